Source: an optimization exercise on an open RTL-to-GDS flow (aim: small area, a short achievable clock period and few clock cycles per item). Production flows keep margins and buffers that such runs may drop.
At most, simulation tests tie the RTL to the original design; equivalence was not proved.
The runs stand in the order in which they began. Some may have run side by side, so a run need not build on the results above it, and the first need not be the original design.
Some runs may be left out. An edit can pass the tests and still lose a function that they never use.
Only the layout flow was run in runs 3, 13 and 14; the RTL was not checked for function there.
Power and IR drop assume default switching activity.

==> design/flow/design.v <==
package mer_pkg;
    localparam int COORD_W  = 12;
    localparam int RADIUS_W = 10;
    localparam int OUT_W    = 14;
    localparam int STEP_W   = 11;
    localparam int SQ_W     = 20;
    localparam int TERM_W   = 33;
    localparam int DEC_W    = 44;
    localparam int ACC_W    = 46;
    localparam int TMP_W    = 24;
    localparam int MUL_A_W  = 21;
    localparam int MUL_B_W  = 25;
    localparam int UA_W     = 5;
    localparam int UA_DEPTH = 1 << UA_W;
    typedef logic [UA_W-1:0] uaddr_t;
    typedef enum logic [0:0] {
        OP_START = 1'b0,
        OP_STEP  = 1'b1
    } op_t;
    typedef enum logic [3:0] {
        MUL_NONE,
        MUL_RX_RX,
        MUL_RY_RY,
        MUL_RX2_RY,
        MUL_TX_TX,
        MUL_YM_YM,
        MUL_RY2_TMP,
        MUL_RX2_TMP,
        MUL_RX2_RY2
    } mul_op_t;
    typedef enum logic [3:0] {
        ACC_HOLD,
        ACC_INIT,
        ACC_PLUS_RX2,
        ACC_DEC_PLUS_RY2,
        ACC_DEC_PLUS_RX2,
        ACC_PLUS_XT,
        ACC_MINUS_YT,
        ACC_FROM_PROD,
        ACC_PLUS_4PROD,
        ACC_MINUS_4PROD
    } acc_op_t;
    typedef enum logic [1:0] {
        STP_NONE,
        STP_X,
        STP_Y
    } step_op_t;
    typedef enum logic [3:0] {
        ROP_NONE,
        ROP_RX2_PROD,
        ROP_RY2_PROD,
        ROP_YT_2PROD,
        ROP_TMP_PROD,
        ROP_DEC_TRUNC,
        ROP_DEC_ACC,
        ROP_R2_ENTER,
        ROP_BUSY_UPD
    } reg_op_t;
    typedef enum logic [1:0] {
        JMP_NEVER,
        JMP_ALWAYS,
        JMP_DEC_NEG,
        JMP_DEC_POS
    } jmp_cond_t;
    typedef enum logic [1:0] {
        FIN_NEVER,
        FIN_ALWAYS,
        FIN_XT_LT_YT
    } fin_cond_t;
    typedef struct packed {
        mul_op_t   mul;
        acc_op_t   acc;
        step_op_t  stp;
        reg_op_t   rop;
        jmp_cond_t jmp;
        fin_cond_t fin;
        uaddr_t    target;
    } uword_t;
    typedef struct packed {
        logic   exec;
        uword_t w;
    } ctrl_t;
    typedef struct packed {
        logic busy;
        logic r2;
        logic dec_neg;
        logic dec_pos;
        logic xt_lt_yt;
    } status_t;
    typedef struct packed {
        logic [OUT_W-1:0] left_top_y;
        logic [OUT_W-1:0] left_top_x;
        logic [OUT_W-1:0] right_top_y;
        logic [OUT_W-1:0] right_top_x;
        logic [OUT_W-1:0] left_bottom_y;
        logic [OUT_W-1:0] left_bottom_x;
        logic [OUT_W-1:0] right_bottom_y;
        logic [OUT_W-1:0] right_bottom_x;
        logic             last;
    } result_t;
    localparam uaddr_t UA_START   = 5'd0;
    localparam uaddr_t UA_R1      = 5'd6;
    localparam uaddr_t UA_R1_JOIN = 5'd10;
    localparam uaddr_t UA_R2E     = 5'd11;
    localparam uaddr_t UA_R2      = 5'd18;
    localparam uaddr_t UA_R2_JOIN = 5'd22;
endpackage
import mer_pkg::*;
module mer_datapath
(
    input  logic                aclk,
    input  logic                aresetn,
    input  logic                launch,
    input  logic [COORD_W-1:0]  in_center_x,
    input  logic [COORD_W-1:0]  in_center_y,
    input  logic [RADIUS_W-1:0] in_radius_x,
    input  logic [RADIUS_W-1:0] in_radius_y,
    input  mer_pkg::ctrl_t               ctrl,
    output mer_pkg::status_t             status,
    output mer_pkg::result_t             result
);
    logic [COORD_W-1:0]       cx_reg, cx_next;
    logic [COORD_W-1:0]       cy_reg, cy_next;
    logic [RADIUS_W-1:0]      rx_reg, rx_next;
    logic [RADIUS_W-1:0]      ry_reg, ry_next;
    logic [SQ_W-1:0]          rx2_reg, rx2_next;
    logic [SQ_W-1:0]          ry2_reg, ry2_next;
    logic [STEP_W-1:0]        sx_reg, sx_next;
    logic [STEP_W-1:0]        sy_reg, sy_next;
    logic signed [DEC_W-1:0]  dec_reg, dec_next;
    logic signed [TERM_W-1:0] xt_reg, xt_next;
    logic signed [TERM_W-1:0] yt_reg, yt_next;
    logic [TMP_W-1:0]         tmp_reg, tmp_next;
    logic signed [ACC_W-1:0]  prod_reg, prod_next;
    logic signed [ACC_W-1:0]  acc_reg, acc_next;
    logic                     r2_reg, r2_next;
    logic                     busy_reg, busy_next;
    logic [STEP_W:0]          tx;
    logic signed [STEP_W:0]   ym;
    logic signed [MUL_A_W-1:0] mul_a;
    logic signed [MUL_B_W-1:0] mul_b;
    logic signed [ACC_W-1:0]  mul_p;
    logic signed [ACC_W-1:0]  dec_w, xt_w, yt_w, rx2_w, ry2_w, prod4, acc_adj;
    logic [DEC_W-1:0]         dec_trunc;
    logic                     last_busy;
    logic [OUT_W-1:0]         cx14, cy14, sx14, sy14;
    assign tx = {sx_reg, 1'b1};
    assign ym = $signed({1'b0, sy_reg}) - (STEP_W+1)'(1);
    always_comb begin
        case (ctrl.w.mul)
            MUL_RX_RX: begin
                mul_a = MUL_A_W'(rx_reg);
                mul_b = MUL_B_W'(rx_reg);
            end
            MUL_RY_RY: begin
                mul_a = MUL_A_W'(ry_reg);
                mul_b = MUL_B_W'(ry_reg);
            end
            MUL_RX2_RY: begin
                mul_a = MUL_A_W'(rx2_reg);
                mul_b = MUL_B_W'(ry_reg);
            end
            MUL_TX_TX: begin
                mul_a = MUL_A_W'(tx);
                mul_b = MUL_B_W'(tx);
            end
            MUL_YM_YM: begin
                mul_a = MUL_A_W'(ym);
                mul_b = MUL_B_W'(ym);
            end
            MUL_RY2_TMP: begin
                mul_a = MUL_A_W'(ry2_reg);
                mul_b = MUL_B_W'(tmp_reg);
            end
            MUL_RX2_TMP: begin
                mul_a = MUL_A_W'(rx2_reg);
                mul_b = MUL_B_W'(tmp_reg);
            end
            MUL_RX2_RY2: begin
                mul_a = MUL_A_W'(rx2_reg);
                mul_b = MUL_B_W'(ry2_reg);
            end
            default: begin
                mul_a = '0;
                mul_b = '0;
            end
        endcase
    end
    assign mul_p = mul_a * mul_b;
    assign dec_w = ACC_W'(dec_reg);
    assign xt_w  = ACC_W'(xt_reg);
    assign yt_w  = ACC_W'(yt_reg);
    assign rx2_w = $signed(ACC_W'(rx2_reg));
    assign ry2_w = $signed(ACC_W'(ry2_reg));
    assign prod4 = prod_reg <<< 2;
    assign acc_adj   = acc_reg + (acc_reg[ACC_W-1] ? ACC_W'(3) : ACC_W'(0));
    assign dec_trunc = acc_adj[ACC_W-1:2];
    always_comb begin
        cx_next   = cx_reg;
        cy_next   = cy_reg;
        rx_next   = rx_reg;
        ry_next   = ry_reg;
        rx2_next  = rx2_reg;
        ry2_next  = ry2_reg;
        sx_next   = sx_reg;
        sy_next   = sy_reg;
        dec_next  = dec_reg;
        xt_next   = xt_reg;
        yt_next   = yt_reg;
        tmp_next  = tmp_reg;
        prod_next = prod_reg;
        acc_next  = acc_reg;
        r2_next   = r2_reg;
        busy_next = busy_reg;
        if (launch) begin
            cx_next   = in_center_x;
            cy_next   = in_center_y;
            rx_next   = in_radius_x;
            ry_next   = in_radius_y;
            sx_next   = '0;
            sy_next   = STEP_W'(in_radius_y);
            xt_next   = '0;
            r2_next   = 1'b0;
            busy_next = 1'b1;
        end else if (ctrl.exec) begin
            if (ctrl.w.mul != MUL_NONE) begin
                prod_next = mul_p;
            end
            case (ctrl.w.stp)
                STP_NONE: ;
                STP_X: begin
                    sx_next = sx_reg + STEP_W'(1);
                    xt_next = xt_reg + $signed(TERM_W'({ry2_reg, 1'b0}));
                end
                STP_Y: begin
                    sy_next = sy_reg - STEP_W'(1);
                    yt_next = yt_reg - $signed(TERM_W'({rx2_reg, 1'b0}));
                end
                default: ;
            endcase
            case (ctrl.w.acc)
                ACC_HOLD:         ;
                ACC_INIT:         acc_next = (ry2_w <<< 2) - prod4;
                ACC_PLUS_RX2:     acc_next = acc_reg + rx2_w;
                ACC_DEC_PLUS_RY2: acc_next = dec_w + ry2_w;
                ACC_DEC_PLUS_RX2: acc_next = dec_w + rx2_w;
                ACC_PLUS_XT:      acc_next = acc_reg + xt_w;
                ACC_MINUS_YT:     acc_next = acc_reg - yt_w;
                ACC_FROM_PROD:    acc_next = prod_reg;
                ACC_PLUS_4PROD:   acc_next = acc_reg + prod4;
                ACC_MINUS_4PROD:  acc_next = acc_reg - prod4;
                default:          ;
            endcase
            case (ctrl.w.rop)
                ROP_NONE:      ;
                ROP_RX2_PROD:  rx2_next = prod_reg[SQ_W-1:0];
                ROP_RY2_PROD:  ry2_next = prod_reg[SQ_W-1:0];
                ROP_YT_2PROD:  yt_next  = $signed({prod_reg[TERM_W-2:0], 1'b0});
                ROP_TMP_PROD:  tmp_next = prod_reg[TMP_W-1:0];
                ROP_DEC_TRUNC: dec_next = $signed(dec_trunc);
                ROP_DEC_ACC:   dec_next = acc_reg[DEC_W-1:0];
                ROP_R2_ENTER: begin
                    dec_next  = $signed(dec_trunc);
                    r2_next   = 1'b1;
                    busy_next = (sy_reg != '0);
                end
                ROP_BUSY_UPD: begin
                    dec_next  = acc_reg[DEC_W-1:0];
                    busy_next = (sy_reg != '0);
                end
                default: ;
            endcase
        end
    end
    always_ff @(posedge aclk) begin
        if (!aresetn) begin
            r2_reg   <= 1'b0;
            busy_reg <= 1'b0;
        end else begin
            r2_reg   <= r2_next;
            busy_reg <= busy_next;
        end
    end
    always_ff @(posedge aclk) begin
        cx_reg   <= cx_next;
        cy_reg   <= cy_next;
        rx_reg   <= rx_next;
        ry_reg   <= ry_next;
        rx2_reg  <= rx2_next;
        ry2_reg  <= ry2_next;
        sx_reg   <= sx_next;
        sy_reg   <= sy_next;
        dec_reg  <= dec_next;
        xt_reg   <= xt_next;
        yt_reg   <= yt_next;
        tmp_reg  <= tmp_next;
        prod_reg <= prod_next;
        acc_reg  <= acc_next;
    end
    assign status.busy     = busy_reg;
    assign status.r2       = r2_reg;
    assign status.dec_neg  = dec_reg[DEC_W-1];
    assign status.dec_pos  = !dec_reg[DEC_W-1] && (dec_reg != '0);
    assign status.xt_lt_yt = (xt_reg < yt_reg);
    assign last_busy = ((ctrl.w.rop == ROP_R2_ENTER) || (ctrl.w.rop == ROP_BUSY_UPD))
                       ? (sy_reg != '0) : busy_reg;
    assign cx14 = OUT_W'(cx_reg);
    assign cy14 = OUT_W'(cy_reg);
    assign sx14 = OUT_W'(sx_reg);
    assign sy14 = OUT_W'(sy_reg);
    assign result.right_bottom_x = cx14 + sx14;
    assign result.right_bottom_y = cy14 + sy14;
    assign result.left_bottom_x  = cx14 - sx14;
    assign result.left_bottom_y  = cy14 + sy14;
    assign result.right_top_x    = cx14 + sx14;
    assign result.right_top_y    = cy14 - sy14;
    assign result.left_top_x     = cx14 - sx14;
    assign result.left_top_y     = cy14 - sy14;
    assign result.last           = !last_busy;
endmodule
import mer_pkg::*;
module mer_sequencer
(
    input  logic    aclk,
    input  logic    aresetn,
    input  logic    in_fire,
    input  mer_pkg::op_t     in_op,
    input  mer_pkg::status_t status,
    input  logic    out_block,
    output logic    running,
    output logic    launch,
    output mer_pkg::ctrl_t   ctrl,
    output logic    emit
);
    logic   running_reg, running_next;
    logic   is_step_reg, is_step_next;
    mer_pkg::uaddr_t pc_reg, pc_next;
    mer_pkg::uword_t word;
    logic   jmp_take;
    logic   fin_hit;
    logic   stall;
    logic   exec;
    logic   step_go;
    always_comb begin
        case (pc_reg)
            5'd0 : word = {4'(MUL_RX_RX), 4'(ACC_HOLD), 2'(STP_NONE), 4'(ROP_NONE), 2'(JMP_NEVER), 2'(FIN_NEVER), 5'(UA_START)};
            5'd1 : word = {4'(MUL_RY_RY), 4'(ACC_HOLD), 2'(STP_NONE), 4'(ROP_RX2_PROD), 2'(JMP_NEVER), 2'(FIN_NEVER), 5'(UA_START)};
            5'd2 : word = {4'(MUL_RX2_RY), 4'(ACC_HOLD), 2'(STP_NONE), 4'(ROP_RY2_PROD), 2'(JMP_NEVER), 2'(FIN_NEVER), 5'(UA_START)};
            5'd3 : word = {4'(MUL_NONE), 4'(ACC_INIT), 2'(STP_NONE), 4'(ROP_YT_2PROD), 2'(JMP_NEVER), 2'(FIN_NEVER), 5'(UA_START)};
            5'd4 : word = {4'(MUL_NONE), 4'(ACC_PLUS_RX2), 2'(STP_NONE), 4'(ROP_NONE), 2'(JMP_NEVER), 2'(FIN_NEVER), 5'(UA_START)};
            5'd5 : word = {4'(MUL_NONE), 4'(ACC_HOLD), 2'(STP_NONE), 4'(ROP_DEC_TRUNC), 2'(JMP_ALWAYS), 2'(FIN_XT_LT_YT), 5'(UA_R2E)};
            5'd6 : word = {4'(MUL_NONE), 4'(ACC_DEC_PLUS_RY2), 2'(STP_X), 4'(ROP_NONE), 2'(JMP_NEVER), 2'(FIN_NEVER), 5'(UA_START)};
            5'd7 : word = {4'(MUL_NONE), 4'(ACC_PLUS_XT), 2'(STP_NONE), 4'(ROP_NONE), 2'(JMP_DEC_NEG), 2'(FIN_NEVER), 5'(UA_R1_JOIN)};
            5'd8 : word = {4'(MUL_NONE), 4'(ACC_HOLD), 2'(STP_Y), 4'(ROP_NONE), 2'(JMP_NEVER), 2'(FIN_NEVER), 5'(UA_START)};
            5'd9 : word = {4'(MUL_NONE), 4'(ACC_MINUS_YT), 2'(STP_NONE), 4'(ROP_NONE), 2'(JMP_NEVER), 2'(FIN_NEVER), 5'(UA_START)};
            5'd10: word = {4'(MUL_NONE), 4'(ACC_HOLD), 2'(STP_NONE), 4'(ROP_DEC_ACC), 2'(JMP_NEVER), 2'(FIN_XT_LT_YT), 5'(UA_START)};
            5'd11: word = {4'(MUL_TX_TX), 4'(ACC_HOLD), 2'(STP_NONE), 4'(ROP_NONE), 2'(JMP_NEVER), 2'(FIN_NEVER), 5'(UA_START)};
            5'd12: word = {4'(MUL_YM_YM), 4'(ACC_HOLD), 2'(STP_NONE), 4'(ROP_TMP_PROD), 2'(JMP_NEVER), 2'(FIN_NEVER), 5'(UA_START)};
            5'd13: word = {4'(MUL_RY2_TMP), 4'(ACC_HOLD), 2'(STP_NONE), 4'(ROP_TMP_PROD), 2'(JMP_NEVER), 2'(FIN_NEVER), 5'(UA_START)};
            5'd14: word = {4'(MUL_RX2_TMP), 4'(ACC_FROM_PROD), 2'(STP_NONE), 4'(ROP_NONE), 2'(JMP_NEVER), 2'(FIN_NEVER), 5'(UA_START)};
            5'd15: word = {4'(MUL_RX2_RY2), 4'(ACC_PLUS_4PROD), 2'(STP_NONE), 4'(ROP_NONE), 2'(JMP_NEVER), 2'(FIN_NEVER), 5'(UA_START)};
            5'd16: word = {4'(MUL_NONE), 4'(ACC_MINUS_4PROD), 2'(STP_NONE), 4'(ROP_NONE), 2'(JMP_NEVER), 2'(FIN_NEVER), 5'(UA_START)};
            5'd17: word = {4'(MUL_NONE), 4'(ACC_HOLD), 2'(STP_NONE), 4'(ROP_R2_ENTER), 2'(JMP_NEVER), 2'(FIN_ALWAYS), 5'(UA_START)};
            5'd18: word = {4'(MUL_NONE), 4'(ACC_DEC_PLUS_RX2), 2'(STP_Y), 4'(ROP_NONE), 2'(JMP_NEVER), 2'(FIN_NEVER), 5'(UA_START)};
            5'd19: word = {4'(MUL_NONE), 4'(ACC_MINUS_YT), 2'(STP_NONE), 4'(ROP_NONE), 2'(JMP_DEC_POS), 2'(FIN_NEVER), 5'(UA_R2_JOIN)};
            5'd20: word = {4'(MUL_NONE), 4'(ACC_HOLD), 2'(STP_X), 4'(ROP_NONE), 2'(JMP_NEVER), 2'(FIN_NEVER), 5'(UA_START)};
            5'd21: word = {4'(MUL_NONE), 4'(ACC_PLUS_XT), 2'(STP_NONE), 4'(ROP_NONE), 2'(JMP_NEVER), 2'(FIN_NEVER), 5'(UA_START)};
            5'd22: word = {4'(MUL_NONE), 4'(ACC_HOLD), 2'(STP_NONE), 4'(ROP_BUSY_UPD), 2'(JMP_NEVER), 2'(FIN_ALWAYS), 5'(UA_START)};
            default: word = {4'(MUL_NONE), 4'(ACC_HOLD), 2'(STP_NONE), 4'(ROP_NONE), 2'(JMP_NEVER), 2'(FIN_ALWAYS), 5'(UA_START)};
        endcase
    end
    always_comb begin
        case (word.jmp)
            JMP_NEVER:   jmp_take = 1'b0;
            JMP_ALWAYS:  jmp_take = 1'b1;
            JMP_DEC_NEG: jmp_take = status.dec_neg;
            JMP_DEC_POS: jmp_take = status.dec_pos;
        endcase
        case (word.fin)
            FIN_NEVER:    fin_hit = 1'b0;
            FIN_ALWAYS:   fin_hit = 1'b1;
            FIN_XT_LT_YT: fin_hit = status.xt_lt_yt;
            default:      fin_hit = 1'b1;
        endcase
    end
    assign stall   = fin_hit && is_step_reg && out_block;
    assign exec    = running_reg && !stall;
    assign launch  = in_fire && (in_op == OP_START);
    assign step_go = in_fire && (in_op == OP_STEP) && status.busy;
    always_comb begin
        running_next = running_reg;
        is_step_next = is_step_reg;
        pc_next      = pc_reg;
        if (launch) begin
            running_next = 1'b1;
            is_step_next = 1'b0;
            pc_next      = UA_START;
        end else if (step_go) begin
            running_next = 1'b1;
            is_step_next = 1'b1;
            pc_next      = status.r2 ? UA_R2 : UA_R1;
        end else if (exec) begin
            if (fin_hit) begin
                running_next = 1'b0;
            end else if (jmp_take) begin
                pc_next = word.target;
            end else begin
                pc_next = pc_reg + UA_W'(1);
            end
        end
    end
    always_ff @(posedge aclk) begin
        if (!aresetn) begin
            running_reg <= 1'b0;
            is_step_reg <= 1'b0;
            pc_reg      <= UA_START;
        end else begin
            running_reg <= running_next;
            is_step_reg <= is_step_next;
            pc_reg      <= pc_next;
        end
    end
    assign running   = running_reg;
    assign ctrl.exec = exec;
    assign ctrl.w    = word;
    assign emit      = exec && fin_hit && is_step_reg;
endmodule
import mer_pkg::*;
module midpoint_ellipse_rasterizer
(
    input  logic         aclk,
    input  logic         aresetn,
    input  logic         s_tvalid,
    output logic         s_tready,
    input  logic [47:0]  s_tdata,
    input  logic [0:0]   s_tuser,
    output logic         m_tvalid,
    input  logic         m_tready,
    output logic [111:0] m_tdata,
    output logic         m_tlast
);
    logic    in_fire;
    mer_pkg::op_t     in_op;
    logic    running;
    logic    launch;
    logic    emit;
    logic    out_block;
    mer_pkg::ctrl_t   ctrl;
    mer_pkg::status_t status;
    mer_pkg::result_t result;
    logic         m_tvalid_reg, m_tvalid_next;
    logic [111:0] m_tdata_reg, m_tdata_next;
    logic         m_tlast_reg, m_tlast_next;
    assign s_tready  = !running;
    assign in_fire   = s_tvalid && s_tready;
    assign in_op     = mer_pkg::op_t'(s_tuser);
    assign out_block = m_tvalid_reg && !m_tready;
    mer_sequencer u_seq (
        .aclk      (aclk),
        .aresetn   (aresetn),
        .in_fire   (in_fire),
        .in_op     (in_op),
        .status    (status),
        .out_block (out_block),
        .running   (running),
        .launch    (launch),
        .ctrl      (ctrl),
        .emit      (emit)
    );
    mer_datapath u_dp (
        .aclk        (aclk),
        .aresetn     (aresetn),
        .launch      (launch),
        .in_center_x (s_tdata[11:0]),
        .in_center_y (s_tdata[23:12]),
        .in_radius_x (s_tdata[33:24]),
        .in_radius_y (s_tdata[43:34]),
        .ctrl        (ctrl),
        .status      (status),
        .result      (result)
    );
    always_comb begin
        m_tvalid_next = m_tvalid_reg;
        m_tdata_next  = m_tdata_reg;
        m_tlast_next  = m_tlast_reg;
        if (emit) begin
            m_tvalid_next = 1'b1;
            m_tdata_next  = {result.left_top_y, result.left_top_x,
                             result.right_top_y, result.right_top_x,
                             result.left_bottom_y, result.left_bottom_x,
                             result.right_bottom_y, result.right_bottom_x};
            m_tlast_next  = result.last;
        end else if (m_tready) begin
            m_tvalid_next = 1'b0;
        end
    end
    always_ff @(posedge aclk) begin
        if (!aresetn) begin
            m_tvalid_reg <= 1'b0;
        end else begin
            m_tvalid_reg <= m_tvalid_next;
        end
    end
    always_ff @(posedge aclk) begin
        m_tdata_reg <= m_tdata_next;
        m_tlast_reg <= m_tlast_next;
    end
    assign m_tvalid = m_tvalid_reg;
    assign m_tdata  = m_tdata_reg;
    assign m_tlast  = m_tlast_reg;
endmodule
==> design/flow/run.sh <==
#!/bin/bash
# synth_recipe.tcl (not shown) runs the flow's synth.tcl, then flattens the netlist and writes it again
# the make line also repeats each setting of config.mk as NAME=value (left out here)
make -C /OpenROAD-flow-scripts/flow DESIGN_CONFIG=/design/flow/config.mk WORK_HOME=/design/flow/orfs CLKGATE_MAP_FILE= SYNTH_SCRIPT=/design/flow/synth_recipe.tcl finish
==> design/flow/config.mk <==
export PLATFORM = sky130hd
export DESIGN_NAME = midpoint_ellipse_rasterizer
export DESIGN_NICKNAME = midpoint_ellipse_rasterizer
export VERILOG_FILES = /design/flow/design.v
export SDC_FILE = /design/flow/constraint.sdc
export NUM_CORES = 4
export LEC_CHECK = 0
export CAP_MARGIN = 20
export CORE_MARGIN = 2
export CORE_UTILIZATION = 40
export SLEW_MARGIN = 20
==> design/flow/constraint.sdc <==
create_clock -name core_clock -period 10.0 [get_ports {aclk}]
set_input_delay 2.0000 -clock core_clock [delete_from_list [all_inputs] [get_ports {aclk}]]
set_output_delay 2.0000 -clock core_clock [all_outputs]
set_load 0.01 [all_outputs]
==> impl_metrics.yaml, run 1 <==
outcome:
  status: "timing/DRC/antenna clean"
cells_and_area:
  final_nets: 7181
  n_antenna_cell: 0
  final_core_util_pct: 44.1
  largest_reg_flops: 50
  area.growth.synth_to_final_pct: 9.80
  drive_gt1_share_pct: 5.01
power:
  pwr-share-comb_pct: 52.1
  intPower_mw: 4.95
  seqPwrFrac_pct: 26.6
  p_sw_mw: 3.76
  cellPowerDensity_nw_per_um2: 149
  switching_share_pct: 43.1
  clock_power_share_pct: 21.2
  leakage_nw: 25.2
  ir_drop_mv: 0.299
worst_setup_path:
  cpPeakStageDelay_ns: 0.58
  worst_setup_path_start_kind: "flop"
  reg2reg_depth: 32
  reg2reg_slack_ns: 0.56
  cp_slowest_cell: "o21ai_0"
  arrival_ns: 9.79
  rr_startpoint: "u_seq.word[22]$_SDFF_PP0_"
  cp_data_required_time_ns: 10.36
  worstSetupPathType: "flop to flop"
  critPathMaxFanout: 11
  cp_common_cell: "inv_1"
  endpoint_kind: "flop"
  r2r-end: "u_dp.prod_reg[44]$_DFFE_PP_"
clock_tree:
  clock_sinks: 413
  cts_made_buffers: 48
  post-cts-setup-buffers: 0
  clock-root-buffer: "clkbuf_16"
  cts_resized: 0
  holdBufCountCts: 0
  insertion_delay_ns: 0.64
  path_clk_slew_ns: 0.06
  htree_levels: 2
  cts_tree: "done"
  clockBufferDepth: 3
detailed_routing:
  route.detailed.drc: 0
  via_count: 44500
  routed_wl_mm: 170
  ant_nets: 0
  dr.pass1.iters: 7
  via_per_inst: 5.59
  drt-initial-drc-count: 4676
  wl_per_cell_um: 21.3
yosys:
  yosysMostFrequentCell: "inv_1"
  synth_cell_types: 111
  synth_flop_cell: "edfxtp_1"
  synthArstFlopShare_pct: 0
  yosysTopAreaCell: "fa_1"
  yosysTopAreaCellShare_pct: 20.6
  postSynthCellCount: 6122
  synth_common_cells: "inv_1 (845), nand2_1 (714), fa_1 (548)"
  netlist_area_um2: 53400
  synth-edff-count: 337
  yosys_register_bits: 413
  synth.area.top_cells: "fa_1 (21%), edfxtp_1 (19%), ha_1 (9.7%)"
  avgSynthCellArea_um2: 8.72
  yosysSeqAreaShare_pct: 21.8
  ys_warn_count: 3
grt:
  antenna_found_initial: 1
  grt_pass1_wl_mm: 261
  grt.total_usage_pct: 24.7
  grt_pass1_vias: 44500
  gr-total-overflow: 0
  grt_max_degree: 67
timing:
  worst_slew_pin_slew_ns: 1.15
  timing.hold.ws_ns: 0.484
  period_needed_ns: 9.44
  skew_ns: 0.0346
  slew_headroom_pct: 22.5
  hold_viol: 0
  setup_viol: 0
  clock.fmax_mhz: 106
  slew_viol_final: 0
  rsz0062_at_grt: "false"
  tns_ns: 0
  timing.final.crit_share_pct: 94.4
job:
  cap_violations: 0
placement:
  port_buffers: 159
  gp_congestion: 0.959
  place_hpwl_mm: 138
floorplan:
  die_w_um: 369
  start_util_pct: 40.1
  core_area_um2: 133000
  die_h_um: 369
  ios: 168
  rows: 134
  dieArea_um2: 136000
worst_hold_path:
  hold_depth: 1
  hold_end: "u_dp.r2_reg$_SDFFE_PP0P_"
  hp-class: "flop to flop"
  min_from: "u_dp.r2_reg$_SDFFE_PP0P_"
-- critical path, delay by kind of cell (launching register included) --
kind / cells / cell delay (ns)
adders and majority gates: 8 / 3.72
buffers and inverters: 9 / 0.86
AOI/OAI and AO/OA: 9 / 2.71
xor gates and xnor gates: 1 / 0.08
DFF: 1 / 0.35
and+or+nand+nor: 5 / 1.41
-- per-layer routing --
layer	vias up	GRT usage [%]	part of all wire [%]
li1	20600	-	-
met1	22000	35.1	44
met2	1707	39.4	45
met3	236	3.43	8.3
met4	2	6.26	2.7
met5	-	0	0.0076
-- metrics by stage --
| stage | power (mW) | setup WS, ns | cell area, um^2 | cells |
|---|---|---|---|---|
| floorplan | 5.40 | 1.09 | 53400 | 6143 |
| global placement | 6.73 | 0.391 | 56900 | 7885 |
| detailed placement | 6.80 | 0.297 | 57000 | 7886 |
| CTS | 8.69 | 0.222 | 58600 | 7974 |
| global route | 9.30 | 0.000441 | 58600 | 7974 |
| finish | 8.71 | 0.561 | 58600 | 7974 |
-- power by group through the flow --
stage | Clock [mW] | Combinational [mW] | Sequential [mW]
floorplan | 0 | 3.17 | 2.22
global placement | 0 | 4.39 | 2.34
detailed placement | 0 | 4.46 | 2.34
CTS | 1.89 | 4.49 | 2.31
global route | 1.94 | 5.04 | 2.32
finish | 1.85 | 4.54 | 2.32
-- worst max path at each step --
| stage | startpoint | to | slack (ns) | cells after the start |
|---|---|---|---|---|
| global placement | u_dp.sy_reg[5]$_DFFE_PP_ | u_dp.prod_reg[45]$_DFFE_PP_ | 0.39 | 35 |
| CTS | u_dp.sy_reg[5]$_DFFE_PP_ | u_dp.prod_reg[45]$_DFFE_PP_ | 0.22 | 35 |
| global route | u_dp.sy_reg[1]$_DFFE_PP_ | u_dp.prod_reg[45]$_DFFE_PP_ | 0.0004 | 36 |
| finish | u_seq.word[22]$_SDFF_PP0_ | u_dp.prod_reg[44]$_DFFE_PP_ | 0.56 | 32 |
| detailed placement | u_dp.sy_reg[5]$_DFFE_PP_ | u_dp.prod_reg[45]$_DFFE_PP_ | 0.30 | 35 |
| floorplan | u_seq.word[19]$_SDFF_PP0_ | u_dp.prod_reg[42]$_DFFE_PP_ | 1.09 | 33 |
-- placed cells by master (no fill, tap or decap), types with 13 or more instances in the layout --
| cell type | n |
|---|---|
| clkdlybuf4s50_1 | 159 |
| o211ai_1 | 19 |
| or2_2 | 25 |
| a21oi_1 | 375 |
| nor2b_1 | 44 |
| a211oi_1 | 42 |
| inv_1 | 844 |
| a221oi_1 | 36 |
| a22oi_1 | 56 |
| xnor2_1 | 287 |
| a211o_1 | 22 |
| nand3_1 | 102 |
| nand2b_1 | 50 |
| o22ai_1 | 20 |
| conb_1 | 23 |
| o31ai_1 | 22 |
| buf_4 | 130 |
| ha_1 | 412 |
| o21ai_0 | 206 |
| nand4_1 | 68 |
| o221ai_1 | 22 |
| o21bai_1 | 36 |
| nor2_1 | 494 |
| nor3_1 | 85 |
| and2_1 | 61 |
| o21a_1 | 52 |
| and3_1 | 50 |
| fa_1 | 548 |
| a21o_1 | 126 |
| o21ai_1 | 47 |
| a31oi_1 | 29 |
| mux2i_1 | 16 |
| xor2_1 | 171 |
| edfxtp_1 | 337 |
| nor4_1 | 33 |
| clkbuf_16 | 48 |
| a222oi_1 | 13 |
| dfxtp_1 | 76 |
| or3_1 | 30 |
| nand2_1 | 714 |
-- area by class of cell --
type	count	area, um^2
Clock buffer	58	1270
Clock inverter	30	349
Fill cell	13100	74400
Inverter	849	3190
Multi-Input combinational cell	4566	37300
Sequential cell	413	11600
Tap cell	1768	2210
Timing Repair Buffer	290	2590
-- cell families after synthesis --
kind of cell	count (synthesis)	share of synthesized area [%]
flip-flops	413	21.8
XOR/XNOR	459	7.55
AND/OR/NAND/NOR	1844	15.9
other	2	0.0141
AO/OA/AOI/OAI	1261	15.5
buffers and inverters	1164	8.66
adder cells (fa/ha/maj)	960	30.2
multiplexers	19	0.368
Testbench counts, summed over its fixed seeds: cycles 79,376, items 16,698.
==> inputs of run 2 (changes only) <==
==> design/flow/design.v (replaced) <==
package mer_pkg;
endpackage
module midpoint_ellipse_rasterizer
(
    input  logic         aclk,
    input  logic         aresetn,
    input  logic         s_tvalid,
    output logic         s_tready,
    input  logic [47:0]  s_tdata,
    input  logic [0:0]   s_tuser,
    output logic         m_tvalid,
    input  logic         m_tready,
    output logic [111:0] m_tdata,
    output logic         m_tlast
);
    localparam logic [2:0] ST_IDLE = 3'd0, ST_PS = 3'd1, ST_PR = 3'd2, ST_PM = 3'd3,
                           ST_F1 = 3'd4, ST_F2 = 3'd5, ST_F3 = 3'd6, ST_F4 = 3'd7;
    logic [31:0] d, T, W, H;
    logic [19:0] U, V;
    logic [13:0] px, mx, py, my;
    logic        mv, lastr, rdy, act, r2, pend, ent, first, spend;
    logic        ryodd, rxodd, fix, posd1, posd2, firstdig, zr;
    logic [2:0]  st;
    logic [2:0]  dig;
    wire fire      = s_tvalid & rdy;
    wire is_start  = fire & ~s_tuser[0];
    wire is_step   = fire & s_tuser[0];
    wire out_free  = ~mv | m_tready;
    wire idle      = (st == ST_IDLE);
    wire busy      = ~idle | ent;
    wire go        = ((is_step & act) | pend) & out_free & ~busy;
    wire pos1      = ~idle & ~posd1;
    wire pos2      = ~idle & posd1 & ~posd2;
    wire adv       = out_free | posd2;
    wire d_m1 = &d;
    wire b    = r2 ? (d[31] & ~(spend & d_m1)) : ~d[31];
    wire aT   = ~r2 | b;
    wire aW   = r2 | b;
    wire sel_t = (idle & ~ent & ~r2) | pos1;
    wire sel_w = (idle & ~ent & r2) | pos2;
    wire sel_h = idle & ent;
    wire [31:0] x0 = ({32{sel_t}} & T) | ({32{sel_w}} & W) | ({32{sel_h}} & H);
    wire        c0 = (st == ST_F3) ? fix : (pos2 | spend);
    wire [31:0] cand0 = d + x0 + {31'b0, c0};
    wire [31:0] cand1 = d + T + W + {31'b0, spend};
    wire [31:0] tadd = T + (ent ? ~{12'b0, U} : {11'b0, U, 1'b0}) + {31'b0, ent};
    wire [31:0] wadd = W + (ent ? {12'b0, V} : {11'b0, V, 1'b0});
    wire        mac  = (st == ST_PS) | (st == ST_PR) | (st == ST_PM);
    wire [19:0] mc   = (st == ST_PS) ? V : U;
    wire [9:0]  mult = (st == ST_PR) ? U[9:0] : V[9:0];
    wire        neg  = (st == ST_PM);
    logic [1:0] dg;
    always_comb begin
        case (dig)
            3'd0:    dg = mult[1:0];
            3'd1:    dg = mult[3:2];
            3'd2:    dg = mult[5:4];
            3'd3:    dg = mult[7:6];
            default: dg = mult[9:8];
        endcase
    end
    function automatic logic [2:0] topdig(input logic [9:0] m);
        if (m[9:8] != 0)      topdig = 3'd4;
        else if (m[7:6] != 0) topdig = 3'd3;
        else if (m[5:4] != 0) topdig = 3'd2;
        else if (m[3:2] != 0) topdig = 3'd1;
        else                  topdig = 3'd0;
    endfunction
    wire [33:0] mce = {14'b0, mc};
    wire [33:0] hx  = {{2{H[31]}}, H};
    logic [33:0] ha, hb, hc;
    logic        hcin;
    always_comb begin
        ha = hx; hb = '0; hc = '0; hcin = 1'b0;
        if (mac) begin
            ha = firstdig ? 34'b0 : {H, 2'b00};
            if (neg) begin
                ha[1:0] = {dg[1] & dg[0], dg[1] ^ dg[0]};
                hb = dg[1] ? ~{mce[32:0], 1'b0} : 34'b0;
                hc = dg[0] ? ~mce : 34'b0;
            end else begin
                hb = dg[1] ? {mce[32:0], 1'b0} : 34'b0;
                hc = dg[0] ? mce : 34'b0;
            end
        end else if (st == ST_F1) begin           
            hc = {14'b0, U};
        end else if (st == ST_F2) begin           
            hc = {16'b0, V[19:2]};
        end else if (st == ST_F3) begin           
            ha = {W[31], W, 1'b0}; hb = ~{{2{T[31]}}, T}; hc = ~{14'b0, V};
        end else if (st == ST_F4) begin           
            hb = {34{fix}};
        end else begin                            
            hb = ~{14'b0, U}; hc = b ? {14'b0, V} : 34'b0; hcin = 1'b1;
        end
    end
    wire [33:0] hs = ha + hb + hc + {33'b0, hcin};
    wire [33:0] ecmp = {{2{T[31]}}, T} + {{2{W[31]}}, W} + ~{14'b0, U}
                       + (b ? 34'b0 : ~{13'b0, V, 1'b0}) + (b ? 34'd1 : 34'd2);
    wire enter = ~r2 & ~ecmp[33];
    wire [13:0] px_n = px + 14'd1;
    wire [13:0] mx_n = mx - 14'd1;
    wire [13:0] py_n = py - 14'd1;
    wire [13:0] my_n = my + 14'd1;
    wire        yz_n = aW ? (py_n == my_n) : (py == my);
    wire lastdig = (dig == 3'd0);
    always_ff @(posedge aclk) begin
        if (!aresetn) begin
            mv    <= 1'b0;
            rdy   <= 1'b1;
            act   <= 1'b0;
            st    <= ST_IDLE;
            ent   <= 1'b0;
            pend  <= 1'b0;
            spend <= 1'b0;
            first <= 1'b0;
        end else begin
            if (go)            mv <= 1'b1;
            else if (m_tready) mv <= 1'b0;
            if (is_start) begin
                st       <= ST_PS;
                act      <= 1'b0;
                ent      <= 1'b0;
                pend     <= 1'b0;
                r2       <= 1'b0;
                spend    <= 1'b0;
                first    <= 1'b0;
                posd1    <= 1'b0;
                posd2    <= 1'b0;
                firstdig <= 1'b1;
                dig      <= topdig(s_tdata[43:34]);
                U        <= {10'b0, s_tdata[33:24]};
                V        <= {10'b0, s_tdata[43:34]};
                T        <= {22'b0, s_tdata[43:34]};
                W        <= ~{22'b0, s_tdata[43:34]};
                d        <= {4'b0, s_tdata[11:0], 4'b0, s_tdata[23:12]};
                rxodd    <= s_tdata[24];
                ryodd    <= s_tdata[34];
                zr       <= (s_tdata[33:24] == 10'd0) | (s_tdata[43:34] == 10'd0);
                rdy      <= 1'b0;
            end else if (~idle) begin
                if (pos1 & out_free) begin
                    px <= cand0[29:16]; mx <= cand0[29:16]; py <= cand0[13:0];
                    posd1 <= 1'b1;
                end
                if (pos2 & out_free) begin
                    my <= cand0[13:0];
                    posd2 <= 1'b1;
                end
                if (adv) begin
                    if (mac) begin
                        H        <= hs[31:0];
                        firstdig <= lastdig;
                        dig      <= lastdig ? ((st == ST_PS) ? topdig(U[9:0]) : topdig(V[9:0]))
                                            : dig - 3'd1;
                        if (lastdig) begin
                            case (st)
                                ST_PS: begin T <= hs[31:0]; st <= ST_PR; end    
                                ST_PR: begin U <= hs[19:0]; st <= ST_PM; end    
                                default: begin                                  
                                    W  <= {hs[30:0], 1'b0};                     
                                    V  <= U;                                    
                                    U  <= T[19:0];                              
                                    st <= ST_F1;
                                end
                            endcase
                        end
                    end
                    case (st)
                        ST_F1: begin H <= hs[31:0]; T <= tadd; W <= wadd; st <= ST_F2; end
                        ST_F2: begin H <= hs[31:0]; d <= hs[31:0]; fix <= rxodd & hs[33]; st <= ST_F3; end
                        ST_F3: begin H <= hs[33:2]; d <= cand0; st <= ST_F4; end
                        ST_F4: begin
                            H   <= hs[31:0];
                            st  <= ST_IDLE;
                            act <= ~zr | (py != my);
                            ent <= zr;
                            rdy <= ~zr;
                        end
                        default: ;
                    endcase
                end
            end else if (ent) begin
                d     <= cand0;
                T     <= tadd;
                W     <= wadd;
                r2    <= 1'b1;
                first <= 1'b1;
                ent   <= 1'b0;
                rdy   <= ~pend;
            end else if (go) begin
                d <= b ? cand1 : cand0;
                if (aT) begin T <= tadd; px <= px_n; mx <= mx_n; end
                if (aW) begin W <= wadd; py <= py_n; my <= my_n; end
                if (~r2) H <= hs[31:0];
                lastr <= yz_n;
                act   <= ~yz_n;
                spend <= first & ryodd & d[31] & ~d_m1;
                first <= 1'b0;
                pend  <= 1'b0;
                ent   <= enter & ~yz_n;
                rdy   <= ~(enter & ~yz_n);
            end else if (is_step & act) begin
                pend <= 1'b1;
                rdy  <= 1'b0;
            end
        end
    end
    assign s_tready = rdy;
    assign m_tvalid = mv;
    assign m_tlast  = lastr;
    assign m_tdata  = {my, mx, my, px, py, mx, py, px};
endmodule
--- a/design/flow/config.mk
+++ b/design/flow/config.mk
@@ -7,2 +7,3 @@
 export LEC_CHECK = 0
+export ABC_CLOCK_PERIOD_IN_PS = 2500
 export CAP_MARGIN = 20
==> run 2 against run 1 <==
Still clean on timing, DRC and antenna. Core utilization increased by 0.86 points. Cell area decreased by 45%. Clock skew decreased by 0.026 ns. Critical path depth decreased by 13. Combinational power decreased by 43%. Non-clock buffer count decreased by 80. Critical path type unchanged. Largest power group unchanged. Highest routed layer is now met4.
==> impl_metrics.yaml, run 2 <==
yosys:
  synth.area.top_cells: "edfxtp_1 (25%), ha_1 (12%), fa_1 (6.5%)"
  avgSynthCellArea_um2: 8.46
  netlist_area_um2: 28800
  synth-edff-count: 236
  yosys_register_bits: 246
  yosysSeqAreaShare_pct: 25.3
  yosysMostFrequentCell: "a21oi_1"
  synth_common_cells: "a21oi_1 (348), nor2_1 (290), ha_1 (267), nand2_1 (267), o21ai_0 (261)"
  yosysTopAreaCellShare_pct: 24.6
  synth_cell_types: 80
  yosysTopAreaCell: "edfxtp_1"
  synth_flop_cell: "edfxtp_1"
  synthArstFlopShare_pct: 0
  ys_warn_count: 1
  postSynthCellCount: 3410
power:
  clock_power_share_pct: 22.2
  switching_share_pct: 43.0
  seqPwrFrac_pct: 26.8
  intPower_mw: 2.91
  ir_drop_mv: 0.151
  pwr-share-comb_pct: 51.0
  leakage_nw: 12.7
  p_sw_mw: 2.20
  cellPowerDensity_nw_per_um2: 159
worst_setup_path:
  reg2reg_depth: 19
  arrival_ns: 8.02
  cp_data_required_time_ns: 10.46
  worst_setup_path_start_kind: "flop"
  endpoint_kind: "flop"
  critPathMaxFanout: 17
  worstSetupPathType: "flop to flop"
clock_tree:
  cts_made_buffers: 31
  cts_tree: "done"
  clock_sinks: 246
  holdBufCountCts: 0
  clockBufferDepth: 3
  cts_resized: 0
  clock-root-buffer: "clkbuf_16"
  htree_levels: 1
  path_clk_slew_ns: 0.06
  post-cts-setup-buffers: 0
  insertion_delay_ns: 0.60
timing:
  slew_viol_final: 0
  timing.final.crit_share_pct: 75.7
  clock.fmax_mhz: 132
  setup_viol: 0
  rsz0062_at_grt: "false"
  worst_slew_pin_slew_ns: 1.14
  skew_ns: 0.00882
  period_needed_ns: 7.57
  slew_headroom_pct: 23.7
  hold_viol: 0
  tns_ns: 0
placement:
  placed_cell_area_um2: 31100
  port_buffers: 163
  place_hpwl_mm: 76.2
  gp_congestion: 0.946
cells_and_area:
  post-route-cell-area_um2: 32100
  layout_commonest_cell: "a21oi_1"
  drive_gt1_share_pct: 4.58
  final_cell_mix: "a21oi_1 (343), nor2_1 (286), nand2_1 (266)"
  final_nets: 3840
  n_antenna_cell: 0
  area.growth.synth_to_final_pct: 11.4
grt:
  grt_pass1_vias: 24800
  gr-total-overflow: 0
  grt_pass1_wl_mm: 150
  grt_max_degree: 65
  grt.total_usage_pct: 25.7
  antenna_found_initial: 0
outcome:
  status: "timing/DRC/antenna clean"
floorplan:
  die_w_um: 272
  rows: 98
  dieArea_um2: 74200
  die_h_um: 272
  start_util_pct: 40.3
  core_area_um2: 71500
  ios: 168
detailed_routing:
  via_count: 26400
  drt-initial-drc-count: 2762
  route.detailed.drc: 0
  via_per_inst: 6.01
  dr.pass1.iters: 9
  routed_wl_mm: 97.9
  wl_per_cell_um: 22.3
  ant_nets: 0
worst_hold_path:
  hold_depth: 2
  hp-class: "flop to flop"
job:
  cap_violations: 0
## run 2: layout make-up
type                    count  area [um^2]
clock buffers              36          795
clock inverters            21          186
fillers                  7134        39400
inverters                 177          666
multi-input cells        2761        20000
flip-flops and latches    246         7290
well taps                 950         1190
repair buffers            210         2020
## run 2: cells by family after synthesis
group | count (synthesis) | synth area share, %
AO/OA/AOI/OAI | 1136 | 25.1
multiplexers | 91 | 3.27
buffers and inverters | 403 | 6.00
adder cells (fa/ha/maj) | 360 | 18.0
XOR/XNOR | 237 | 7.20
flip-flops | 246 | 25.3
AND/OR/NAND/NOR | 937 | 15.1
## run 2: final timing paths
path         slack, ns                 end                 from
min               0.48  spend$_SDFFE_PN0P_   first$_SDFFE_PN0P_
max reg2reg       2.43       fix$_DFFE_PP_  d[31]$_SDFFCE_PP0P_
max               2.43       fix$_DFFE_PP_  d[31]$_SDFFCE_PP0P_
min reg2reg       0.48  spend$_SDFFE_PN0P_   first$_SDFFE_PN0P_
## run 2: per-stage QoR
step	setup WS, ns	total power [mW]	hold WS [ns]	util, %	instances
detailed placement	2.56	3.95	0.489	43.5	4342
global route	2.28	5.46	0.502	44.9	4401
CTS	2.49	5.10	0.490	44.8	4399
floorplan	4.32	3.20	0.447	-	3410
finish	2.43	5.11	0.481	44.9	4401
global placement	2.59	3.93	0.468	43.5	4342
## run 2: power by group through the flow
stage / Sequential (mW) / Clock, mW / Combinational [mW]
floorplan: 1.34 / 0 / 1.86
global placement: 1.39 / 0 / 2.54
detailed placement: 1.39 / 0 / 2.56
CTS: 1.37 / 1.15 / 2.58
global route: 1.38 / 1.18 / 2.90
finish: 1.37 / 1.13 / 2.61
## run 2: per-layer routing
layer	up-vias	part of all wire (%)	global-route usage [%]
met5	-	0	0
met4	0	3.8	9.18
met3	151	6.2	2.78
met2	939	46	41.9
met1	12700	44	35.2
li1	12600	-	-
## run 2: worst max-delay path, cell delays in order, from the launching register on
cell and delay (ns):
edfxtp_1 0.93, inv_1 0.53, o21ai_0 0.65, and3_1 0.75
a21oi_1 0.15, a21oi_1 0.17, a21oi_1 0.07, o21ai_0 0.26
fa_1 0.45, ha_1 0.37, o21ai_0 0.14, o21ai_0 0.28
and2_1 0.25, o211ai_1 0.26, a31oi_1 0.56, nand4_1 0.18
nand2_1 0.20, a31oi_1 0.12, xnor2_1 0.85, and2_1 0.26
Testbench counts for the RTL of run 2, summed over its fixed seeds: cycles 19,320, items 16,698.
==> inputs of run 3 (changes only) <==
--- a/design/flow/design.v
+++ b/design/flow/design.v
@@ -16,4 +16,5 @@
     localparam logic [2:0] ST_IDLE = 3'd0, ST_PS = 3'd1, ST_PR = 3'd2, ST_PM = 3'd3,
-                           ST_F1 = 3'd4, ST_F2 = 3'd5, ST_F3 = 3'd6, ST_F4 = 3'd7;
-    logic [31:0] d, T, W, H;
+                           ST_F1 = 3'd4, ST_F2 = 3'd5;
+    logic [31:0] d, T, W;
+    logic [33:0] H;
     logic [19:0] U, V;
@@ -21,3 +22,3 @@
     logic        mv, lastr, rdy, act, r2, pend, ent, first, spend;
-    logic        ryodd, rxodd, fix, posd1, posd2, firstdig, zr;
+    logic        ryodd, rxodd, fix, fixp, posd1, posd2, firstdig, zr;
     logic [2:0]  st;
@@ -38,7 +39,8 @@
     wire aW   = r2 | b;
-    wire sel_t = (idle & ~ent & ~r2) | pos1;
+    wire pmfirst = (st == ST_PM) & firstdig;
+    wire sel_t = (idle & ~ent & ~r2) | pos1 | pmfirst;
     wire sel_w = (idle & ~ent & r2) | pos2;
-    wire sel_h = idle & ent;
-    wire [31:0] x0 = ({32{sel_t}} & T) | ({32{sel_w}} & W) | ({32{sel_h}} & H);
-    wire        c0 = (st == ST_F3) ? fix : (pos2 | spend);
+    wire sel_h = (idle & ent) | (st == ST_F1);
+    wire [31:0] x0 = ({32{sel_t}} & T) | ({32{sel_w}} & W) | ({32{sel_h}} & H[31:0]);
+    wire        c0 = (st == ST_F2) ? fix : (pos2 | spend);
     wire [31:0] cand0 = d + x0 + {31'b0, c0};
@@ -69,3 +71,3 @@
     wire [33:0] mce = {14'b0, mc};
-    wire [33:0] hx  = {{2{H[31]}}, H};
+    wire [33:0] hx  = H;
     logic [33:0] ha, hb, hc;
@@ -75,3 +77,3 @@
         if (mac) begin
-            ha = firstdig ? 34'b0 : {H, 2'b00};
+            ha = firstdig ? 34'b0 : {H[31:0], 2'b00};
             if (neg) begin
@@ -85,11 +87,7 @@
         end else if (st == ST_F1) begin           
-            hc = {14'b0, U};
+            ha = {H[31:0], 2'b00}; hb = {13'b0, V, 1'b0}; hc = {14'b0, V};
         end else if (st == ST_F2) begin           
-            hc = {16'b0, V[19:2]};
-        end else if (st == ST_F3) begin           
-            ha = {W[31], W, 1'b0}; hb = ~{{2{T[31]}}, T}; hc = ~{14'b0, V};
-        end else if (st == ST_F4) begin           
-            hb = {34{fix}};
+            hb = ~{13'b0, U, 1'b0}; hc = ~{14'b0, U};
         end else begin                            
-            hb = ~{14'b0, U}; hc = b ? {14'b0, V} : 34'b0; hcin = 1'b1;
+            hb = ~{14'b0, U}; hc = b ? {14'b0, V} : 34'b0; hcin = ~fixp;
         end
@@ -127,2 +125,3 @@
                 first    <= 1'b0;
+                fixp     <= 1'b0;
                 posd1    <= 1'b0;
@@ -151,3 +150,3 @@
                     if (mac) begin
-                        H        <= hs[31:0];
+                        H        <= hs;
                         firstdig <= lastdig;
@@ -158,3 +157,7 @@
                                 ST_PS: begin T <= hs[31:0]; st <= ST_PR; end    
-                                ST_PR: begin U <= hs[19:0]; st <= ST_PM; end    
+                                ST_PR: begin                                    
+                                    U  <= hs[19:0];
+                                    d  <= {14'b0, hs[19:2]};
+                                    st <= ST_PM;
+                                end
                                 default: begin                                  
@@ -167,13 +170,21 @@
                         end
+                        if (pmfirst) d <= cand0;                                
                     end
                     case (st)
-                        ST_F1: begin H <= hs[31:0]; T <= tadd; W <= wadd; st <= ST_F2; end
-                        ST_F2: begin H <= hs[31:0]; d <= hs[31:0]; fix <= rxodd & hs[33]; st <= ST_F3; end
-                        ST_F3: begin H <= hs[33:2]; d <= cand0; st <= ST_F4; end
-                        ST_F4: begin
-                            H   <= hs[31:0];
-                            st  <= ST_IDLE;
-                            act <= ~zr | (py != my);
-                            ent <= zr;
-                            rdy <= ~zr;
+                        ST_F1: begin
+                            H   <= hs;
+                            d   <= cand0;                                        
+                            fix <= rxodd & cand0[31];
+                            T   <= tadd;                                         
+                            W   <= wadd;                                         
+                            st  <= ST_F2;
+                        end
+                        ST_F2: begin
+                            H    <= {{2{hs[33]}}, hs[33:2]};
+                            d    <= cand0;                                       
+                            fixp <= fix;
+                            st   <= ST_IDLE;
+                            act  <= ~zr | (py != my);
+                            ent  <= zr;
+                            rdy  <= ~zr;
                         end
@@ -194,3 +205,4 @@
                 if (aW) begin W <= wadd; py <= py_n; my <= my_n; end
-                if (~r2) H <= hs[31:0];
+                if (~r2) H <= hs;
+                fixp <= 1'b0;
                 lastr <= yz_n;
--- a/design/flow/config.mk
+++ b/design/flow/config.mk
@@ -11,2 +11,3 @@
 export CORE_UTILIZATION = 40
+export SETUP_SLACK_MARGIN = 5
 export SLEW_MARGIN = 20
==> run 3 against run 2 <==
Flip-flop and latch count increased by 3. Still clean. Hold slack lost 0.020 ns. Clock power increased by 9%. Critical path depth is 8 higher. Clock skew grew 0.049 ns. Global-route usage is 3.4 points higher. Cell count rose by 1.2%. Total power grew 62%. First-iteration DRC count grew 5.8%. Critical path type unchanged. Sequential power grew about 10%. Die area is 3.4% lower. Setup slack improved by 1.4 ns.
==> impl_metrics.yaml, run 3 <==
outcome:
  status: "timing/DRC/antenna clean"
power:
  ir_drop_mv: 0.134
  switching_share_pct: 46.5
  p_sw_mw: 3.84
  pwr-share-comb_pct: 66.8
  intPower_mw: 4.42
  leakage_nw: 14.0
  seqPwrFrac_pct: 18.3
  clock_power_share_pct: 14.9
  power_mw: 8.26
  cellPowerDensity_nw_per_um2: 235
placement:
  port_buffers: 163
  gp_congestion: 0.962
  place_hpwl_mm: 76.5
  dp.cells: 4217
grt:
  grt.total_usage_pct: 29.1
  grt_pass1_vias: 25400
  grt_pass1_wl_mm: 158
  antenna_found_initial: 2
  gr-total-overflow: 0
  grt_max_degree: 68
cells_and_area:
  layout_commonest_cell: "nand2_1"
  largest_reg_flops: 34
  area.growth.synth_to_final_pct: 25.9
  final_nets: 3907
  final_cell_mix: "nand2_1 (311), nor2_1 (271), a21oi_1 (261)"
  n_antenna_cell: 0
  drive_gt1_share_pct: 17.7
  finalNonFillerCells: 4453
yosys:
  synth_cell_types: 96
  netlist_area_um2: 27900
  synth_common_cells: "nand2_1 (341), a21oi_1 (317), nor2_1 (303)"
  yosys_register_bits: 249
  yosysSeqAreaShare_pct: 26.5
  avgSynthCellArea_um2: 8.49
  ys_warn_count: 1
  synth-edff-count: 239
  yosysTopAreaCell: "edfxtp_1"
  synth.area.top_cells: "edfxtp_1 (26%), ha_1 (12%), fa_1 (6.7%)"
  yosysTopAreaCellShare_pct: 25.8
  postSynthCellCount: 3280
  yosysMostFrequentCell: "nand2_1"
  synthArstFlopShare_pct: 0
  synth_flop_cell: "edfxtp_1"
worst_setup_path:
  crit_family: "compound AO/OA/AOI/OAI gates"
  rr_startpoint: "W[5]$_DFFE_PP_"
  cp_data_required_time_ns: 10.50
  critical_path_cell_count: 27
  endpoint_kind: "flop"
  crit_buf_inv: 2
  cpPeakStageDelay_ns: 0.52
  cp_common_cell: "ha_1"
  reg2reg_depth: 27
  worst_setup_path_start_kind: "flop"
  startpoint: "W[5]$_DFFE_PP_"
  cp_slowest_cell: "edfxtp_1"
  worstSetupPathType: "flop to flop"
  arrival_ns: 6.63
  critPathMaxFanout: 4
detailed_routing:
  via_count: 27100
  ant_nets: 0
  drt-initial-drc-count: 2923
  dr.pass1.iters: 9
  via_per_inst: 6.09
  routed_wl_mm: 108
  route.detailed.drc: 0
  wl_per_cell_um: 24.2
job:
  cap_violations: 0
clock_tree:
  clock_sinks: 249
  clock-root-buffer: "clkbuf_16"
  cts_made_buffers: 34
  holdBufCountCts: 0
  insertion_delay_ns: 0.60
  clockBufferDepth: 3
  path_clk_slew_ns: 0.07
  htree_levels: 2
  cts_tree: "done"
timing:
  timing.final.crit_share_pct: 61.3
  slew_headroom_pct: 33.2
  slew_viol_final: 0
  setup_viol: 0
  hold_viol: 0
  tns_ns: 0
  clock.fmax_mhz: 163
  skew_ns: 0.0574
  rsz0062_at_grt: "true"
  period_needed_ns: 6.13
  worst_slew_pin_slew_ns: 1.00
worst_hold_path:
  hold_depth: 2
  hp-class: "flop to flop"
  min_from: "first$_SDFFE_PN0P_"
floorplan:
  core_area_um2: 68700
  die_w_um: 268
  rows: 96
  ios: 168
  die_h_um: 268
  start_util_pct: 40.5
  dieArea_um2: 71800
-- run 3: power by group through the flow --
stage	registers [mW]	clock network (mW)	logic, mW
after floorplan	1.47	0	2.97
after global placement	1.55	0	4.12
after detailed placement	1.55	0	4.15
after CTS	1.51	1.24	4.86
after global routing	1.52	1.28	5.96
final	1.51	1.23	5.51
-- run 3: layout make-up --
class	count	area (um^2)
inverters	171	651
well taps	931	1160
repair buffers	378	3730
fillers	6477	33600
clock buffers	40	873
flip-flops and latches	249	7380
clock inverters	19	194
multi-input cells	2665	21100
-- run 3: per-layer routing --
metal / vias up / track usage [%] / part of all wire, %
li1: 12400 / - / -
met1: 13200 / 38.1 / 41
met2: 1254 / 47.5 / 46
met3: 318 / 3.29 / 7.3
met4: 4 / 14.8 / 6.1
met5: - / 0 / 0.024
-- run 3: tightest hold or removal path, delay by kind of cell, from the launching register on --
kind               cells  cell delay [ns]
AOI/OAI and AO/OA      1             0.05
and+or+nand+nor        1             0.05
DFF                    1             0.31
-- run 3: final timing paths --
kind / to / slack, ns
worst max-delay path: ent$_SDFFE_PN0P_ / 3.87
worst min-delay path: first$_SDFFE_PN0P_ / 0.46
worst max register to register: ent$_SDFFE_PN0P_ / 3.87
worst min register to register: first$_SDFFE_PN0P_ / 0.46
-- run 3: kinds of logic after synthesis --
kind of cell / after synthesis / synth area share (%)
xor gates and xnor gates: 243 / 7.69
and+or+nand+nor: 1002 / 16.5
adders and majority gates: 355 / 18.5
AOI/OAI and AO/OA: 1017 / 23.2
muxes: 47 / 1.77
buffers and inverters: 367 / 5.91
DFF: 249 / 26.5
-- run 3: what timing repair did --
| action | in CTS | in global routing |
|---|---|---|
| gates cloned | 7 | 1 |
| resized for setup | 290 | 183 |
| endpoints found under the setup margin | 190 | 138 |
| pin swaps | 127 | 126 |
| setup buffers | 114 | 54 |
-- run 3: metrics by stage --
step	setup WS, ns	util (%)	hold WS (ns)	instance area (um^2)
finish	3.87	51.0	0.461	35100
CTS	3.96	49.1	0.458	33700
global route	3.77	51.0	0.472	35100
global placement	2.40	43.8	0.444	30100
floorplan	4.85	-	0.432	27900
detailed placement	2.37	43.8	0.450	30100
==> inputs of run 4 (changes only) <==
==> design/flow/design.v (replaced) <==
package mer_pkg;
endpackage
module mer_add #(parameter int N = 32, parameter int L = (N > 32) ? 6 : (N > 16) ? 5 : (N > 8) ? 4 : 3)
(
    input  logic [N-1:0] a,
    input  logic [N-1:0] b,
    input  logic         cin,
    output logic [N-1:0] s
);
    logic [N-1:0] p, g0;
    logic [N-1:0] G [0:L];
    logic [N-1:0] P [0:L];
    assign p  = a ^ b;
    assign g0 = (a & b) | {{(N-1){1'b0}}, p[0] & cin};
    assign G[0] = g0;
    assign P[0] = p;
    for (genvar l = 0; l < L; l++) begin : lvl
        for (genvar i = 0; i < N; i++) begin : bt
            if (((i >> l) & 1) == 1) begin : comb
                localparam int J = ((i >> l) << l) - 1;
                assign G[l+1][i] = G[l][i] | (P[l][i] & G[l][J]);
                assign P[l+1][i] = P[l][i] & P[l][J];
            end else begin : pass
                assign G[l+1][i] = G[l][i];
                assign P[l+1][i] = P[l][i];
            end
        end
    end
    assign s = p ^ {G[L][N-2:0], cin};
endmodule
module mer_add3 #(parameter int N = 32)
(
    input  logic [N-1:0] a,
    input  logic [N-1:0] b,
    input  logic [N-1:0] c,
    input  logic         cin,
    output logic [N-1:0] s
);
    logic [N-1:0] x, y;
    assign x = a ^ b ^ c;
    assign y = (a & b) | (a & c) | (b & c);
    mer_add #(N) u_add (.a(x), .b({y[N-2:0], cin}), .cin(1'b0), .s(s));
endmodule
module midpoint_ellipse_rasterizer
(
    input  logic         aclk,
    input  logic         aresetn,
    input  logic         s_tvalid,
    output logic         s_tready,
    input  logic [47:0]  s_tdata,
    input  logic [0:0]   s_tuser,
    output logic         m_tvalid,
    input  logic         m_tready,
    output logic [111:0] m_tdata,
    output logic         m_tlast
);
    logic [31:0] d, T, W;
    logic [33:0] H;
    logic [19:0] U, V;
    logic [13:0] px, mx, py, my;
    logic        mv, lastr, rdy, act, r2, pend, ent, first, spend;
    logic        ryodd, rxodd, fix, fixp, zr;
    logic        sPS, sPR, sPM, sF1, sF2;    
    logic        pos1, pos2;                 
    logic        mfirst;                     
    logic [2:0]  dig;                        
    logic [1:0]  dg;                         
    wire [9:0] in_rx = s_tdata[33:24];
    wire [9:0] in_ry = s_tdata[43:34];
    wire idle     = ~(sPS | sPR | sPM | sF1 | sF2);
    wire mac      = sPS | sPR | sPM;
    wire fire     = s_tvalid & rdy;
    wire is_start = fire & ~s_tuser[0];
    wire is_step  = fire & s_tuser[0];
    wire out_free = ~mv | m_tready;
    wire trk      = idle & ~ent;                  
    wire go       = ((is_step & act) | pend) & out_free & trk;
    wire adv      = out_free | ~(pos1 | pos2);    
    wire lastdig  = (dig == 3'd0);
    wire d_m1 = &d;
    wire b1   = ~d[31];                                   
    wire b    = r2 ? (d[31] & ~(spend & d_m1)) : b1;
    wire aT   = ~r2 | b;
    wire aW   = r2 | b;
    wire pmfirst = sPM & mfirst;
    wire sel_t   = (trk & ~r2) | (pos1 & ~idle) | pmfirst;
    wire sel_w   = (trk & r2) | (~pos1 & pos2 & ~idle);
    wire sel_h   = (idle & ent) | sF1;
    wire [31:0] x0 = ({32{sel_t}} & T) | ({32{sel_w}} & W) | ({32{sel_h}} & H[31:0]);
    wire        c0 = sF2 ? fix : ((~pos1 & pos2 & ~idle) | spend);
    logic [31:0] cand0, cand1;
    mer_add  #(32) u_c0 (.a(d), .b(x0), .cin(c0), .s(cand0));
    mer_add3 #(32) u_c1 (.a(d), .b(T), .c(W), .cin(spend), .s(cand1));
    logic [31:0] tadd, wadd;
    mer_add #(32) u_t (.a(T), .b(ent ? ~{12'b0, U} : {11'b0, U, 1'b0}), .cin(ent), .s(tadd));
    mer_add #(32) u_w (.a(W), .b(ent ? {12'b0, V} : {11'b0, V, 1'b0}), .cin(1'b0), .s(wadd));
    logic hA, hA4, hBn, hBp, hBm, hCv, hCp, hCm;
    logic [1:0] hI;
    wire [33:0] u2 = {13'b0, U, 1'b0};
    wire [33:0] u1 = {14'b0, U};
    wire [33:0] v1 = {14'b0, V};
    wire [33:0] v2 = {13'b0, V, 1'b0};
    wire [33:0] ha = ({34{hA}} & H) | ({34{hA4}} & {H[31:0], 2'b00}) | {32'b0, hI};
    wire [33:0] hb = ({34{hBn}} & ~u1) | ({34{hBp}} & u2) | ({34{hBm}} & ~u2);
    wire [33:0] hc = ({34{hCv & b1}} & v1) | ({34{hCp}} & u1) | ({34{hCm}} & ~u1);
    logic [33:0] hs;
    mer_add3 #(34) u_h (.a(ha), .b(hb), .c(hc), .cin(hBn & ~fixp), .s(hs));
    logic [33:0] e1x, e1y, e2x, e2y, es;
    wire  [33:0] et = {{2{T[31]}}, T};
    wire  [33:0] ew = {{2{W[31]}}, W};
    wire  [33:0] eu = ~u1;
    wire  [33:0] ev = b1 ? 34'b0 : ~v2;
    assign e1x = et ^ ew ^ eu;
    assign e1y = (et & ew) | (et & eu) | (ew & eu);
    assign e2x = e1x ^ {e1y[32:0], 1'b1} ^ ev;
    assign e2y = (e1x & {e1y[32:0], 1'b1}) | (e1x & ev) | ({e1y[32:0], 1'b1} & ev);
    mer_add #(34) u_e (.a(e2x), .b({e2y[32:0], ~b1}), .cin(1'b0), .s(es));
    wire enter = ~es[33];
    function automatic logic [2:0] topdig(input logic [9:0] m);
        if (m[9:8] != 0)      topdig = 3'd4;
        else if (m[7:6] != 0) topdig = 3'd3;
        else if (m[5:4] != 0) topdig = 3'd2;
        else if (m[3:2] != 0) topdig = 3'd1;
        else                  topdig = 3'd0;
    endfunction
    function automatic logic [1:0] digit(input logic [9:0] m, input logic [2:0] k);
        case (k)
            3'd0:    digit = m[1:0];
            3'd1:    digit = m[3:2];
            3'd2:    digit = m[5:4];
            3'd3:    digit = m[7:6];
            default: digit = m[9:8];
        endcase
    endfunction
    wire [9:0] mult_cur = sPM ? V[9:0] : U[9:0];
    wire [9:0] mult_nxt = V[9:0];       
    wire [2:0] dig_nxt  = lastdig ? topdig(mult_nxt) : dig - 3'd1;
    wire [1:0] dg_nxt   = lastdig ? digit(mult_nxt, topdig(mult_nxt)) : digit(mult_cur, dig - 3'd1);
    logic sPS_n, sPR_n, sPM_n, sF1_n, sF2_n, ent_n, mfirst_n;
    logic [1:0] dg_n;
    always_comb begin
        sPS_n = sPS; sPR_n = sPR; sPM_n = sPM; sF1_n = sF1; sF2_n = sF2;
        ent_n = ent; mfirst_n = mfirst; dg_n = dg;
        if (is_start) begin
            sPS_n = 1'b1; sPR_n = 1'b0; sPM_n = 1'b0; sF1_n = 1'b0; sF2_n = 1'b0;
            ent_n = 1'b0; mfirst_n = 1'b1;
            dg_n  = digit(in_ry, topdig(in_ry));
        end else if (~idle) begin
            if (adv) begin
                if (mac) begin
                    mfirst_n = lastdig;
                    dg_n     = dg_nxt;
                    if (lastdig) begin
                        sPS_n = 1'b0;
                        sPR_n = sPS;
                        sPM_n = sPR;
                        sF1_n = sPM;
                    end
                end
                if (sF1) begin sF1_n = 1'b0; sF2_n = 1'b1; end
                if (sF2) begin sF2_n = 1'b0; ent_n = zr; end
            end
        end else if (ent) begin
            ent_n = 1'b0;
        end else if (go) begin
            ent_n = enter & ~r2;
        end
    end
    wire trk_n   = ~(sPS_n | sPR_n | sPM_n | sF1_n | sF2_n) & ~ent_n;
    wire macp_n  = sPS_n | sPR_n;
    wire [13:0] px_n = px + 14'd1;
    wire [13:0] mx_n = mx - 14'd1;
    wire [13:0] py_n = py - 14'd1;
    wire [13:0] my_n = my + 14'd1;
    wire        yz_n = aW ? (py_n == my_n) : (py == my);    
    always_ff @(posedge aclk) begin
        if (!aresetn) begin
            mv    <= 1'b0;
            rdy   <= 1'b1;
            act   <= 1'b0;
            ent   <= 1'b0;
            pend  <= 1'b0;
            spend <= 1'b0;
            first <= 1'b0;
            fixp  <= 1'b0;
            sPS   <= 1'b0;
            sPR   <= 1'b0;
            sPM   <= 1'b0;
            sF1   <= 1'b0;
            sF2   <= 1'b0;
            hA  <= 1'b1; hA4 <= 1'b0; hBn <= 1'b1; hCv <= 1'b1;
            hBp <= 1'b0; hCp <= 1'b0; hBm <= 1'b0; hCm <= 1'b0; hI <= 2'b00;
        end else begin
            sPS <= sPS_n; sPR <= sPR_n; sPM <= sPM_n; sF1 <= sF1_n; sF2 <= sF2_n;
            ent <= ent_n; mfirst <= mfirst_n; dg <= dg_n;
            hA  <= trk_n | sF2_n;
            hA4 <= ((macp_n | sPM_n) & ~mfirst_n) | sF1_n;
            hBn <= trk_n;
            hCv <= trk_n;
            hBp <= (macp_n & dg_n[1]) | sF1_n;
            hCp <= (macp_n & dg_n[0]) | sF1_n;
            hBm <= (sPM_n & dg_n[1]) | sF2_n;
            hCm <= (sPM_n & dg_n[0]) | sF2_n;
            hI  <= sPM_n ? {dg_n[1] & dg_n[0], dg_n[1] ^ dg_n[0]} : 2'b00;
            if (go)            mv <= 1'b1;
            else if (m_tready) mv <= 1'b0;
            if (is_start) begin
                act    <= 1'b0;
                pend   <= 1'b0;
                r2     <= 1'b0;
                spend  <= 1'b0;
                first  <= 1'b0;
                fixp   <= 1'b0;
                pos1   <= 1'b1;
                pos2   <= 1'b1;
                dig    <= topdig(in_ry);
                U      <= {10'b0, in_ry};
                V      <= {10'b0, in_rx};
                T      <= {22'b0, in_ry};
                W      <= ~{22'b0, in_ry};
                d      <= {4'b0, s_tdata[11:0], 4'b0, s_tdata[23:12]};
                rxodd  <= in_rx[0];
                ryodd  <= in_ry[0];
                zr     <= (in_rx == 10'd0) | (in_ry == 10'd0);
                rdy    <= 1'b0;
            end else if (~idle) begin
                if (pos1 & out_free) begin
                    px <= cand0[29:16]; mx <= cand0[29:16]; py <= cand0[13:0];
                    pos1 <= 1'b0;
                end else if (pos2 & out_free) begin
                    my <= cand0[13:0];
                    pos2 <= 1'b0;
                end
                if (adv) begin
                    if (mac) begin
                        H      <= hs;
                        dig    <= dig_nxt;
                        if (pmfirst) d <= cand0;                        
                        if (lastdig) begin
                            if (sPS) begin                              
                                T   <= hs[31:0];
                                U   <= V;
                                V   <= U;
                            end else if (sPR) begin                     
                                U   <= hs[19:0];
                                d   <= {14'b0, hs[19:2]};
                            end else begin                              
                                W   <= {hs[30:0], 1'b0};                
                            end
                        end
                    end
                    if (sF1) begin                                      
                        H   <= hs;
                        d   <= cand0;                                   
                        fix <= rxodd & cand0[31];
                        V   <= U;                                       
                        U   <= T[19:0];                                 
                    end
                    if (sF2) begin                                      
                        H    <= {{2{hs[33]}}, hs[33:2]};
                        d    <= cand0;                                  
                        T    <= tadd;                                   
                        W    <= wadd;                                   
                        fixp <= fix;
                        act  <= ~zr | (py != my);
                        rdy  <= ~zr;
                    end
                end
            end else if (ent) begin
                if (act) begin
                    d     <= cand0;
                    T     <= tadd;
                    W     <= wadd;
                    r2    <= 1'b1;
                    first <= 1'b1;
                end
                rdy <= ~pend;
            end else if (go) begin
                d <= b ? cand1 : cand0;
                if (aT) begin T <= tadd; px <= px_n; mx <= mx_n; end
                if (aW) begin W <= wadd; py <= py_n; my <= my_n; end
                if (~r2) H <= hs;
                lastr <= yz_n;
                act   <= ~yz_n;
                spend <= first & ryodd & d[31] & ~d_m1;
                first <= 1'b0;
                fixp  <= 1'b0;
                pend  <= 1'b0;
                rdy   <= ~(enter & ~r2);
            end else if (is_step & act) begin
                pend <= 1'b1;
                rdy  <= 1'b0;
            end
        end
    end
    assign s_tready = rdy;
    assign m_tvalid = mv;
    assign m_tlast  = lastr;
    assign m_tdata  = {my, mx, my, px, py, mx, py, px};
endmodule
--- a/design/flow/config.mk
+++ b/design/flow/config.mk
@@ -10,3 +10,3 @@
 export CORE_MARGIN = 2
-export CORE_UTILIZATION = 40
+export CORE_UTILIZATION = 55
 export SETUP_SLACK_MARGIN = 5
==> run 4 against run 3 <==
Count of clock-buffer cells in the layout grew 9. Hold slack gained 0.040 ns. Combinational power shrank 53%. Register-to-register slack gained 1.2 ns. Cell count shrank 19%. Die area shrank 31%. Largest cell class unchanged. Clock power grew 4%. Flip-flop and latch count grew 13. Global-route usage grew 7.3 points. Clock skew shrank 0.033 ns.
==> impl_metrics.yaml, run 4 <==
placement:
  port_buffers: 163
  place_hpwl_mm: 66.0
  post-place-ws_ns: 3.25
  placed_cell_area_um2: 28100
  gp_congestion: 0.979
clock_tree:
  clock_sinks: 262
  cts_made_buffers: 35
  path_clk_slew_ns: 0.06
  insertion_delay_ns: 0.57
  clockBufferDepth: 3
  htree_levels: 2
  clock-root-buffer: "clkbuf_16"
  holdBufCountCts: 0
  cts_tree: "done"
worst_hold_path:
  hold_depth: 2
  hold_end: "first$_SDFFE_PP0P_"
  min_from: "first$_SDFFE_PP0P_"
  hp-class: "flop to flop"
timing:
  layout_setup_ws_ns: 5.08
  rsz0062_at_grt: "true"
  setup_viol: 0
  skew_ns: 0.0242
  worst_slew_pin_slew_ns: 1.13
  slew_headroom_pct: 24.1
  slew_viol_final: 0
  period_needed_ns: 4.92
  tns_ns: 0
  timing.final.crit_share_pct: 49.2
  hold_viol: 0
  clock.fmax_mhz: 203
floorplan:
  die_w_um: 222
  die_h_um: 222
  ios: 168
  start_util_pct: 56.0
  dieArea_um2: 49400
  core_area_um2: 46800
  rows: 79
job:
  cap_violations: 0
yosys:
  synth.area.top_cells: "edfxtp_1 (28%), fa_1 (11%), ha_1 (9.4%)"
  yosys_register_bits: 262
  synthArstFlopShare_pct: 0
  postSynthCellCount: 2836
  synthAdderAreaFrac_pct: 20.3
  synth_cell_types: 92
  yosysTopAreaCellShare_pct: 27.5
  synthMuxAreaShare_pct: 2.92
  synth-xor-area-share_pct: 6.79
  ys_warn_count: 7
  synth_comb_area_leader: "adder cells"
  yosys.area_share.simple_pct: 13.6
  synth_compound_area_share_pct: 19.9
  synth-edff-count: 240
  netlist_area_um2: 26200
  avgSynthCellArea_um2: 9.23
  yosysTopAreaCell: "edfxtp_1"
  synth_flop_cell: "edfxtp_1"
  yosysSeqAreaShare_pct: 29.2
  yosysMostFrequentCell: "inv_1"
  synth_common_cells: "inv_1 (268), edfxtp_1 (240), a21oi_1 (229)"
detailed_routing:
  ant_nets: 0
  dr.pass1.iters: 9
  dr_wl_met3_mm: 11.5
  drt-initial-drc-count: 2845
  via_per_inst: 6.51
  wl_per_cell_um: 25.6
  via_count: 23400
  route.detailed.drc: 0
  m1WireLength_mm: 38.4
  routed_wl_mm: 91.9
  met2_wirelength_mm: 38.4
  topRoutingLayerUsed: "met5"
worst_setup_path:
  reg2reg_depth: 22
  endpoint_kind: "flop"
  worstSetupPathType: "flop to flop"
  rr_startpoint: "hBn$_SDFF_PN1_"
  critPathMaxFanout: 9
  worst_setup_path_start_kind: "flop"
  reg2reg_slack_ns: 5.08
  r2r-end: "d[14]$_SDFFCE_PP0P_"
  cp_data_required_time_ns: 10.28
  arrival_ns: 5.20
cells_and_area:
  final_cell_mix: "inv_1 (266), edfxtp_1 (240), a21oi_1 (221)"
  final_nets: 3349
  drive_gt1_share_pct: 9.79
  ff_latch_area_um2: 7670
  multiInputGateArea_um2: 17200
  post-route-cell-area_um2: 30400
  largest_reg_flops: 34
  n_antenna_cell: 0
  nFillCells: 3967
  area.growth.synth_to_final_pct: 16.3
  layout_commonest_cell: "inv_1"
grt:
  antenna_found_initial: 2
  grt_max_degree: 67
  grt_pass1_wl_mm: 136
  grt_pass1_vias: 22000
  grt.total_usage_pct: 36.4
  gr-total-overflow: 0
outcome:
  status: "timing/DRC/antenna clean"
power:
  cellPowerDensity_nw_per_um2: 177
  ir_drop_mv: 0.152
  leakage_nw: 12.6
-- run 4: changes by cell type after synthesis, moves of 28 or more --
cell,previous run,this run
ha_1,262,196
nand2b_1,56,28
fa_1,93,143
a21oi_1,317,229
o22ai_1,44,9
a221oi_1,13,46
nand2_1,341,189
inv_1,167,268
o21ai_0,218,143
and2_1,17,47
nor2_1,303,224
-- run 4: how the worst max path moves through the flow --
stage | endpoint | cells after the start | start
3_5_place_dp | d[31]$_SDFFCE_PP0P_ | 19 | sF1$_SDFF_PN0_
6_report | d[14]$_SDFFCE_PP0P_ | 22 | hBn$_SDFF_PN1_
2_1_floorplan | T[0]$_DFFE_PP_ | 8 | s_tvalid
4_1_cts | d[31]$_SDFFCE_PP0P_ | 23 | sF2$_SDFF_PN0_
3_3_place_gp | d[31]$_SDFFCE_PP0P_ | 19 | sF1$_SDFF_PN0_
5_1_grt | H[32]$_DFFE_PP_ | 18 | hA4$_SDFF_PN0_
-- run 4: logic make-up after synthesis --
logic type                 after synthesis
AOI/OAI and AO/OA                      771
and+or+nand+nor                        737
buffers and inverters                  450
muxes                                   74
adders and majority gates              339
DFF                                    262
xor gates and xnor gates               203
-- run 4: report_power, final --
group          switching [mW]  internal, mW  total [mW]
sequential              0.128          1.37        1.50
combinational            1.56          1.04        2.60
clock                   0.531         0.747        1.28
total                    2.22          3.16        5.38
-- run 4: cell type report --
cell class              count  area share (%)
clock buffers              49            3.26
clock inverters            14           0.431
inverters                 269            3.37
multi-input cells        2128            56.5
flip-flops and latches    262            25.2
well taps                 607            2.49
repair buffers            261            8.76
-- run 4: through the flow --
step,cells,utilization (%),total power [mW],hold WS [ns]
6_report,3590,65.1,5.38,0.500
5_1_grt,3590,65.1,5.68,0.499
3_5_place_dp,3464,60.1,3.86,0.477
3_3_place_gp,3464,60.1,3.80,0.476
4_1_cts,3554,63.8,5.22,0.486
2_1_floorplan,2836,-,3.15,0.432
-- run 4: repair_timing --
| item | 4_1_cts | 5_1_grt |
|---|---|---|
| gates resized for setup | 60 | 73 |
| pin swaps | 15 | 38 |
| cloned | 9 | 2 |
| setup buffers | 18 | 34 |
| endpoints found under the setup margin | 205 | 99 |
-- run 4: worst max-delay path, stage by stage, from the launching register on --
cell      delay (ns)
dfxtp_4         0.36
buf_12          0.15
nor2b_4         0.14
buf_12          0.15
a221oi_4        0.27
fa_1            0.45
inv_1           0.07
ha_2            0.17
inv_2           0.04
fa_2            0.37
nand2b_4        0.17
a21oi_4         0.13
o41a_1          0.26
a31oi_4         0.20
buf_4           0.20
o21ai_2         0.19
inv_1           0.09
fa_2            0.69
a21oi_1         0.10
o21ai_1         0.11
nand2_1         0.07
a21oi_1         0.17
a21oi_1         0.06
-- run 4: layer usage --
metal  vias to the layer above  GRT usage [%]
li1                      10400              -
met1                     11400           51.8
met2                      1412           53.3
met3                       201           10.2
met4                         4           11.9
met5                         -              0
Testbench counts for the RTL of run 4, summed over its fixed seeds: cycles 19,090, items 16,698.
==> inputs of run 5 (changes only) <==
==> design/flow/flow/run.sh (new file) <==
#!/bin/bash
# The standard layout, with the repair steps aiming for more setup slack
# than the clock needs (the clock and constraints are unchanged).
set -euo pipefail
bash standard.sh SETUP_SLACK_MARGIN=6.5 finish > standard_flow.log 2>&1
==> design/flow/standard.sh (new file) <==
#!/bin/bash
# synth_recipe.tcl (not shown) runs the flow's synth.tcl, then flattens the netlist and writes it again
# the make line also repeats each setting of config.mk as NAME=value (left out here)
make -C /OpenROAD-flow-scripts/flow DESIGN_CONFIG=/design/flow/config.mk WORK_HOME=/design/flow/orfs CLKGATE_MAP_FILE= SYNTH_SCRIPT=/design/flow/synth_recipe.tcl "${@:-finish}"
--- a/design/flow/config.mk
+++ b/design/flow/config.mk
@@ -10,4 +10,3 @@
 export CORE_MARGIN = 2
-export CORE_UTILIZATION = 55
-export SETUP_SLACK_MARGIN = 5
+export CORE_UTILIZATION = 45
 export SLEW_MARGIN = 20
removed: design/flow/run.sh
==> run 5 against run 4 <==
Cell area rose by 15%. Clock skew rose by 0.0068 ns. First-iteration DRC count grew 7.9%. Cell count increased by 11%. Clock power increased by 6%. Die area grew 22%. Synthesized area is the same. Sequential share of layout area decreased by 3.2 points. Sequential power barely moved. Highest routed layer is now met4.
==> impl_metrics.yaml, run 5 <==
outcome:
  status: "timing/DRC/antenna clean"
yosys:
  yosysTopAreaCell: "edfxtp_1"
  yosysSeqAreaShare_pct: 29.2
  synth-edff-count: 240
  synth.area.top_cells: "edfxtp_1 (28%), fa_1 (11%), ha_1 (9.4%)"
  yosysTopAreaCellShare_pct: 27.5
  synth-xor-area-share_pct: 6.79
  synthMuxAreaShare_pct: 2.92
  synthAdderAreaFrac_pct: 20.3
  synthArstFlopShare_pct: 0
  synth_cell_types: 92
  synth_common_cells: "inv_1 (268), edfxtp_1 (240), a21oi_1 (229)"
  yosysMostFrequentCell: "inv_1"
  postSynthCellCount: 2836
  synth_comb_area_leader: "adder cells"
  synth_compound_area_share_pct: 19.9
  netlist_area_um2: 26200
  synth_flop_cell: "edfxtp_1"
  yosys.area_share.simple_pct: 13.6
  yosys_register_bits: 262
  ys_warn_count: 7
  avgSynthCellArea_um2: 9.23
clock_tree:
  cts_tree: "done"
  clockBufferDepth: 3
  clock-root-buffer: "clkbuf_16"
  holdBufCountCts: 0
  htree_levels: 2
  insertion_delay_ns: 0.58
  clock_sinks: 262
  cts_made_buffers: 36
  path_clk_slew_ns: 0.06
detailed_routing:
  ant_nets: 0
  dr.pass1.iters: 9
  drt-initial-drc-count: 3071
  via_count: 24700
  routed_wl_mm: 104
  route.detailed.drc: 0
  via_per_inst: 6.19
  wl_per_cell_um: 26.1
cells_and_area:
  layout_commonest_cell: "inv_1"
  largest_reg_flops: 34
  drive_gt1_share_pct: 24.7
  final_nets: 3591
  n_antenna_cell: 0
  area.growth.synth_to_final_pct: 33.5
  post-route-cell-area_um2: 34900
  final_cell_mix: "inv_1 (260), edfxtp_1 (240), buf_4 (230)"
placement:
  port_buffers: 163
  gp_congestion: 0.956
  placed_cell_area_um2: 28600
  place_hpwl_mm: 67.5
worst_setup_path:
  arrival_ns: 5.07
  worstSetupPathType: "flop to flop"
  endpoint_kind: "flop"
  cp_data_required_time_ns: 10.31
  reg2reg_slack_ns: 5.24
  critPathMaxFanout: 10
  worst_setup_path_start_kind: "flop"
floorplan:
  die_w_um: 245
  core_area_um2: 57600
  rows: 88
  dieArea_um2: 60100
  die_h_um: 245
  ios: 168
  start_util_pct: 45.5
grt:
  gr-total-overflow: 0
  grt.total_usage_pct: 33.5
  grt_max_degree: 68
  grt_pass1_vias: 23800
  antenna_found_initial: 3
  grt_pass1_wl_mm: 151
job:
  cap_violations: 0
timing:
  worst_slew_pin_slew_ns: 1.22
  rsz0062_at_grt: "true"
  hold_viol: 0
  setup_viol: 0
  clock.fmax_mhz: 210
  skew_ns: 0.0310
  timing.final.crit_share_pct: 47.6
  period_needed_ns: 4.76
  slew_viol_final: 0
  slew_headroom_pct: 18.0
  tns_ns: 0
power:
  cellPowerDensity_nw_per_um2: 184
  leakage_nw: 14.8
  ir_drop_mv: 0.108
worst_hold_path:
  hp-class: "flop to flop"
-- run 5: cell types whose count changed in the layout (fill, tap and decap cells not counted), sizes merged, moves of 3 or more --
cell	change
buf	+239
clkdlybuf4s50	-122
dlygate4sd2	+82
dlymetal6s2s	+34
inv	+4
bufinv	+3
-- run 5: repair_timing --
item | 4_1_cts | 5_1_grt
setup endpoints to repair | 592 | 386
pin swaps | 77 | 156
gates resized for setup | 343 | 274
endpoints found under the hold margin | 0 | 0
setup buffers | 218 | 75
cloned | 20 | 1
-- run 5: area by class of cell --
class	instances	area, um^2
clock inverters	18	219
fillers	4754	22600
multi-input cells	2129	19000
clock buffers	46	970
repair inverters	4	40.0
repair buffers	497	5050
well taps	765	957
flip-flops and latches	262	7680
inverters	269	1060
-- run 5: routing by layer --
| layer | GRT usage (%) | routed length, um | up-vias |
|---|---|---|---|
| li1 | - | - | 10900 |
| met4 | 13.5 | 5230 | 0 |
| met1 | 46.2 | 41500 | 12100 |
| met2 | 51.3 | 45300 | 1485 |
| met5 | 0 | 0 | - |
| met3 | 7.05 | 11900 | 262 |
-- run 5: critical path: stages, from the launching register on --
cell      delay, ns
dfxtp_4        0.35
buf_12         0.15
nor2_2         0.09
buf_6          0.13
nand2_8        0.06
buf_6          0.13
nor2_4         0.12
a21o_4         0.19
buf_12         0.12
a222oi_1       0.10
fa_2           0.43
fa_2           0.38
nand2b_4       0.17
a21o_4         0.23
a211oi_4       0.33
a211oi_4       0.10
buf_6          0.15
o31ai_4        0.33
a21oi_2        0.13
xnor2_2        0.19
mux2_4         0.29
a221o_1        0.28
-- run 5: power breakdown --
part | internal (mW) | leakage [nW] | switching [mW] | total [mW]
Sequential | 1.37 | 2.38 | 0.116 | 1.48
Combinational | 1.64 | 11.8 | 1.95 | 3.59
Clock | 0.815 | 0.588 | 0.548 | 1.36
-- run 5: cell families (layout without fill, tap and decap cells) --
kind of cell | Yosys count | in the layout
AND/OR/NAND/NOR | 737 | 740
AO/OA/AOI/OAI | 771 | 773
buffers and inverters | 450 | 834
multiplexers | 74 | 74
XOR/XNOR | 203 | 203
flip-flops | 262 | 262
adder cells (fa/ha/maj) | 339 | 339
-- run 5: final timing paths --
kind                         to  depth (start not counted)                from
max             d[25]$_DFFE_PP_                         21      sF1$_SDFF_PN0_
min          first$_SDFFE_PP0P_                          2  first$_SDFFE_PP0P_
max reg2reg     d[25]$_DFFE_PP_                         21      sF1$_SDFF_PN0_
min reg2reg  first$_SDFFE_PP0P_                          2  first$_SDFFE_PP0P_
-- run 5: through the flow --
stage	instances	power [mW]	hold WS [ns]	worst slack [ns]	utilization [%]
after floorplan	2836	3.25	0.432	5.54	-
after global routing	3990	6.73	0.498	5.13	60.7
after global placement	3612	3.92	0.457	4.09	49.7
final	3990	6.44	0.494	5.24	60.7
after detailed placement	3612	3.98	0.455	4.08	49.7
after CTS	3914	5.91	0.470	5.27	57.6
==> inputs of run 6 (changes only) <==
==> design/flow/design.v (replaced) <==
package mer_pkg;
endpackage
module mer_add #(parameter int N = 32, parameter int L = (N > 32) ? 6 : (N > 16) ? 5 : (N > 8) ? 4 : 3)
(
    input  logic [N-1:0] a,
    input  logic [N-1:0] b,
    input  logic         cin,
    output logic [N-1:0] s
);
    logic [N-1:0] p, g0;
    logic [N-1:0] G [0:L];
    logic [N-1:0] P [0:L];
    assign p  = a ^ b;
    assign g0 = (a & b) | {{(N-1){1'b0}}, p[0] & cin};
    assign G[0] = g0;
    assign P[0] = p;
    for (genvar l = 0; l < L; l++) begin : lvl
        for (genvar i = 0; i < N; i++) begin : bt
            if (((i >> l) & 1) == 1) begin : comb
                localparam int J = ((i >> l) << l) - 1;
                assign G[l+1][i] = G[l][i] | (P[l][i] & G[l][J]);
                assign P[l+1][i] = P[l][i] & P[l][J];
            end else begin : pass
                assign G[l+1][i] = G[l][i];
                assign P[l+1][i] = P[l][i];
            end
        end
    end
    assign s = p ^ {G[L][N-2:0], cin};
endmodule
module mer_add3 #(parameter int N = 32)
(
    input  logic [N-1:0] a,
    input  logic [N-1:0] b,
    input  logic [N-1:0] c,
    input  logic         cin,
    output logic [N-1:0] s
);
    logic [N-1:0] x, y;
    assign x = a ^ b ^ c;
    assign y = (a & b) | (a & c) | (b & c);
    mer_add #(N) u_add (.a(x), .b({y[N-2:0], cin}), .cin(1'b0), .s(s));
endmodule
module midpoint_ellipse_rasterizer
(
    input  logic         aclk,
    input  logic         aresetn,
    input  logic         s_tvalid,
    output logic         s_tready,
    input  logic [47:0]  s_tdata,
    input  logic [0:0]   s_tuser,
    output logic         m_tvalid,
    input  logic         m_tready,
    output logic [111:0] m_tdata,
    output logic         m_tlast
);
    logic [31:0] d, T, W;
    logic [33:0] H;
    logic [19:0] U, V;
    logic [13:0] px, mx, py, my;
    logic        mv, lastr, rdy, act, r2, pend, ent, first, spend;
    logic        ryodd, rxodd, fix, fixp, zr;
    logic        sPS, sPR, sPM, sF1, sF2;    
    logic        pos1, pos2;                 
    logic        mfirst;                     
    logic [2:0]  dig;                        
    logic [1:0]  dg;                         
    logic        idle, trk;
    logic        xT, xW, xH, c0r;
    logic        hA, hA4, hBn, hBp, hBm, hCv, hCp, hCm;
    logic [1:0]  hI;
    wire [9:0] in_rx = s_tdata[33:24];
    wire [9:0] in_ry = s_tdata[43:34];
    wire fire     = s_tvalid & rdy;
    wire is_start = fire & ~s_tuser[0];
    wire is_step  = fire & s_tuser[0];
    wire out_free = ~mv | m_tready;
    wire go       = ((is_step & act) | pend) & out_free & trk;
    wire adv      = out_free | ~(pos1 | pos2);    
    wire mac      = sPS | sPR | sPM;
    wire lastdig  = (dig == 3'd0);
    wire pmfirst  = sPM & mfirst;
    wire d_m1 = &d;
    wire b1   = ~d[31];                                   
    wire b    = r2 ? (d[31] & ~(spend & d_m1)) : b1;      
    wire aT   = ~r2 | b;
    wire aW   = r2 | b;
    wire [31:0] x0 = ({32{xT}} & T) | ({32{xW}} & W) | ({32{xH}} & H[31:0]);
    logic [31:0] cand0, cand1;
    mer_add  #(32) u_c0 (.a(d), .b(x0), .cin(c0r), .s(cand0));
    mer_add3 #(32) u_c1 (.a(d), .b(T), .c(W), .cin(spend), .s(cand1));
    logic [31:0] tadd, wadd;
    mer_add #(32) u_t (.a(T), .b(ent ? ~{12'b0, U} : {11'b0, U, 1'b0}), .cin(ent), .s(tadd));
    mer_add #(32) u_w (.a(W), .b(ent ? {12'b0, V} : {11'b0, V, 1'b0}), .cin(1'b0), .s(wadd));
    wire [33:0] u2 = {13'b0, U, 1'b0};
    wire [33:0] u1 = {14'b0, U};
    wire [33:0] v1 = {14'b0, V};
    wire [33:0] v2 = {13'b0, V, 1'b0};
    wire [33:0] ha = ({34{hA}} & H) | ({34{hA4}} & {H[31:0], 2'b00}) | {32'b0, hI};
    wire [33:0] hb = ({34{hBn}} & ~u1) | ({34{hBp}} & u2) | ({34{hBm}} & ~u2);
    wire [33:0] hc = ({34{hCv & b1}} & v1) | ({34{hCp}} & u1) | ({34{hCm}} & ~u1);
    logic [33:0] hs;
    mer_add3 #(34) u_h (.a(ha), .b(hb), .c(hc), .cin(hBn & ~fixp), .s(hs));
    logic [33:0] e1x, e1y, e2x, e2y, es;
    wire  [33:0] et = {{2{T[31]}}, T};
    wire  [33:0] ew = {{2{W[31]}}, W};
    wire  [33:0] eu = ~u1;
    wire  [33:0] ev = b1 ? 34'b0 : ~v2;
    assign e1x = et ^ ew ^ eu;
    assign e1y = (et & ew) | (et & eu) | (ew & eu);
    assign e2x = e1x ^ {e1y[32:0], 1'b1} ^ ev;
    assign e2y = (e1x & {e1y[32:0], 1'b1}) | (e1x & ev) | ({e1y[32:0], 1'b1} & ev);
    mer_add #(34) u_e (.a(e2x), .b({e2y[32:0], ~b1}), .cin(1'b0), .s(es));
    wire enter = ~es[33];
    function automatic logic [2:0] topdig(input logic [9:0] m);
        if (m[9:8] != 0)      topdig = 3'd4;
        else if (m[7:6] != 0) topdig = 3'd3;
        else if (m[5:4] != 0) topdig = 3'd2;
        else if (m[3:2] != 0) topdig = 3'd1;
        else                  topdig = 3'd0;
    endfunction
    function automatic logic [1:0] digit(input logic [9:0] m, input logic [2:0] k);
        case (k)
            3'd0:    digit = m[1:0];
            3'd1:    digit = m[3:2];
            3'd2:    digit = m[5:4];
            3'd3:    digit = m[7:6];
            default: digit = m[9:8];
        endcase
    endfunction
    wire [9:0] mult_cur = sPM ? V[9:0] : U[9:0];
    wire [9:0] mult_nxt = V[9:0];       
    wire [2:0] top_nxt  = topdig(mult_nxt);
    wire [2:0] dig_nxt  = lastdig ? top_nxt : dig - 3'd1;
    wire [1:0] dg_nxt   = lastdig ? digit(mult_nxt, top_nxt) : digit(mult_cur, dig - 3'd1);
    wire [2:0] top_in   = topdig(in_ry);
    wire [13:0] px_n = px + 14'd1;
    wire [13:0] mx_n = mx - 14'd1;
    wire [13:0] py_n = py - 14'd1;
    wire [13:0] my_n = my + 14'd1;
    wire        yz_n = aW ? (py_n == my_n) : (py == my);    
    logic act_n, r2_n, pend_n, ent_n, first_n, spend_n, fix_n, fixp_n, rdy_n;
    logic sPS_n, sPR_n, sPM_n, sF1_n, sF2_n, pos1_n, pos2_n, mfirst_n;
    logic [2:0] dig_n;
    logic [1:0] dg_n;
    always_comb begin
        act_n = act; r2_n = r2; pend_n = pend; ent_n = ent; first_n = first;
        spend_n = spend; fix_n = fix; fixp_n = fixp; rdy_n = rdy;
        sPS_n = sPS; sPR_n = sPR; sPM_n = sPM; sF1_n = sF1; sF2_n = sF2;
        pos1_n = pos1; pos2_n = pos2; mfirst_n = mfirst; dig_n = dig; dg_n = dg;
        if (is_start) begin
            sPS_n = 1'b1; sPR_n = 1'b0; sPM_n = 1'b0; sF1_n = 1'b0; sF2_n = 1'b0;
            pos1_n = 1'b1; pos2_n = 1'b1; mfirst_n = 1'b1;
            dig_n = top_in; dg_n = digit(in_ry, top_in);
            act_n = 1'b0; r2_n = 1'b0; pend_n = 1'b0; ent_n = 1'b0; first_n = 1'b0;
            spend_n = 1'b0; fixp_n = 1'b0; rdy_n = 1'b0;
        end else if (~idle) begin
            if (pos1 & out_free)      pos1_n = 1'b0;
            else if (pos2 & out_free) pos2_n = 1'b0;
            if (adv) begin
                if (mac) begin
                    mfirst_n = lastdig;
                    dig_n    = dig_nxt;
                    dg_n     = dg_nxt;
                    if (lastdig) begin
                        sPS_n = 1'b0;
                        sPR_n = sPS;
                        sPM_n = sPR;
                        sF1_n = sPM;
                    end
                end
                if (sF1) begin
                    sF1_n = 1'b0; sF2_n = 1'b1;
                    fix_n = rxodd & cand0[31];
                end
                if (sF2) begin
                    sF2_n = 1'b0;
                    ent_n = zr;
                    act_n = ~zr | (py != my);
                    rdy_n = ~zr;
                    fixp_n = fix;
                end
            end
        end else if (ent) begin
            if (act) begin
                r2_n = 1'b1; first_n = 1'b1;
            end
            ent_n = 1'b0;
            rdy_n = ~pend;
        end else if (go) begin
            act_n   = ~yz_n;
            spend_n = first & ryodd & d[31] & ~d_m1;
            first_n = 1'b0;
            fixp_n  = 1'b0;
            pend_n  = 1'b0;
            ent_n   = enter & ~r2;
            rdy_n   = ~(enter & ~r2);
        end else if (is_step & act) begin
            pend_n = 1'b1;
            rdy_n  = 1'b0;
        end
    end
    wire idle_n = ~(sPS_n | sPR_n | sPM_n | sF1_n | sF2_n);
    wire trk_n  = idle_n & ~ent_n;
    wire macp_n = sPS_n | sPR_n;
    wire pw_n   = ~idle_n & ~pos1_n & pos2_n;      
    always_ff @(posedge aclk) begin
        if (!aresetn) begin
            mv   <= 1'b0;
            rdy  <= 1'b1;
            act  <= 1'b0;
            ent  <= 1'b0;
            pend <= 1'b0;
            spend <= 1'b0;
            first <= 1'b0;
            fixp <= 1'b0;
            sPS <= 1'b0; sPR <= 1'b0; sPM <= 1'b0; sF1 <= 1'b0; sF2 <= 1'b0;
            idle <= 1'b1; trk <= 1'b1;
            xT <= 1'b1; xW <= 1'b0; xH <= 1'b0; c0r <= 1'b0;
            hA <= 1'b1; hA4 <= 1'b0; hBn <= 1'b1; hCv <= 1'b1;
            hBp <= 1'b0; hCp <= 1'b0; hBm <= 1'b0; hCm <= 1'b0; hI <= 2'b00;
        end else begin
            if (go)            mv <= 1'b1;
            else if (m_tready) mv <= 1'b0;
            act <= act_n; r2 <= r2_n; pend <= pend_n; ent <= ent_n; first <= first_n;
            spend <= spend_n; fix <= fix_n; fixp <= fixp_n; rdy <= rdy_n;
            sPS <= sPS_n; sPR <= sPR_n; sPM <= sPM_n; sF1 <= sF1_n; sF2 <= sF2_n;
            pos1 <= pos1_n; pos2 <= pos2_n; mfirst <= mfirst_n; dig <= dig_n; dg <= dg_n;
            idle <= idle_n;
            trk  <= trk_n;
            xT   <= (trk_n & ~r2_n) | (~idle_n & pos1_n) | (sPM_n & mfirst_n);
            xW   <= (trk_n & r2_n) | pw_n;
            xH   <= (idle_n & ent_n) | sF1_n;
            c0r  <= sF2_n ? fix_n : (pw_n | (trk_n & spend_n));
            hA   <= trk_n | sF2_n;
            hA4  <= ((macp_n | sPM_n) & ~mfirst_n) | sF1_n;
            hBn  <= trk_n;
            hCv  <= trk_n;
            hBp  <= (macp_n & dg_n[1]) | sF1_n;
            hCp  <= (macp_n & dg_n[0]) | sF1_n;
            hBm  <= (sPM_n & dg_n[1]) | sF2_n;
            hCm  <= (sPM_n & dg_n[0]) | sF2_n;
            hI   <= sPM_n ? {dg_n[1] & dg_n[0], dg_n[1] ^ dg_n[0]} : 2'b00;
        end
    end
    always_ff @(posedge aclk) begin
        if (is_start) begin
            U     <= {10'b0, in_ry};
            V     <= {10'b0, in_rx};
            T     <= {22'b0, in_ry};
            W     <= ~{22'b0, in_ry};
            d     <= {4'b0, s_tdata[11:0], 4'b0, s_tdata[23:12]};
            rxodd <= in_rx[0];
            ryodd <= in_ry[0];
            zr    <= (in_rx == 10'd0) | (in_ry == 10'd0);
        end else if (~idle) begin
            if (pos1 & out_free) begin
                px <= cand0[29:16]; mx <= cand0[29:16]; py <= cand0[13:0];
            end else if (pos2 & out_free) begin
                my <= cand0[13:0];
            end
            if (adv) begin
                if (mac) H <= hs;
                if (pmfirst) d <= cand0;                                
                if (mac & lastdig) begin
                    if (sPS) begin                                      
                        T <= hs[31:0];
                        U <= V;
                        V <= U;
                    end else if (sPR) begin                             
                        U <= hs[19:0];
                        d <= {14'b0, hs[19:2]};
                    end else begin                                      
                        W <= {hs[30:0], 1'b0};
                    end
                end
                if (sF1) begin                                          
                    H <= hs;
                    d <= cand0;                                         
                    V <= U;                                             
                    U <= T[19:0];                                       
                end
                if (sF2) begin                                          
                    H <= {{2{hs[33]}}, hs[33:2]};
                    d <= cand0;                                         
                    T <= tadd;                                          
                    W <= wadd;                                          
                end
            end
        end else if (ent) begin
            if (act) begin                                              
                d <= cand0;
                T <= tadd;
                W <= wadd;
            end
        end else if (go) begin
            d <= b ? cand1 : cand0;
            if (aT) begin T <= tadd; px <= px_n; mx <= mx_n; end
            if (aW) begin W <= wadd; py <= py_n; my <= my_n; end
            if (~r2) H <= hs;
            lastr <= yz_n;
        end
    end
    assign s_tready = rdy;
    assign m_tvalid = mv;
    assign m_tlast  = lastr;
    assign m_tdata  = {my, mx, my, px, py, mx, py, px};
endmodule
==> design/flow/run.sh (new file) <==
#!/bin/bash
# synth_recipe.tcl (not shown) runs the flow's synth.tcl, then flattens the netlist and writes it again
# the make line also repeats each setting of config.mk as NAME=value (left out here)
make -C /OpenROAD-flow-scripts/flow DESIGN_CONFIG=/design/flow/config.mk WORK_HOME=/design/flow/orfs CLKGATE_MAP_FILE= SYNTH_SCRIPT=/design/flow/synth_recipe.tcl finish
--- a/design/flow/config.mk
+++ b/design/flow/config.mk
@@ -7,3 +7,2 @@
 export LEC_CHECK = 0
-export ABC_CLOCK_PERIOD_IN_PS = 2500
 export CAP_MARGIN = 20
@@ -11,2 +10,3 @@
 export CORE_UTILIZATION = 45
+export SETUP_SLACK_MARGIN = 5
 export SLEW_MARGIN = 20
removed: design/flow/flow/run.sh
removed: design/flow/standard.sh
==> run 6 against run 5 <==
Still clean. Register-to-register slack got worse by 0.20 ns. Via count decreased by 6.0%. Fmax decreased by 4.0%. Count of clock-buffer cells in the layout decreased by 2. Hold slack improved by 0.028 ns. Global-route usage decreased by 4.5 points. Critical path type unchanged. Largest power group unchanged.
==> impl_metrics.yaml, run 6 <==
yosys:
  yosysMostFrequentCell: "inv_1"
  netlist_area_um2: 26000
  synth.area.top_cells: "edfxtp_1 (22%), fa_1 (11%), ha_1 (9.4%)"
  postSynthCellCount: 2959
  yosysSeqAreaShare_pct: 27.8
  synth_cell_types: 73
  ys_warn_count: 7
  yosys_register_bits: 267
  avgSynthCellArea_um2: 8.80
  synth-edff-count: 190
  synthArstFlopShare_pct: 0
  synth_common_cells: "inv_1 (278), a21oi_1 (260), nor2_1 (232)"
  yosysTopAreaCell: "edfxtp_1"
  synth_flop_cell: "edfxtp_1"
  yosysTopAreaCellShare_pct: 21.9
worst_setup_path:
  cp_data_required_time_ns: 10.31
  arrival_ns: 5.27
  reg2reg_slack_ns: 5.04
  cpPeakStageDelay_ns: 0.79
  cp_cell_sequence: "buf_12, nor2b_4, buf_8, a221o_1, fa_1, ha_2, fa_2, a21o_1, nand4_1, a21oi_2, nor2_4, buf_4, a21oi_1, a21o_1, a21o_1, xnor2_1, nor2_1, a211o_1"
  cp_slowest_cell: "xnor2_1"
  r2r-end: "W[19]$_SDFFCE_PP1P_"
  reg2reg_depth: 18
  endpoint_kind: "flop"
  worst_setup_path_start_kind: "flop"
  rr_startpoint: "hCv$_SDFF_PN1_"
  worstSetupPathType: "flop to flop"
  critPathMaxFanout: 6
  cp_common_cell: "a21o_1"
timing:
  period_needed_ns: 4.96
  worst_slew_pin_slew_ns: 1.05
  slew_headroom_pct: 29.6
  skew_ns: 0.0215
  timing.final.crit_share_pct: 49.6
  rsz0062_at_grt: "true"
  setup_viol: 0
  hold_viol: 0
  clock.fmax_mhz: 202
  tns_ns: 0
  slew_viol_final: 0
  timing.hold.ws_ns: 0.522
floorplan:
  dieArea_um2: 59800
  start_util_pct: 45.3
  die_h_um: 245
  ios: 168
  die_w_um: 245
  rows: 88
  core_area_um2: 57500
clock_tree:
  clock_sinks: 267
  clockBufferDepth: 3
  insertion_delay_ns: 0.56
  htree_levels: 2
  clock-root-buffer: "clkbuf_16"
  path_clk_slew_ns: 0.06
  cts_tree: "done"
  holdBufCountCts: 0
  cts_made_buffers: 35
cells_and_area:
  ff_latch_area_um2: 7260
  area.growth.synth_to_final_pct: 14.0
  layout_commonest_cell: "inv_1"
  final_nets: 3428
  largest_reg_flops: 34
  multiInputGateArea_um2: 17000
  nFillCells: 5325
  final_cell_mix: "inv_1 (276), a21oi_1 (255), nand2_1 (230)"
  drive_gt1_share_pct: 6.79
grt:
  grt_pass1_wl_mm: 133
  antenna_found_initial: 1
  grt_max_degree: 84
  grt_pass1_vias: 21800
  gr-total-overflow: 0
  grt.total_usage_pct: 29.0
detailed_routing:
  drt-initial-drc-count: 2431
  routed_wl_mm: 88.4
  via_per_inst: 6.07
  ant_nets: 0
  route.detailed.drc: 0
  wl_per_cell_um: 23.1
  dr.pass1.iters: 10
  via_count: 23200
placement:
  port_buffers: 163
  gp_congestion: 0.960
  place_hpwl_mm: 67.4
power:
  power_mw: 8.36
  cellPowerDensity_nw_per_um2: 282
  ir_drop_mv: 0.154
  leakage_nw: 12.4
outcome:
  status: "timing/DRC/antenna clean"
worst_hold_path:
  hp-class: "flop to flop"
  hold_end: "fixp$_SDFFE_PP0P_"
  hold_depth: 2
  min_from: "fix$_DFFE_PP_"
job:
  cap_violations: 0
==> run 6: critical path: cells and delay by family, from the launching register on <==
kind | cells | cell delay [ns]
simple gates | 4 | 0.67
flops | 1 | 0.36
compound gates | 7 | 1.42
xor+xnor | 1 | 0.79
fa+ha+maj | 3 | 1.00
buf+inv | 3 | 0.46
==> run 6: how the worst max path moves through the flow <==
| stage | start | to | cells after the start |
|---|---|---|---|
| global placement | s_tuser[0] | T[9]$_DFFE_PP_ | 10 |
| detailed placement | s_tvalid | T[9]$_DFFE_PP_ | 10 |
| CTS | hCv$_SDFF_PN1_ | H[31]$_DFFE_PP_ | 23 |
| finish | hCv$_SDFF_PN1_ | W[19]$_SDFFCE_PP1P_ | 18 |
| floorplan | s_tvalid | W[0]$_DFFE_PP_ | 9 |
| global route | hCv$_SDFF_PN1_ | H[31]$_DFFE_PP_ | 23 |
==> run 6: kinds of logic after synthesis <==
logic type | Yosys count | synth area share, %
muxes | 63 | 2.50
adders and majority gates | 339 | 20.4
DFF | 267 | 27.8
AOI/OAI and AO/OA | 845 | 21.0
buffers and inverters | 473 | 7.63
xor gates and xnor gates | 197 | 6.63
and+or+nand+nor | 775 | 14.0
==> run 6: routing by layer <==
metal / global-route usage, % / vias to the layer above / share of wire, %
li1: - / 10700 / -
met1: 42.1 / 11200 / 44
met2: 42.8 / 1179 / 42
met3: 5.34 / 172 / 9.6
met4: 11.0 / 0 / 3.7
met5: 0 / - / 0
==> run 6: final cells by class <==
type | count | area share [%]
antenna | 1 | 0.00843
clock buffer | 44 | 3.31
clock inverter | 19 | 0.502
inverter | 281 | 3.56
multi-input combinational | 2219 | 57.4
sequential | 267 | 24.5
tap | 765 | 3.22
timing repair buffer | 232 | 7.52
==> run 6: where the power goes <==
part / internal [mW] / leakage, nW / total, mW / switching [mW]
registers: 1.50 / 2.39 / 1.85 / 0.348
clock network: 0.748 / 0.561 / 1.28 / 0.528
logic: 2.14 / 9.45 / 5.23 / 3.09
total: 4.39 / 12.4 / 8.36 / 3.97
==> run 6: stage by stage <==
step	worst slack [ns]	cells	utilization, %	cell area, um^2
floorplan	5.00	2959	-	26100
global placement	3.70	3727	48.7	28000
detailed placement	3.69	3727	48.7	28000
CTS	4.97	3811	51.3	29500
global route	4.88	3827	51.6	29700
finish	5.04	3828	51.6	29700
==> run 6: what timing repair did <==
action,4_1_cts,5_1_grt
gates cloned,2,0
endpoints found under the setup margin,91,31
resized for setup,31,20
setup buffers,19,15
pin swaps,14,13
Testbench counts for the RTL of run 6, summed over its fixed seeds: cycles 19,090, items 16,698.
==> inputs of run 7 (changes only) <==
--- a/design/flow/design.v
+++ b/design/flow/design.v
@@ -67,3 +67,3 @@
     logic [1:0]  dg;                         
-    logic        idle, trk;
+    logic        idle;
     logic        xT, xW, xH, c0r;
@@ -77,3 +77,3 @@
     wire out_free = ~mv | m_tready;
-    wire go       = ((is_step & act) | pend) & out_free & trk;
+    wire go       = ((is_step & act) | pend) & out_free & idle & ~ent;
     wire adv      = out_free | ~(pos1 | pos2);    
@@ -87,5 +87,5 @@
     wire aW   = r2 | b;
-    wire [31:0] x0 = ({32{xT}} & T) | ({32{xW}} & W) | ({32{xH}} & H[31:0]);
+    wire [31:0] x0 = ({32{xT & ~ent}} & T) | ({32{xW & ~ent}} & W) | ({32{xH}} & H[31:0]) | ({32{ent}} & H[33:2]);
     logic [31:0] cand0, cand1;
-    mer_add  #(32) u_c0 (.a(d), .b(x0), .cin(c0r), .s(cand0));
+    mer_add  #(32) u_c0 (.a(d), .b(x0), .cin(c0r & ~ent), .s(cand0));
     mer_add3 #(32) u_c1 (.a(d), .b(T), .c(W), .cin(spend), .s(cand1));
@@ -98,5 +98,7 @@
     wire [33:0] v2 = {13'b0, V, 1'b0};
+    wire [33:0] u4 = {12'b0, U, 2'b11};
+    wire [33:0] v4 = {12'b0, V, 2'b00};
     wire [33:0] ha = ({34{hA}} & H) | ({34{hA4}} & {H[31:0], 2'b00}) | {32'b0, hI};
-    wire [33:0] hb = ({34{hBn}} & ~u1) | ({34{hBp}} & u2) | ({34{hBm}} & ~u2);
-    wire [33:0] hc = ({34{hCv & b1}} & v1) | ({34{hCp}} & u1) | ({34{hCm}} & ~u1);
+    wire [33:0] hb = ({34{hBn}} & ~{u4[33:2], fixp, fixp}) | ({34{hBp}} & u2) | ({34{hBm}} & ~u2);
+    wire [33:0] hc = ({34{hCv & b1}} & v4) | ({34{hCp}} & u1) | ({34{hCm}} & ~u1);
     logic [33:0] hs;
@@ -203,3 +205,2 @@
     wire idle_n = ~(sPS_n | sPR_n | sPM_n | sF1_n | sF2_n);
-    wire trk_n  = idle_n & ~ent_n;
     wire macp_n = sPS_n | sPR_n;
@@ -217,3 +218,3 @@
             sPS <= 1'b0; sPR <= 1'b0; sPM <= 1'b0; sF1 <= 1'b0; sF2 <= 1'b0;
-            idle <= 1'b1; trk <= 1'b1;
+            idle <= 1'b1;
             xT <= 1'b1; xW <= 1'b0; xH <= 1'b0; c0r <= 1'b0;
@@ -229,11 +230,10 @@
             idle <= idle_n;
-            trk  <= trk_n;
-            xT   <= (trk_n & ~r2_n) | (~idle_n & pos1_n) | (sPM_n & mfirst_n);
-            xW   <= (trk_n & r2_n) | pw_n;
-            xH   <= (idle_n & ent_n) | sF1_n;
-            c0r  <= sF2_n ? fix_n : (pw_n | (trk_n & spend_n));
-            hA   <= trk_n | sF2_n;
+            xT   <= (idle_n & ~r2_n) | (~idle_n & pos1_n) | (sPM_n & mfirst_n);
+            xW   <= (idle_n & r2_n) | pw_n;
+            xH   <= sF1_n;
+            c0r  <= sF2_n ? fix_n : (pw_n | (idle_n & spend_n));
+            hA   <= idle_n | sF2_n;
             hA4  <= ((macp_n | sPM_n) & ~mfirst_n) | sF1_n;
-            hBn  <= trk_n;
-            hCv  <= trk_n;
+            hBn  <= idle_n;
+            hCv  <= idle_n;
             hBp  <= (macp_n & dg_n[1]) | sF1_n;
@@ -264,5 +264,5 @@
                 if (pmfirst) d <= cand0;                                
+                if (sPR & mfirst) T <= H[31:0];                         
                 if (mac & lastdig) begin
                     if (sPS) begin                                      
-                        T <= hs[31:0];
                         U <= V;
@@ -272,4 +272,2 @@
                         d <= {14'b0, hs[19:2]};
-                    end else begin                                      
-                        W <= {hs[30:0], 1'b0};
                     end
@@ -278,2 +276,3 @@
                     H <= hs;
+                    W <= {H[30:0], 1'b0};                               
                     d <= cand0;                                         
@@ -283,3 +282,3 @@
                 if (sF2) begin                                          
-                    H <= {{2{hs[33]}}, hs[33:2]};
+                    H <= hs;
                     d <= cand0;                                         
==> run 7 against run 6 <==
Critical endpoint is now H[33]$_DFFE_PP_. Largest cell class unchanged. Via count increased by 6.2%. Count of clock-buffer cells in the layout increased by 8. Still clean. Total power decreased by 4.2%. Highest routed layer unchanged.
==> impl_metrics.yaml, run 7 <==
outcome:
  status: "timing/DRC/antenna clean"
worst_hold_path:
  hp-class: "flop to flop"
  hold_depth: 2
placement:
  place_hpwl_mm: 71.9
  port_buffers: 163
  post-place-ws_ns: 4.16
  gp_congestion: 0.952
  dp.cells: 3826
timing:
  setup_viol: 0
  slew_viol_final: 0
  tns_ns: 0
  layout_setup_ws_ns: 5.08
  slew_headroom_pct: 28.5
  worst_slew_pin_slew_ns: 1.07
  period_needed_ns: 4.92
  skew_ns: 0.0235
  timing.final.crit_share_pct: 49.2
  clock.fmax_mhz: 203
  timing.hold.ws_ns: 0.505
  hold_viol: 0
  rsz0062_at_grt: "true"
detailed_routing:
  via_per_inst: 6.33
  drt-initial-drc-count: 2792
  wl_per_cell_um: 24.4
  dr.pass1.iters: 6
  route.detailed.drc: 0
  via_count: 24700
  routed_wl_mm: 95.2
  ant_nets: 0
clock_tree:
  path_clk_slew_ns: 0.06
  clock-root-buffer: "clkbuf_16"
  cts_tree: "done"
  insertion_delay_ns: 0.56
  htree_levels: 2
  holdBufCountCts: 0
  cts_made_buffers: 35
  clock_sinks: 265
  clockBufferDepth: 3
grt:
  grt_pass1_vias: 23700
  grt_pass1_wl_mm: 144
  grt.total_usage_pct: 30.9
  grt_max_degree: 98
  gr-total-overflow: 0
  antenna_found_initial: 2
worst_setup_path:
  worstSetupPathType: "flop to flop"
  cp_common_cell: "fa_1"
  cp_data_required_time_ns: 10.29
  cpPeakStageDelay_ns: 0.47
  critPathMaxFanout: 20
  endpoint_kind: "flop"
  worst_setup_path_start_kind: "flop"
  reg2reg_depth: 20
  cp_cell_sequence: "buf_8, nor2_1, buf_6, a221oi_2, fa_1, inv_1, ha_1, a21o_1, a21oi_1, a21oi_2, o211ai_1, buf_4, a2111oi_2, o41ai_2, o21ai_1, o21ai_0, nand2b_1, fa_1, xor2_1, xnor2_1"
  arrival_ns: 5.21
  cp_slowest_cell: "fa_1"
cells_and_area:
  final_nets: 3490
  largest_reg_flops: 34
  final_cell_mix: "nor2_1 (254), inv_1 (249), a21oi_1 (242)"
  layout_commonest_cell: "nor2_1"
  drive_gt1_share_pct: 5.47
  area.growth.synth_to_final_pct: 12.4
  nFillCells: 5471
  final_core_util_pct: 50.9
  finalNonFillerCells: 3898
yosys:
  synth-edff-count: 190
  synth_flop_cell: "edfxtp_1"
  synthArstFlopShare_pct: 0
  postSynthCellCount: 3057
  synth_common_cells: "nor2_1 (257), inv_1 (251), a21oi_1 (244)"
  netlist_area_um2: 26600
  yosysTopAreaCell: "edfxtp_1"
  yosysSeqAreaShare_pct: 27.1
  yosysTopAreaCellShare_pct: 21.4
  yosysMostFrequentCell: "nor2_1"
  synth.area.top_cells: "edfxtp_1 (21%), fa_1 (11%), ha_1 (9.2%)"
  ys_warn_count: 7
  avgSynthCellArea_um2: 8.71
  yosys_register_bits: 265
  synth_cell_types: 90
floorplan:
  dieArea_um2: 61100
  core_area_um2: 58800
  start_util_pct: 45.3
  die_h_um: 247
  ios: 168
  die_w_um: 247
  rows: 89
power:
  leakage_nw: 12.0
  cellPowerDensity_nw_per_um2: 268
  ir_drop_mv: 0.146
job:
  cap_violations: 0
run 7: changes by cell type after synthesis, moves of 24 or more:
cell      before  now
nor2_1       232  257
a222oi_1      34    6
a22oi_1       28   89
a31oi_1       17   41
nor3_1        36   60
inv_1        278  251
run 7: layout make-up:
class	count	area [um^2]	share of cell area, %
Clock buffer	52	992	3.32
Sequential cell	265	7220	24.1
Inverter	253	961	3.21
Tap cell	773	967	3.23
Multi-Input combinational cell	2335	17600	58.8
Antenna cell	1	2.50	0.00836
Timing Repair Buffer	208	2040	6.83
Clock inverter	11	131	0.439
run 7: logic make-up after synthesis:
family	synth area share, %
multiplexers	2.47
adder cells (fa/ha/maj)	20.0
AO/OA/AOI/OAI	22.9
AND/OR/NAND/NOR	14.9
XOR/XNOR	5.50
buffers and inverters	7.24
flip-flops	27.1
run 7: power breakdown:
group | total [mW] | internal, mW | switching (mW) | leakage [nW]
clock | 1.29 | 0.764 | 0.527 | 0.539
combinational | 4.88 | 1.95 | 2.93 | 9.13
sequential | 1.84 | 1.48 | 0.359 | 2.38
run 7: timing repair:
item,in CTS,in global routing
endpoints found under the hold margin,0,0
pin swaps,2,2
setup buffers,4,4
endpoints found under the setup margin,15,22
resized for setup,11,25
run 7: critical path, delay by kind of cell, from the launching register on:
family	cells	cell delay, ns
adder cells (fa/ha/maj)	3	1.10
XOR/XNOR	2	0.34
buffers and inverters	4	0.71
flip-flops	1	0.34
AO/OA/AOI/OAI	9	1.94
AND/OR/NAND/NOR	2	0.19
run 7: final timing paths:
path | slack [ns] | from | end
worst max-delay path | 5.08 | d[31]$_SDFFE_PP0P_ | H[33]$_DFFE_PP_
worst min-delay path | 0.51 | first$_SDFFE_PP0P_ | first$_SDFFE_PP0P_
worst max register to register | 5.08 | d[31]$_SDFFE_PP0P_ | H[33]$_DFFE_PP_
worst min register to register | 0.51 | first$_SDFFE_PP0P_ | first$_SDFFE_PP0P_
run 7: through the flow:
| step | instance area, um^2 | power, mW |
|---|---|---|
| after floorplan | 26600 | 5.04 |
| after global placement | 28600 | 6.45 |
| after detailed placement | 28600 | 6.55 |
| after CTS | 29800 | 7.89 |
| after global routing | 29900 | 8.61 |
| final | 29900 | 8.01 |
run 7: routing by layer:
metal / global-route usage, % / wire length (um) / vias up / part of all wire [%]
li1: - / - / 11100 / -
met1: 43.5 / 41000 / 12100 / 43
met2: 47.4 / 41500 / 1311 / 44
met3: 5.82 / 9340 / 203 / 9.8
met4: 10.9 / 3420 / 0 / 3.6
met5: 0 / 0 / - / 0
Testbench counts for the RTL of run 7, summed over its fixed seeds: cycles 19,090, items 16,698.
==> inputs of run 8 (changes only) <==
--- a/design/flow/config.mk
+++ b/design/flow/config.mk
@@ -10,3 +10,3 @@
 export CORE_UTILIZATION = 45
-export SETUP_SLACK_MARGIN = 5
+export SETUP_SLACK_MARGIN = 4
 export SLEW_MARGIN = 20
==> run 8 against run 7 <==
Hold slack better by 0.010 ns. Cell area fell by 0.45%. Still clean on timing, DRC and antenna. Critical endpoint unchanged. Routed wire length down 1.2%.
==> impl_metrics.yaml, run 8 <==
detailed_routing:
  wl_per_cell_um: 24.2
  dr.pass1.iters: 8
  ant_nets: 0
  drt-initial-drc-count: 2364
  routed_wl_mm: 94.1
  via_per_inst: 6.28
  via_count: 24400
  route.detailed.drc: 0
timing:
  setup_viol: 0
  hold_viol: 0
  timing.hold.ws_ns: 0.516
  clock.fmax_mhz: 170
  rsz0062_at_grt: "true"
  slew_viol_final: 0
  worst_slew_pin_slew_ns: 1.05
  period_needed_ns: 5.87
  timing.final.crit_share_pct: 58.7
  skew_ns: 0.0272
  layout_setup_ws_ns: 4.13
  slew_headroom_pct: 30.0
  tns_ns: 0
clock_tree:
  cts_made_buffers: 34
  insertion_delay_ns: 0.58
  htree_levels: 2
  clock-root-buffer: "clkbuf_16"
  clock_sinks: 265
  path_clk_slew_ns: 0.06
  cts_tree: "done"
  clockBufferDepth: 3
yosys:
  yosysTopAreaCell: "edfxtp_1"
  yosysMostFrequentCell: "nor2_1"
  synth_flop_cell: "edfxtp_1"
  netlist_area_um2: 26600
  ys_warn_count: 7
  yosys_register_bits: 265
  yosysSeqAreaShare_pct: 27.1
  postSynthCellCount: 3057
  avgSynthCellArea_um2: 8.71
  synth_cell_types: 90
  synth-edff-count: 190
  synth.area.top_cells: "edfxtp_1 (21%), fa_1 (11%), ha_1 (9.2%)"
  synthArstFlopShare_pct: 0
  synth_common_cells: "nor2_1 (257), inv_1 (251), a21oi_1 (244)"
  yosysTopAreaCellShare_pct: 21.4
grt:
  antenna_found_initial: 2
  grt_pass1_vias: 23300
  grt.total_usage_pct: 30.4
  gr-total-overflow: 0
  grt_max_degree: 83
  grt_pass1_wl_mm: 141
floorplan:
  start_util_pct: 45.3
  die_h_um: 247
  rows: 89
  ios: 168
  die_w_um: 247
  core_area_um2: 58800
  dieArea_um2: 61100
cells_and_area:
  finalNonFillerCells: 3889
  final_cell_mix: "nor2_1 (255), inv_1 (250), a21oi_1 (244)"
  final_core_util_pct: 50.7
  final_nets: 3482
  drive_gt1_share_pct: 5.07
  post-route-cell-area_um2: 29800
  largest_reg_flops: 34
  n_antenna_cell: 0
  area.growth.synth_to_final_pct: 11.9
  layout_commonest_cell: "nor2_1"
worst_setup_path:
  worstSetupPathType: "flop to flop"
  cp_data_required_time_ns: 10.31
  cpPeakStageDelay_ns: 0.66
  endpoint_kind: "flop"
  worst_setup_path_start_kind: "flop"
  rr_startpoint: "hCv$_SDFF_PN1_"
  critPathMaxFanout: 33
  cp_cell_sequence: "inv_1, buf_4, nor2_1, buf_4, a221oi_1, fa_1, inv_1, ha_1, a21o_1, nand4_1, a21oi_1, o211ai_1, a2111oi_0, o41ai_1, o21ai_1, o21ai_0, nand2b_1, fa_1, xor2_1, xnor2_1"
  cp_slowest_cell: "o41ai_1"
  startpoint: "hCv$_SDFF_PN1_"
  arrival_ns: 6.18
power:
  intPower_mw: 4.21
  seqPwrFrac_pct: 23.0
  clock_power_share_pct: 17.0
  power_mw: 7.98
  switching_share_pct: 47.2
  ir_drop_mv: 0.142
  leakage_nw: 12.0
  pwr-share-comb_pct: 60.0
  p_sw_mw: 3.77
  cellPowerDensity_nw_per_um2: 268
placement:
  gp_congestion: 0.979
  post-place-ws_ns: 3.98
  dp.cells: 3826
  placed_cell_area_um2: 28600
  port_buffers: 163
  place_hpwl_mm: 71.1
outcome:
  status: "timing/DRC/antenna clean"
worst_hold_path:
  min_from: "first$_SDFFE_PP0P_"
  hp-class: "flop to flop"
job:
  cap_violations: 0
run 8: cell count changes in the layout (fill, tap and decap cells not counted), moves of 3 or more:
cell	change
dfxtp_1	+3
clkbuf_1	-13
clkinv_1	+3
clkinv_2	+3
bufinv_16	+3
dfxtp_2	-3
inv_6	+3
buf_6	-3
run 8: layer usage:
| layer | track usage (%) | part of all wire (%) |
|---|---|---|
| met1 | 42.7 | 43 |
| met2 | 46.1 | 43 |
| met3 | 5.59 | 9.3 |
| met4 | 11.7 | 4.1 |
| met5 | 0 | 0 |
run 8: kinds of logic (layout without fill, tap and decap cells):
kind of cell    Yosys count  in the layout  synth area share (%)
compound gates          930            930                  22.9
fa+ha+maj               339            339                  20.0
mux                      63             63                  2.47
flops                   265            265                  27.1
xor+xnor                167            167                  5.50
buf+inv                 457            516                  7.24
simple gates            836            836                  14.9
run 8: critical path: cells and delay by family (launching register included):
family,cells,cell delay (ns)
AOI/OAI and AO/OA,8,2.63
xor gates and xnor gates,2,0.33
adders and majority gates,3,1.14
buffers and inverters,4,0.83
DFF,1,0.34
and+or+nand+nor,3,0.30
run 8: repair_timing:
action                                  4_1_cts  5_1_grt
hold buffers                                  0        0
resized for setup                             2        2
setup buffers                                 0        1
gates cloned                                  0        0
endpoints found under the setup margin        2        3
run 8: path summary, 6_finish.rpt:
path | slack (ns) | cells after the start | end
max | 4.13 | 20 | H[33]$_DFFE_PP_
min | 0.52 | 2 | first$_SDFFE_PP0P_
max reg2reg | 4.13 | 20 | H[33]$_DFFE_PP_
min reg2reg | 0.52 | 2 | first$_SDFFE_PP0P_
run 8: power groups by stage:
stage	Sequential (mW)	Combinational [mW]	Clock [mW]
final	1.83	4.79	1.36
after detailed placement	1.84	4.66	0
after CTS	1.81	4.69	1.37
after global placement	1.83	4.57	0
after floorplan	1.68	3.37	0
after global routing	1.85	5.31	1.41
run 8: area by class of cell:
| cell class | instances | area [um^2] |
|---|---|---|
| clock buffer | 36 | 880 |
| clock inverter | 26 | 310 |
| fill | 5491 | 29000 |
| inverter | 253 | 952 |
| multi-input combinational | 2335 | 17500 |
| sequential | 265 | 7220 |
| tap | 773 | 967 |
| timing repair buffer | 201 | 1930 |
==> inputs of run 9 (changes only) <==
--- a/design/flow/config.mk
+++ b/design/flow/config.mk
@@ -10,3 +10,3 @@
 export CORE_UTILIZATION = 45
-export SETUP_SLACK_MARGIN = 4
+export SETUP_SLACK_MARGIN = 3
 export SLEW_MARGIN = 20
==> run 9 against run 8 <==
Combinational power about the same. Global-route usage up 0.38 points. Flip-flop and latch count is the same. Routed wire length increased by 0.16%. Critical path depth fell by 1. Sequential share of layout area about the same. Count of clock-buffer cells in the layout grew 3. Synthesized area unchanged. First-iteration DRC count grew 9.1%. Total power grew 0.17%. Die area unchanged.
==> impl_metrics.yaml, run 9 <==
floorplan:
  rows: 89
  die_h_um: 247
  ios: 168
  die_w_um: 247
  core_area_um2: 58800
  dieArea_um2: 61100
  start_util_pct: 45.3
worst_hold_path:
  hold_depth: 2
  hp-class: "flop to flop"
  min_from: "first$_SDFFE_PP0P_"
  hold_end: "first$_SDFFE_PP0P_"
timing:
  skew_ns: 0.0436
  slew_headroom_pct: 31.6
  clock.fmax_mhz: 160
  setup_viol: 0
  period_needed_ns: 6.25
  worst_slew_pin_slew_ns: 1.03
  rsz0062_at_grt: "false"
  tns_ns: 0
  hold_viol: 0
  timing.final.crit_share_pct: 62.5
  slew_viol_final: 0
clock_tree:
  cts_tree: "done"
  insertion_delay_ns: 0.57
  clockBufferDepth: 3
  clock_sinks: 265
  cts_made_buffers: 34
  cts_resized: 0
  clock-root-buffer: "clkbuf_16"
  post-cts-setup-buffers: 0
  holdBufCountCts: 0
  path_clk_slew_ns: 0.07
  htree_levels: 2
yosys:
  synth_flop_cell: "edfxtp_1"
  ys_warn_count: 7
  yosysTopAreaCellShare_pct: 21.4
  yosysSeqAreaShare_pct: 27.1
  synth_cell_types: 90
  synth.area.top_cells: "edfxtp_1 (21%), fa_1 (11%), ha_1 (9.2%)"
  yosysMostFrequentCell: "nor2_1"
  yosys_register_bits: 265
  synth_common_cells: "nor2_1 (257), inv_1 (251), a21oi_1 (244)"
  avgSynthCellArea_um2: 8.71
  synthArstFlopShare_pct: 0
  postSynthCellCount: 3057
  synth-edff-count: 190
  yosysTopAreaCell: "edfxtp_1"
  netlist_area_um2: 26600
cells_and_area:
  largest_reg_flops: 34
  final_cell_mix: "nor2_1 (255), inv_1 (250), a21oi_1 (244)"
  finalNonFillerCells: 3888
  final_nets: 3483
  n_antenna_cell: 0
  layout_commonest_cell: "nor2_1"
  post-route-cell-area_um2: 29800
  area.growth.synth_to_final_pct: 11.9
  drive_gt1_share_pct: 5.10
  nFillCells: 5458
detailed_routing:
  drt-initial-drc-count: 2580
  route.detailed.drc: 0
  ant_nets: 0
  via_count: 24300
  wl_per_cell_um: 24.2
  via_per_inst: 6.26
  dr.pass1.iters: 6
  routed_wl_mm: 94.2
worst_setup_path:
  cp_data_required_time_ns: 10.30
  r2r-end: "H[33]$_DFFE_PP_"
  crit_family: "compound AO/OA/AOI/OAI gates"
  crit_buf_inv: 2
  cpPeakStageDelay_ns: 0.74
  worst_setup_path_start_kind: "flop"
  reg2reg_slack_ns: 3.75
  cp_cell_sequence: "inv_1, nor2_1, nor2_1, fa_1, inv_1, ha_1, fa_1, a21o_1, nand4_1, a21oi_1, o211ai_1, a2111oi_0, o41ai_1, o21ai_1, o21ai_0, nand2b_1, fa_1, xor2_1, xnor2_1"
  cp_slowest_cell: "dfxtp_4"
  arrival_ns: 6.55
  endpoint_kind: "flop"
  worstSetupPathType: "flop to flop"
  rr_startpoint: "hCv$_SDFF_PN1_"
  startpoint: "hCv$_SDFF_PN1_"
  cp_common_cell: "fa_1"
  critPathMaxFanout: 41
  reg2reg_depth: 19
grt:
  grt_pass1_vias: 23300
  grt.total_usage_pct: 30.7
  gr-total-overflow: 0
  grt_max_degree: 92
  grt_pass1_wl_mm: 143
  antenna_found_initial: 1
placement:
  placed_cell_area_um2: 28600
  port_buffers: 163
  dp.cells: 3828
  place_hpwl_mm: 72.1
  gp_congestion: 0.982
power:
  ir_drop_mv: 0.121
  leakage_nw: 12.0
  cellPowerDensity_nw_per_um2: 268
outcome:
  status: "timing/DRC/antenna clean"
job:
  cap_violations: 0
-- run 9: changes by cell type in the layout (fill, tap and decap cells not counted), sizes merged --
cell    previous run  this run
clkinv            14        10
inv              255       254
clkbuf            36        39
buf               38        39
-- run 9: area by class of cell --
type	instances	area, um^2	area share (%)
multi-input combinational	2335	17500	58.8
sequential	265	7220	24.2
timing repair buffer	202	1920	6.46
tap	773	967	3.25
inverter	253	952	3.20
clock buffer	39	932	3.13
clock inverter	21	270	0.907
-- run 9: worst max-delay path by stage --
stage,end,slack [ns],depth (start not counted)
3_3_place_gp,H[33]$_DFFE_PP_,3.92,19
3_5_place_dp,H[33]$_DFFE_PP_,3.83,19
4_1_cts,H[33]$_DFFE_PP_,3.75,19
6_report,H[33]$_DFFE_PP_,3.75,19
5_1_grt,H[33]$_DFFE_PP_,3.51,19
2_1_floorplan,H[0]$_DFFE_PP_,3.84,7
-- run 9: routing by layer --
layer | vias to the layer above | track usage [%] | part of all wire (%)
li1 | 11100 | - | -
met1 | 11900 | 43.7 | 43
met2 | 1168 | 46.7 | 44
met3 | 187 | 5.85 | 9.6
met4 | 4 | 10.3 | 3.5
met5 | - | 0 | 0.029
-- run 9: worst min-delay path: stages, from the launching register on --
cell and delay (ns):
dfxtp_1 0.34, o21ai_0 0.08, a21oi_1 0.06
-- run 9: cells by family after synthesis --
kind of cell	count (synthesis)	synth area share [%]
multiplexers	63	2.47
XOR/XNOR	167	5.50
adder cells (fa/ha/maj)	339	20.0
flip-flops	265	27.1
buffers and inverters	457	7.24
AO/OA/AOI/OAI	930	22.9
AND/OR/NAND/NOR	836	14.9
-- run 9: per-stage QoR --
stage	utilization, %	hold slack (ns)	power, mW	setup WS (ns)
after floorplan	-	0.432	5.04	3.84
after global placement	48.6	0.494	6.42	3.92
after detailed placement	48.6	0.504	6.53	3.83
after CTS	50.7	0.512	7.92	3.75
after global routing	50.7	0.564	8.63	3.51
final	50.7	0.530	7.99	3.75
-- run 9: power by group --
part / internal (mW) / leakage [nW] / total, mW / switching (mW)
clock network: 0.825 / 0.582 / 1.36 / 0.537
registers: 1.48 / 2.37 / 1.84 / 0.360
logic: 1.94 / 9.07 / 4.79 / 2.85
total: 4.24 / 12.0 / 7.99 / 3.75
==> inputs of run 10 (changes only) <==
--- a/design/flow/design.v
+++ b/design/flow/design.v
@@ -62,2 +62,3 @@
     logic        ryodd, rxodd, fix, fixp, zr;
+    logic        b1r;                        
     logic        sPS, sPR, sPM, sF1, sF2;    
@@ -83,3 +84,3 @@
     wire d_m1 = &d;
-    wire b1   = ~d[31];                                   
+    wire b1   = b1r;                                      
     wire b    = r2 ? (d[31] & ~(spend & d_m1)) : b1;      
@@ -89,3 +90,3 @@
     logic [31:0] cand0, cand1;
-    mer_add  #(32) u_c0 (.a(d), .b(x0), .cin(c0r & ~ent), .s(cand0));
+    mer_add  #(32) u_c0 (.a(d), .b(x0), .cin((c0r | (sF2 & fix)) & ~ent), .s(cand0));
     mer_add3 #(32) u_c1 (.a(d), .b(T), .c(W), .cin(spend), .s(cand1));
@@ -105,13 +106,11 @@
     mer_add3 #(34) u_h (.a(ha), .b(hb), .c(hc), .cin(hBn & ~fixp), .s(hs));
-    logic [33:0] e1x, e1y, e2x, e2y, es;
-    wire  [33:0] et = {{2{T[31]}}, T};
-    wire  [33:0] ew = {{2{W[31]}}, W};
-    wire  [33:0] eu = ~u1;
-    wire  [33:0] ev = b1 ? 34'b0 : ~v2;
-    assign e1x = et ^ ew ^ eu;
-    assign e1y = (et & ew) | (et & eu) | (ew & eu);
-    assign e2x = e1x ^ {e1y[32:0], 1'b1} ^ ev;
-    assign e2y = (e1x & {e1y[32:0], 1'b1}) | (e1x & ev) | ({e1y[32:0], 1'b1} & ev);
-    mer_add #(34) u_e (.a(e2x), .b({e2y[32:0], ~b1}), .cin(1'b0), .s(es));
-    wire enter = ~es[33];
+    logic [31:0] e1x, e1y, e2x, e2y, es;
+    wire  [31:0] eu = ~u1[31:0];
+    wire  [31:0] ev = b1 ? 32'b0 : ~v2[31:0];
+    assign e1x = T ^ W ^ eu;
+    assign e1y = (T & W) | (T & eu) | (W & eu);
+    assign e2x = e1x ^ {e1y[30:0], 1'b1} ^ ev;
+    assign e2y = (e1x & {e1y[30:0], 1'b1}) | (e1x & ev) | ({e1y[30:0], 1'b1} & ev);
+    mer_add #(32) u_e (.a(e2x), .b({e2y[30:0], ~b1}), .cin(1'b0), .s(es));
+    wire enter = ~es[31];
     function automatic logic [2:0] topdig(input logic [9:0] m);
@@ -233,3 +232,3 @@
             xH   <= sF1_n;
-            c0r  <= sF2_n ? fix_n : (pw_n | (idle_n & spend_n));
+            c0r  <= pw_n | (idle_n & spend_n);
             hA   <= idle_n | sF2_n;
@@ -263,3 +262,3 @@
                 if (mac) H <= hs;
-                if (pmfirst) d <= cand0;                                
+                if (pmfirst) begin d <= cand0; b1r <= ~cand0[31]; end                                
                 if (sPR & mfirst) T <= H[31:0];                         
@@ -272,2 +271,3 @@
                         d <= {14'b0, hs[19:2]};
+                        b1r <= 1'b1;
                     end
@@ -278,2 +278,3 @@
                     d <= cand0;                                         
+                    b1r <= ~cand0[31];
                     V <= U;                                             
@@ -284,2 +285,3 @@
                     d <= cand0;                                         
+                    b1r <= ~cand0[31];
                     T <= tadd;                                          
@@ -291,2 +293,3 @@
                 d <= cand0;
+                b1r <= ~cand0[31];
                 T <= tadd;
@@ -296,2 +299,3 @@
             d <= b ? cand1 : cand0;
+            b1r <= ~(b ? cand1[31] : cand0[31]);
             if (aT) begin T <= tadd; px <= px_n; mx <= mx_n; end
--- a/design/flow/config.mk
+++ b/design/flow/config.mk
@@ -10,3 +10,3 @@
 export CORE_UTILIZATION = 45
-export SETUP_SLACK_MARGIN = 3
+export SETUP_SLACK_MARGIN = 5
 export SLEW_MARGIN = 20
==> run 10 against run 9 <==
Setup slack improved by 1.3 ns. Global-route usage decreased by 2.3 points. Total power decreased by 11%. Flip-flop and latch count increased by 1. Critical path type unchanged.
==> impl_metrics.yaml, run 10 <==
grt:
  grt_pass1_vias: 21900
  grt.total_usage_pct: 28.4
  gr-total-overflow: 0
  grt_max_degree: 86
  antenna_found_initial: 4
  grt_pass1_wl_mm: 132
timing:
  tns_ns: 0
  slew_headroom_pct: 33.9
  skew_ns: 0.0148
  rsz0062_at_grt: "false"
  timing.hold.ws_ns: 0.514
  hold_viol: 0
  clock.fmax_mhz: 203
  period_needed_ns: 4.92
  slew_viol_final: 0
  timing.final.crit_share_pct: 49.2
  setup_viol: 0
  worst_slew_pin_slew_ns: 0.989
cells_and_area:
  final_cell_mix: "inv_1 (258), nor2_1 (250), a21oi_1 (249)"
  final_core_util_pct: 51.0
  final_nets: 3409
  largest_reg_flops: 34
  area.growth.synth_to_final_pct: 12.4
  layout_commonest_cell: "inv_1"
  post-route-cell-area_um2: 29400
  drive_gt1_share_pct: 5.71
  nFillCells: 5323
worst_setup_path:
  reg2reg_slack_ns: 5.08
  cp_cell_sequence: "buf_4, inv_1, fa_1, ha_1, nand4_1, nor2_1, o211ai_1, o211ai_1, a221oi_2, xnor2_1, o21ai_0, o211ai_1"
  arrival_ns: 5.43
  crit_buf_inv: 2
  cp_slowest_cell: "xnor2_1"
  crit_family: "compound AO/OA/AOI/OAI gates"
  critPathMaxFanout: 28
  cpPeakStageDelay_ns: 0.67
  worstSetupPathType: "flop to flop"
  r2r-end: "rdy$_SDFFE_PN1P_"
  worst_setup_path_start_kind: "flop"
  endpoint_kind: "flop"
  cp_common_cell: "o211ai_1"
  rr_startpoint: "b1r$_DFFE_PP_"
  reg2reg_depth: 12
  cp_data_required_time_ns: 10.51
clock_tree:
  holdBufCountCts: 0
  clock-root-buffer: "clkbuf_16"
  path_clk_slew_ns: 0.06
  cts_tree: "done"
  clockBufferDepth: 3
  insertion_delay_ns: 0.60
  clock_sinks: 266
  htree_levels: 1
  cts_made_buffers: 31
yosys:
  postSynthCellCount: 2977
  yosysSeqAreaShare_pct: 27.7
  yosysMostFrequentCell: "inv_1"
  ys_warn_count: 7
  synthArstFlopShare_pct: 0
  netlist_area_um2: 26200
  synth_cell_types: 86
  yosysTopAreaCell: "edfxtp_1"
  avgSynthCellArea_um2: 8.78
  synth_flop_cell: "edfxtp_1"
  synth.area.top_cells: "edfxtp_1 (22%), fa_1 (11%), ha_1 (9.1%)"
  synth_common_cells: "inv_1 (259), a21oi_1 (251), nor2_1 (251)"
  yosys_register_bits: 266
  yosysTopAreaCellShare_pct: 21.9
  synth-edff-count: 191
power:
  cellPowerDensity_nw_per_um2: 243
  power_mw: 7.14
  leakage_nw: 11.8
  ir_drop_mv: 0.158
detailed_routing:
  via_count: 23200
  ant_nets: 0
  wl_per_cell_um: 22.9
  drt-initial-drc-count: 2263
  routed_wl_mm: 87.4
  dr.pass1.iters: 6
  route.detailed.drc: 0
  via_per_inst: 6.08
floorplan:
  ios: 168
  start_util_pct: 45.4
  core_area_um2: 57600
  die_w_um: 245
  die_h_um: 245
  dieArea_um2: 60100
  rows: 88
placement:
  place_hpwl_mm: 67.1
  port_buffers: 163
  placed_cell_area_um2: 28100
  gp_congestion: 0.957
worst_hold_path:
  hp-class: "flop to flop"
  min_from: "mv$_SDFFE_PN0P_"
  hold_end: "pend$_SDFFE_PP0P_"
  hold_depth: 2
outcome:
  status: "timing/DRC/antenna clean"
job:
  cap_violations: 0
[run 10: what timing repair did]
item	in CTS	in global routing
pin swaps	1	10
endpoints found under the setup margin	22	18
setup buffers	3	13
gates resized for setup	14	18
[run 10: worst max-delay path by stage]
stage / startpoint / cells after the start / slack (ns) / to
3_5_place_dp: T[1]$_DFFE_PP_ / 14 / 4.41 / rdy$_SDFFE_PN1P_
5_1_grt: U[8]$_DFFE_PP_ / 18 / 5.02 / H[33]$_DFFE_PP_
4_1_cts: T[1]$_DFFE_PP_ / 14 / 5.00 / rdy$_SDFFE_PN1P_
6_report: b1r$_DFFE_PP_ / 12 / 5.08 / rdy$_SDFFE_PN1P_
3_3_place_gp: T[1]$_DFFE_PP_ / 14 / 4.44 / rdy$_SDFFE_PN1P_
2_1_floorplan: hCm$_SDFF_PN0_ / 19 / 5.04 / H[33]$_DFFE_PP_
[run 10: layer usage]
| layer | GRT usage [%] | vias up | part of all wire [%] |
|---|---|---|---|
| met5 | 0 | - | 0.015 |
| li1 | - | 10700 | - |
| met4 | 7.98 | 2 | 3.1 |
| met2 | 43.9 | 1072 | 43 |
| met3 | 4.43 | 131 | 9.0 |
| met1 | 41.1 | 11300 | 45 |
[run 10: kinds of logic after synthesis]
| logic type | count (synthesis) | share of synthesized area, % |
|---|---|---|
| compound gates | 876 | 21.7 |
| xor+xnor | 190 | 6.36 |
| fa+ha+maj | 333 | 20.0 |
| buf+inv | 459 | 7.41 |
| flops | 266 | 27.7 |
| mux | 57 | 2.25 |
| simple gates | 796 | 14.6 |
[run 10: worst min-delay path, stage by stage, from the launching register on]
cell and delay, ns:
dfxtp_1 0.31, nand2b_1 0.09, a211oi_1 0.07
[run 10: report_power, final]
part	switching, mW	total, mW	internal, mW
sequential	0.314	1.76	1.45
combinational	2.50	4.21	1.70
clock	0.508	1.17	0.662
total	3.32	7.14	3.82
[run 10: through the flow]
step / setup WS, ns / std cells
after floorplan: 5.04 / 2977
after global placement: 4.44 / 3738
after detailed placement: 4.41 / 3739
after CTS: 5.00 / 3799
after global routing: 5.02 / 3812
final: 5.08 / 3813
[run 10: area by class of cell]
class | count | area (um^2) | share of cell area [%]
clock buffers | 33 | 783 | 2.67
inverters | 261 | 988 | 3.36
flip-flops and latches | 266 | 7260 | 24.7
well taps | 765 | 957 | 3.26
diodes | 1 | 2.50 | 0.00852
multi-input cells | 2252 | 17100 | 58.3
clock inverters | 24 | 210 | 0.715
repair buffers | 211 | 2070 | 7.04
Testbench counts for the RTL of run 10, summed over its fixed seeds: cycles 19,090, items 16,698.
==> inputs of run 11 (changes only) <==
==> design/flow/flow/run.sh (new file) <==
#!/bin/bash
# The standard layout, with the repair steps aiming for more setup slack
# than the clock needs (the clock and constraints are unchanged).
set -euo pipefail
bash standard.sh SETUP_SLACK_MARGIN=5.6 finish > standard_flow.log 2>&1
==> design/flow/standard.sh (new file) <==
#!/bin/bash
# synth_recipe.tcl (not shown) runs the flow's synth.tcl, then flattens the netlist and writes it again
# the make line also repeats each setting of config.mk as NAME=value (left out here)
make -C /OpenROAD-flow-scripts/flow DESIGN_CONFIG=/design/flow/config.mk WORK_HOME=/design/flow/orfs CLKGATE_MAP_FILE= SYNTH_SCRIPT=/design/flow/synth_recipe.tcl "${@:-finish}"
--- a/design/flow/config.mk
+++ b/design/flow/config.mk
@@ -10,3 +10,2 @@
 export CORE_UTILIZATION = 45
-export SETUP_SLACK_MARGIN = 5
 export SLEW_MARGIN = 20
removed: design/flow/run.sh
==> run 11 against run 10 <==
Still clean on timing, DRC and antenna. Sequential power is essentially flat. First-iteration DRC count is 3.0% higher. Cell count up 1.1%. Hold slack better by 0.00065 ns. Largest cell class unchanged.
==> impl_metrics.yaml, run 11 <==
cells_and_area:
  multiInputGateArea_um2: 17500
  drive_gt1_share_pct: 9.26
  ff_latch_area_um2: 7270
  final_cell_mix: "nor2_1 (248), inv_1 (247), a21oi_1 (245)"
  area.growth.synth_to_final_pct: 15.9
  largest_reg_flops: 34
  layout_commonest_cell: "nor2_1"
  nFillCells: 5286
  final_core_util_pct: 52.7
  final_nets: 3451
  n_antenna_cell: 0
timing:
  hold_viol: 0
  timing.final.crit_share_pct: 45.1
  rsz0062_at_grt: "true"
  skew_ns: 0.0173
  clock.fmax_mhz: 222
  worst_slew_pin_slew_ns: 0.980
  tns_ns: 0
  timing.hold.ws_ns: 0.514
  setup_viol: 0
  period_needed_ns: 4.51
  slew_viol_final: 0
  slew_headroom_pct: 34.5
detailed_routing:
  via_per_inst: 6.07
  dr.pass1.iters: 6
  topRoutingLayerUsed: "met5"
  met2_wirelength_mm: 39.5
  ant_nets: 0
  dr_wl_met3_mm: 7.87
  via_count: 23400
  m1WireLength_mm: 39.5
  wl_per_cell_um: 23.3
  drt-initial-drc-count: 2332
  routed_wl_mm: 89.8
  route.detailed.drc: 0
job:
  cap_violations: 0
yosys:
  yosysTopAreaCellShare_pct: 21.9
  ys_warn_count: 7
  postSynthCellCount: 2977
  synth_flop_cell: "edfxtp_1"
  avgSynthCellArea_um2: 8.78
  yosysSeqAreaShare_pct: 27.7
  yosysTopAreaCell: "edfxtp_1"
  synth-edff-count: 191
  yosys_register_bits: 266
  yosysMostFrequentCell: "inv_1"
  synth_common_cells: "inv_1 (259), a21oi_1 (251), nor2_1 (251)"
  synthArstFlopShare_pct: 0
  synth.area.top_cells: "edfxtp_1 (22%), fa_1 (11%), ha_1 (9.1%)"
  netlist_area_um2: 26200
  synth_cell_types: 86
clock_tree:
  clock-root-buffer: "clkbuf_16"
  htree_levels: 2
  clockBufferDepth: 3
  cts_tree: "done"
  holdBufCountCts: 0
  insertion_delay_ns: 0.55
  cts_made_buffers: 34
  path_clk_slew_ns: 0.06
  clock_sinks: 266
power:
  cellPowerDensity_nw_per_um2: 244
  leakage_nw: 12.1
  ir_drop_mv: 0.106
worst_hold_path:
  hp-class: "flop to flop"
outcome:
  status: "timing/DRC/antenna clean"
grt:
  gr-total-overflow: 0
  grt_pass1_vias: 22200
  grt_pass1_wl_mm: 135
  antenna_found_initial: 3
  grt.total_usage_pct: 29.2
  grt_max_degree: 78
floorplan:
  dieArea_um2: 60100
  die_h_um: 245
  rows: 88
  ios: 168
  core_area_um2: 57600
  die_w_um: 245
  start_util_pct: 45.4
worst_setup_path:
  endpoint_kind: "flop"
  arrival_ns: 4.80
  cp_data_required_time_ns: 10.29
  worstSetupPathType: "flop to flop"
  critPathMaxFanout: 11
  worst_setup_path_start_kind: "flop"
placement:
  place_hpwl_mm: 67.0
  port_buffers: 163
  gp_congestion: 0.963
[run 11: cell count changes in the layout (fill, tap and decap cells not counted), sizes merged]
cell	previous run	this run
and2	47	49
buf	48	81
bufbuf	0	2
clkbuf	33	44
clkinv	20	12
clkinvlp	1	6
diode	1	0
inv	260	258
[run 11: cell type report]
type	instances	area share, %
clock buffer	43	3.05
timing repair buffer	247	8.13
timing repair inverter	1	0.0248
tap	765	3.16
sequential	266	24.0
inverter	261	3.29
multi-input combinational	2254	57.7
clock inverter	18	0.635
[run 11: routing by layer]
metal | GRT usage (%) | up-vias
met5 | 0 | -
met1 | 41.5 | 11400
met3 | 5.55 | 151
met4 | 8.50 | 2
met2 | 45.0 | 1062
li1 | - | 10800
[run 11: final timing paths]
check,start,to,slack [ns],depth (start not counted)
hold / removal,mv$_SDFFE_PN0P_,pend$_SDFFE_PP0P_,0.51,2
hold reg to reg,mv$_SDFFE_PN0P_,pend$_SDFFE_PP0P_,0.51,2
setup reg to reg,hCv$_SDFF_PN1_,H[33]$_DFFE_PP_,5.49,19
setup / recovery,hCv$_SDFF_PN1_,H[33]$_DFFE_PP_,5.49,19
[run 11: cell families after synthesis]
kind of cell | synth area share [%]
muxes | 2.25
DFF | 27.7
xor gates and xnor gates | 6.36
adders and majority gates | 20.0
and+or+nand+nor | 14.6
AOI/OAI and AO/OA | 21.7
buffers and inverters | 7.41
[run 11: what timing repair did]
| action | in CTS | in global routing |
|---|---|---|
| setup buffers | 31 | 22 |
| gates resized for setup | 52 | 71 |
| setup endpoints to repair | 195 | 126 |
| cloned | 4 | 1 |
| pin swaps | 19 | 24 |
[run 11: through the flow]
stage          power (mW)  cells  cell area, um^2  worst slack (ns)
4_1_cts              7.24   3832            29800              5.46
3_3_place_gp         5.74   3736            28100              4.40
5_1_grt              7.93   3855            30300              5.34
2_1_floorplan        4.53   2977            26300              5.45
6_report             7.41   3855            30300              5.49
3_5_place_dp         5.83   3736            28100              4.33
[run 11: power breakdown]
| group | internal (mW) | switching, mW |
|---|---|---|
| sequential | 1.45 | 0.310 |
| combinational | 1.80 | 2.56 |
| clock | 0.760 | 0.523 |
| total | 4.01 | 3.40 |
[run 11: critical path: stages (launching register included)]
cell      delay [ns]
dfxtp_4         0.40
buf_4           0.15
buf_4           0.15
buf_12          0.16
a221oi_4        0.27
fa_1            0.43
inv_1           0.09
ha_1            0.28
and4_1          0.20
a221o_1         0.38
nor2_4          0.18
o211ai_4        0.11
o31ai_4         0.21
o21ai_2         0.10
o221a_2         0.26
o21ai_2         0.12
nand2b_1        0.10
fa_2            0.34
xor2_1          0.17
xnor2_1         0.15
==> inputs of run 12 (changes only) <==
--- a/design/flow/design.v
+++ b/design/flow/design.v
@@ -57,3 +57,3 @@
     logic [31:0] d, T, W;
-    logic [33:0] H;
+    logic [31:0] H;
     logic [19:0] U, V;
@@ -63,3 +63,4 @@
     logic        b1r;                        
-    logic        sPS, sPR, sPM, sF1, sF2;    
+    logic        sPS, sPR, sPM, sPD, sF1, sF2;  
+    logic        pm2;                        
     logic        pos1, pos2;                 
@@ -70,3 +71,3 @@
     logic        xT, xW, xH, c0r;
-    logic        hA, hA4, hBn, hBp, hBm, hCv, hCp, hCm;
+    logic        hA, hA4, hBn, hBp, hBm, hBu, hCv, hCp, hCm, hCq, hCr, hcin;
     logic [1:0]  hI;
@@ -83,2 +84,3 @@
     wire pmfirst  = sPM & mfirst;
+    wire addT     = pm2 | sPD;             
     wire d_m1 = &d;
@@ -88,3 +90,3 @@
     wire aW   = r2 | b;
-    wire [31:0] x0 = ({32{xT & ~ent}} & T) | ({32{xW & ~ent}} & W) | ({32{xH}} & H[31:0]) | ({32{ent}} & H[33:2]);
+    wire [31:0] x0 = ({32{xT & ~ent}} & T) | ({32{xW & ~ent}} & W) | ({32{xH | ent}} & H);
     logic [31:0] cand0, cand1;
@@ -95,13 +97,15 @@
     mer_add #(32) u_w (.a(W), .b(ent ? {12'b0, V} : {11'b0, V, 1'b0}), .cin(1'b0), .s(wadd));
-    wire [33:0] u2 = {13'b0, U, 1'b0};
-    wire [33:0] u1 = {14'b0, U};
-    wire [33:0] v1 = {14'b0, V};
-    wire [33:0] v2 = {13'b0, V, 1'b0};
-    wire [33:0] u4 = {12'b0, U, 2'b11};
-    wire [33:0] v4 = {12'b0, V, 2'b00};
-    wire [33:0] ha = ({34{hA}} & H) | ({34{hA4}} & {H[31:0], 2'b00}) | {32'b0, hI};
-    wire [33:0] hb = ({34{hBn}} & ~{u4[33:2], fixp, fixp}) | ({34{hBp}} & u2) | ({34{hBm}} & ~u2);
-    wire [33:0] hc = ({34{hCv & b1}} & v4) | ({34{hCp}} & u1) | ({34{hCm}} & ~u1);
-    logic [33:0] hs;
-    mer_add3 #(34) u_h (.a(ha), .b(hb), .c(hc), .cin(hBn & ~fixp), .s(hs));
+    wire [31:0] u2 = {11'b0, U, 1'b0};
+    wire [31:0] u1 = {12'b0, U};
+    wire [31:0] uq = {14'b0, U[19:2]};
+    wire [31:0] v1 = {12'b0, V};
+    wire [31:0] v2 = {11'b0, V, 1'b0};
+    wire [31:0] ha = ({32{hA}} & H) | ({32{hA4}} & {H[29:0], 2'b00}) | {30'b0, hI};
+    wire [31:0] u2s = {21'b0, U[9:0], 1'b0};
+    wire [31:0] u1s = {22'b0, U[9:0]};
+    wire [31:0] hb = ({32{hBn}} & ~u1) | ({32{hBp}} & u2s) | ({32{hBm}} & ~u2) | ({32{hBu}} & u1);
+    wire [31:0] hc = ({32{hCv & b1}} & v1) | ({32{hCp}} & u1s) | ({32{hCm}} & ~u1)
+                   | ({32{hCq}} & ~uq) | ({32{hCr}} & uq);
+    logic [31:0] hs;
+    mer_add3 #(32) u_h (.a(ha), .b(hb), .c(hc), .cin(hcin), .s(hs));
     logic [31:0] e1x, e1y, e2x, e2y, es;
@@ -143,3 +147,3 @@
     logic act_n, r2_n, pend_n, ent_n, first_n, spend_n, fix_n, fixp_n, rdy_n;
-    logic sPS_n, sPR_n, sPM_n, sF1_n, sF2_n, pos1_n, pos2_n, mfirst_n;
+    logic sPS_n, sPR_n, sPM_n, sPD_n, sF1_n, sF2_n, pos1_n, pos2_n, mfirst_n, pm2_n;
     logic [2:0] dig_n;
@@ -149,6 +153,6 @@
         spend_n = spend; fix_n = fix; fixp_n = fixp; rdy_n = rdy;
-        sPS_n = sPS; sPR_n = sPR; sPM_n = sPM; sF1_n = sF1; sF2_n = sF2;
+        sPS_n = sPS; sPR_n = sPR; sPM_n = sPM; sPD_n = sPD; sF1_n = sF1; sF2_n = sF2; pm2_n = 1'b0;
         pos1_n = pos1; pos2_n = pos2; mfirst_n = mfirst; dig_n = dig; dg_n = dg;
         if (is_start) begin
-            sPS_n = 1'b1; sPR_n = 1'b0; sPM_n = 1'b0; sF1_n = 1'b0; sF2_n = 1'b0;
+            sPS_n = 1'b1; sPR_n = 1'b0; sPM_n = 1'b0; sPD_n = 1'b0; sF1_n = 1'b0; sF2_n = 1'b0;
             pos1_n = 1'b1; pos2_n = 1'b1; mfirst_n = 1'b1;
@@ -165,2 +169,3 @@
                     dg_n     = dg_nxt;
+                    pm2_n    = pmfirst & ~lastdig;
                     if (lastdig) begin
@@ -169,5 +174,7 @@
                         sPM_n = sPR;
-                        sF1_n = sPM;
+                        sPD_n = sPM & mfirst;
+                        sF1_n = sPM & ~mfirst;
                     end
                 end
+                if (sPD) begin sPD_n = 1'b0; sF1_n = 1'b1; end
                 if (sF1) begin
@@ -203,3 +210,3 @@
     end
-    wire idle_n = ~(sPS_n | sPR_n | sPM_n | sF1_n | sF2_n);
+    wire idle_n = ~(sPS_n | sPR_n | sPM_n | sPD_n | sF1_n | sF2_n);
     wire macp_n = sPS_n | sPR_n;
@@ -216,7 +223,8 @@
             fixp <= 1'b0;
-            sPS <= 1'b0; sPR <= 1'b0; sPM <= 1'b0; sF1 <= 1'b0; sF2 <= 1'b0;
+            sPS <= 1'b0; sPR <= 1'b0; sPM <= 1'b0; sPD <= 1'b0; sF1 <= 1'b0; sF2 <= 1'b0; pm2 <= 1'b0;
             idle <= 1'b1;
             xT <= 1'b1; xW <= 1'b0; xH <= 1'b0; c0r <= 1'b0;
-            hA <= 1'b1; hA4 <= 1'b0; hBn <= 1'b1; hCv <= 1'b1;
+            hA <= 1'b1; hA4 <= 1'b0; hBn <= 1'b1; hCv <= 1'b1; hcin <= 1'b1;
             hBp <= 1'b0; hCp <= 1'b0; hBm <= 1'b0; hCm <= 1'b0; hI <= 2'b00;
+            hBu <= 1'b0; hCq <= 1'b0; hCr <= 1'b0;
         end else begin
@@ -226,6 +234,6 @@
             spend <= spend_n; fix <= fix_n; fixp <= fixp_n; rdy <= rdy_n;
-            sPS <= sPS_n; sPR <= sPR_n; sPM <= sPM_n; sF1 <= sF1_n; sF2 <= sF2_n;
+            sPS <= sPS_n; sPR <= sPR_n; sPM <= sPM_n; sPD <= sPD_n; sF1 <= sF1_n; sF2 <= sF2_n; pm2 <= pm2_n;
             pos1 <= pos1_n; pos2 <= pos2_n; mfirst <= mfirst_n; dig <= dig_n; dg <= dg_n;
             idle <= idle_n;
-            xT   <= (idle_n & ~r2_n) | (~idle_n & pos1_n) | (sPM_n & mfirst_n);
+            xT   <= (idle_n & ~r2_n) | (~idle_n & pos1_n) | pm2_n | sPD_n;
             xW   <= (idle_n & r2_n) | pw_n;
@@ -233,10 +241,14 @@
             c0r  <= pw_n | (idle_n & spend_n);
-            hA   <= idle_n | sF2_n;
-            hA4  <= ((macp_n | sPM_n) & ~mfirst_n) | sF1_n;
-            hBn  <= idle_n;
+            hA   <= idle_n | sF1_n | sF2_n;
+            hA4  <= (macp_n | sPM_n) & ~mfirst_n;
+            hBn  <= idle_n | sF2_n;
             hCv  <= idle_n;
-            hBp  <= (macp_n & dg_n[1]) | sF1_n;
-            hCp  <= (macp_n & dg_n[0]) | sF1_n;
-            hBm  <= (sPM_n & dg_n[1]) | sF2_n;
-            hCm  <= (sPM_n & dg_n[0]) | sF2_n;
+            hBp  <= macp_n & dg_n[1];
+            hCp  <= macp_n & dg_n[0];
+            hBm  <= sPM_n & dg_n[1];
+            hCm  <= sPM_n & dg_n[0];
+            hBu  <= sF1_n;
+            hCq  <= sF1_n;
+            hCr  <= sF2_n;
+            hcin <= (idle_n & ~fixp_n) | sF1_n;
             hI   <= sPM_n ? {dg_n[1] & dg_n[0], dg_n[1] ^ dg_n[0]} : 2'b00;
@@ -246,7 +258,8 @@
         if (is_start) begin
-            U     <= {10'b0, in_ry};
-            V     <= {10'b0, in_rx};
-            T     <= {22'b0, in_ry};
-            W     <= ~{22'b0, in_ry};
-            d     <= {4'b0, s_tdata[11:0], 4'b0, s_tdata[23:12]};
+            U[9:0]    <= in_ry;
+            V[9:0]    <= in_rx;
+            T[13:0]   <= {4'b0, in_ry};
+            W[13:0]   <= {4'hf, ~in_ry};
+            d[27:16]  <= s_tdata[11:0];
+            d[13:0]   <= {2'b0, s_tdata[23:12]};
             rxodd <= in_rx[0];
@@ -256,3 +269,3 @@
             if (pos1 & out_free) begin
-                px <= cand0[29:16]; mx <= cand0[29:16]; py <= cand0[13:0];
+                px <= {2'b0, d[27:16]}; mx <= {2'b0, d[27:16]}; py <= cand0[13:0];
             end else if (pos2 & out_free) begin
@@ -262,3 +275,3 @@
                 if (mac) H <= hs;
-                if (pmfirst) begin d <= cand0; b1r <= ~cand0[31]; end                                
+                if (pmfirst) begin d <= {14'b0, H[19:2]}; b1r <= 1'b1; end      
                 if (sPR & mfirst) T <= H[31:0];                         
@@ -270,6 +283,5 @@
                         U <= hs[19:0];
-                        d <= {14'b0, hs[19:2]};
-                        b1r <= 1'b1;
                     end
                 end
+                if (addT) begin d <= cand0; b1r <= ~cand0[31]; end      
                 if (sF1) begin                                          
==> design/flow/flow/run.sh (replaced) <==
#!/bin/bash
# The standard layout, with the repair steps aiming for more setup slack
# than the clock needs (the clock and constraints are unchanged).
set -euo pipefail
bash standard.sh SETUP_SLACK_MARGIN=6.0 finish > standard_flow.log 2>&1
==> run 12 against run 11 <==
Fmax up 11%. Hold slack worse by 0.0031 ns. Critical path depth is 3 lower. Global-route usage fell by 2.8 points. Cell count fell by 3.3%. Setup slack gained 0.46 ns. Cell area rose by 0.82%. Synthesized area fell by 1.8%. First-iteration DRC count decreased by 29%. Synthesized cell count is 6.1% lower.
==> impl_metrics.yaml, run 12 <==
placement:
  placed_cell_area_um2: 27600
  place_hpwl_mm: 59.4
  dp.cells: 3560
  post-place-ws_ns: 4.87
  port_buffers: 163
  gp_congestion: 0.949
power:
  ir_drop_mv: 0.109
  cellPowerDensity_nw_per_um2: 218
  leakage_nw: 12.6
worst_setup_path:
  arrival_ns: 4.35
  critPathMaxFanout: 5
  worstSetupPathType: "flop to flop"
  rr_startpoint: "b1r$_DFFE_PP_"
  cp_data_required_time_ns: 10.30
  reg2reg_slack_ns: 5.95
  reg2reg_depth: 16
  r2r-end: "H[31]$_DFFE_PP_"
  startpoint: "b1r$_DFFE_PP_"
  endpoint_kind: "flop"
  worst_setup_path_start_kind: "flop"
floorplan:
  dieArea_um2: 59000
  rows: 87
  core_area_um2: 56400
  ios: 168
  start_util_pct: 45.6
  die_h_um: 243
  die_w_um: 243
clock_tree:
  cts_made_buffers: 34
  clockBufferDepth: 3
  htree_levels: 2
  cts_tree: "done"
  clock-root-buffer: "clkbuf_16"
  insertion_delay_ns: 0.56
  path_clk_slew_ns: 0.06
  clock_sinks: 268
job:
  cap_violations: 0
timing:
  slew_viol_final: 0
  rsz0062_at_grt: "true"
  clock.fmax_mhz: 247
  setup_viol: 0
  skew_ns: 0.0223
  worst_slew_pin_slew_ns: 1.17
  layout_setup_ws_ns: 5.95
  timing.final.crit_share_pct: 40.5
  hold_viol: 0
  tns_ns: 0
  slew_headroom_pct: 20.9
  period_needed_ns: 4.05
yosys:
  synth-edff-count: 229
  avgSynthCellArea_um2: 9.19
  synth.area.top_cells: "edfxtp_1 (27%), fa_1 (11%), ha_1 (9.3%)"
  ys_warn_count: 4
  yosys.area_share.simple_pct: 13.5
  netlist_area_um2: 25700
  synth-xor-area-share_pct: 7.02
  synthMuxAreaShare_pct: 4.61
  synth_compound_area_share_pct: 17.4
  postSynthCellCount: 2795
  yosysSeqAreaShare_pct: 29.8
  yosysMostFrequentCell: "inv_1"
  synthAdderAreaFrac_pct: 20.1
  yosys_register_bits: 268
  synthArstFlopShare_pct: 0
  synth_flop_cell: "edfxtp_1"
  synth_cell_types: 89
  yosysTopAreaCell: "edfxtp_1"
  synth_common_cells: "inv_1 (274), nand2_1 (239), a21oi_1 (229), edfxtp_1 (229), nor2_1 (201)"
  yosysTopAreaCellShare_pct: 26.8
  synth_comb_area_leader: "adder cells"
cells_and_area:
  finalNonFillerCells: 3729
  layout_commonest_cell: "inv_1"
  final_cell_mix: "inv_1 (266), nand2_1 (237), edfxtp_1 (229)"
  area.growth.synth_to_final_pct: 19.0
  final_core_util_pct: 54.2
  final_nets: 3329
  post-route-cell-area_um2: 30600
  drive_gt1_share_pct: 13.5
  n_antenna_cell: 0
grt:
  grt_max_degree: 102
  use_met3_pct: 3.88
  grt_pass1_vias: 21100
  grt_use_met2_pct: 40.8
  grt_util_met1_pct: 37.8
  gr-total-overflow: 0
  antenna_found_initial: 1
  grt.total_usage_pct: 26.4
  grt_pass1_wl_mm: 122
  top_usage_layer: "met2"
detailed_routing:
  dr.pass1.iters: 6
  route.detailed.drc: 0
  via_count: 21800
  via_per_inst: 5.86
  routed_wl_mm: 81.4
  wl_per_cell_um: 21.8
  drt-initial-drc-count: 1650
  ant_nets: 0
outcome:
  status: "timing/DRC/antenna clean"
worst_hold_path:
  hold_end: "first$_SDFFE_PP0P_"
  hp-class: "flop to flop"
  hold_depth: 2
  min_from: "first$_SDFFE_PP0P_"
## run 12: critical path, stage by stage (launching register included)
cell,delay (ns)
edfxtp_1,0.44
buf_12,0.18
and2_4,0.18
buf_8,0.15
a221oi_4,0.26
fa_1,0.47
inv_2,0.08
ha_4,0.20
and3_4,0.15
a221o_1,0.35
a21oi_2,0.19
o311ai_4,0.15
a31oi_4,0.28
o21ai_4,0.08
a221o_2,0.39
a21oi_2,0.14
xnor2_1,0.08
## run 12: final cells by class
class                           instances  area [um^2]
Sequential cell                       268         7680
Inverter                              276         1050
Clock inverter                         14          138
Multi-Input combinational cell       2077        16900
Clock buffer                           48          977
Tap cell                              756          946
Timing Repair Buffer                  290         2890
Fill cell                            5023        25800
## run 12: routing by layer
layer	part of all wire, %	wire length, um	vias up
li1	-	-	10200
met1	44	36000	10600
met2	44	36100	883
met3	7.5	6110	153
met4	4.0	3230	0
met5	0	0	-
## run 12: cell families after synthesis
family | count (synthesis)
simple gates | 732
compound gates | 695
buf+inv | 456
fa+ha+maj | 329
flops | 268
xor+xnor | 205
mux | 110
## run 12: metrics by stage
| step | hold WS (ns) | total power [mW] |
|---|---|---|
| floorplan | 0.453 | 4.12 |
| global placement | 0.488 | 4.86 |
| detailed placement | 0.482 | 4.95 |
| CTS | 0.497 | 6.41 |
| global route | 0.521 | 7.14 |
| finish | 0.511 | 6.66 |
## run 12: how the worst max path moves through the flow
stage / endpoint / slack [ns]
6_report: H[31]$_DFFE_PP_ / 5.95
5_1_grt: U[9]$_DFFE_PP_ / 5.81
4_1_cts: U[9]$_DFFE_PP_ / 5.81
3_5_place_dp: U[9]$_DFFE_PP_ / 4.87
3_3_place_gp: b1r$_DFFE_PP_ / 4.93
2_1_floorplan: H[0]$_DFFE_PP_ / 5.99
## run 12: where the power goes
group          leakage (nW)  internal, mW  switching, mW  total, mW
sequential             2.43          1.48          0.249       1.72
clock                 0.540         0.740          0.529       1.27
combinational          9.65          1.66           2.01       3.67
## run 12: timing repair
| action | in CTS | in global routing |
|---|---|---|
| gates cloned | 5 | 5 |
| resized for setup | 98 | 94 |
| setup endpoints to repair | 233 | 173 |
| pin swaps | 31 | 61 |
| hold buffers | 0 | 0 |
| setup buffers | 55 | 42 |
Testbench counts for the RTL of run 12, summed over its fixed seeds: cycles 19,042, items 16,698.
==> inputs of run 13 (changes only) <==
--- a/design/flow/design.v
+++ b/design/flow/design.v
@@ -63,2 +63,3 @@
     logic        b1r;                        
+    logic        trkb;                       
     logic        sPS, sPR, sPM, sPD, sF1, sF2;  
@@ -106,3 +107,3 @@
     wire [31:0] hb = ({32{hBn}} & ~u1) | ({32{hBp}} & u2s) | ({32{hBm}} & ~u2) | ({32{hBu}} & u1);
-    wire [31:0] hc = ({32{hCv & b1}} & v1) | ({32{hCp}} & u1s) | ({32{hCm}} & ~u1)
+    wire [31:0] hc = ({32{trkb}} & v1) | ({32{hCp}} & u1s) | ({32{hCm}} & ~u1)
                    | ({32{hCq}} & ~uq) | ({32{hCr}} & uq);
@@ -211,2 +212,18 @@
     wire idle_n = ~(sPS_n | sPR_n | sPM_n | sPD_n | sF1_n | sF2_n);
+    logic b1r_n;
+    always_comb begin
+        b1r_n = b1r;
+        if (is_start) begin
+            b1r_n = b1r;
+        end else if (~idle) begin
+            if (adv) begin
+                if (pmfirst)          b1r_n = 1'b1;
+                if (addT | sF1 | sF2) b1r_n = ~cand0[31];
+            end
+        end else if (ent) begin
+            if (act) b1r_n = ~cand0[31];
+        end else if (go) begin
+            b1r_n = ~(b ? cand1[31] : cand0[31]);
+        end
+    end
     wire macp_n = sPS_n | sPR_n;
@@ -237,2 +254,4 @@
             idle <= idle_n;
+            b1r  <= b1r_n;
+            trkb <= idle_n & b1r_n;
             xT   <= (idle_n & ~r2_n) | (~idle_n & pos1_n) | pm2_n | sPD_n;
@@ -275,3 +294,3 @@
                 if (mac) H <= hs;
-                if (pmfirst) begin d <= {14'b0, H[19:2]}; b1r <= 1'b1; end      
+                if (pmfirst) begin d <= {14'b0, H[19:2]}; end      
                 if (sPR & mfirst) T <= H[31:0];                         
@@ -285,3 +304,3 @@
                 end
-                if (addT) begin d <= cand0; b1r <= ~cand0[31]; end      
+                if (addT) begin d <= cand0; end      
                 if (sF1) begin                                          
@@ -290,3 +309,2 @@
                     d <= cand0;                                         
-                    b1r <= ~cand0[31];
                     V <= U;                                             
@@ -297,3 +315,2 @@
                     d <= cand0;                                         
-                    b1r <= ~cand0[31];
                     T <= tadd;                                          
@@ -305,3 +322,2 @@
                 d <= cand0;
-                b1r <= ~cand0[31];
                 T <= tadd;
@@ -311,3 +327,2 @@
             d <= b ? cand1 : cand0;
-            b1r <= ~(b ? cand1[31] : cand0[31]);
             if (aT) begin T <= tadd; px <= px_n; mx <= mx_n; end
==> run 13 against run 12 <==
Critical path depth grew 3. Still clean on timing, DRC and antenna. Setup slack worse by 0.099 ns. Critical endpoint is now U[8]$_DFFE_PP_. Register-to-register slack worse by 0.099 ns. Hold slack worse by 0.019 ns. Synthesized cell count grew 2.3%. Cell area up 1.5%. Flip-flop and latch count up 1.
==> impl_metrics.yaml, run 13 <==
floorplan:
  die_w_um: 243
  die_h_um: 243
  dieArea_um2: 59100
  rows: 87
  ios: 168
  core_area_um2: 56500
  start_util_pct: 45.6
timing:
  clock.fmax_mhz: 241
  slew_headroom_pct: 28.8
  skew_ns: 0.0159
  worst_slew_pin_slew_ns: 1.07
  period_needed_ns: 4.15
  hold_viol: 0
  setup_viol: 0
  tns_ns: 0
  timing.final.crit_share_pct: 41.5
  rsz0062_at_grt: "true"
  slew_viol_final: 0
worst_setup_path:
  endpoint_kind: "flop"
  worst_setup_path_start_kind: "flop"
  cp_data_required_time_ns: 10.41
  startpoint: "trkb$_DFFE_PP_"
  endpoint: "U[8]$_DFFE_PP_"
  reg2reg_depth: 19
  reg2reg_slack_ns: 5.85
  r2r-end: "U[8]$_DFFE_PP_"
  rr_startpoint: "trkb$_DFFE_PP_"
  worstSetupPathType: "flop to flop"
  arrival_ns: 4.55
  critPathMaxFanout: 11
yosys:
  synthAdderAreaFrac_pct: 20.0
  yosysMostFrequentCell: "nand2_1"
  synthMuxAreaShare_pct: 3.39
  synth.area.top_cells: "edfxtp_1 (27%), fa_1 (11%), ha_1 (9.2%)"
  synthArstFlopShare_pct: 0
  synth-edff-count: 230
  ys_warn_count: 4
  postSynthCellCount: 2860
  yosys_register_bits: 269
  synth_flop_cell: "edfxtp_1"
  synth_comb_area_leader: "adder cells"
  yosysTopAreaCellShare_pct: 26.8
  synth_cell_types: 77
  yosysSeqAreaShare_pct: 29.9
  netlist_area_um2: 25700
  synth-xor-area-share_pct: 6.02
  yosysTopAreaCell: "edfxtp_1"
  yosys.area_share.simple_pct: 14.8
  avgSynthCellArea_um2: 9.00
  synth_compound_area_share_pct: 18.7
  synth_common_cells: "nand2_1 (267), inv_1 (262), a21oi_1 (235)"
clock_tree:
  cts_tree: "done"
  clock_sinks: 269
  cts_made_buffers: 35
  htree_levels: 2
  clock-root-buffer: "clkbuf_16"
  insertion_delay_ns: 0.56
  path_clk_slew_ns: 0.06
  clockBufferDepth: 3
placement:
  dp.cells: 3636
  place_hpwl_mm: 60.9
  port_buffers: 163
  gp_congestion: 0.914
cells_and_area:
  final_cell_mix: "nand2_1 (260), inv_1 (251), edfxtp_1 (230)"
  ff_latch_area_um2: 7700
  nFillCells: 4988
  final_nets: 3407
  drive_gt1_share_pct: 12.7
  area.growth.synth_to_final_pct: 20.5
  layout_commonest_cell: "nand2_1"
  multiInputGateArea_um2: 17000
  n_antenna_cell: 0
  finalNonFillerCells: 3807
detailed_routing:
  routed_wl_mm: 84.7
  via_per_inst: 5.94
  route.detailed.drc: 0
  wl_per_cell_um: 22.2
  dr.pass1.iters: 5
  via_count: 22600
  ant_nets: 0
  drt-initial-drc-count: 2062
power:
  seqPwrFrac_pct: 25.9
  ir_drop_mv: 0.113
  intPower_mw: 3.81
  pwr-share-comb_pct: 53.9
  clock_power_share_pct: 20.1
  switching_share_pct: 41.2
  p_sw_mw: 2.67
  cellPowerDensity_nw_per_um2: 209
  leakage_nw: 12.6
grt:
  grt.total_usage_pct: 27.6
  grt_max_degree: 80
  grt_pass1_wl_mm: 127
  antenna_found_initial: 1
  gr-total-overflow: 0
  grt_pass1_vias: 22000
worst_hold_path:
  hp-class: "flop to flop"
job:
  cap_violations: 0
outcome:
  status: "timing/DRC/antenna clean"
==> run 13: cell types whose count changed after synthesis, sizes merged, moves of 11 or more <==
cell	change
inv	-13
nor2	+16
xor2	-15
or3	+11
o21ai	+32
mux2	-22
xnor2	-13
nand2	+28
==> run 13: critical path, cell delays in order (launching register included) <==
cell,delay [ns]
edfxtp_1,0.77
nand2_1,0.20
o21ai_4,0.10
a211oi_2,0.05
fa_1,0.52
inv_2,0.05
ha_4,0.16
fa_2,0.39
a21o_1,0.21
nand4_1,0.15
nand2_2,0.12
a21oi_4,0.18
inv_2,0.06
a21oi_4,0.13
fa_1,0.42
inv_2,0.07
mux2i_1,0.06
nor2_1,0.18
a21oi_1,0.06
a21oi_1,0.12
==> run 13: worst min-delay path by stage <==
stage                    startpoint         endpoint  slack [ns]  depth (start not counted)
floorplan           fixp$_SDFF_PN0_  fixp$_SDFF_PN0_        0.45                          2
global placement    fixp$_SDFF_PN0_  fixp$_SDFF_PN0_        0.47                          2
detailed placement  fixp$_SDFF_PN0_  fixp$_SDFF_PN0_        0.47                          2
CTS                 fixp$_SDFF_PN0_  fixp$_SDFF_PN0_        0.49                          2
global route        fixp$_SDFF_PN0_  fixp$_SDFF_PN0_        0.52                          2
finish              fixp$_SDFF_PN0_  fixp$_SDFF_PN0_        0.49                          2
==> run 13: power groups by stage <==
stage	combinational, mW	sequential (mW)	clock [mW]
after floorplan	2.35	1.59	0
after global placement	2.94	1.71	0
after detailed placement	3.02	1.71	0
after CTS	3.22	1.68	1.32
after global routing	3.90	1.69	1.36
final	3.50	1.68	1.31
==> run 13: through the flow <==
| step | total power, mW | hold WS [ns] | setup slack [ns] | utilization, % | area (um^2) |
|---|---|---|---|---|---|
| global route | 6.95 | 0.524 | 5.69 | 54.9 | 31000 |
| CTS | 6.21 | 0.487 | 5.79 | 53.4 | 30200 |
| floorplan | 3.94 | 0.452 | 5.80 | - | 25800 |
| detailed placement | 4.73 | 0.475 | 4.58 | 49.1 | 27800 |
| global placement | 4.64 | 0.472 | 4.61 | 49.1 | 27800 |
| finish | 6.48 | 0.493 | 5.85 | 54.9 | 31000 |
==> run 13: cells by family (layout without fill, tap and decap cells) <==
logic type,count (synthesis),in the layout
flip-flops,269,269
AO/OA/AOI/OAI,749,749
AND/OR/NAND/NOR,812,814
adder cells (fa/ha/maj),329,329
buffers and inverters,441,630
multiplexers,83,83
XOR/XNOR,177,177
==> run 13: timing repair <==
action,4_1_cts,5_1_grt
setup buffers,52,44
resized for setup,132,105
setup endpoints to repair,262,193
pin swaps,57,63
hold buffers,0,0
cloned,8,4
==> run 13: cell type report <==
type | count | area share [%]
Multi-Input combinational cell | 2152 | 54.9
Sequential cell | 269 | 24.8
Timing Repair Buffer | 304 | 10.2
Clock buffer | 53 | 3.41
Inverter | 263 | 3.22
Tap cell | 756 | 3.05
Clock inverter | 10 | 0.335
==> run 13: metal layers <==
metal	part of all wire (%)	global-route usage, %	up-vias	routed length [um]
li1	-	-	10500	-
met1	43	38.4	11000	36600
met2	45	43.1	974	38000
met3	8.2	4.79	161	6940
met4	3.7	10.1	0	3100
met5	0	0	-	0
==> inputs of run 14 (changes only) <==
--- a/design/flow/design.v
+++ b/design/flow/design.v
@@ -91,5 +91,5 @@
     wire aW   = r2 | b;
-    wire [31:0] x0 = ({32{xT & ~ent}} & T) | ({32{xW & ~ent}} & W) | ({32{xH | ent}} & H);
+    wire [31:0] x0 = ({32{xT}} & T) | ({32{xW}} & W) | ({32{xH}} & H);
     logic [31:0] cand0, cand1;
-    mer_add  #(32) u_c0 (.a(d), .b(x0), .cin((c0r | (sF2 & fix)) & ~ent), .s(cand0));
+    mer_add  #(32) u_c0 (.a(d), .b(x0), .cin(c0r | (sF2 & fix)), .s(cand0));
     mer_add3 #(32) u_c1 (.a(d), .b(T), .c(W), .cin(spend), .s(cand1));
@@ -256,6 +256,6 @@
             trkb <= idle_n & b1r_n;
-            xT   <= (idle_n & ~r2_n) | (~idle_n & pos1_n) | pm2_n | sPD_n;
-            xW   <= (idle_n & r2_n) | pw_n;
-            xH   <= sF1_n;
-            c0r  <= pw_n | (idle_n & spend_n);
+            xT   <= (idle_n & ~ent_n & ~r2_n) | (~idle_n & pos1_n) | pm2_n | sPD_n;
+            xW   <= (idle_n & ~ent_n & r2_n) | pw_n;
+            xH   <= sF1_n | (idle_n & ent_n);
+            c0r  <= pw_n | (idle_n & ~ent_n & spend_n);
             hA   <= idle_n | sF1_n | sF2_n;
==> run 14 against run 13 <==
Total power shrank 12%. Flip-flop and latch count rose by 1. Critical path depth shrank 2. Sequential share of layout area is 0.50 points higher. Count of clock-buffer cells in the layout fell by 7. Setup slack lost 0.0064 ns. Largest power group unchanged.
==> impl_metrics.yaml, run 14 <==
detailed_routing:
  ant_nets: 0
  routed_wl_mm: 82.4
  drt-initial-drc-count: 2128
  via_count: 22300
  route.detailed.drc: 0
  wl_per_cell_um: 22.0
  dr.pass1.iters: 8
  via_per_inst: 5.95
floorplan:
  ios: 168
  dieArea_um2: 59100
  rows: 87
  start_util_pct: 45.5
  die_w_um: 243
  die_h_um: 243
  core_area_um2: 56500
timing:
  period_needed_ns: 4.15
  timing.final.crit_share_pct: 41.5
  clock.fmax_mhz: 241
  rsz0062_at_grt: "true"
  setup_viol: 0
  worst_slew_pin_slew_ns: 1.05
  slew_headroom_pct: 29.2
  skew_ns: 0.0227
  tns_ns: 0
  hold_viol: 0
  slew_viol_final: 0
worst_setup_path:
  worstSetupPathType: "flop to flop"
  cp_cell_sequence: "buf_6, mux2_4, a211oi_4, fa_1, inv_2, ha_4, nor2b_4, o31a_1, o22ai_4, o311ai_4, buf_4, buf_6, a21o_1, a21o_1, a21oi_2, mux2i_1, a211oi_1"
  arrival_ns: 4.43
  endpoint_kind: "flop"
  critPathMaxFanout: 3
  rr_startpoint: "U[1]$_DFFE_PP_"
  worst_setup_path_start_kind: "flop"
  cpPeakStageDelay_ns: 0.52
  cp_data_required_time_ns: 10.28
  cp_slowest_cell: "edfxtp_1"
  startpoint: "U[1]$_DFFE_PP_"
power:
  pwr-share-comb_pct: 49.3
  intPower_mw: 3.42
  ir_drop_mv: 0.105
  clock_power_share_pct: 22.2
  leakage_nw: 12.5
  seqPwrFrac_pct: 28.5
  p_sw_mw: 2.30
  cellPowerDensity_nw_per_um2: 188
  switching_share_pct: 40.2
cells_and_area:
  layout_commonest_cell: "inv_1"
  final_nets: 3338
  final_cell_mix: "inv_1 (290), edfxtp_1 (230), nand2_1 (205), a21oi_1 (205), nor2_1 (202)"
  drive_gt1_share_pct: 13.0
  post-route-cell-area_um2: 30500
  area.growth.synth_to_final_pct: 18.5
yosys:
  synth_cell_types: 86
  synthMuxAreaShare_pct: 3.38
  synth_flop_cell: "edfxtp_1"
  netlist_area_um2: 25700
  yosys_register_bits: 270
  yosysSeqAreaShare_pct: 30.0
  synth_compound_area_share_pct: 19.7
  yosysTopAreaCell: "edfxtp_1"
  ys_warn_count: 4
  synth-xor-area-share_pct: 5.75
  yosysMostFrequentCell: "inv_1"
  avgSynthCellArea_um2: 9.16
  synth-edff-count: 230
  yosys.area_share.simple_pct: 13.3
  synth_common_cells: "inv_1 (299), edfxtp_1 (230), a21oi_1 (215)"
  yosysTopAreaCellShare_pct: 26.8
  synth_comb_area_leader: "adder cells"
  synthArstFlopShare_pct: 0
  postSynthCellCount: 2808
  synth.area.top_cells: "edfxtp_1 (27%), fa_1 (11%), ha_1 (9.2%)"
  synthAdderAreaFrac_pct: 20.1
clock_tree:
  clock-root-buffer: "clkbuf_16"
  cts_tree: "done"
  htree_levels: 2
  cts_made_buffers: 35
  clockBufferDepth: 3
  path_clk_slew_ns: 0.06
  clock_sinks: 270
  insertion_delay_ns: 0.57
grt:
  grt_pass1_vias: 21300
  grt_max_degree: 73
  antenna_found_initial: 1
  gr-total-overflow: 0
  grt_pass1_wl_mm: 125
  grt.total_usage_pct: 27.1
worst_hold_path:
  min_from: "rdy$_SDFFE_PN1P_"
  hp-class: "flop to flop"
outcome:
  status: "timing/DRC/antenna clean"
placement:
  port_buffers: 163
  gp_congestion: 0.950
  placed_cell_area_um2: 27800
  place_hpwl_mm: 61.1
job:
  cap_violations: 0
-- run 14: layout make-up --
cell class                      instances  area (um^2)
Antenna cell                            2         5.00
Clock buffer                           46          958
Clock inverter                         16          145
Fill cell                            4990        26000
Inverter                              300         1130
Multi-Input combinational cell       2064        16800
Sequential cell                       270         7720
Tap cell                              756          946
Timing Repair Buffer                  285         2770
-- run 14: repair_timing --
item / 4_1_cts / 5_1_grt
endpoints found under the setup margin: 252 / 147
setup buffers: 44 / 42
hold buffers: 0 / 0
gates resized for setup: 96 / 111
gates cloned: 1 / 3
pin swaps: 35 / 69
-- run 14: logic make-up after synthesis --
kind of cell    count (synthesis)
xor+xnor                      169
buf+inv                       476
compound gates                761
flops                         270
fa+ha+maj                     329
simple gates                  722
mux                            81
-- run 14: critical path: cells and delay by family (launching register included) --
kind / cells / cell delay (ns)
compound gates: 8 / 1.51
fa+ha+maj: 2 / 0.65
buf+inv: 4 / 0.53
mux: 2 / 0.53
flops: 1 / 0.52
simple gates: 1 / 0.12
-- run 14: routing by layer --
| layer | routed length [um] | vias to the layer above | global-route usage (%) |
|---|---|---|---|
| met2 | 36500 | 890 | 41.8 |
| li1 | - | 10300 | - |
| met1 | 37300 | 10900 | 39.2 |
| met4 | 2300 | 0 | 8.37 |
| met5 | 0 | - | 0 |
| met3 | 6290 | 126 | 3.95 |
-- run 14: path summary, 6_finish.rpt --
kind	to	slack (ns)	depth (start not counted)
hold reg to reg	rdy$_SDFFE_PN1P_	0.51	2
setup / recovery	U[15]$_DFFE_PP_	5.85	17
hold / removal	rdy$_SDFFE_PN1P_	0.51	2
setup reg to reg	U[15]$_DFFE_PP_	5.85	17
-- run 14: through the flow --
step	instances	utilization [%]	total power [mW]	setup WS [ns]	hold WS, ns
after floorplan	2808	-	3.42	5.81	0.460
after global placement	3585	49.2	4.04	4.62	0.489
after detailed placement	3585	49.2	4.11	4.63	0.500
after CTS	3692	52.4	5.54	5.88	0.510
after global routing	3737	54.0	6.11	5.66	0.549
final	3739	54.0	5.72	5.85	0.511
-- run 14: power groups by stage --
| stage | sequential, mW | clock [mW] | combinational, mW |
|---|---|---|---|
| floorplan | 1.55 | 0 | 1.88 |
| global placement | 1.66 | 0 | 2.38 |
| detailed placement | 1.66 | 0 | 2.45 |
| CTS | 1.62 | 1.29 | 2.63 |
| global route | 1.64 | 1.33 | 3.14 |
| finish | 1.63 | 1.27 | 2.82 |
==> inputs of run 15 (changes only) <==
==> design/flow/design.v: back to that of run 12 <==
--- a/design/flow/config.mk
+++ b/design/flow/config.mk
@@ -9,3 +9,3 @@
 export CORE_MARGIN = 2
-export CORE_UTILIZATION = 45
+export CORE_UTILIZATION = 50
 export SLEW_MARGIN = 20
==> run 15 against run 14 <==
Clock power is essentially flat. Fmax grew 1.1%. Total power grew 17%. Global-route usage grew 2.4 points. Die area shrank 10%. Cell area grew 1.0%. Clock skew grew 0.018 ns.
==> impl_metrics.yaml, run 15 <==
timing:
  skew_ns: 0.0412
  rsz0062_at_grt: "true"
  tns_ns: 0
  hold_viol: 0
  slew_headroom_pct: 22.7
  timing.final.crit_share_pct: 41.1
  period_needed_ns: 4.11
  setup_viol: 0
  worst_slew_pin_slew_ns: 1.15
  slew_viol_final: 0
  clock.fmax_mhz: 244
worst_setup_path:
  cp_slowest_cell: "fa_2"
  critPathMaxFanout: 5
  worst_setup_path_start_kind: "flop"
  cp_common_cell: "fa_2"
  cpPeakStageDelay_ns: 0.54
  arrival_ns: 4.41
  crit_buf_inv: 2
  endpoint_kind: "flop"
  crit_family: "adder cells"
  cp_cell_sequence: "buf_4, mux2_2, a211oi_2, fa_2, inv_1, fa_2, a211oi_4, o21bai_1, a21oi_2, o21bai_1, a21o_1, fa_2, xor2_4, nor2_2, a211oi_2, a21oi_1, a21oi_1"
  worstSetupPathType: "flop to flop"
  cp_data_required_time_ns: 10.31
clock_tree:
  clock_sinks: 268
  cts_tree: "done"
  insertion_delay_ns: 0.56
  clockBufferDepth: 3
  cts_made_buffers: 34
  htree_levels: 2
  clock-root-buffer: "clkbuf_16"
  path_clk_slew_ns: 0.07
detailed_routing:
  drt-initial-drc-count: 1904
  via_count: 21600
  wl_per_cell_um: 22.3
  dr.pass1.iters: 5
  routed_wl_mm: 81.1
  ant_nets: 0
  via_per_inst: 5.94
  route.detailed.drc: 0
floorplan:
  dieArea_um2: 53200
  die_w_um: 231
  ios: 168
  core_area_um2: 51100
  die_h_um: 231
  start_util_pct: 50.3
  rows: 83
power:
  leakage_nw: 12.7
  cellPowerDensity_nw_per_um2: 217
  ir_drop_mv: 0.188
cells_and_area:
  final_core_util_pct: 60.3
  area.growth.synth_to_final_pct: 19.9
  layout_commonest_cell: "inv_1"
  post-route-cell-area_um2: 30800
  final_nets: 3321
  final_cell_mix: "inv_1 (263), edfxtp_1 (229), nand2_1 (229)"
  drive_gt1_share_pct: 14.1
  n_antenna_cell: 0
  nFillCells: 4444
yosys:
  synth-edff-count: 229
  ys_warn_count: 4
  yosysTopAreaCell: "edfxtp_1"
  synth_flop_cell: "edfxtp_1"
  yosysTopAreaCellShare_pct: 26.8
  yosysSeqAreaShare_pct: 29.8
  synth_common_cells: "inv_1 (274), nand2_1 (239), a21oi_1 (229), edfxtp_1 (229), nor2_1 (201)"
  postSynthCellCount: 2795
  yosys_register_bits: 268
  avgSynthCellArea_um2: 9.19
  synth.area.top_cells: "edfxtp_1 (27%), fa_1 (11%), ha_1 (9.3%)"
  synth_cell_types: 89
  yosysMostFrequentCell: "inv_1"
  synthArstFlopShare_pct: 0
  netlist_area_um2: 25700
grt:
  antenna_found_initial: 0
  grt_max_degree: 66
  grt_pass1_vias: 20700
  grt_pass1_wl_mm: 121
  grt.total_usage_pct: 29.5
  gr-total-overflow: 0
worst_hold_path:
  hp-class: "flop to flop"
placement:
  gp_congestion: 0.928
  port_buffers: 163
  place_hpwl_mm: 59.4
  placed_cell_area_um2: 27600
job:
  cap_violations: 0
outcome:
  status: "timing/DRC/antenna clean"
==> run 15: cell types whose count changed after synthesis, moves of 12 or more <==
cell,delta
nand3_1,-12
o21ai_0,-31
a21oi_1,+14
nand2_1,+29
or3_1,-13
a222oi_1,-31
xnor2_1,+19
a22oi_1,+36
o21a_1,-15
xor2_1,+16
inv_1,-25
mux2_2,+19
==> run 15: per-stage QoR <==
stage / power (mW) / setup WS (ns) / instances / hold WS [ns]
floorplan: 4.12 / 5.99 / 2795 / 0.453
global placement: 4.87 / 4.95 / 3487 / 0.518
detailed placement: 4.96 / 4.89 / 3487 / 0.524
CTS: 6.41 / 5.81 / 3601 / 0.538
global route: 7.17 / 5.80 / 3643 / 0.562
finish: 6.70 / 5.89 / 3643 / 0.544
==> run 15: final cells by class <==
class / count / area (um^2) / share of cell area, %
Clock inverter: 15 / 151 / 0.492
Multi-Input combinational cell: 2076 / 17100 / 55.5
Inverter: 276 / 1050 / 3.40
Timing Repair Buffer: 283 / 2980 / 9.69
Sequential cell: 268 / 7680 / 24.9
Clock buffer: 45 / 986 / 3.20
Tap cell: 680 / 851 / 2.76
==> run 15: final timing paths <==
| path | startpoint | to | slack (ns) | cells after the start |
|---|---|---|---|---|
| max | U[1]$_DFFE_PP_ | U[9]$_DFFE_PP_ | 5.89 | 17 |
| min | rxodd$_DFFE_PP_ | fix$_DFFE_PP_ | 0.54 | 1 |
| max reg2reg | U[1]$_DFFE_PP_ | U[9]$_DFFE_PP_ | 5.89 | 17 |
| min reg2reg | rxodd$_DFFE_PP_ | fix$_DFFE_PP_ | 0.54 | 1 |
==> run 15: kinds of logic (layout without fill, tap and decap cells) <==
| kind of cell | count (synthesis) | in the layout | synth area share [%] |
|---|---|---|---|
| AOI/OAI and AO/OA | 695 | 696 | 17.4 |
| DFF | 268 | 268 | 29.8 |
| xor gates and xnor gates | 205 | 205 | 7.02 |
| muxes | 110 | 110 | 4.61 |
| buffers and inverters | 456 | 619 | 7.55 |
| and+or+nand+nor | 732 | 736 | 13.5 |
| adders and majority gates | 329 | 329 | 20.1 |
==> run 15: what timing repair did <==
item,CTS,global route
gates resized for setup,77,150
cloned,9,5
hold buffers,0,0
setup buffers,45,37
pin swaps,25,78
endpoints found under the setup margin,251,205
==> run 15: metal layers <==
| metal | part of all wire, % | track usage (%) | up-vias |
|---|---|---|---|
| met1 | 45 | 42.8 | 10500 |
| met3 | 7.7 | 4.89 | 143 |
| li1 | - | - | 10100 |
| met5 | 0 | 0 | - |
| met2 | 44 | 45.1 | 885 |
| met4 | 3.7 | 9.23 | 0 |
==> run 15: power by group <==
part           leakage (nW)  switching (mW)  total (mW)  internal (mW)
Sequential             2.43           0.253        1.73           1.48
Combinational          9.71            2.01        3.69           1.68
Clock                 0.555           0.526        1.28          0.751
Testbench counts for the RTL of run 15, summed over its fixed seeds: cycles 19,042, items 16,698.

what the ideal ports hide:
No port has a modelled driver above. Below, the same layouts with a new extraction and two added sets of constraints. Step 1, drivers: a clkbuf_16 drives aclk and a buf_2 each remaining input, both assumed. Step 2 moves the port delays by t, midway between the first and last clock arrival at a register: inputs arrive t later, outputs are due t later. That takes back most of the time a late clock gives input paths. Three values: ideal, step 1, step 2; two values: the first two.
run	t (ns)	setup WS [ns]	worst register clock-pin slew, ns
run 1	0.691	0.561 / 0.561 / 0.561	0.07 / 0.07
run 2	0.651	2.435 / 2.435 / 2.435	0.06 / 0.06
run 3	0.639	3.866 / 3.866 / 3.866	0.07 / 0.07
run 4	0.625	5.081 / 5.081 / 4.771	0.06 / 0.06
run 5	0.631	5.241 / 5.241 / 5.241	0.06 / 0.06
run 6	0.608	5.041 / 5.041 / 4.588	0.06 / 0.06
run 7	0.611	5.080 / 5.080 / 4.558	0.06 / 0.06
run 8	0.631	4.135 / 4.135 / 4.135	0.07 / 0.07
run 9	0.611	3.748 / 3.748 / 3.748	0.07 / 0.07
run 10	0.654	5.085 / 5.085 / 4.582	0.07 / 0.07
run 11	0.597	5.491 / 5.491 / 5.089	0.07 / 0.07
run 12	0.607	5.952 / 5.952 / 5.403	0.07 / 0.07
run 13	0.613	5.854 / 5.854 / 5.520	0.06 / 0.06
run 14	0.615	5.847 / 5.847 / 5.467	0.07 / 0.07
run 15	0.605	5.894 / 5.894 / 5.508	0.07 / 0.07
After both steps setup and hold are still met in every run listed. For run 12, which loses most, drivers alone change the setup slack by 0.000 ns; drivers and shift together by -0.549 ns.
